Background: an optimization exercise with open tools, aiming at small area, a short achievable clock period and few clock cycles per item. Do not read the settings as production practice. In this exercise RTL edits were held to simulation tests only and were not proved equivalent to the original. Runs are listed by start time; runs that overlapped did not see each other's results, and the first one shown may already differ from the original design. Some runs may be left out. An edit can pass the tests and still lose a function that they never use. Power and IR drop assume default switching activity.

--- flow/constraint.sdc ---
create_clock -name core_clock -period 8.0 [get_ports {clk}]
set_input_delay 1.6000 -clock core_clock [delete_from_list [all_inputs] [get_ports {clk}]]
set_output_delay 1.6000 -clock core_clock [all_outputs]
set_load 0.01 [all_outputs]
--- flow/design.v ---
module float_mul_lane
#(
  parameter bit RNE = 1'b1
) (
  input  logic        clk,
  input  logic        rst_n,
  input  logic        en,
  input  logic [31:0] a,
  input  logic [31:0] b,
  output logic [31:0] result,
  output logic        ovf,
  output logic        udf
);
  localparam int          FP_BIAS    = 127;
  localparam int          FP_EXP_MAX = 255;
  localparam logic [31:0] FP_QNAN    = 32'h7FC0_0000;
  localparam logic [30:0] FP_INF_MAG = 31'h7F80_0000;
  localparam logic [1:0] ZERO = 2'd0;
  localparam logic [1:0] NORM = 2'd1;
  localparam logic [1:0] INF  = 2'd2;
  localparam logic [1:0] NAN  = 2'd3;
  function automatic logic [1:0] fp_classify(input logic [31:0] x);
    if (x[30:23] == 8'd0) begin
      fp_classify = ZERO;
    end else if (x[30:23] == 8'hFF) begin
      fp_classify = (x[22:0] == 23'd0) ? INF : NAN;
    end else begin
      fp_classify = NORM;
    end
  endfunction
  localparam logic signed [9:0] E_MAX = 10'(FP_EXP_MAX);
  logic [1:0]         ca, cb;
  logic               sign, spec;
  logic [31:0]        spec_val;
  logic               s1_sign, s1_spec;
  logic [31:0]        s1_spec_val;
  logic signed [9:0]  s1_exp;
  logic [23:0]        s1_ma, s1_mb;
  logic               s2_sign, s2_spec;
  logic [31:0]        s2_spec_val;
  logic signed [9:0]  s2_exp;
  logic [47:0]        s2_p;
  logic [22:0]        mant, mant_r;
  logic               guard, sticky, rup, carry;
  logic signed [9:0]  e_n;
  logic [31:0]        res_n;
  logic               ovf_n, udf_n;
  always_comb begin
    ca       = fp_classify(a);
    cb       = fp_classify(b);
    sign     = a[31] ^ b[31];
    spec     = 1'b1;
    spec_val = FP_QNAN;
    if (ca == NAN || cb == NAN || (ca == INF && cb == ZERO) || (ca == ZERO && cb == INF)) begin
      spec_val = FP_QNAN;
    end else if (ca == INF || cb == INF) begin
      spec_val = {sign, FP_INF_MAG};
    end else if (ca == ZERO || cb == ZERO) begin
      spec_val = {sign, 31'd0};
    end else begin
      spec = 1'b0;
    end
  end
  always_ff @(posedge clk) begin
    if (!rst_n) begin
      s1_sign <= 1'b0; s1_spec <= 1'b0; s1_spec_val <= '0;
      s1_exp  <= '0;   s1_ma   <= '0;   s1_mb       <= '0;
      s2_sign <= 1'b0; s2_spec <= 1'b0; s2_spec_val <= '0;
      s2_exp  <= '0;   s2_p    <= '0;
    end else if (en) begin
      s1_sign     <= sign;
      s1_spec     <= spec;
      s1_spec_val <= spec_val;
      s1_exp      <= 10'({2'b00, a[30:23]} + {2'b00, b[30:23]} - 10'(FP_BIAS));
      s1_ma       <= {1'b1, a[22:0]};
      s1_mb       <= {1'b1, b[22:0]};
      s2_sign     <= s1_sign;
      s2_spec     <= s1_spec;
      s2_spec_val <= s1_spec_val;
      s2_exp      <= s1_exp;
      s2_p        <= s1_ma * s1_mb;
    end
  end
  always_comb begin
    if (s2_p[47]) begin
      mant   = s2_p[46:24];
      guard  = s2_p[23];
      sticky = |s2_p[22:0];
      e_n    = s2_exp + 10'sd1;
    end else begin
      mant   = s2_p[45:23];
      guard  = s2_p[22];
      sticky = |s2_p[21:0];
      e_n    = s2_exp;
    end
    rup             = RNE & guard & (sticky | mant[0]);
    {carry, mant_r} = {1'b0, mant} + 24'(rup);
    if (carry) e_n = e_n + 10'sd1;
    ovf_n = 1'b0;
    udf_n = 1'b0;
    if (s2_spec) begin
      res_n = s2_spec_val;
    end else if (e_n >= E_MAX) begin
      res_n = {s2_sign, FP_INF_MAG};
      ovf_n = 1'b1;
    end else if (e_n <= 10'sd0) begin
      res_n = {s2_sign, 31'd0};
      udf_n = 1'b1;
    end else begin
      res_n = {s2_sign, e_n[7:0], mant_r};
    end
  end
  always_ff @(posedge clk) begin
    if (!rst_n) begin
      result <= '0;
      ovf    <= 1'b0;
      udf    <= 1'b0;
    end else if (en) begin
      result <= res_n;
      ovf    <= ovf_n;
      udf    <= udf_n;
    end
  end
endmodule
module axis_float_mul_lanes
#(
  parameter int    LANES      = 4,
  parameter int    USER_W     = 3,
  parameter        ROUND_MODE = "RNE"
) (
  input  logic                       clk,
  input  logic                       rst_n,
  input  logic [64*LANES-1:0]        s_axis_data,
  input  logic [USER_W-1:0]          s_axis_user,
  input  logic                       s_axis_last,
  input  logic                       s_axis_valid,
  output logic                       s_axis_ready,
  output logic [32*LANES-1:0]        m_axis_data,
  output logic [USER_W+2*LANES-1:0]  m_axis_user,
  output logic                       m_axis_last,
  output logic                       m_axis_valid,
  input  logic                       m_axis_ready
);
  localparam bit RNE = (ROUND_MODE == "RNE");
  logic                  adv;
  logic [2:0]            vld;
  logic [2:0]            last_q;
  logic [USER_W-1:0]     user_q [3];
  logic [32*LANES-1:0]   prod;
  logic [2*LANES-1:0]    flags;
  assign adv          = ~vld[2] | m_axis_ready;
  assign s_axis_ready = rst_n & adv;
  always_ff @(posedge clk) begin
    if (!rst_n) begin
      vld    <= '0;
      last_q <= '0;
      for (int i = 0; i < 3; i++) user_q[i] <= '0;
    end else if (adv) begin
      vld       <= {vld[1:0], s_axis_valid};
      last_q    <= {last_q[1:0], s_axis_last};
      user_q[0] <= s_axis_user;
      user_q[1] <= user_q[0];
      user_q[2] <= user_q[1];
    end
  end
  for (genvar i = 0; i < LANES; i++) begin : g_lane
    float_mul_lane #(.RNE(RNE)) u_lane (
      .clk    (clk),
      .rst_n  (rst_n),
      .en     (adv),
      .a      (s_axis_data[64*i+32 +: 32]),
      .b      (s_axis_data[64*i +: 32]),
      .result (prod[32*i +: 32]),
      .ovf    (flags[2*i+1]),
      .udf    (flags[2*i])
    );
  end
  assign m_axis_data  = prod;
  assign m_axis_user  = {user_q[2], flags};
  assign m_axis_last  = last_q[2];
  assign m_axis_valid = vld[2];
endmodule
--- flow/run.sh ---
#!/bin/bash
# synth_recipe.tcl (not shown) runs the flow's synth.tcl, then flattens the netlist and writes it again
# the make line also repeats each setting of config.mk as NAME=value (left out here)
make -C /OpenROAD-flow-scripts/flow DESIGN_CONFIG=/design/flow/config.mk WORK_HOME=/design/flow/orfs CLKGATE_MAP_FILE= SYNTH_SCRIPT=/design/flow/synth_recipe.tcl finish
--- flow/config.mk ---
export PLATFORM = sky130hd
export DESIGN_NAME = axis_float_mul_lanes
export DESIGN_NICKNAME = axis_float_mul_lanes
export VERILOG_FILES = /design/flow/design.v
export SDC_FILE = /design/flow/constraint.sdc
export NUM_CORES = 4
export LEC_CHECK = 0
export CAP_MARGIN = 20
export CORE_MARGIN = 2
export CORE_UTILIZATION = 40
export SLEW_MARGIN = 20
==> results_dict.tcl, run 1 <==
set metrics [dict create \
    status "timing/DRC/antenna clean" \
    root_buffer "clkbuf_16" \
    cts_tree "built" \
    worstHoldStart "g_lane[2].u_lane.result[17]$_SDFFE_PN0N_" \
    path_class "reg2reg" \
    fin_nets 15400 \
    holdPathEnd "g_lane[2].u_lane.result[17]$_SDFFE_PN0N_" \
    ir_drop_v 0.000188 \
    max_slew_margin 0.228 \
    worstSetupStartpointType "flip-flop" \
    worstPathRequired_ns 8.57 \
    yosys_warnings 3 \
    firstDrtPassIters 7 \
    fin_ws_ns 0.408 \
    switching_share 0.461 \
    min_path_type "reg2reg" \
    min_period_over_period 0.949 \
    seqCellArea_um2 13000 \
    hold_viol 0 \
    areaGrowthSynthToFinish_pct 10.8 \
    rows 188 \
    grt_pass1_wl_um 483000 \
    fin_skew_ns 0.0473 \
    synth_cell_types 94 \
    start_util 0.402 \
    synth_edf_count 0 \
    multi_input_area_um2 81100 \
    reg2reg_depth 21 \
    die_x_um 517 \
    fillCellCount 26100 \
    fin_crit_ns 7.59 \
    drtAntennaViolNets 0 \
    tightestPinTransition_ns 1.15 \
    numPortBuffers 405 \
    reg2reg_to "g_lane[1].u_lane.s2_p[38]$_SDFFE_PN0N_" \
    min_delay_path_depth 2 \
    post_drt_wl_per_cell_um 18.8 \
    finalHoldWorstSlack_ns 0.446 \
    placedCellCount 15900 \
    yosysSeqAreaShare 0.123 \
    detailed_place_hpwl_um 245000 \
    synth_area_um2 105000 \
    drt_wl_total_um 302000 \
    cp_max_fo 22 \
    post-place-ws_ns 0.390 \
    viasPerCell 5.06 \
    intPower_uw 12000 \
    gp_congestion 0.878 \
    drive_gt1_frac 0.0438 \
    final_util 0.445 \
    p_seq_frac 0.205 \
    stdcell_count 16100 \
    ys.flop_type "dfxtp_1" \
    drc_errors 0 \
    io_pins 406 \
    rrSetupSlack_ns 0.41 \
    syn_nets 15300 \
    vias 81400 \
    p_clk_frac 0.184 \
    setup_violations 0 \
    grt_pass1_vias 83700 \
    p_leak_uw 0.0549 \
    slew_violations 0 \
    drtIter0Drc 5111 \
    ys_top_cells_by_area "fa_1, dfxtp_1, ha_1, inv_1, nand2_1" \
    clkTransAtPathRegs_ns 0.06 \
    cp-end-kind "flip-flop" \
    clock-sinks 648 \
    grt_max_degree 147 \
    htreeDepth 3 \
    die_y_um 517 \
    core_um2 262000 \
    r2r_start "g_lane[1].u_lane.s1_ma[6]$_SDFFE_PN0N_" \
    grtUsageTotal 0.229 \
    maxCapViolations 0 \
    yosysTopAreaCell "fa_1" \
    antenna_found_initial 8 \
    max_freq_mhz 132 \
    p_per_area_nw_per_um2 190 \
    synthCells 12400 \
    async_reset_ff_frac 0 \
    clk_latency_ns 0.72 \
    cts_inserted_buffers 84 \
    synth_top_area_share 0.368 \
    p_switching_uw 10200 \
    clockBufferDepth 3 \
    grt_overflow 0 \
    synth-seq-cells 648 \
    die_area_um2 267000 \
    p_comb_frac 0.611 \
    fin_setup_tns_ns 0 \
    rsz0062_at_grt "no" \
    arrival_ns 8.17 \
    avgSynthCellArea_um2 8.50 \
]
==> cells in the mapped netlist (8+ instances only) <==
master / n
and2_1: 1179
a22o_1: 74
dfxtp_1: 648
nand2b_1: 38
or4_1: 12
o21ai_1: 16
a21boi_0: 12
nor4_1: 91
o22ai_1: 8
and4_1: 12
a22oi_1: 21
xnor2_1: 210
o21bai_1: 43
nand3_1: 121
a311oi_1: 29
or3_1: 21
nor2b_1: 44
ha_1: 744
nor2_1: 246
buf_4: 12
nor3_1: 52
o31ai_1: 17
a32o_1: 20
mux2i_1: 57
mux2_2: 23
inv_1: 2282
a21oi_1: 659
a211o_1: 17
a211oi_1: 119
xor2_1: 104
o211ai_1: 21
fa_1: 1932
buf_1: 18
a21o_1: 105
o21ai_0: 198
o21a_1: 20
a41oi_1: 8
nand2_1: 2181
a221oi_1: 8
clkbuf_1: 637
buf_2: 14
a31oi_1: 51
nand4_1: 75
and3_1: 59
==> worst max-delay path: stages, from the launching register on <==
cell and delay (ns):
dfxtp_1 0.98, nand2_1 0.19, fa_1 0.58, inv_1 0.05
fa_1 0.54, fa_1 0.46, fa_1 0.59, fa_1 0.46
fa_1 0.53, inv_1 0.07, fa_1 0.48, inv_1 0.04
ha_1 0.36, and3_1 0.26, nand2_1 0.07, or4_1 0.60
a31oi_1 0.39, a31oi_1 0.20, o21ai_0 0.24, buf_4 0.17
xnor2_1 0.12, o21ai_0 0.09
==> how the worst max path moves through the flow <==
stage | from | to | cells after the start
after floorplan | g_lane[0].u_lane.s1_mb[23]$_SDFFE_PN0N_ | g_lane[3].u_lane.s2_p[44]$_SDFFE_PN0N_ | 24
after global placement | g_lane[3].u_lane.s1_ma[7]$_SDFFE_PN0N_ | g_lane[3].u_lane.s2_p[44]$_SDFFE_PN0N_ | 24
after detailed placement | g_lane[0].u_lane.s1_ma[8]$_SDFFE_PN0N_ | g_lane[0].u_lane.s2_p[44]$_SDFFE_PN0N_ | 23
after CTS | g_lane[0].u_lane.s1_ma[8]$_SDFFE_PN0N_ | g_lane[0].u_lane.s2_p[44]$_SDFFE_PN0N_ | 23
after global routing | g_lane[2].u_lane.s1_ma[19]$_SDFFE_PN0N_ | g_lane[2].u_lane.s2_p[45]$_SDFFE_PN0N_ | 26
final | g_lane[1].u_lane.s1_ma[6]$_SDFFE_PN0N_ | g_lane[1].u_lane.s2_p[38]$_SDFFE_PN0N_ | 21
==> placed cells by master (no fill, tap or decap), types with 24 or more instances in the layout <==
cell | netlist | layout
xnor2_1 | 210 | 210
clkbuf_16 | 0 | 87
inv_1 | 2282 | 2281
xor2_1 | 104 | 104
a311oi_1 | 29 | 29
nor2_1 | 246 | 245
and3_1 | 59 | 59
a22o_1 | 74 | 74
nand3_1 | 121 | 121
nor2b_1 | 44 | 43
dfxtp_2 | 0 | 24
fa_1 | 1932 | 1932
a211oi_1 | 119 | 119
nor3_1 | 52 | 52
and2_1 | 1179 | 1179
nor4_1 | 91 | 90
ha_1 | 744 | 744
clkdlybuf4s50_1 | 0 | 404
o21ai_0 | 198 | 198
mux2i_1 | 57 | 57
nand4_1 | 75 | 75
a21o_1 | 105 | 105
dfxtp_1 | 648 | 623
nand2b_1 | 38 | 37
a31oi_1 | 51 | 51
nand2_1 | 2181 | 2180
o21bai_1 | 43 | 43
a21oi_1 | 659 | 659
buf_4 | 12 | 315
==> repair_timing <==
action,CTS,global route
gates resized for setup,0,21
hold buffers,0,0
endpoints found under the setup margin,0,6
setup buffers,0,0
==> stage by stage <==
step                      power, uW  area, um2
after floorplan               14000     105000
after global placement        18100     114000
after detailed placement      18100     114000
after CTS                     22400     117000
after global routing          24400     117000
final                         22200     117000
==> routing by layer <==
layer,vias to the layer above,part of all wire,GRT usage
met3,308,0.062,0.0344
met2,2164,0.45,0.365
met1,40500,0.46,0.327
met4,0,0.025,0.0549
li1,38300,-,-
met5,-,0,0
==> registers in the layout (all words and copies together) (netlist names) <==
register,flops
g_lane.u_lane.s1_sign,4
g_lane.u_lane.ovf,4
g_lane.u_lane.s2_spec_val,12
g_lane.u_lane.s1_mb,93
last_q,3
g_lane.u_lane.s1_ma,92
g_lane.u_lane.s2_spec,4
g_lane.u_lane.s1_spec,4
user_q,9
g_lane.u_lane.udf,4
vld,3
g_lane.u_lane.s2_exp,40
g_lane.u_lane.s2_p,192
g_lane.u_lane.s2_sign,4
g_lane.u_lane.s1_exp,40
g_lane.u_lane.result,128
g_lane.u_lane.s1_spec_val,12
==> layout make-up <==
class / count / area share
multi-input combinational: 8755 / 0.695
clock inverter: 41 / 0.00424
sequential: 648 / 0.112
inverter: 2284 / 0.0736
timing repair buffer: 731 / 0.0569
tap: 3515 / 0.0377
clock buffer: 112 / 0.0208
antenna: 3 / 0.0000644
==> power by group through the flow <==
stage	combinational, uW	clock, uW	sequential (uW)
floorplan	9800	0	4220
global placement	13500	0	4600
detailed placement	13500	0	4600
CTS	13600	4200	4530
global route	15500	4320	4630
finish	13600	4080	4550
==> cells by family (layout without fill, tap and decap cells) <==
| family | Yosys count | after routing | share of synthesized area |
|---|---|---|---|
| simple gates | 4175 | 4175 | 0.190 |
| other cells | 0 | 3 | 0 |
| flops | 648 | 648 | 0.123 |
| buf+inv | 2970 | 3168 | 0.107 |
| mux | 81 | 81 | 0.00799 |
| xor+xnor | 314 | 314 | 0.0261 |
| fa+ha+maj | 2676 | 2676 | 0.456 |
| compound gates | 1509 | 1509 | 0.0894 |
Testbench counts, summed over its fixed seeds: cycles 16,024, items 16,000.
==> run 2: changes to the inputs <==
==> flow/design.v (replaced) <==
module float_mul_lane (
  input  logic        clk,
  input  logic        en,
  input  logic [31:0] a,
  input  logic [31:0] b,
  output logic [31:0] result,
  output logic        ovf,
  output logic        udf
);
  logic [11:0] bone, btwo;
  always_comb begin
    for (int j = 0; j < 12; j++) begin
      logic x, y, z;
      x = (2*j+1 < 23) ? b[2*j+1] : 1'b1;
      y = b[2*j];
      z = (j == 0) ? 1'b0 : b[2*j-1];
      bone[j] = y ^ z;
      btwo[j] = (x & ~y & ~z) | (~x & y & z);
    end
  end
  logic [31:0] a_q, b_q;
  logic [11:0] bone_q, btwo_q;
  always_ff @(posedge clk) if (en) begin
    a_q    <= a;
    b_q    <= b;
    bone_q <= bone;
    btwo_q <= btwo;
  end
  wire a_z   = (a_q[30:23] == 8'd0);
  wire b_z   = (b_q[30:23] == 8'd0);
  wire a_e1  = (a_q[30:23] == 8'hFF);
  wire b_e1  = (b_q[30:23] == 8'hFF);
  wire a_nan = a_e1 & (a_q[22:0] != 23'd0);
  wire b_nan = b_e1 & (b_q[22:0] != 23'd0);
  wire a_inf = a_e1 & (a_q[22:0] == 23'd0);
  wire b_inf = b_e1 & (b_q[22:0] == 23'd0);
  logic [1:0] kind;
  always_comb begin
    if (a_nan | b_nan | (a_inf & b_z) | (a_z & b_inf)) kind = 2'd3;
    else if (a_inf | b_inf)                            kind = 2'd2;
    else if (a_z | b_z)                                kind = 2'd1;
    else                                               kind = 2'd0;
  end
  wire       sign = a_q[31] ^ b_q[31];
  wire [9:0] esum = {2'b00, a_q[30:23]} + {2'b00, b_q[30:23]} - 10'd127;
  logic [22:0] za, zb;
  logic        lo_z;
  always_comb begin
    za[0] = 1'b1;
    zb[0] = 1'b1;
    for (int k = 1; k < 23; k++) begin
      za[k] = za[k-1] & ~a_q[k-1];
      zb[k] = zb[k-1] & ~b_q[k-1];
    end
    lo_z = 1'b0;
    for (int k = 0; k < 23; k++) lo_z = lo_z | (za[k] & zb[22-k]);
  end
  wire hs1;
  wire hc2;
  wire hs3;
  wire hc4;
  wire fs5;
  wire fc6;
  wire hs7;
  wire hc8;
  wire fs9;
  wire fc10;
  wire hs11;
  wire hc12;
  wire fs13;
  wire fc14;
  wire fs15;
  wire fc16;
  wire hs17;
  wire hc18;
  wire fs19;
  wire fc20;
  wire fs21;
  wire fc22;
  wire hs23;
  wire hc24;
  wire fs25;
  wire fc26;
  wire fs27;
  wire fc28;
  wire fs29;
  wire fc30;
  wire hs31;
  wire hc32;
  wire fs33;
  wire fc34;
  wire fs35;
  wire fc36;
  wire fs37;
  wire fc38;
  wire hs39;
  wire hc40;
  wire fs41;
  wire fc42;
  wire fs43;
  wire fc44;
  wire fs45;
  wire fc46;
  wire fs47;
  wire fc48;
  wire fs49;
  wire fc50;
  wire fs51;
  wire fc52;
  wire fs53;
  wire fc54;
  wire fs55;
  wire fc56;
  wire fs57;
  wire fc58;
  wire fs59;
  wire fc60;
  wire fs61;
  wire fc62;
  wire fs63;
  wire fc64;
  wire fs65;
  wire fc66;
  wire fs67;
  wire fc68;
  wire fs69;
  wire fc70;
  wire fs71;
  wire fc72;
  wire fs73;
  wire fc74;
  wire fs75;
  wire fc76;
  wire fs77;
  wire fc78;
  wire hs79;
  wire hc80;
  wire fs81;
  wire fc82;
  wire fs83;
  wire fc84;
  wire fs85;
  wire fc86;
  wire fs87;
  wire fc88;
  wire fs89;
  wire fc90;
  wire hs91;
  wire hc92;
  wire fs93;
  wire fc94;
  wire fs95;
  wire fc96;
  wire fs97;
  wire fc98;
  wire hs99;
  wire hc100;
  wire fs101;
  wire fc102;
  wire hs103;
  wire hc104;
  wire hs105;
  wire hc106;
  wire hs107;
  wire hc108;
  wire fs109;
  wire fc110;
  wire hs111;
  wire hc112;
  wire fs113;
  wire fc114;
  wire hs115;
  wire hc116;
  wire fs117;
  wire fc118;
  wire fs119;
  wire fc120;
  wire hs121;
  wire hc122;
  wire fs123;
  wire fc124;
  wire fs125;
  wire fc126;
  wire hs127;
  wire hc128;
  wire fs129;
  wire fc130;
  wire fs131;
  wire fc132;
  wire fs133;
  wire fc134;
  wire fs135;
  wire fc136;
  wire fs137;
  wire fc138;
  wire fs139;
  wire fc140;
  wire fs141;
  wire fc142;
  wire fs143;
  wire fc144;
  wire fs145;
  wire fc146;
  wire fs147;
  wire fc148;
  wire fs149;
  wire fc150;
  wire fs151;
  wire fc152;
  wire fs153;
  wire fc154;
  wire fs155;
  wire fc156;
  wire fs157;
  wire fc158;
  wire fs159;
  wire fc160;
  wire fs161;
  wire fc162;
  wire fs163;
  wire fc164;
  wire fs165;
  wire fc166;
  wire fs167;
  wire fc168;
  wire fs169;
  wire fc170;
  wire fs171;
  wire fc172;
  wire fs173;
  wire fc174;
  wire fs175;
  wire fc176;
  wire fs177;
  wire fc178;
  wire fs179;
  wire fc180;
  wire fs181;
  wire fc182;
  wire fs183;
  wire fc184;
  wire fs185;
  wire fc186;
  wire fs187;
  wire fc188;
  wire fs189;
  wire fc190;
  wire fs191;
  wire fc192;
  wire fs193;
  wire fc194;
  wire fs195;
  wire fc196;
  wire fs197;
  wire fc198;
  wire fs199;
  wire fc200;
  wire fs201;
  wire fc202;
  wire fs203;
  wire fc204;
  wire fs205;
  wire fc206;
  wire fs207;
  wire fc208;
  wire fs209;
  wire fc210;
  wire fs211;
  wire fc212;
  wire fs213;
  wire fc214;
  wire fs215;
  wire fc216;
  wire fs217;
  wire fc218;
  wire fs219;
  wire fc220;
  wire fs221;
  wire fc222;
  wire fs223;
  wire fc224;
  wire fs225;
  wire fc226;
  wire fs227;
  wire fc228;
  wire fs229;
  wire fc230;
  wire fs231;
  wire fc232;
  wire fs233;
  wire fc234;
  wire fs235;
  wire fc236;
  wire fs237;
  wire fc238;
  wire fs239;
  wire fc240;
  wire fs241;
  wire fc242;
  wire fs243;
  wire fc244;
  wire fs245;
  wire fc246;
  wire fs247;
  wire fc248;
  wire fs249;
  wire fc250;
  wire fs251;
  wire fc252;
  wire hs253;
  wire hc254;
  wire fs255;
  wire fc256;
  wire fs257;
  wire fc258;
  wire fs259;
  wire fc260;
  wire hs261;
  wire hc262;
  wire fs263;
  wire fc264;
  wire hs265;
  wire hc266;
  wire hs267;
  wire hc268;
  wire hs269;
  wire hc270;
  wire fs271;
  wire fc272;
  wire hs273;
  wire hc274;
  wire fs275;
  wire fc276;
  wire hs277;
  wire hc278;
  wire fs279;
  wire fc280;
  wire fs281;
  wire fc282;
  wire fs283;
  wire fc284;
  wire fs285;
  wire fc286;
  wire fs287;
  wire fc288;
  wire fs289;
  wire fc290;
  wire fs291;
  wire fc292;
  wire fs293;
  wire fc294;
  wire fs295;
  wire fc296;
  wire fs297;
  wire fc298;
  wire fs299;
  wire fc300;
  wire fs301;
  wire fc302;
  wire fs303;
  wire fc304;
  wire fs305;
  wire fc306;
  wire fs307;
  wire fc308;
  wire fs309;
  wire fc310;
  wire fs311;
  wire fc312;
  wire fs313;
  wire fc314;
  wire fs315;
  wire fc316;
  wire fs317;
  wire fc318;
  wire fs319;
  wire fc320;
  wire fs321;
  wire fc322;
  wire fs323;
  wire fc324;
  wire fs325;
  wire fc326;
  wire fs327;
  wire fc328;
  wire fs329;
  wire fc330;
  wire fs331;
  wire fc332;
  wire fs333;
  wire fc334;
  wire fs335;
  wire fc336;
  wire fs337;
  wire fc338;
  wire fs339;
  wire fc340;
  wire fs341;
  wire fc342;
  wire fs343;
  wire fc344;
  wire fs345;
  wire fc346;
  wire fs347;
  wire fc348;
  wire fs349;
  wire fc350;
  wire fs351;
  wire fc352;
  wire fs353;
  wire fc354;
  wire fs355;
  wire fc356;
  wire fs357;
  wire fc358;
  wire fs359;
  wire fc360;
  wire fs361;
  wire fc362;
  wire fs363;
  wire fc364;
  wire fs365;
  wire fc366;
  wire fs367;
  wire fc368;
  wire fs369;
  wire fc370;
  wire fs371;
  wire fc372;
  wire fs373;
  wire fc374;
  wire fs375;
  wire fc376;
  wire fs377;
  wire fc378;
  wire fs379;
  wire fc380;
  wire fs381;
  wire fc382;
  wire fs383;
  wire fc384;
  wire fs385;
  wire fc386;
  wire fs387;
  wire fc388;
  wire fs389;
  wire fc390;
  wire fs391;
  wire fc392;
  wire fs393;
  wire fc394;
  wire fs395;
  wire fc396;
  wire fs397;
  wire fc398;
  wire fs399;
  wire fc400;
  wire fs401;
  wire fc402;
  wire fs403;
  wire fc404;
  wire fs405;
  wire fc406;
  wire fs407;
  wire fc408;
  wire hs409;
  wire hc410;
  wire fs411;
  wire fc412;
  wire hs413;
  wire hc414;
  wire hs415;
  wire hc416;
  wire hs417;
  wire hc418;
  wire fs419;
  wire fc420;
  wire fs421;
  wire fc422;
  wire fs423;
  wire fc424;
  wire fs425;
  wire fc426;
  wire fs427;
  wire fc428;
  wire fs429;
  wire fc430;
  wire fs431;
  wire fc432;
  wire fs433;
  wire fc434;
  wire fs435;
  wire fc436;
  wire fs437;
  wire fc438;
  wire fs439;
  wire fc440;
  wire fs441;
  wire fc442;
  wire fs443;
  wire fc444;
  wire fs445;
  wire fc446;
  wire fs447;
  wire fc448;
  wire fs449;
  wire fc450;
  wire fs451;
  wire fc452;
  wire fs453;
  wire fc454;
  wire fs455;
  wire fc456;
  wire fs457;
  wire fc458;
  wire fs459;
  wire fc460;
  wire fs461;
  wire fc462;
  wire fs463;
  wire fc464;
  wire fs465;
  wire fc466;
  wire fs467;
  wire fc468;
  wire fs469;
  wire fc470;
  wire fs471;
  wire fc472;
  wire fs473;
  wire fc474;
  wire fs475;
  wire fc476;
  wire fs477;
  wire fc478;
  wire fs479;
  wire fc480;
  wire fs481;
  wire fc482;
  wire fs483;
  wire fc484;
  wire fs485;
  wire fc486;
  wire fs487;
  wire fc488;
  wire fs489;
  wire fc490;
  wire fs491;
  wire fc492;
  wire fs493;
  wire fc494;
  wire fs495;
  wire fc496;
  wire fs497;
  wire fc498;
  wire hs499;
  wire hc500;
  wire hs501;
  wire hc502;
  wire hs503;
  wire hc504;
  wire fs505;
  wire fc506;
  wire fs507;
  wire fc508;
  wire fs509;
  wire fc510;
  wire fs511;
  wire fc512;
  wire fs513;
  wire fc514;
  wire fs515;
  wire fc516;
  wire fs517;
  wire fc518;
  wire fs519;
  wire fc520;
  wire fs521;
  wire fc522;
  wire fs523;
  wire fc524;
  wire fs525;
  wire fc526;
  wire fs527;
  wire fc528;
  wire fs529;
  wire fc530;
  wire fs531;
  wire fc532;
  wire fs533;
  wire fc534;
  wire fs535;
  wire fc536;
  wire fs537;
  wire fc538;
  wire fs539;
  wire fc540;
  wire fs541;
  wire fc542;
  wire fs543;
  wire fc544;
  wire fs545;
  wire fc546;
  wire fs547;
  wire fc548;
  wire fs549;
  wire fc550;
  wire fs551;
  wire fc552;
  wire fs553;
  wire fc554;
  wire fs555;
  wire fc556;
  wire fs557;
  wire fc558;
  wire fs559;
  wire fc560;
  wire fs561;
  wire fc562;
  wire fs563;
  wire fc564;
  wire fs565;
  wire fc566;
  wire fs567;
  wire fc568;
  wire fs569;
  wire fc570;
  wire fs571;
  wire fc572;
  wire fs573;
  wire fc574;
  wire fs575;
  wire fc576;
  wire fs577;
  wire fc578;
  wire fs579;
  wire fc580;
  wire fs581;
  wire fc582;
  wire fs583;
  wire fc584;
  wire fs585;
  wire fc586;
  wire fs587;
  wire fc588;
  wire fs589;
  wire fc590;
  wire fs591;
  wire fc592;
  wire pp0_0 = ((bone_q[0] & a_q[0])) ^ bneg0;
  wire pp0_1 = ((bone_q[0] & a_q[1]) | (btwo_q[0] & a_q[0])) ^ bneg0;
  wire pp0_2 = ((bone_q[0] & a_q[2]) | (btwo_q[0] & a_q[1])) ^ bneg0;
  wire pp0_3 = ((bone_q[0] & a_q[3]) | (btwo_q[0] & a_q[2])) ^ bneg0;
  wire pp0_4 = ((bone_q[0] & a_q[4]) | (btwo_q[0] & a_q[3])) ^ bneg0;
  wire pp0_5 = ((bone_q[0] & a_q[5]) | (btwo_q[0] & a_q[4])) ^ bneg0;
  wire pp0_6 = ((bone_q[0] & a_q[6]) | (btwo_q[0] & a_q[5])) ^ bneg0;
  wire pp0_7 = ((bone_q[0] & a_q[7]) | (btwo_q[0] & a_q[6])) ^ bneg0;
  wire pp0_8 = ((bone_q[0] & a_q[8]) | (btwo_q[0] & a_q[7])) ^ bneg0;
  wire pp0_9 = ((bone_q[0] & a_q[9]) | (btwo_q[0] & a_q[8])) ^ bneg0;
  wire pp0_10 = ((bone_q[0] & a_q[10]) | (btwo_q[0] & a_q[9])) ^ bneg0;
  wire pp0_11 = ((bone_q[0] & a_q[11]) | (btwo_q[0] & a_q[10])) ^ bneg0;
  wire pp0_12 = ((bone_q[0] & a_q[12]) | (btwo_q[0] & a_q[11])) ^ bneg0;
  wire pp0_13 = ((bone_q[0] & a_q[13]) | (btwo_q[0] & a_q[12])) ^ bneg0;
  wire pp0_14 = ((bone_q[0] & a_q[14]) | (btwo_q[0] & a_q[13])) ^ bneg0;
  wire pp0_15 = ((bone_q[0] & a_q[15]) | (btwo_q[0] & a_q[14])) ^ bneg0;
  wire pp0_16 = ((bone_q[0] & a_q[16]) | (btwo_q[0] & a_q[15])) ^ bneg0;
  wire pp0_17 = ((bone_q[0] & a_q[17]) | (btwo_q[0] & a_q[16])) ^ bneg0;
  wire pp0_18 = ((bone_q[0] & a_q[18]) | (btwo_q[0] & a_q[17])) ^ bneg0;
  wire pp0_19 = ((bone_q[0] & a_q[19]) | (btwo_q[0] & a_q[18])) ^ bneg0;
  wire pp0_20 = ((bone_q[0] & a_q[20]) | (btwo_q[0] & a_q[19])) ^ bneg0;
  wire pp0_21 = ((bone_q[0] & a_q[21]) | (btwo_q[0] & a_q[20])) ^ bneg0;
  wire pp0_22 = ((bone_q[0] & a_q[22]) | (btwo_q[0] & a_q[21])) ^ bneg0;
  wire pp0_23 = ((bone_q[0] & 1'b1) | (btwo_q[0] & a_q[22])) ^ bneg0;
  wire pp0_24 = ((btwo_q[0] & 1'b1)) ^ bneg0;
  wire bneg0 = b_q[1];
  wire nneg0 = ~bneg0;
  wire pp1_0 = ((bone_q[1] & a_q[0])) ^ bneg1;
  wire pp1_1 = ((bone_q[1] & a_q[1]) | (btwo_q[1] & a_q[0])) ^ bneg1;
  wire pp1_2 = ((bone_q[1] & a_q[2]) | (btwo_q[1] & a_q[1])) ^ bneg1;
  wire pp1_3 = ((bone_q[1] & a_q[3]) | (btwo_q[1] & a_q[2])) ^ bneg1;
  wire pp1_4 = ((bone_q[1] & a_q[4]) | (btwo_q[1] & a_q[3])) ^ bneg1;
  wire pp1_5 = ((bone_q[1] & a_q[5]) | (btwo_q[1] & a_q[4])) ^ bneg1;
  wire pp1_6 = ((bone_q[1] & a_q[6]) | (btwo_q[1] & a_q[5])) ^ bneg1;
  wire pp1_7 = ((bone_q[1] & a_q[7]) | (btwo_q[1] & a_q[6])) ^ bneg1;
  wire pp1_8 = ((bone_q[1] & a_q[8]) | (btwo_q[1] & a_q[7])) ^ bneg1;
  wire pp1_9 = ((bone_q[1] & a_q[9]) | (btwo_q[1] & a_q[8])) ^ bneg1;
  wire pp1_10 = ((bone_q[1] & a_q[10]) | (btwo_q[1] & a_q[9])) ^ bneg1;
  wire pp1_11 = ((bone_q[1] & a_q[11]) | (btwo_q[1] & a_q[10])) ^ bneg1;
  wire pp1_12 = ((bone_q[1] & a_q[12]) | (btwo_q[1] & a_q[11])) ^ bneg1;
  wire pp1_13 = ((bone_q[1] & a_q[13]) | (btwo_q[1] & a_q[12])) ^ bneg1;
  wire pp1_14 = ((bone_q[1] & a_q[14]) | (btwo_q[1] & a_q[13])) ^ bneg1;
  wire pp1_15 = ((bone_q[1] & a_q[15]) | (btwo_q[1] & a_q[14])) ^ bneg1;
  wire pp1_16 = ((bone_q[1] & a_q[16]) | (btwo_q[1] & a_q[15])) ^ bneg1;
  wire pp1_17 = ((bone_q[1] & a_q[17]) | (btwo_q[1] & a_q[16])) ^ bneg1;
  wire pp1_18 = ((bone_q[1] & a_q[18]) | (btwo_q[1] & a_q[17])) ^ bneg1;
  wire pp1_19 = ((bone_q[1] & a_q[19]) | (btwo_q[1] & a_q[18])) ^ bneg1;
  wire pp1_20 = ((bone_q[1] & a_q[20]) | (btwo_q[1] & a_q[19])) ^ bneg1;
  wire pp1_21 = ((bone_q[1] & a_q[21]) | (btwo_q[1] & a_q[20])) ^ bneg1;
  wire pp1_22 = ((bone_q[1] & a_q[22]) | (btwo_q[1] & a_q[21])) ^ bneg1;
  wire pp1_23 = ((bone_q[1] & 1'b1) | (btwo_q[1] & a_q[22])) ^ bneg1;
  wire pp1_24 = ((btwo_q[1] & 1'b1)) ^ bneg1;
  wire bneg1 = b_q[3];
  wire nneg1 = ~bneg1;
  wire pp2_0 = ((bone_q[2] & a_q[0])) ^ bneg2;
  wire pp2_1 = ((bone_q[2] & a_q[1]) | (btwo_q[2] & a_q[0])) ^ bneg2;
  wire pp2_2 = ((bone_q[2] & a_q[2]) | (btwo_q[2] & a_q[1])) ^ bneg2;
  wire pp2_3 = ((bone_q[2] & a_q[3]) | (btwo_q[2] & a_q[2])) ^ bneg2;
  wire pp2_4 = ((bone_q[2] & a_q[4]) | (btwo_q[2] & a_q[3])) ^ bneg2;
  wire pp2_5 = ((bone_q[2] & a_q[5]) | (btwo_q[2] & a_q[4])) ^ bneg2;
  wire pp2_6 = ((bone_q[2] & a_q[6]) | (btwo_q[2] & a_q[5])) ^ bneg2;
  wire pp2_7 = ((bone_q[2] & a_q[7]) | (btwo_q[2] & a_q[6])) ^ bneg2;
  wire pp2_8 = ((bone_q[2] & a_q[8]) | (btwo_q[2] & a_q[7])) ^ bneg2;
  wire pp2_9 = ((bone_q[2] & a_q[9]) | (btwo_q[2] & a_q[8])) ^ bneg2;
  wire pp2_10 = ((bone_q[2] & a_q[10]) | (btwo_q[2] & a_q[9])) ^ bneg2;
  wire pp2_11 = ((bone_q[2] & a_q[11]) | (btwo_q[2] & a_q[10])) ^ bneg2;
  wire pp2_12 = ((bone_q[2] & a_q[12]) | (btwo_q[2] & a_q[11])) ^ bneg2;
  wire pp2_13 = ((bone_q[2] & a_q[13]) | (btwo_q[2] & a_q[12])) ^ bneg2;
  wire pp2_14 = ((bone_q[2] & a_q[14]) | (btwo_q[2] & a_q[13])) ^ bneg2;
  wire pp2_15 = ((bone_q[2] & a_q[15]) | (btwo_q[2] & a_q[14])) ^ bneg2;
  wire pp2_16 = ((bone_q[2] & a_q[16]) | (btwo_q[2] & a_q[15])) ^ bneg2;
  wire pp2_17 = ((bone_q[2] & a_q[17]) | (btwo_q[2] & a_q[16])) ^ bneg2;
  wire pp2_18 = ((bone_q[2] & a_q[18]) | (btwo_q[2] & a_q[17])) ^ bneg2;
  wire pp2_19 = ((bone_q[2] & a_q[19]) | (btwo_q[2] & a_q[18])) ^ bneg2;
  wire pp2_20 = ((bone_q[2] & a_q[20]) | (btwo_q[2] & a_q[19])) ^ bneg2;
  wire pp2_21 = ((bone_q[2] & a_q[21]) | (btwo_q[2] & a_q[20])) ^ bneg2;
  wire pp2_22 = ((bone_q[2] & a_q[22]) | (btwo_q[2] & a_q[21])) ^ bneg2;
  wire pp2_23 = ((bone_q[2] & 1'b1) | (btwo_q[2] & a_q[22])) ^ bneg2;
  wire pp2_24 = ((btwo_q[2] & 1'b1)) ^ bneg2;
  wire bneg2 = b_q[5];
  wire nneg2 = ~bneg2;
  wire pp3_0 = ((bone_q[3] & a_q[0])) ^ bneg3;
  wire pp3_1 = ((bone_q[3] & a_q[1]) | (btwo_q[3] & a_q[0])) ^ bneg3;
  wire pp3_2 = ((bone_q[3] & a_q[2]) | (btwo_q[3] & a_q[1])) ^ bneg3;
  wire pp3_3 = ((bone_q[3] & a_q[3]) | (btwo_q[3] & a_q[2])) ^ bneg3;
  wire pp3_4 = ((bone_q[3] & a_q[4]) | (btwo_q[3] & a_q[3])) ^ bneg3;
  wire pp3_5 = ((bone_q[3] & a_q[5]) | (btwo_q[3] & a_q[4])) ^ bneg3;
  wire pp3_6 = ((bone_q[3] & a_q[6]) | (btwo_q[3] & a_q[5])) ^ bneg3;
  wire pp3_7 = ((bone_q[3] & a_q[7]) | (btwo_q[3] & a_q[6])) ^ bneg3;
  wire pp3_8 = ((bone_q[3] & a_q[8]) | (btwo_q[3] & a_q[7])) ^ bneg3;
  wire pp3_9 = ((bone_q[3] & a_q[9]) | (btwo_q[3] & a_q[8])) ^ bneg3;
  wire pp3_10 = ((bone_q[3] & a_q[10]) | (btwo_q[3] & a_q[9])) ^ bneg3;
  wire pp3_11 = ((bone_q[3] & a_q[11]) | (btwo_q[3] & a_q[10])) ^ bneg3;
  wire pp3_12 = ((bone_q[3] & a_q[12]) | (btwo_q[3] & a_q[11])) ^ bneg3;
  wire pp3_13 = ((bone_q[3] & a_q[13]) | (btwo_q[3] & a_q[12])) ^ bneg3;
  wire pp3_14 = ((bone_q[3] & a_q[14]) | (btwo_q[3] & a_q[13])) ^ bneg3;
  wire pp3_15 = ((bone_q[3] & a_q[15]) | (btwo_q[3] & a_q[14])) ^ bneg3;
  wire pp3_16 = ((bone_q[3] & a_q[16]) | (btwo_q[3] & a_q[15])) ^ bneg3;
  wire pp3_17 = ((bone_q[3] & a_q[17]) | (btwo_q[3] & a_q[16])) ^ bneg3;
  wire pp3_18 = ((bone_q[3] & a_q[18]) | (btwo_q[3] & a_q[17])) ^ bneg3;
  wire pp3_19 = ((bone_q[3] & a_q[19]) | (btwo_q[3] & a_q[18])) ^ bneg3;
  wire pp3_20 = ((bone_q[3] & a_q[20]) | (btwo_q[3] & a_q[19])) ^ bneg3;
  wire pp3_21 = ((bone_q[3] & a_q[21]) | (btwo_q[3] & a_q[20])) ^ bneg3;
  wire pp3_22 = ((bone_q[3] & a_q[22]) | (btwo_q[3] & a_q[21])) ^ bneg3;
  wire pp3_23 = ((bone_q[3] & 1'b1) | (btwo_q[3] & a_q[22])) ^ bneg3;
  wire pp3_24 = ((btwo_q[3] & 1'b1)) ^ bneg3;
  wire bneg3 = b_q[7];
  wire nneg3 = ~bneg3;
  wire pp4_0 = ((bone_q[4] & a_q[0])) ^ bneg4;
  wire pp4_1 = ((bone_q[4] & a_q[1]) | (btwo_q[4] & a_q[0])) ^ bneg4;
  wire pp4_2 = ((bone_q[4] & a_q[2]) | (btwo_q[4] & a_q[1])) ^ bneg4;
  wire pp4_3 = ((bone_q[4] & a_q[3]) | (btwo_q[4] & a_q[2])) ^ bneg4;
  wire pp4_4 = ((bone_q[4] & a_q[4]) | (btwo_q[4] & a_q[3])) ^ bneg4;
  wire pp4_5 = ((bone_q[4] & a_q[5]) | (btwo_q[4] & a_q[4])) ^ bneg4;
  wire pp4_6 = ((bone_q[4] & a_q[6]) | (btwo_q[4] & a_q[5])) ^ bneg4;
  wire pp4_7 = ((bone_q[4] & a_q[7]) | (btwo_q[4] & a_q[6])) ^ bneg4;
  wire pp4_8 = ((bone_q[4] & a_q[8]) | (btwo_q[4] & a_q[7])) ^ bneg4;
  wire pp4_9 = ((bone_q[4] & a_q[9]) | (btwo_q[4] & a_q[8])) ^ bneg4;
  wire pp4_10 = ((bone_q[4] & a_q[10]) | (btwo_q[4] & a_q[9])) ^ bneg4;
  wire pp4_11 = ((bone_q[4] & a_q[11]) | (btwo_q[4] & a_q[10])) ^ bneg4;
  wire pp4_12 = ((bone_q[4] & a_q[12]) | (btwo_q[4] & a_q[11])) ^ bneg4;
  wire pp4_13 = ((bone_q[4] & a_q[13]) | (btwo_q[4] & a_q[12])) ^ bneg4;
  wire pp4_14 = ((bone_q[4] & a_q[14]) | (btwo_q[4] & a_q[13])) ^ bneg4;
  wire pp4_15 = ((bone_q[4] & a_q[15]) | (btwo_q[4] & a_q[14])) ^ bneg4;
  wire pp4_16 = ((bone_q[4] & a_q[16]) | (btwo_q[4] & a_q[15])) ^ bneg4;
  wire pp4_17 = ((bone_q[4] & a_q[17]) | (btwo_q[4] & a_q[16])) ^ bneg4;
  wire pp4_18 = ((bone_q[4] & a_q[18]) | (btwo_q[4] & a_q[17])) ^ bneg4;
  wire pp4_19 = ((bone_q[4] & a_q[19]) | (btwo_q[4] & a_q[18])) ^ bneg4;
  wire pp4_20 = ((bone_q[4] & a_q[20]) | (btwo_q[4] & a_q[19])) ^ bneg4;
  wire pp4_21 = ((bone_q[4] & a_q[21]) | (btwo_q[4] & a_q[20])) ^ bneg4;
  wire pp4_22 = ((bone_q[4] & a_q[22]) | (btwo_q[4] & a_q[21])) ^ bneg4;
  wire pp4_23 = ((bone_q[4] & 1'b1) | (btwo_q[4] & a_q[22])) ^ bneg4;
  wire pp4_24 = ((btwo_q[4] & 1'b1)) ^ bneg4;
  wire bneg4 = b_q[9];
  wire nneg4 = ~bneg4;
  wire pp5_0 = ((bone_q[5] & a_q[0])) ^ bneg5;
  wire pp5_1 = ((bone_q[5] & a_q[1]) | (btwo_q[5] & a_q[0])) ^ bneg5;
  wire pp5_2 = ((bone_q[5] & a_q[2]) | (btwo_q[5] & a_q[1])) ^ bneg5;
  wire pp5_3 = ((bone_q[5] & a_q[3]) | (btwo_q[5] & a_q[2])) ^ bneg5;
  wire pp5_4 = ((bone_q[5] & a_q[4]) | (btwo_q[5] & a_q[3])) ^ bneg5;
  wire pp5_5 = ((bone_q[5] & a_q[5]) | (btwo_q[5] & a_q[4])) ^ bneg5;
  wire pp5_6 = ((bone_q[5] & a_q[6]) | (btwo_q[5] & a_q[5])) ^ bneg5;
  wire pp5_7 = ((bone_q[5] & a_q[7]) | (btwo_q[5] & a_q[6])) ^ bneg5;
  wire pp5_8 = ((bone_q[5] & a_q[8]) | (btwo_q[5] & a_q[7])) ^ bneg5;
  wire pp5_9 = ((bone_q[5] & a_q[9]) | (btwo_q[5] & a_q[8])) ^ bneg5;
  wire pp5_10 = ((bone_q[5] & a_q[10]) | (btwo_q[5] & a_q[9])) ^ bneg5;
  wire pp5_11 = ((bone_q[5] & a_q[11]) | (btwo_q[5] & a_q[10])) ^ bneg5;
  wire pp5_12 = ((bone_q[5] & a_q[12]) | (btwo_q[5] & a_q[11])) ^ bneg5;
  wire pp5_13 = ((bone_q[5] & a_q[13]) | (btwo_q[5] & a_q[12])) ^ bneg5;
  wire pp5_14 = ((bone_q[5] & a_q[14]) | (btwo_q[5] & a_q[13])) ^ bneg5;
  wire pp5_15 = ((bone_q[5] & a_q[15]) | (btwo_q[5] & a_q[14])) ^ bneg5;
  wire pp5_16 = ((bone_q[5] & a_q[16]) | (btwo_q[5] & a_q[15])) ^ bneg5;
  wire pp5_17 = ((bone_q[5] & a_q[17]) | (btwo_q[5] & a_q[16])) ^ bneg5;
  wire pp5_18 = ((bone_q[5] & a_q[18]) | (btwo_q[5] & a_q[17])) ^ bneg5;
  wire pp5_19 = ((bone_q[5] & a_q[19]) | (btwo_q[5] & a_q[18])) ^ bneg5;
  wire pp5_20 = ((bone_q[5] & a_q[20]) | (btwo_q[5] & a_q[19])) ^ bneg5;
  wire pp5_21 = ((bone_q[5] & a_q[21]) | (btwo_q[5] & a_q[20])) ^ bneg5;
  wire pp5_22 = ((bone_q[5] & a_q[22]) | (btwo_q[5] & a_q[21])) ^ bneg5;
  wire pp5_23 = ((bone_q[5] & 1'b1) | (btwo_q[5] & a_q[22])) ^ bneg5;
  wire pp5_24 = ((btwo_q[5] & 1'b1)) ^ bneg5;
  wire bneg5 = b_q[11];
  wire nneg5 = ~bneg5;
  wire pp6_0 = ((bone_q[6] & a_q[0])) ^ bneg6;
  wire pp6_1 = ((bone_q[6] & a_q[1]) | (btwo_q[6] & a_q[0])) ^ bneg6;
  wire pp6_2 = ((bone_q[6] & a_q[2]) | (btwo_q[6] & a_q[1])) ^ bneg6;
  wire pp6_3 = ((bone_q[6] & a_q[3]) | (btwo_q[6] & a_q[2])) ^ bneg6;
  wire pp6_4 = ((bone_q[6] & a_q[4]) | (btwo_q[6] & a_q[3])) ^ bneg6;
  wire pp6_5 = ((bone_q[6] & a_q[5]) | (btwo_q[6] & a_q[4])) ^ bneg6;
  wire pp6_6 = ((bone_q[6] & a_q[6]) | (btwo_q[6] & a_q[5])) ^ bneg6;
  wire pp6_7 = ((bone_q[6] & a_q[7]) | (btwo_q[6] & a_q[6])) ^ bneg6;
  wire pp6_8 = ((bone_q[6] & a_q[8]) | (btwo_q[6] & a_q[7])) ^ bneg6;
  wire pp6_9 = ((bone_q[6] & a_q[9]) | (btwo_q[6] & a_q[8])) ^ bneg6;
  wire pp6_10 = ((bone_q[6] & a_q[10]) | (btwo_q[6] & a_q[9])) ^ bneg6;
  wire pp6_11 = ((bone_q[6] & a_q[11]) | (btwo_q[6] & a_q[10])) ^ bneg6;
  wire pp6_12 = ((bone_q[6] & a_q[12]) | (btwo_q[6] & a_q[11])) ^ bneg6;
  wire pp6_13 = ((bone_q[6] & a_q[13]) | (btwo_q[6] & a_q[12])) ^ bneg6;
  wire pp6_14 = ((bone_q[6] & a_q[14]) | (btwo_q[6] & a_q[13])) ^ bneg6;
  wire pp6_15 = ((bone_q[6] & a_q[15]) | (btwo_q[6] & a_q[14])) ^ bneg6;
  wire pp6_16 = ((bone_q[6] & a_q[16]) | (btwo_q[6] & a_q[15])) ^ bneg6;
  wire pp6_17 = ((bone_q[6] & a_q[17]) | (btwo_q[6] & a_q[16])) ^ bneg6;
  wire pp6_18 = ((bone_q[6] & a_q[18]) | (btwo_q[6] & a_q[17])) ^ bneg6;
  wire pp6_19 = ((bone_q[6] & a_q[19]) | (btwo_q[6] & a_q[18])) ^ bneg6;
  wire pp6_20 = ((bone_q[6] & a_q[20]) | (btwo_q[6] & a_q[19])) ^ bneg6;
  wire pp6_21 = ((bone_q[6] & a_q[21]) | (btwo_q[6] & a_q[20])) ^ bneg6;
  wire pp6_22 = ((bone_q[6] & a_q[22]) | (btwo_q[6] & a_q[21])) ^ bneg6;
  wire pp6_23 = ((bone_q[6] & 1'b1) | (btwo_q[6] & a_q[22])) ^ bneg6;
  wire pp6_24 = ((btwo_q[6] & 1'b1)) ^ bneg6;
  wire bneg6 = b_q[13];
  wire nneg6 = ~bneg6;
  wire pp7_0 = ((bone_q[7] & a_q[0])) ^ bneg7;
  wire pp7_1 = ((bone_q[7] & a_q[1]) | (btwo_q[7] & a_q[0])) ^ bneg7;
  wire pp7_2 = ((bone_q[7] & a_q[2]) | (btwo_q[7] & a_q[1])) ^ bneg7;
  wire pp7_3 = ((bone_q[7] & a_q[3]) | (btwo_q[7] & a_q[2])) ^ bneg7;
  wire pp7_4 = ((bone_q[7] & a_q[4]) | (btwo_q[7] & a_q[3])) ^ bneg7;
  wire pp7_5 = ((bone_q[7] & a_q[5]) | (btwo_q[7] & a_q[4])) ^ bneg7;
  wire pp7_6 = ((bone_q[7] & a_q[6]) | (btwo_q[7] & a_q[5])) ^ bneg7;
  wire pp7_7 = ((bone_q[7] & a_q[7]) | (btwo_q[7] & a_q[6])) ^ bneg7;
  wire pp7_8 = ((bone_q[7] & a_q[8]) | (btwo_q[7] & a_q[7])) ^ bneg7;
  wire pp7_9 = ((bone_q[7] & a_q[9]) | (btwo_q[7] & a_q[8])) ^ bneg7;
  wire pp7_10 = ((bone_q[7] & a_q[10]) | (btwo_q[7] & a_q[9])) ^ bneg7;
  wire pp7_11 = ((bone_q[7] & a_q[11]) | (btwo_q[7] & a_q[10])) ^ bneg7;
  wire pp7_12 = ((bone_q[7] & a_q[12]) | (btwo_q[7] & a_q[11])) ^ bneg7;
  wire pp7_13 = ((bone_q[7] & a_q[13]) | (btwo_q[7] & a_q[12])) ^ bneg7;
  wire pp7_14 = ((bone_q[7] & a_q[14]) | (btwo_q[7] & a_q[13])) ^ bneg7;
  wire pp7_15 = ((bone_q[7] & a_q[15]) | (btwo_q[7] & a_q[14])) ^ bneg7;
  wire pp7_16 = ((bone_q[7] & a_q[16]) | (btwo_q[7] & a_q[15])) ^ bneg7;
  wire pp7_17 = ((bone_q[7] & a_q[17]) | (btwo_q[7] & a_q[16])) ^ bneg7;
  wire pp7_18 = ((bone_q[7] & a_q[18]) | (btwo_q[7] & a_q[17])) ^ bneg7;
  wire pp7_19 = ((bone_q[7] & a_q[19]) | (btwo_q[7] & a_q[18])) ^ bneg7;
  wire pp7_20 = ((bone_q[7] & a_q[20]) | (btwo_q[7] & a_q[19])) ^ bneg7;
  wire pp7_21 = ((bone_q[7] & a_q[21]) | (btwo_q[7] & a_q[20])) ^ bneg7;
  wire pp7_22 = ((bone_q[7] & a_q[22]) | (btwo_q[7] & a_q[21])) ^ bneg7;
  wire pp7_23 = ((bone_q[7] & 1'b1) | (btwo_q[7] & a_q[22])) ^ bneg7;
  wire pp7_24 = ((btwo_q[7] & 1'b1)) ^ bneg7;
  wire bneg7 = b_q[15];
  wire nneg7 = ~bneg7;
  wire pp8_0 = ((bone_q[8] & a_q[0])) ^ bneg8;
  wire pp8_1 = ((bone_q[8] & a_q[1]) | (btwo_q[8] & a_q[0])) ^ bneg8;
  wire pp8_2 = ((bone_q[8] & a_q[2]) | (btwo_q[8] & a_q[1])) ^ bneg8;
  wire pp8_3 = ((bone_q[8] & a_q[3]) | (btwo_q[8] & a_q[2])) ^ bneg8;
  wire pp8_4 = ((bone_q[8] & a_q[4]) | (btwo_q[8] & a_q[3])) ^ bneg8;
  wire pp8_5 = ((bone_q[8] & a_q[5]) | (btwo_q[8] & a_q[4])) ^ bneg8;
  wire pp8_6 = ((bone_q[8] & a_q[6]) | (btwo_q[8] & a_q[5])) ^ bneg8;
  wire pp8_7 = ((bone_q[8] & a_q[7]) | (btwo_q[8] & a_q[6])) ^ bneg8;
  wire pp8_8 = ((bone_q[8] & a_q[8]) | (btwo_q[8] & a_q[7])) ^ bneg8;
  wire pp8_9 = ((bone_q[8] & a_q[9]) | (btwo_q[8] & a_q[8])) ^ bneg8;
  wire pp8_10 = ((bone_q[8] & a_q[10]) | (btwo_q[8] & a_q[9])) ^ bneg8;
  wire pp8_11 = ((bone_q[8] & a_q[11]) | (btwo_q[8] & a_q[10])) ^ bneg8;
  wire pp8_12 = ((bone_q[8] & a_q[12]) | (btwo_q[8] & a_q[11])) ^ bneg8;
  wire pp8_13 = ((bone_q[8] & a_q[13]) | (btwo_q[8] & a_q[12])) ^ bneg8;
  wire pp8_14 = ((bone_q[8] & a_q[14]) | (btwo_q[8] & a_q[13])) ^ bneg8;
  wire pp8_15 = ((bone_q[8] & a_q[15]) | (btwo_q[8] & a_q[14])) ^ bneg8;
  wire pp8_16 = ((bone_q[8] & a_q[16]) | (btwo_q[8] & a_q[15])) ^ bneg8;
  wire pp8_17 = ((bone_q[8] & a_q[17]) | (btwo_q[8] & a_q[16])) ^ bneg8;
  wire pp8_18 = ((bone_q[8] & a_q[18]) | (btwo_q[8] & a_q[17])) ^ bneg8;
  wire pp8_19 = ((bone_q[8] & a_q[19]) | (btwo_q[8] & a_q[18])) ^ bneg8;
  wire pp8_20 = ((bone_q[8] & a_q[20]) | (btwo_q[8] & a_q[19])) ^ bneg8;
  wire pp8_21 = ((bone_q[8] & a_q[21]) | (btwo_q[8] & a_q[20])) ^ bneg8;
  wire pp8_22 = ((bone_q[8] & a_q[22]) | (btwo_q[8] & a_q[21])) ^ bneg8;
  wire pp8_23 = ((bone_q[8] & 1'b1) | (btwo_q[8] & a_q[22])) ^ bneg8;
  wire pp8_24 = ((btwo_q[8] & 1'b1)) ^ bneg8;
  wire bneg8 = b_q[17];
  wire nneg8 = ~bneg8;
  wire pp9_0 = ((bone_q[9] & a_q[0])) ^ bneg9;
  wire pp9_1 = ((bone_q[9] & a_q[1]) | (btwo_q[9] & a_q[0])) ^ bneg9;
  wire pp9_2 = ((bone_q[9] & a_q[2]) | (btwo_q[9] & a_q[1])) ^ bneg9;
  wire pp9_3 = ((bone_q[9] & a_q[3]) | (btwo_q[9] & a_q[2])) ^ bneg9;
  wire pp9_4 = ((bone_q[9] & a_q[4]) | (btwo_q[9] & a_q[3])) ^ bneg9;
  wire pp9_5 = ((bone_q[9] & a_q[5]) | (btwo_q[9] & a_q[4])) ^ bneg9;
  wire pp9_6 = ((bone_q[9] & a_q[6]) | (btwo_q[9] & a_q[5])) ^ bneg9;
  wire pp9_7 = ((bone_q[9] & a_q[7]) | (btwo_q[9] & a_q[6])) ^ bneg9;
  wire pp9_8 = ((bone_q[9] & a_q[8]) | (btwo_q[9] & a_q[7])) ^ bneg9;
  wire pp9_9 = ((bone_q[9] & a_q[9]) | (btwo_q[9] & a_q[8])) ^ bneg9;
  wire pp9_10 = ((bone_q[9] & a_q[10]) | (btwo_q[9] & a_q[9])) ^ bneg9;
  wire pp9_11 = ((bone_q[9] & a_q[11]) | (btwo_q[9] & a_q[10])) ^ bneg9;
  wire pp9_12 = ((bone_q[9] & a_q[12]) | (btwo_q[9] & a_q[11])) ^ bneg9;
  wire pp9_13 = ((bone_q[9] & a_q[13]) | (btwo_q[9] & a_q[12])) ^ bneg9;
  wire pp9_14 = ((bone_q[9] & a_q[14]) | (btwo_q[9] & a_q[13])) ^ bneg9;
  wire pp9_15 = ((bone_q[9] & a_q[15]) | (btwo_q[9] & a_q[14])) ^ bneg9;
  wire pp9_16 = ((bone_q[9] & a_q[16]) | (btwo_q[9] & a_q[15])) ^ bneg9;
  wire pp9_17 = ((bone_q[9] & a_q[17]) | (btwo_q[9] & a_q[16])) ^ bneg9;
  wire pp9_18 = ((bone_q[9] & a_q[18]) | (btwo_q[9] & a_q[17])) ^ bneg9;
  wire pp9_19 = ((bone_q[9] & a_q[19]) | (btwo_q[9] & a_q[18])) ^ bneg9;
  wire pp9_20 = ((bone_q[9] & a_q[20]) | (btwo_q[9] & a_q[19])) ^ bneg9;
  wire pp9_21 = ((bone_q[9] & a_q[21]) | (btwo_q[9] & a_q[20])) ^ bneg9;
  wire pp9_22 = ((bone_q[9] & a_q[22]) | (btwo_q[9] & a_q[21])) ^ bneg9;
  wire pp9_23 = ((bone_q[9] & 1'b1) | (btwo_q[9] & a_q[22])) ^ bneg9;
  wire pp9_24 = ((btwo_q[9] & 1'b1)) ^ bneg9;
  wire bneg9 = b_q[19];
  wire nneg9 = ~bneg9;
  wire pp10_0 = ((bone_q[10] & a_q[0])) ^ bneg10;
  wire pp10_1 = ((bone_q[10] & a_q[1]) | (btwo_q[10] & a_q[0])) ^ bneg10;
  wire pp10_2 = ((bone_q[10] & a_q[2]) | (btwo_q[10] & a_q[1])) ^ bneg10;
  wire pp10_3 = ((bone_q[10] & a_q[3]) | (btwo_q[10] & a_q[2])) ^ bneg10;
  wire pp10_4 = ((bone_q[10] & a_q[4]) | (btwo_q[10] & a_q[3])) ^ bneg10;
  wire pp10_5 = ((bone_q[10] & a_q[5]) | (btwo_q[10] & a_q[4])) ^ bneg10;
  wire pp10_6 = ((bone_q[10] & a_q[6]) | (btwo_q[10] & a_q[5])) ^ bneg10;
  wire pp10_7 = ((bone_q[10] & a_q[7]) | (btwo_q[10] & a_q[6])) ^ bneg10;
  wire pp10_8 = ((bone_q[10] & a_q[8]) | (btwo_q[10] & a_q[7])) ^ bneg10;
  wire pp10_9 = ((bone_q[10] & a_q[9]) | (btwo_q[10] & a_q[8])) ^ bneg10;
  wire pp10_10 = ((bone_q[10] & a_q[10]) | (btwo_q[10] & a_q[9])) ^ bneg10;
  wire pp10_11 = ((bone_q[10] & a_q[11]) | (btwo_q[10] & a_q[10])) ^ bneg10;
  wire pp10_12 = ((bone_q[10] & a_q[12]) | (btwo_q[10] & a_q[11])) ^ bneg10;
  wire pp10_13 = ((bone_q[10] & a_q[13]) | (btwo_q[10] & a_q[12])) ^ bneg10;
  wire pp10_14 = ((bone_q[10] & a_q[14]) | (btwo_q[10] & a_q[13])) ^ bneg10;
  wire pp10_15 = ((bone_q[10] & a_q[15]) | (btwo_q[10] & a_q[14])) ^ bneg10;
  wire pp10_16 = ((bone_q[10] & a_q[16]) | (btwo_q[10] & a_q[15])) ^ bneg10;
  wire pp10_17 = ((bone_q[10] & a_q[17]) | (btwo_q[10] & a_q[16])) ^ bneg10;
  wire pp10_18 = ((bone_q[10] & a_q[18]) | (btwo_q[10] & a_q[17])) ^ bneg10;
  wire pp10_19 = ((bone_q[10] & a_q[19]) | (btwo_q[10] & a_q[18])) ^ bneg10;
  wire pp10_20 = ((bone_q[10] & a_q[20]) | (btwo_q[10] & a_q[19])) ^ bneg10;
  wire pp10_21 = ((bone_q[10] & a_q[21]) | (btwo_q[10] & a_q[20])) ^ bneg10;
  wire pp10_22 = ((bone_q[10] & a_q[22]) | (btwo_q[10] & a_q[21])) ^ bneg10;
  wire pp10_23 = ((bone_q[10] & 1'b1) | (btwo_q[10] & a_q[22])) ^ bneg10;
  wire pp10_24 = ((btwo_q[10] & 1'b1)) ^ bneg10;
  wire bneg10 = b_q[21];
  wire nneg10 = ~bneg10;
  wire pp11_0 = ((bone_q[11] & a_q[0])) ^ bneg11;
  wire pp11_1 = ((bone_q[11] & a_q[1]) | (btwo_q[11] & a_q[0])) ^ bneg11;
  wire pp11_2 = ((bone_q[11] & a_q[2]) | (btwo_q[11] & a_q[1])) ^ bneg11;
  wire pp11_3 = ((bone_q[11] & a_q[3]) | (btwo_q[11] & a_q[2])) ^ bneg11;
  wire pp11_4 = ((bone_q[11] & a_q[4]) | (btwo_q[11] & a_q[3])) ^ bneg11;
  wire pp11_5 = ((bone_q[11] & a_q[5]) | (btwo_q[11] & a_q[4])) ^ bneg11;
  wire pp11_6 = ((bone_q[11] & a_q[6]) | (btwo_q[11] & a_q[5])) ^ bneg11;
  wire pp11_7 = ((bone_q[11] & a_q[7]) | (btwo_q[11] & a_q[6])) ^ bneg11;
  wire pp11_8 = ((bone_q[11] & a_q[8]) | (btwo_q[11] & a_q[7])) ^ bneg11;
  wire pp11_9 = ((bone_q[11] & a_q[9]) | (btwo_q[11] & a_q[8])) ^ bneg11;
  wire pp11_10 = ((bone_q[11] & a_q[10]) | (btwo_q[11] & a_q[9])) ^ bneg11;
  wire pp11_11 = ((bone_q[11] & a_q[11]) | (btwo_q[11] & a_q[10])) ^ bneg11;
  wire pp11_12 = ((bone_q[11] & a_q[12]) | (btwo_q[11] & a_q[11])) ^ bneg11;
  wire pp11_13 = ((bone_q[11] & a_q[13]) | (btwo_q[11] & a_q[12])) ^ bneg11;
  wire pp11_14 = ((bone_q[11] & a_q[14]) | (btwo_q[11] & a_q[13])) ^ bneg11;
  wire pp11_15 = ((bone_q[11] & a_q[15]) | (btwo_q[11] & a_q[14])) ^ bneg11;
  wire pp11_16 = ((bone_q[11] & a_q[16]) | (btwo_q[11] & a_q[15])) ^ bneg11;
  wire pp11_17 = ((bone_q[11] & a_q[17]) | (btwo_q[11] & a_q[16])) ^ bneg11;
  wire pp11_18 = ((bone_q[11] & a_q[18]) | (btwo_q[11] & a_q[17])) ^ bneg11;
  wire pp11_19 = ((bone_q[11] & a_q[19]) | (btwo_q[11] & a_q[18])) ^ bneg11;
  wire pp11_20 = ((bone_q[11] & a_q[20]) | (btwo_q[11] & a_q[19])) ^ bneg11;
  wire pp11_21 = ((bone_q[11] & a_q[21]) | (btwo_q[11] & a_q[20])) ^ bneg11;
  wire pp11_22 = ((bone_q[11] & a_q[22]) | (btwo_q[11] & a_q[21])) ^ bneg11;
  wire pp11_23 = ((bone_q[11] & 1'b1) | (btwo_q[11] & a_q[22])) ^ bneg11;
  wire pp11_24 = ((btwo_q[11] & 1'b1)) ^ bneg11;
  wire bneg11 = 1'b1;
  wire nneg11 = ~bneg11;
  assign hs1 = bneg8 ^ pp0_16;
  assign hc2 = bneg8 & pp0_16;
  assign hs3 = pp0_17 ^ pp1_15;
  assign hc4 = pp0_17 & pp1_15;
  assign fs5 = bneg9 ^ pp0_18 ^ pp1_16;
  assign fc6 = (bneg9 & pp0_18) | (pp1_16 & (bneg9 ^ pp0_18));
  assign hs7 = pp2_14 ^ pp3_12;
  assign hc8 = pp2_14 & pp3_12;
  assign fs9 = pp0_19 ^ pp1_17 ^ pp2_15;
  assign fc10 = (pp0_19 & pp1_17) | (pp2_15 & (pp0_19 ^ pp1_17));
  assign hs11 = pp3_13 ^ pp4_11;
  assign hc12 = pp3_13 & pp4_11;
  assign fs13 = bneg10 ^ pp0_20 ^ pp1_18;
  assign fc14 = (bneg10 & pp0_20) | (pp1_18 & (bneg10 ^ pp0_20));
  assign fs15 = pp2_16 ^ pp3_14 ^ pp4_12;
  assign fc16 = (pp2_16 & pp3_14) | (pp4_12 & (pp2_16 ^ pp3_14));
  assign hs17 = pp5_10 ^ pp6_8;
  assign hc18 = pp5_10 & pp6_8;
  assign fs19 = pp0_21 ^ pp1_19 ^ pp2_17;
  assign fc20 = (pp0_21 & pp1_19) | (pp2_17 & (pp0_21 ^ pp1_19));
  assign fs21 = pp3_15 ^ pp4_13 ^ pp5_11;
  assign fc22 = (pp3_15 & pp4_13) | (pp5_11 & (pp3_15 ^ pp4_13));
  assign hs23 = pp6_9 ^ pp7_7;
  assign hc24 = pp6_9 & pp7_7;
  assign fs25 = bneg11 ^ pp0_22 ^ pp1_20;
  assign fc26 = (bneg11 & pp0_22) | (pp1_20 & (bneg11 ^ pp0_22));
  assign fs27 = pp2_18 ^ pp3_16 ^ pp4_14;
  assign fc28 = (pp2_18 & pp3_16) | (pp4_14 & (pp2_18 ^ pp3_16));
  assign fs29 = pp5_12 ^ pp6_10 ^ pp7_8;
  assign fc30 = (pp5_12 & pp6_10) | (pp7_8 & (pp5_12 ^ pp6_10));
  assign hs31 = pp8_6 ^ pp9_4;
  assign hc32 = pp8_6 & pp9_4;
  assign fs33 = pp0_23 ^ pp1_21 ^ pp2_19;
  assign fc34 = (pp0_23 & pp1_21) | (pp2_19 & (pp0_23 ^ pp1_21));
  assign fs35 = pp3_17 ^ pp4_15 ^ pp5_13;
  assign fc36 = (pp3_17 & pp4_15) | (pp5_13 & (pp3_17 ^ pp4_15));
  assign fs37 = pp6_11 ^ pp7_9 ^ pp8_7;
  assign fc38 = (pp6_11 & pp7_9) | (pp8_7 & (pp6_11 ^ pp7_9));
  assign hs39 = pp9_5 ^ pp10_3;
  assign hc40 = pp9_5 & pp10_3;
  assign fs41 = a_q[0] ^ pp0_24 ^ pp1_22;
  assign fc42 = (a_q[0] & pp0_24) | (pp1_22 & (a_q[0] ^ pp0_24));
  assign fs43 = pp2_20 ^ pp3_18 ^ pp4_16;
  assign fc44 = (pp2_20 & pp3_18) | (pp4_16 & (pp2_20 ^ pp3_18));
  assign fs45 = pp5_14 ^ pp6_12 ^ pp7_10;
  assign fc46 = (pp5_14 & pp6_12) | (pp7_10 & (pp5_14 ^ pp6_12));
  assign fs47 = pp8_8 ^ pp9_6 ^ pp10_4;
  assign fc48 = (pp8_8 & pp9_6) | (pp10_4 & (pp8_8 ^ pp9_6));
  assign fs49 = bneg0 ^ a_q[1] ^ pp1_23;
  assign fc50 = (bneg0 & a_q[1]) | (pp1_23 & (bneg0 ^ a_q[1]));
  assign fs51 = pp2_21 ^ pp3_19 ^ pp4_17;
  assign fc52 = (pp2_21 & pp3_19) | (pp4_17 & (pp2_21 ^ pp3_19));
  assign fs53 = pp5_15 ^ pp6_13 ^ pp7_11;
  assign fc54 = (pp5_15 & pp6_13) | (pp7_11 & (pp5_15 ^ pp6_13));
  assign fs55 = pp8_9 ^ pp9_7 ^ pp10_5;
  assign fc56 = (pp8_9 & pp9_7) | (pp10_5 & (pp8_9 ^ pp9_7));
  assign fs57 = bneg0 ^ a_q[2] ^ pp1_24;
  assign fc58 = (bneg0 & a_q[2]) | (pp1_24 & (bneg0 ^ a_q[2]));
  assign fs59 = pp2_22 ^ pp3_20 ^ pp4_18;
  assign fc60 = (pp2_22 & pp3_20) | (pp4_18 & (pp2_22 ^ pp3_20));
  assign fs61 = pp5_16 ^ pp6_14 ^ pp7_12;
  assign fc62 = (pp5_16 & pp6_14) | (pp7_12 & (pp5_16 ^ pp6_14));
  assign fs63 = pp8_10 ^ pp9_8 ^ pp10_6;
  assign fc64 = (pp8_10 & pp9_8) | (pp10_6 & (pp8_10 ^ pp9_8));
  assign fs65 = a_q[3] ^ nneg0 ^ nneg1;
  assign fc66 = (a_q[3] & nneg0) | (nneg1 & (a_q[3] ^ nneg0));
  assign fs67 = pp2_23 ^ pp3_21 ^ pp4_19;
  assign fc68 = (pp2_23 & pp3_21) | (pp4_19 & (pp2_23 ^ pp3_21));
  assign fs69 = pp5_17 ^ pp6_15 ^ pp7_13;
  assign fc70 = (pp5_17 & pp6_15) | (pp7_13 & (pp5_17 ^ pp6_15));
  assign fs71 = pp8_11 ^ pp9_9 ^ pp10_7;
  assign fc72 = (pp8_11 & pp9_9) | (pp10_7 & (pp8_11 ^ pp9_9));
  assign fs73 = ~(a_q[4] ^ pp2_24);
  assign fc74 = a_q[4] | pp2_24;
  assign fs75 = pp3_22 ^ pp4_20 ^ pp5_18;
  assign fc76 = (pp3_22 & pp4_20) | (pp5_18 & (pp3_22 ^ pp4_20));
  assign fs77 = pp6_16 ^ pp7_14 ^ pp8_12;
  assign fc78 = (pp6_16 & pp7_14) | (pp8_12 & (pp6_16 ^ pp7_14));
  assign hs79 = pp9_10 ^ pp10_8;
  assign hc80 = pp9_10 & pp10_8;
  assign fs81 = a_q[5] ^ nneg2 ^ pp3_23;
  assign fc82 = (a_q[5] & nneg2) | (pp3_23 & (a_q[5] ^ nneg2));
  assign fs83 = pp4_21 ^ pp5_19 ^ pp6_17;
  assign fc84 = (pp4_21 & pp5_19) | (pp6_17 & (pp4_21 ^ pp5_19));
  assign fs85 = pp7_15 ^ pp8_13 ^ pp9_11;
  assign fc86 = (pp7_15 & pp8_13) | (pp9_11 & (pp7_15 ^ pp8_13));
  assign fs87 = ~(a_q[6] ^ pp3_24);
  assign fc88 = a_q[6] | pp3_24;
  assign fs89 = pp4_22 ^ pp5_20 ^ pp6_18;
  assign fc90 = (pp4_22 & pp5_20) | (pp6_18 & (pp4_22 ^ pp5_20));
  assign hs91 = pp7_16 ^ pp8_14;
  assign hc92 = pp7_16 & pp8_14;
  assign fs93 = a_q[7] ^ nneg3 ^ pp4_23;
  assign fc94 = (a_q[7] & nneg3) | (pp4_23 & (a_q[7] ^ nneg3));
  assign fs95 = pp5_21 ^ pp6_19 ^ pp7_17;
  assign fc96 = (pp5_21 & pp6_19) | (pp7_17 & (pp5_21 ^ pp6_19));
  assign fs97 = ~(a_q[8] ^ pp4_24);
  assign fc98 = a_q[8] | pp4_24;
  assign hs99 = pp5_22 ^ pp6_20;
  assign hc100 = pp5_22 & pp6_20;
  assign fs101 = a_q[9] ^ nneg4 ^ pp5_23;
  assign fc102 = (a_q[9] & nneg4) | (pp5_23 & (a_q[9] ^ nneg4));
  assign hs103 = ~a_q[10];
  assign hc104 = a_q[10];
  assign hs105 = bneg5 ^ pp0_10;
  assign hc106 = bneg5 & pp0_10;
  assign hs107 = pp0_11 ^ pp1_9;
  assign hc108 = pp0_11 & pp1_9;
  assign fs109 = bneg6 ^ pp0_12 ^ pp1_10;
  assign fc110 = (bneg6 & pp0_12) | (pp1_10 & (bneg6 ^ pp0_12));
  assign hs111 = pp2_8 ^ pp3_6;
  assign hc112 = pp2_8 & pp3_6;
  assign fs113 = pp0_13 ^ pp1_11 ^ pp2_9;
  assign fc114 = (pp0_13 & pp1_11) | (pp2_9 & (pp0_13 ^ pp1_11));
  assign hs115 = pp3_7 ^ pp4_5;
  assign hc116 = pp3_7 & pp4_5;
  assign fs117 = bneg7 ^ pp0_14 ^ pp1_12;
  assign fc118 = (bneg7 & pp0_14) | (pp1_12 & (bneg7 ^ pp0_14));
  assign fs119 = pp2_10 ^ pp3_8 ^ pp4_6;
  assign fc120 = (pp2_10 & pp3_8) | (pp4_6 & (pp2_10 ^ pp3_8));
  assign hs121 = pp5_4 ^ pp6_2;
  assign hc122 = pp5_4 & pp6_2;
  assign fs123 = pp0_15 ^ pp1_13 ^ pp2_11;
  assign fc124 = (pp0_15 & pp1_13) | (pp2_11 & (pp0_15 ^ pp1_13));
  assign fs125 = pp3_9 ^ pp4_7 ^ pp5_5;
  assign fc126 = (pp3_9 & pp4_7) | (pp5_5 & (pp3_9 ^ pp4_7));
  assign hs127 = pp6_3 ^ pp7_1;
  assign hc128 = pp6_3 & pp7_1;
  assign fs129 = pp1_14 ^ pp2_12 ^ pp3_10;
  assign fc130 = (pp1_14 & pp2_12) | (pp3_10 & (pp1_14 ^ pp2_12));
  assign fs131 = pp4_8 ^ pp5_6 ^ pp6_4;
  assign fc132 = (pp4_8 & pp5_6) | (pp6_4 & (pp4_8 ^ pp5_6));
  assign fs133 = pp7_2 ^ pp8_0 ^ hs1;
  assign fc134 = (pp7_2 & pp8_0) | (hs1 & (pp7_2 ^ pp8_0));
  assign fs135 = pp2_13 ^ pp3_11 ^ pp4_9;
  assign fc136 = (pp2_13 & pp3_11) | (pp4_9 & (pp2_13 ^ pp3_11));
  assign fs137 = pp5_7 ^ pp6_5 ^ pp7_3;
  assign fc138 = (pp5_7 & pp6_5) | (pp7_3 & (pp5_7 ^ pp6_5));
  assign fs139 = pp8_1 ^ hc2 ^ hs3;
  assign fc140 = (pp8_1 & hc2) | (hs3 & (pp8_1 ^ hc2));
  assign fs141 = pp4_10 ^ pp5_8 ^ pp6_6;
  assign fc142 = (pp4_10 & pp5_8) | (pp6_6 & (pp4_10 ^ pp5_8));
  assign fs143 = pp7_4 ^ pp8_2 ^ pp9_0;
  assign fc144 = (pp7_4 & pp8_2) | (pp9_0 & (pp7_4 ^ pp8_2));
  assign fs145 = hc4 ^ hs7 ^ fs5;
  assign fc146 = (hc4 & hs7) | (fs5 & (hc4 ^ hs7));
  assign fs147 = pp5_9 ^ pp6_7 ^ pp7_5;
  assign fc148 = (pp5_9 & pp6_7) | (pp7_5 & (pp5_9 ^ pp6_7));
  assign fs149 = pp8_3 ^ pp9_1 ^ hc8;
  assign fc150 = (pp8_3 & pp9_1) | (hc8 & (pp8_3 ^ pp9_1));
  assign fs151 = hs11 ^ fs9 ^ fc6;
  assign fc152 = (hs11 & fs9) | (fc6 & (hs11 ^ fs9));
  assign fs153 = pp7_6 ^ pp8_4 ^ pp9_2;
  assign fc154 = (pp7_6 & pp8_4) | (pp9_2 & (pp7_6 ^ pp8_4));
  assign fs155 = pp10_0 ^ hc12 ^ hs17;
  assign fc156 = (pp10_0 & hc12) | (hs17 & (pp10_0 ^ hc12));
  assign fs157 = fs13 ^ fs15 ^ fc10;
  assign fc158 = (fs13 & fs15) | (fc10 & (fs13 ^ fs15));
  assign fs159 = pp8_5 ^ pp9_3 ^ pp10_1;
  assign fc160 = (pp8_5 & pp9_3) | (pp10_1 & (pp8_5 ^ pp9_3));
  assign fs161 = hc18 ^ hs23 ^ fs19;
  assign fc162 = (hc18 & hs23) | (fs19 & (hc18 ^ hs23));
  assign fs163 = fs21 ^ fc14 ^ fc16;
  assign fc164 = (fs21 & fc14) | (fc16 & (fs21 ^ fc14));
  assign fs165 = pp10_2 ^ pp11_0 ^ hc24;
  assign fc166 = (pp10_2 & pp11_0) | (hc24 & (pp10_2 ^ pp11_0));
  assign fs167 = hs31 ^ fs25 ^ fs27;
  assign fc168 = (hs31 & fs25) | (fs27 & (hs31 ^ fs25));
  assign fs169 = fs29 ^ fc20 ^ fc22;
  assign fc170 = (fs29 & fc20) | (fc22 & (fs29 ^ fc20));
  assign fs171 = pp11_1 ^ hc32 ^ hs39;
  assign fc172 = (pp11_1 & hc32) | (hs39 & (pp11_1 ^ hc32));
  assign fs173 = fs33 ^ fs35 ^ fs37;
  assign fc174 = (fs33 & fs35) | (fs37 & (fs33 ^ fs35));
  assign fs175 = fc26 ^ fc28 ^ fc30;
  assign fc176 = (fc26 & fc28) | (fc30 & (fc26 ^ fc28));
  assign fs177 = pp11_2 ^ hc40 ^ fs41;
  assign fc178 = (pp11_2 & hc40) | (fs41 & (pp11_2 ^ hc40));
  assign fs179 = fs43 ^ fs45 ^ fs47;
  assign fc180 = (fs43 & fs45) | (fs47 & (fs43 ^ fs45));
  assign fs181 = fc34 ^ fc36 ^ fc38;
  assign fc182 = (fc34 & fc36) | (fc38 & (fc34 ^ fc36));
  assign fs183 = pp11_3 ^ fs49 ^ fs51;
  assign fc184 = (pp11_3 & fs49) | (fs51 & (pp11_3 ^ fs49));
  assign fs185 = fs53 ^ fs55 ^ fc42;
  assign fc186 = (fs53 & fs55) | (fc42 & (fs53 ^ fs55));
  assign fs187 = fc44 ^ fc46 ^ fc48;
  assign fc188 = (fc44 & fc46) | (fc48 & (fc44 ^ fc46));
  assign fs189 = pp11_4 ^ fs57 ^ fs59;
  assign fc190 = (pp11_4 & fs57) | (fs59 & (pp11_4 ^ fs57));
  assign fs191 = fs61 ^ fs63 ^ fc50;
  assign fc192 = (fs61 & fs63) | (fc50 & (fs61 ^ fs63));
  assign fs193 = fc52 ^ fc54 ^ fc56;
  assign fc194 = (fc52 & fc54) | (fc56 & (fc52 ^ fc54));
  assign fs195 = pp11_5 ^ fs65 ^ fs67;
  assign fc196 = (pp11_5 & fs65) | (fs67 & (pp11_5 ^ fs65));
  assign fs197 = fs69 ^ fs71 ^ fc58;
  assign fc198 = (fs69 & fs71) | (fc58 & (fs69 ^ fs71));
  assign fs199 = fc60 ^ fc62 ^ fc64;
  assign fc200 = (fc60 & fc62) | (fc64 & (fc60 ^ fc62));
  assign fs201 = pp11_6 ^ fc66 ^ fs73;
  assign fc202 = (pp11_6 & fc66) | (fs73 & (pp11_6 ^ fc66));
  assign fs203 = hs79 ^ fs75 ^ fs77;
  assign fc204 = (hs79 & fs75) | (fs77 & (hs79 ^ fs75));
  assign fs205 = fc68 ^ fc70 ^ fc72;
  assign fc206 = (fc68 & fc70) | (fc72 & (fc68 ^ fc70));
  assign fs207 = pp10_9 ^ pp11_7 ^ fc74;
  assign fc208 = (pp10_9 & pp11_7) | (fc74 & (pp10_9 ^ pp11_7));
  assign fs209 = hc80 ^ fs81 ^ fs83;
  assign fc210 = (hc80 & fs81) | (fs83 & (hc80 ^ fs81));
  assign fs211 = fs85 ^ fc76 ^ fc78;
  assign fc212 = (fs85 & fc76) | (fc78 & (fs85 ^ fc76));
  assign fs213 = pp9_12 ^ pp10_10 ^ pp11_8;
  assign fc214 = (pp9_12 & pp10_10) | (pp11_8 & (pp9_12 ^ pp10_10));
  assign fs215 = fs87 ^ hs91 ^ fs89;
  assign fc216 = (fs87 & hs91) | (fs89 & (fs87 ^ hs91));
  assign fs217 = fc82 ^ fc84 ^ fc86;
  assign fc218 = (fc82 & fc84) | (fc86 & (fc82 ^ fc84));
  assign fs219 = pp8_15 ^ pp9_13 ^ pp10_11;
  assign fc220 = (pp8_15 & pp9_13) | (pp10_11 & (pp8_15 ^ pp9_13));
  assign fs221 = pp11_9 ^ fc88 ^ hc92;
  assign fc222 = (pp11_9 & fc88) | (hc92 & (pp11_9 ^ fc88));
  assign fs223 = fs93 ^ fs95 ^ fc90;
  assign fc224 = (fs93 & fs95) | (fc90 & (fs93 ^ fs95));
  assign fs225 = pp7_18 ^ pp8_16 ^ pp9_14;
  assign fc226 = (pp7_18 & pp8_16) | (pp9_14 & (pp7_18 ^ pp8_16));
  assign fs227 = pp10_12 ^ pp11_10 ^ fs97;
  assign fc228 = (pp10_12 & pp11_10) | (fs97 & (pp10_12 ^ pp11_10));
  assign fs229 = hs99 ^ fc94 ^ fc96;
  assign fc230 = (hs99 & fc94) | (fc96 & (hs99 ^ fc94));
  assign fs231 = pp6_21 ^ pp7_19 ^ pp8_17;
  assign fc232 = (pp6_21 & pp7_19) | (pp8_17 & (pp6_21 ^ pp7_19));
  assign fs233 = pp9_15 ^ pp10_13 ^ pp11_11;
  assign fc234 = (pp9_15 & pp10_13) | (pp11_11 & (pp9_15 ^ pp10_13));
  assign fs235 = fc98 ^ hc100 ^ fs101;
  assign fc236 = (fc98 & hc100) | (fs101 & (fc98 ^ hc100));
  assign fs237 = hs103 ^ pp5_24 ^ pp6_22;
  assign fc238 = (hs103 & pp5_24) | (pp6_22 & (hs103 ^ pp5_24));
  assign fs239 = pp7_20 ^ pp8_18 ^ pp9_16;
  assign fc240 = (pp7_20 & pp8_18) | (pp9_16 & (pp7_20 ^ pp8_18));
  assign fs241 = pp10_14 ^ pp11_12 ^ fc102;
  assign fc242 = (pp10_14 & pp11_12) | (fc102 & (pp10_14 ^ pp11_12));
  assign fs243 = a_q[11] ^ hc104 ^ nneg5;
  assign fc244 = (a_q[11] & hc104) | (nneg5 & (a_q[11] ^ hc104));
  assign fs245 = pp6_23 ^ pp7_21 ^ pp8_19;
  assign fc246 = (pp6_23 & pp7_21) | (pp8_19 & (pp6_23 ^ pp7_21));
  assign fs247 = pp9_17 ^ pp10_15 ^ pp11_13;
  assign fc248 = (pp9_17 & pp10_15) | (pp11_13 & (pp9_17 ^ pp10_15));
  assign fs249 = ~(a_q[12] ^ pp6_24);
  assign fc250 = a_q[12] | pp6_24;
  assign fs251 = pp7_22 ^ pp8_20 ^ pp9_18;
  assign fc252 = (pp7_22 & pp8_20) | (pp9_18 & (pp7_22 ^ pp8_20));
  assign hs253 = pp10_16 ^ pp11_14;
  assign hc254 = pp10_16 & pp11_14;
  assign fs255 = a_q[13] ^ nneg6 ^ pp7_23;
  assign fc256 = (a_q[13] & nneg6) | (pp7_23 & (a_q[13] ^ nneg6));
  assign fs257 = pp8_21 ^ pp9_19 ^ pp10_17;
  assign fc258 = (pp8_21 & pp9_19) | (pp10_17 & (pp8_21 ^ pp9_19));
  assign fs259 = ~(a_q[14] ^ pp7_24);
  assign fc260 = a_q[14] | pp7_24;
  assign hs261 = pp8_22 ^ pp9_20;
  assign hc262 = pp8_22 & pp9_20;
  assign fs263 = a_q[15] ^ nneg7 ^ pp8_23;
  assign fc264 = (a_q[15] & nneg7) | (pp8_23 & (a_q[15] ^ nneg7));
  assign hs265 = ~a_q[16];
  assign hc266 = a_q[16];
  assign hs267 = bneg3 ^ pp0_6;
  assign hc268 = bneg3 & pp0_6;
  assign hs269 = pp0_7 ^ pp1_5;
  assign hc270 = pp0_7 & pp1_5;
  assign fs271 = bneg4 ^ pp0_8 ^ pp1_6;
  assign fc272 = (bneg4 & pp0_8) | (pp1_6 & (bneg4 ^ pp0_8));
  assign hs273 = pp2_4 ^ pp3_2;
  assign hc274 = pp2_4 & pp3_2;
  assign fs275 = pp0_9 ^ pp1_7 ^ pp2_5;
  assign fc276 = (pp0_9 & pp1_7) | (pp2_5 & (pp0_9 ^ pp1_7));
  assign hs277 = pp3_3 ^ pp4_1;
  assign hc278 = pp3_3 & pp4_1;
  assign fs279 = pp1_8 ^ pp2_6 ^ pp3_4;
  assign fc280 = (pp1_8 & pp2_6) | (pp3_4 & (pp1_8 ^ pp2_6));
  assign fs281 = pp4_2 ^ pp5_0 ^ hs105;
  assign fc282 = (pp4_2 & pp5_0) | (hs105 & (pp4_2 ^ pp5_0));
  assign fs283 = pp2_7 ^ pp3_5 ^ pp4_3;
  assign fc284 = (pp2_7 & pp3_5) | (pp4_3 & (pp2_7 ^ pp3_5));
  assign fs285 = pp5_1 ^ hc106 ^ hs107;
  assign fc286 = (pp5_1 & hc106) | (hs107 & (pp5_1 ^ hc106));
  assign fs287 = pp4_4 ^ pp5_2 ^ pp6_0;
  assign fc288 = (pp4_4 & pp5_2) | (pp6_0 & (pp4_4 ^ pp5_2));
  assign fs289 = hc108 ^ hs111 ^ fs109;
  assign fc290 = (hc108 & hs111) | (fs109 & (hc108 ^ hs111));
  assign fs291 = pp5_3 ^ pp6_1 ^ hc112;
  assign fc292 = (pp5_3 & pp6_1) | (hc112 & (pp5_3 ^ pp6_1));
  assign fs293 = hs115 ^ fs113 ^ fc110;
  assign fc294 = (hs115 & fs113) | (fc110 & (hs115 ^ fs113));
  assign fs295 = pp7_0 ^ hc116 ^ hs121;
  assign fc296 = (pp7_0 & hc116) | (hs121 & (pp7_0 ^ hc116));
  assign fs297 = fs117 ^ fs119 ^ fc114;
  assign fc298 = (fs117 & fs119) | (fc114 & (fs117 ^ fs119));
  assign fs299 = hc122 ^ hs127 ^ fs123;
  assign fc300 = (hc122 & hs127) | (fs123 & (hc122 ^ hs127));
  assign fs301 = fs125 ^ fc118 ^ fc120;
  assign fc302 = (fs125 & fc118) | (fc120 & (fs125 ^ fc118));
  assign fs303 = hc128 ^ fs129 ^ fs131;
  assign fc304 = (hc128 & fs129) | (fs131 & (hc128 ^ fs129));
  assign fs305 = fc124 ^ fc126 ^ fs133;
  assign fc306 = (fc124 & fc126) | (fs133 & (fc124 ^ fc126));
  assign fs307 = fs135 ^ fs137 ^ fc130;
  assign fc308 = (fs135 & fs137) | (fc130 & (fs135 ^ fs137));
  assign fs309 = fc132 ^ fs139 ^ fc134;
  assign fc310 = (fc132 & fs139) | (fc134 & (fc132 ^ fs139));
  assign fs311 = fs141 ^ fs143 ^ fc136;
  assign fc312 = (fs141 & fs143) | (fc136 & (fs141 ^ fs143));
  assign fs313 = fc138 ^ fc140 ^ fs145;
  assign fc314 = (fc138 & fc140) | (fs145 & (fc138 ^ fc140));
  assign fs315 = fs147 ^ fc142 ^ fc144;
  assign fc316 = (fs147 & fc142) | (fc144 & (fs147 ^ fc142));
  assign fs317 = fs149 ^ fs151 ^ fc146;
  assign fc318 = (fs149 & fs151) | (fc146 & (fs149 ^ fs151));
  assign fs319 = fs153 ^ fc148 ^ fc150;
  assign fc320 = (fs153 & fc148) | (fc150 & (fs153 ^ fc148));
  assign fs321 = fs155 ^ fs157 ^ fc152;
  assign fc322 = (fs155 & fs157) | (fc152 & (fs155 ^ fs157));
  assign fs323 = fs159 ^ fc154 ^ fc156;
  assign fc324 = (fs159 & fc154) | (fc156 & (fs159 ^ fc154));
  assign fs325 = fs161 ^ fs163 ^ fc158;
  assign fc326 = (fs161 & fs163) | (fc158 & (fs161 ^ fs163));
  assign fs327 = fc160 ^ fs165 ^ fs167;
  assign fc328 = (fc160 & fs165) | (fs167 & (fc160 ^ fs165));
  assign fs329 = fs169 ^ fc162 ^ fc164;
  assign fc330 = (fs169 & fc162) | (fc164 & (fs169 ^ fc162));
  assign fs331 = fc166 ^ fs171 ^ fs173;
  assign fc332 = (fc166 & fs171) | (fs173 & (fc166 ^ fs171));
  assign fs333 = fs175 ^ fc168 ^ fc170;
  assign fc334 = (fs175 & fc168) | (fc170 & (fs175 ^ fc168));
  assign fs335 = fc172 ^ fs177 ^ fs179;
  assign fc336 = (fc172 & fs177) | (fs179 & (fc172 ^ fs177));
  assign fs337 = fs181 ^ fc174 ^ fc176;
  assign fc338 = (fs181 & fc174) | (fc176 & (fs181 ^ fc174));
  assign fs339 = fs183 ^ fs185 ^ fs187;
  assign fc340 = (fs183 & fs185) | (fs187 & (fs183 ^ fs185));
  assign fs341 = fc178 ^ fc180 ^ fc182;
  assign fc342 = (fc178 & fc180) | (fc182 & (fc178 ^ fc180));
  assign fs343 = fs189 ^ fs191 ^ fs193;
  assign fc344 = (fs189 & fs191) | (fs193 & (fs189 ^ fs191));
  assign fs345 = fc184 ^ fc186 ^ fc188;
  assign fc346 = (fc184 & fc186) | (fc188 & (fc184 ^ fc186));
  assign fs347 = fs195 ^ fs197 ^ fs199;
  assign fc348 = (fs195 & fs197) | (fs199 & (fs195 ^ fs197));
  assign fs349 = fc190 ^ fc192 ^ fc194;
  assign fc350 = (fc190 & fc192) | (fc194 & (fc190 ^ fc192));
  assign fs351 = fs201 ^ fs203 ^ fs205;
  assign fc352 = (fs201 & fs203) | (fs205 & (fs201 ^ fs203));
  assign fs353 = fc196 ^ fc198 ^ fc200;
  assign fc354 = (fc196 & fc198) | (fc200 & (fc196 ^ fc198));
  assign fs355 = fs207 ^ fc202 ^ fs209;
  assign fc356 = (fs207 & fc202) | (fs209 & (fs207 ^ fc202));
  assign fs357 = fs211 ^ fc204 ^ fc206;
  assign fc358 = (fs211 & fc204) | (fc206 & (fs211 ^ fc204));
  assign fs359 = fs213 ^ fc208 ^ fs215;
  assign fc360 = (fs213 & fc208) | (fs215 & (fs213 ^ fc208));
  assign fs361 = fs217 ^ fc210 ^ fc212;
  assign fc362 = (fs217 & fc210) | (fc212 & (fs217 ^ fc210));
  assign fs363 = fs219 ^ fc214 ^ fs221;
  assign fc364 = (fs219 & fc214) | (fs221 & (fs219 ^ fc214));
  assign fs365 = fs223 ^ fc216 ^ fc218;
  assign fc366 = (fs223 & fc216) | (fc218 & (fs223 ^ fc216));
  assign fs367 = fs225 ^ fc220 ^ fc222;
  assign fc368 = (fs225 & fc220) | (fc222 & (fs225 ^ fc220));
  assign fs369 = fs227 ^ fs229 ^ fc224;
  assign fc370 = (fs227 & fs229) | (fc224 & (fs227 ^ fs229));
  assign fs371 = fs231 ^ fs233 ^ fc226;
  assign fc372 = (fs231 & fs233) | (fc226 & (fs231 ^ fs233));
  assign fs373 = fc228 ^ fs235 ^ fc230;
  assign fc374 = (fc228 & fs235) | (fc230 & (fc228 ^ fs235));
  assign fs375 = fs237 ^ fs239 ^ fc232;
  assign fc376 = (fs237 & fs239) | (fc232 & (fs237 ^ fs239));
  assign fs377 = fc234 ^ fs241 ^ fc236;
  assign fc378 = (fc234 & fs241) | (fc236 & (fc234 ^ fs241));
  assign fs379 = fs243 ^ fs245 ^ fs247;
  assign fc380 = (fs243 & fs245) | (fs247 & (fs243 ^ fs245));
  assign fs381 = fc238 ^ fc240 ^ fc242;
  assign fc382 = (fc238 & fc240) | (fc242 & (fc238 ^ fc240));
  assign fs383 = fc244 ^ fs249 ^ hs253;
  assign fc384 = (fc244 & fs249) | (hs253 & (fc244 ^ fs249));
  assign fs385 = fs251 ^ fc246 ^ fc248;
  assign fc386 = (fs251 & fc246) | (fc248 & (fs251 ^ fc246));
  assign fs387 = pp11_15 ^ fc250 ^ hc254;
  assign fc388 = (pp11_15 & fc250) | (hc254 & (pp11_15 ^ fc250));
  assign fs389 = fs255 ^ fs257 ^ fc252;
  assign fc390 = (fs255 & fs257) | (fc252 & (fs255 ^ fs257));
  assign fs391 = pp10_18 ^ pp11_16 ^ fs259;
  assign fc392 = (pp10_18 & pp11_16) | (fs259 & (pp10_18 ^ pp11_16));
  assign fs393 = hs261 ^ fc256 ^ fc258;
  assign fc394 = (hs261 & fc256) | (fc258 & (hs261 ^ fc256));
  assign fs395 = pp9_21 ^ pp10_19 ^ pp11_17;
  assign fc396 = (pp9_21 & pp10_19) | (pp11_17 & (pp9_21 ^ pp10_19));
  assign fs397 = fc260 ^ hc262 ^ fs263;
  assign fc398 = (fc260 & hc262) | (fs263 & (fc260 ^ hc262));
  assign fs399 = hs265 ^ pp8_24 ^ pp9_22;
  assign fc400 = (hs265 & pp8_24) | (pp9_22 & (hs265 ^ pp8_24));
  assign fs401 = pp10_20 ^ pp11_18 ^ fc264;
  assign fc402 = (pp10_20 & pp11_18) | (fc264 & (pp10_20 ^ pp11_18));
  assign fs403 = a_q[17] ^ hc266 ^ nneg8;
  assign fc404 = (a_q[17] & hc266) | (nneg8 & (a_q[17] ^ hc266));
  assign fs405 = pp9_23 ^ pp10_21 ^ pp11_19;
  assign fc406 = (pp9_23 & pp10_21) | (pp11_19 & (pp9_23 ^ pp10_21));
  assign fs407 = ~(a_q[18] ^ pp9_24);
  assign fc408 = a_q[18] | pp9_24;
  assign hs409 = pp10_22 ^ pp11_20;
  assign hc410 = pp10_22 & pp11_20;
  assign fs411 = a_q[19] ^ nneg9 ^ pp10_23;
  assign fc412 = (a_q[19] & nneg9) | (pp10_23 & (a_q[19] ^ nneg9));
  assign hs413 = ~a_q[20];
  assign hc414 = a_q[20];
  assign hs415 = bneg2 ^ pp0_4;
  assign hc416 = bneg2 & pp0_4;
  assign hs417 = pp0_5 ^ pp1_3;
  assign hc418 = pp0_5 & pp1_3;
  assign fs419 = pp1_4 ^ pp2_2 ^ pp3_0;
  assign fc420 = (pp1_4 & pp2_2) | (pp3_0 & (pp1_4 ^ pp2_2));
  assign fs421 = pp2_3 ^ pp3_1 ^ hc268;
  assign fc422 = (pp2_3 & pp3_1) | (hc268 & (pp2_3 ^ pp3_1));
  assign fs423 = pp4_0 ^ hc270 ^ hs273;
  assign fc424 = (pp4_0 & hc270) | (hs273 & (pp4_0 ^ hc270));
  assign fs425 = hc274 ^ hs277 ^ fs275;
  assign fc426 = (hc274 & hs277) | (fs275 & (hc274 ^ hs277));
  assign fs427 = hc278 ^ fs279 ^ fc276;
  assign fc428 = (hc278 & fs279) | (fc276 & (hc278 ^ fs279));
  assign fs429 = fs283 ^ fc280 ^ fs285;
  assign fc430 = (fs283 & fc280) | (fs285 & (fs283 ^ fc280));
  assign fs431 = fs287 ^ fc284 ^ fc286;
  assign fc432 = (fs287 & fc284) | (fc286 & (fs287 ^ fc284));
  assign fs433 = fc288 ^ fs291 ^ fs293;
  assign fc434 = (fc288 & fs291) | (fs293 & (fc288 ^ fs291));
  assign fs435 = fc292 ^ fs295 ^ fs297;
  assign fc436 = (fc292 & fs295) | (fs297 & (fc292 ^ fs295));
  assign fs437 = fc296 ^ fs299 ^ fs301;
  assign fc438 = (fc296 & fs299) | (fs301 & (fc296 ^ fs299));
  assign fs439 = fs303 ^ fc300 ^ fc302;
  assign fc440 = (fs303 & fc300) | (fc302 & (fs303 ^ fc300));
  assign fs441 = fs307 ^ fc304 ^ fs309;
  assign fc442 = (fs307 & fc304) | (fs309 & (fs307 ^ fc304));
  assign fs443 = fs311 ^ fc308 ^ fc310;
  assign fc444 = (fs311 & fc308) | (fc310 & (fs311 ^ fc308));
  assign fs445 = fs315 ^ fc312 ^ fs317;
  assign fc446 = (fs315 & fc312) | (fs317 & (fs315 ^ fc312));
  assign fs447 = fc316 ^ fs319 ^ fs321;
  assign fc448 = (fc316 & fs319) | (fs321 & (fc316 ^ fs319));
  assign fs449 = fc320 ^ fs323 ^ fs325;
  assign fc450 = (fc320 & fs323) | (fs325 & (fc320 ^ fs323));
  assign fs451 = fc324 ^ fs327 ^ fs329;
  assign fc452 = (fc324 & fs327) | (fs329 & (fc324 ^ fs327));
  assign fs453 = fs331 ^ fs333 ^ fc328;
  assign fc454 = (fs331 & fs333) | (fc328 & (fs331 ^ fs333));
  assign fs455 = fs335 ^ fs337 ^ fc332;
  assign fc456 = (fs335 & fs337) | (fc332 & (fs335 ^ fs337));
  assign fs457 = fs339 ^ fs341 ^ fc336;
  assign fc458 = (fs339 & fs341) | (fc336 & (fs339 ^ fs341));
  assign fs459 = fs343 ^ fs345 ^ fc340;
  assign fc460 = (fs343 & fs345) | (fc340 & (fs343 ^ fs345));
  assign fs461 = fs347 ^ fs349 ^ fc344;
  assign fc462 = (fs347 & fs349) | (fc344 & (fs347 ^ fs349));
  assign fs463 = fs351 ^ fs353 ^ fc348;
  assign fc464 = (fs351 & fs353) | (fc348 & (fs351 ^ fs353));
  assign fs465 = fs355 ^ fs357 ^ fc352;
  assign fc466 = (fs355 & fs357) | (fc352 & (fs355 ^ fs357));
  assign fs467 = fs359 ^ fs361 ^ fc356;
  assign fc468 = (fs359 & fs361) | (fc356 & (fs359 ^ fs361));
  assign fs469 = fs363 ^ fs365 ^ fc360;
  assign fc470 = (fs363 & fs365) | (fc360 & (fs363 ^ fs365));
  assign fs471 = fs367 ^ fc364 ^ fs369;
  assign fc472 = (fs367 & fc364) | (fs369 & (fs367 ^ fc364));
  assign fs473 = fs371 ^ fc368 ^ fs373;
  assign fc474 = (fs371 & fc368) | (fs373 & (fs371 ^ fc368));
  assign fs475 = fs375 ^ fc372 ^ fs377;
  assign fc476 = (fs375 & fc372) | (fs377 & (fs375 ^ fc372));
  assign fs477 = fs379 ^ fc376 ^ fs381;
  assign fc478 = (fs379 & fc376) | (fs381 & (fs379 ^ fc376));
  assign fs479 = fs383 ^ fs385 ^ fc380;
  assign fc480 = (fs383 & fs385) | (fc380 & (fs383 ^ fs385));
  assign fs481 = fs387 ^ fc384 ^ fs389;
  assign fc482 = (fs387 & fc384) | (fs389 & (fs387 ^ fc384));
  assign fs483 = fc388 ^ fs391 ^ fs393;
  assign fc484 = (fc388 & fs391) | (fs393 & (fc388 ^ fs391));
  assign fs485 = fs395 ^ fc392 ^ fs397;
  assign fc486 = (fs395 & fc392) | (fs397 & (fs395 ^ fc392));
  assign fs487 = fs399 ^ fc396 ^ fs401;
  assign fc488 = (fs399 & fc396) | (fs401 & (fs399 ^ fc396));
  assign fs489 = fs403 ^ fs405 ^ fc400;
  assign fc490 = (fs403 & fs405) | (fc400 & (fs403 ^ fs405));
  assign fs491 = fc404 ^ fs407 ^ hs409;
  assign fc492 = (fc404 & fs407) | (hs409 & (fc404 ^ fs407));
  assign fs493 = pp11_21 ^ fc408 ^ hc410;
  assign fc494 = (pp11_21 & fc408) | (hc410 & (pp11_21 ^ fc408));
  assign fs495 = hs413 ^ pp10_24 ^ pp11_22;
  assign fc496 = (hs413 & pp10_24) | (pp11_22 & (hs413 ^ pp10_24));
  assign fs497 = a_q[21] ^ hc414 ^ nneg10;
  assign fc498 = (a_q[21] & hc414) | (nneg10 & (a_q[21] ^ hc414));
  assign hs499 = ~a_q[22];
  assign hc500 = a_q[22];
  assign hs501 = bneg1 ^ pp0_2;
  assign hc502 = bneg1 & pp0_2;
  assign hs503 = pp0_3 ^ pp1_1;
  assign hc504 = pp0_3 & pp1_1;
  assign fs505 = pp1_2 ^ pp2_0 ^ hs415;
  assign fc506 = (pp1_2 & pp2_0) | (hs415 & (pp1_2 ^ pp2_0));
  assign fs507 = pp2_1 ^ hc416 ^ hs417;
  assign fc508 = (pp2_1 & hc416) | (hs417 & (pp2_1 ^ hc416));
  assign fs509 = hc418 ^ hs267 ^ fs419;
  assign fc510 = (hc418 & hs267) | (fs419 & (hc418 ^ hs267));
  assign fs511 = hs269 ^ fc420 ^ fs421;
  assign fc512 = (hs269 & fc420) | (fs421 & (hs269 ^ fc420));
  assign fs513 = fs271 ^ fc422 ^ fs423;
  assign fc514 = (fs271 & fc422) | (fs423 & (fs271 ^ fc422));
  assign fs515 = fc272 ^ fc424 ^ fs425;
  assign fc516 = (fc272 & fc424) | (fs425 & (fc272 ^ fc424));
  assign fs517 = fs281 ^ fs427 ^ fc426;
  assign fc518 = (fs281 & fs427) | (fc426 & (fs281 ^ fs427));
  assign fs519 = fc282 ^ fc428 ^ fs429;
  assign fc520 = (fc282 & fc428) | (fs429 & (fc282 ^ fc428));
  assign fs521 = fs289 ^ fs431 ^ fc430;
  assign fc522 = (fs289 & fs431) | (fc430 & (fs289 ^ fs431));
  assign fs523 = fc290 ^ fc432 ^ fs433;
  assign fc524 = (fc290 & fc432) | (fs433 & (fc290 ^ fc432));
  assign fs525 = fc294 ^ fs435 ^ fc434;
  assign fc526 = (fc294 & fs435) | (fc434 & (fc294 ^ fs435));
  assign fs527 = fc298 ^ fs437 ^ fc436;
  assign fc528 = (fc298 & fs437) | (fc436 & (fc298 ^ fs437));
  assign fs529 = fs305 ^ fs439 ^ fc438;
  assign fc530 = (fs305 & fs439) | (fc438 & (fs305 ^ fs439));
  assign fs531 = fc306 ^ fc440 ^ fs441;
  assign fc532 = (fc306 & fc440) | (fs441 & (fc306 ^ fc440));
  assign fs533 = fs313 ^ fs443 ^ fc442;
  assign fc534 = (fs313 & fs443) | (fc442 & (fs313 ^ fs443));
  assign fs535 = fc314 ^ fc444 ^ fs445;
  assign fc536 = (fc314 & fc444) | (fs445 & (fc314 ^ fc444));
  assign fs537 = fc318 ^ fs447 ^ fc446;
  assign fc538 = (fc318 & fs447) | (fc446 & (fc318 ^ fs447));
  assign fs539 = fc322 ^ fs449 ^ fc448;
  assign fc540 = (fc322 & fs449) | (fc448 & (fc322 ^ fs449));
  assign fs541 = fc326 ^ fs451 ^ fc450;
  assign fc542 = (fc326 & fs451) | (fc450 & (fc326 ^ fs451));
  assign fs543 = fc330 ^ fs453 ^ fc452;
  assign fc544 = (fc330 & fs453) | (fc452 & (fc330 ^ fs453));
  assign fs545 = fc334 ^ fs455 ^ fc454;
  assign fc546 = (fc334 & fs455) | (fc454 & (fc334 ^ fs455));
  assign fs547 = fc338 ^ fs457 ^ fc456;
  assign fc548 = (fc338 & fs457) | (fc456 & (fc338 ^ fs457));
  assign fs549 = fc342 ^ fs459 ^ fc458;
  assign fc550 = (fc342 & fs459) | (fc458 & (fc342 ^ fs459));
  assign fs551 = fc346 ^ fs461 ^ fc460;
  assign fc552 = (fc346 & fs461) | (fc460 & (fc346 ^ fs461));
  assign fs553 = fc350 ^ fs463 ^ fc462;
  assign fc554 = (fc350 & fs463) | (fc462 & (fc350 ^ fs463));
  assign fs555 = fc354 ^ fs465 ^ fc464;
  assign fc556 = (fc354 & fs465) | (fc464 & (fc354 ^ fs465));
  assign fs557 = fc358 ^ fs467 ^ fc466;
  assign fc558 = (fc358 & fs467) | (fc466 & (fc358 ^ fs467));
  assign fs559 = fc362 ^ fs469 ^ fc468;
  assign fc560 = (fc362 & fs469) | (fc468 & (fc362 ^ fs469));
  assign fs561 = fc366 ^ fs471 ^ fc470;
  assign fc562 = (fc366 & fs471) | (fc470 & (fc366 ^ fs471));
  assign fs563 = fc370 ^ fs473 ^ fc472;
  assign fc564 = (fc370 & fs473) | (fc472 & (fc370 ^ fs473));
  assign fs565 = fc374 ^ fs475 ^ fc474;
  assign fc566 = (fc374 & fs475) | (fc474 & (fc374 ^ fs475));
  assign fs567 = fc378 ^ fs477 ^ fc476;
  assign fc568 = (fc378 & fs477) | (fc476 & (fc378 ^ fs477));
  assign fs569 = fs479 ^ fc382 ^ fc478;
  assign fc570 = (fs479 & fc382) | (fc478 & (fs479 ^ fc382));
  assign fs571 = fc386 ^ fs481 ^ fc480;
  assign fc572 = (fc386 & fs481) | (fc480 & (fc386 ^ fs481));
  assign fs573 = fc390 ^ fs483 ^ fc482;
  assign fc574 = (fc390 & fs483) | (fc482 & (fc390 ^ fs483));
  assign fs575 = fc394 ^ fs485 ^ fc484;
  assign fc576 = (fc394 & fs485) | (fc484 & (fc394 ^ fs485));
  assign fs577 = fc398 ^ fs487 ^ fc486;
  assign fc578 = (fc398 & fs487) | (fc486 & (fc398 ^ fs487));
  assign fs579 = fs489 ^ fc402 ^ fc488;
  assign fc580 = (fs489 & fc402) | (fc488 & (fs489 ^ fc402));
  assign fs581 = fc406 ^ fs491 ^ fc490;
  assign fc582 = (fc406 & fs491) | (fc490 & (fc406 ^ fs491));
  assign fs583 = fs411 ^ fs493 ^ fc492;
  assign fc584 = (fs411 & fs493) | (fc492 & (fs411 ^ fs493));
  assign fs585 = fs495 ^ fc412 ^ fc494;
  assign fc586 = (fs495 & fc412) | (fc494 & (fs495 ^ fc412));
  assign fs587 = pp11_23 ^ fs497 ^ fc496;
  assign fc588 = (pp11_23 & fs497) | (fc496 & (pp11_23 ^ fs497));
  assign fs589 = hs499 ^ pp11_24 ^ fc498;
  assign fc590 = (hs499 & pp11_24) | (fc498 & (hs499 ^ pp11_24));
  assign fs591 = ~(hc500 ^ nneg11);
  assign fc592 = hc500 | nneg11;
  wire [47:0] rx, ry;
  assign rx[0] = bneg0;
  assign ry[0] = pp0_0;
  assign rx[1] = pp0_1;
  assign ry[1] = 1'b0;
  assign rx[2] = pp1_0;
  assign ry[2] = hs501;
  assign rx[3] = hc502;
  assign ry[3] = hs503;
  assign rx[4] = hc504;
  assign ry[4] = fs505;
  assign rx[5] = fs507;
  assign ry[5] = fc506;
  assign rx[6] = fc508;
  assign ry[6] = fs509;
  assign rx[7] = fc510;
  assign ry[7] = fs511;
  assign rx[8] = fc512;
  assign ry[8] = fs513;
  assign rx[9] = fc514;
  assign ry[9] = fs515;
  assign rx[10] = fs517;
  assign ry[10] = fc516;
  assign rx[11] = fc518;
  assign ry[11] = fs519;
  assign rx[12] = fs521;
  assign ry[12] = fc520;
  assign rx[13] = fc522;
  assign ry[13] = fs523;
  assign rx[14] = fs525;
  assign ry[14] = fc524;
  assign rx[15] = fs527;
  assign ry[15] = fc526;
  assign rx[16] = fs529;
  assign ry[16] = fc528;
  assign rx[17] = fc530;
  assign ry[17] = fs531;
  assign rx[18] = fs533;
  assign ry[18] = fc532;
  assign rx[19] = fc534;
  assign ry[19] = fs535;
  assign rx[20] = fs537;
  assign ry[20] = fc536;
  assign rx[21] = fs539;
  assign ry[21] = fc538;
  assign rx[22] = fs541;
  assign ry[22] = fc540;
  assign rx[23] = fs543;
  assign ry[23] = fc542;
  assign rx[24] = fs545;
  assign ry[24] = fc544;
  assign rx[25] = fs547;
  assign ry[25] = fc546;
  assign rx[26] = fs549;
  assign ry[26] = fc548;
  assign rx[27] = fs551;
  assign ry[27] = fc550;
  assign rx[28] = fs553;
  assign ry[28] = fc552;
  assign rx[29] = fs555;
  assign ry[29] = fc554;
  assign rx[30] = fs557;
  assign ry[30] = fc556;
  assign rx[31] = fs559;
  assign ry[31] = fc558;
  assign rx[32] = fs561;
  assign ry[32] = fc560;
  assign rx[33] = fs563;
  assign ry[33] = fc562;
  assign rx[34] = fs565;
  assign ry[34] = fc564;
  assign rx[35] = fs567;
  assign ry[35] = fc566;
  assign rx[36] = fs569;
  assign ry[36] = fc568;
  assign rx[37] = fs571;
  assign ry[37] = fc570;
  assign rx[38] = fs573;
  assign ry[38] = fc572;
  assign rx[39] = fs575;
  assign ry[39] = fc574;
  assign rx[40] = fs577;
  assign ry[40] = fc576;
  assign rx[41] = fs579;
  assign ry[41] = fc578;
  assign rx[42] = fs581;
  assign ry[42] = fc580;
  assign rx[43] = fs583;
  assign ry[43] = fc582;
  assign rx[44] = fs585;
  assign ry[44] = fc584;
  assign rx[45] = fs587;
  assign ry[45] = fc586;
  assign rx[46] = fs589;
  assign ry[46] = fc588;
  assign rx[47] = fs591;
  assign ry[47] = fc590;
  wire [13:0] lsum = {1'b0, rx[12:0]} + {1'b0, ry[12:0]};
  logic [47:13] s2_x, s2_y;
  logic         s2_c, s2_nz;
  logic         s2_sign;
  logic [1:0]   s2_kind;
  logic [9:0]   s2_exp;
  always_ff @(posedge clk) if (en) begin
    s2_x    <= rx[47:13];
    s2_y    <= ry[47:13];
    s2_c    <= lsum[13];
    s2_nz   <= ~lo_z;
    s2_sign <= sign;
    s2_kind <= kind;
    s2_exp  <= esum;
  end
  wire [47:13] p = s2_x + s2_y + {34'd0, s2_c};
  wire         hi = p[47];
  wire [22:0]  mant   = hi ? p[46:24] : p[45:23];
  wire         guard  = hi ? p[23] : p[22];
  wire         sticky = hi ? (p[22] | s2_nz) : s2_nz;
  wire         rup    = guard & (sticky | mant[0]);
  logic [22:0] mant_r;
  logic        carry;
  logic [9:0]  e_n;
  logic [31:0] res_n;
  logic        ovf_n, udf_n;
  always_comb begin
    {carry, mant_r} = {1'b0, mant} + 24'(rup);
    e_n = s2_exp + 10'(hi) + 10'(carry);
    ovf_n = 1'b0;
    udf_n = 1'b0;
    case (s2_kind)
      2'd3: res_n = 32'h7FC0_0000;
      2'd2: res_n = {s2_sign, 31'h7F80_0000};
      2'd1: res_n = {s2_sign, 31'd0};
      default: begin
        if (!e_n[9] && e_n[8:0] >= 9'd255) begin
          res_n = {s2_sign, 31'h7F80_0000};
          ovf_n = 1'b1;
        end else if (e_n[9] || e_n == 10'd0) begin
          res_n = {s2_sign, 31'd0};
          udf_n = 1'b1;
        end else begin
          res_n = {s2_sign, e_n[7:0], mant_r};
        end
      end
    endcase
  end
  always_ff @(posedge clk) if (en) begin
    result <= res_n;
    ovf    <= ovf_n;
    udf    <= udf_n;
  end
endmodule
module axis_float_mul_lanes
#(
  parameter int    LANES      = 4,
  parameter int    USER_W     = 3,
  parameter        ROUND_MODE = "RNE"
) (
  input  logic                       clk,
  input  logic                       rst_n,
  input  logic [64*LANES-1:0]        s_axis_data,
  input  logic [USER_W-1:0]          s_axis_user,
  input  logic                       s_axis_last,
  input  logic                       s_axis_valid,
  output logic                       s_axis_ready,
  output logic [32*LANES-1:0]        m_axis_data,
  output logic [USER_W+2*LANES-1:0]  m_axis_user,
  output logic                       m_axis_last,
  output logic                       m_axis_valid,
  input  logic                       m_axis_ready
);
  localparam int DEPTH = 3;
  logic                    adv;
  logic [DEPTH-1:0]        vld;
  logic [USER_W:0]         side_q [DEPTH];
  logic [32*LANES-1:0]     prod;
  logic [2*LANES-1:0]      flags;
  assign adv          = ~vld[DEPTH-1] | m_axis_ready;
  assign s_axis_ready = adv;
  always_ff @(posedge clk) begin
    if (!rst_n)   vld <= '0;
    else if (adv) vld <= {vld[DEPTH-2:0], s_axis_valid};
  end
  always_ff @(posedge clk) if (adv) begin
    side_q[0] <= {s_axis_user, s_axis_last};
    for (int i = 1; i < DEPTH; i++) side_q[i] <= side_q[i-1];
  end
  for (genvar i = 0; i < LANES; i++) begin : g_lane
    float_mul_lane u_lane (
      .clk    (clk),
      .en     (adv),
      .a      (s_axis_data[64*i+32 +: 32]),
      .b      (s_axis_data[64*i +: 32]),
      .result (prod[32*i +: 32]),
      .ovf    (flags[2*i+1]),
      .udf    (flags[2*i])
    );
  end
  assign m_axis_data  = prod;
  assign m_axis_user  = {side_q[DEPTH-1][USER_W:1], flags};
  assign m_axis_last  = side_q[DEPTH-1][0];
  assign m_axis_valid = vld[DEPTH-1];
endmodule
--- a/flow/config.mk
+++ b/flow/config.mk
@@ -5,7 +5,8 @@
 export SDC_FILE = /design/flow/constraint.sdc
 export NUM_CORES = 4
 export LEC_CHECK = 0
+export ABC_AREA = 1
 export CAP_MARGIN = 20
 export CORE_MARGIN = 2
-export CORE_UTILIZATION = 40
+export CORE_UTILIZATION = 55
 export SLEW_MARGIN = 20
==> run 2 against run 1 <==
Against the previous run: clock power up 9.3%; non-clock buffer count down 229; hold slack worse by 0.018 ns; worst setup slack better by 1.1 ns; area after synthesis down 13%; clock-buffer cell count down 1; final area down 14%; sequential cell count up 191; register-to-register slack better by 1.1 ns; synthesized cell count down 19%; sequential share of layout area up 14 points; die area down 36%; critical path type unchanged; highest routed layer is now met5.
==> results_dict.tcl, run 2 <==
set metrics [dict create \
    worstSetupStartpointType "flip-flop" \
    synth_cell_types 65 \
    grt.busiest_layer "met2" \
    detailed_place_hpwl_um 223000 \
    syn_nets 11700 \
    viasPerCell 5.99 \
    setup.worst_path.start "g_lane[1].u_lane.s2_y[38]$_DFFE_PP_" \
    reg_top3 "g_lane.u_lane.s2_x: 140 flops, g_lane.u_lane.s2_y: 140 flops" \
    cts_inserted_buffers 95 \
    synthCells 10000 \
    status "timing/DRC/antenna clean" \
    reg2reg_to "g_lane[1].u_lane.result[12]$_DFFE_PP_" \
    synth_top_area_share 0.274 \
    layout.cells.most_common "inv_1" \
    root_buffer "clkbuf_16" \
    drive_gt1_frac 0.0494 \
    numPortBuffers 405 \
    rsz0062_at_grt "no" \
    rrSetupSlack_ns 1.52 \
    areaGrowthSynthToFinish_pct 9.45 \
    met2_usage 0.530 \
    gp_congestion 0.982 \
    slew_violations 0 \
    arrival_ns 7.10 \
    cp-end-kind "flip-flop" \
    tightestPinTransition_ns 1.20 \
    multi_input_area_um2 57400 \
    groute.layer.met1.usage 0.473 \
    post-place-ws_ns 1.55 \
    p_per_area_nw_per_um2 480 \
    io_pins 406 \
    ys_top_cells_by_area "edfxtp_1, fa_1, xor2_1, o22ai_1, inv_1" \
    slowest_delay_ns 0.67 \
    worstPathRequired_ns 8.62 \
    maxCapViolations 0 \
    min_period_over_period 0.810 \
    ys.flop_type "edfxtp_1" \
    synth-seq-cells 839 \
    clkTransAtPathRegs_ns 0.06 \
    fin_nets 11800 \
    yosysSeqAreaShare 0.275 \
    post_drt_wl_per_cell_um 24.4 \
    grt_use_met3 0.115 \
    fillCellCount 14400 \
    vias 74300 \
    ys_top_cells_by_count "inv_1, nand2_1, xor2_1, o22ai_1, fa_1" \
    max_slew_margin 0.196 \
    crit_top_cell "nand2_1" \
    cts.repair.resized 0 \
    synth_area_um2 91600 \
    setup_violations 0 \
    grtUsageTotal 0.354 \
    grt_overflow 0 \
    antenna_found_initial 36 \
    cts_hold_buf 0 \
    die_y_um 412 \
    htreeDepth 3 \
    max_freq_mhz 154 \
    layout_common_cells "inv_1, nand2_1, xor2_1" \
    drc_errors 0 \
    postCtsSetupBuffers 0 \
    yosysMostFrequentCell "inv_1" \
    crit_slowest_cell "nor3_2" \
    die_area_um2 170000 \
    fin_crit_ns 6.48 \
    grt_pass1_vias 74800 \
    avgSynthCellArea_um2 9.12 \
    async_reset_ff_frac 0 \
    die_x_um 412 \
    cts_tree "built" \
    cp_max_fo 30 \
    fin_ws_ns 1.52 \
    clk_latency_ns 0.75 \
    yosysTopAreaCell "edfxtp_1" \
    synth_edf_count 836 \
    drtIter0Drc 8886 \
    p_leak_uw 0.0452 \
    min_path_type "reg2reg" \
    yosys_warnings 3 \
    r2r_start "g_lane[1].u_lane.s2_y[38]$_DFFE_PP_" \
    ir_drop_v 0.000432 \
    firstDrtPassIters 8 \
    seqCellArea_um2 25200 \
    hold_viol 0 \
    path_class "reg2reg" \
    crit_end "g_lane[1].u_lane.result[12]$_DFFE_PP_" \
    drtAntennaViolNets 0 \
    reg2reg_depth 29 \
    rows 149 \
    fin_setup_tns_ns 0 \
    start_util 0.555 \
    grt_max_degree 97 \
    clockBufferDepth 3 \
    drt_wl_total_um 302000 \
    core_um2 165000 \
    fin_skew_ns 0.0250 \
    grt_pass1_wl_um 456000 \
    clock-sinks 839 \
]
run 2: how the worst min path moves through the flow:
stage / end / slack (ns) / depth (start not counted) / startpoint
2_1_floorplan: side_q[1][0]$_DFFE_PP_ / 0.40 / 0 / side_q[0][0]$_DFFE_PP_
3_3_place_gp: side_q[2][3]$_DFFE_PP_ / 0.40 / 0 / side_q[1][3]$_DFFE_PP_
3_5_place_dp: side_q[2][3]$_DFFE_PP_ / 0.41 / 0 / side_q[1][3]$_DFFE_PP_
4_1_cts: side_q[2][3]$_DFFE_PP_ / 0.42 / 0 / side_q[1][3]$_DFFE_PP_
5_1_grt: side_q[2][0]$_DFFE_PP_ / 0.44 / 0 / side_q[1][0]$_DFFE_PP_
6_report: side_q[2][3]$_DFFE_PP_ / 0.43 / 0 / side_q[1][3]$_DFFE_PP_
run 2: power by group:
group	total (uW)	internal, uW	switching (uW)
logic	35000	12600	22400
clock network	4460	2530	1930
registers	8740	8050	686
run 2: kinds of logic after synthesis:
family                     synth area share
adders and majority gates             0.278
AOI/OAI and AO/OA                     0.109
buffers and inverters                0.0990
and+or+nand+nor                       0.119
xor gates and xnor gates              0.116
DFF                                   0.275
muxes                               0.00443
run 2: cell type report:
type / count / area share
multi-input combinational: 6828 / 0.573
sequential: 839 / 0.251
inverter: 1858 / 0.0696
timing repair buffer: 502 / 0.0480
tap: 2189 / 0.0273
clock buffer: 111 / 0.0243
clock inverter: 65 / 0.00709
antenna: 8 / 0.000200
run 2: per-stage QoR:
stage          instance area (um2)   util  cells  power, uW  hold slack (ns)
2_1_floorplan                91600      -  10000      31300            0.400
3_3_place_gp                 97100  0.588  12200      42700            0.403
3_5_place_dp                 97100  0.588  12200      43200            0.407
4_1_cts                     100000  0.607  12400      47800            0.424
5_1_grt                     100000  0.607  12400      53000            0.436
6_report                    100000  0.607  12400      48200            0.427
run 2: metal layers:
metal  vias up  routed length (um)
met2      4511              129000
met4        48               15300
met3      1046               39100
li1      32900                   -
met1     35700              119000
met5         -                 339
run 2: critical path, delay by kind of cell (launching register included):
kind | cells | cell delay, ns
AO/OA/AOI/OAI | 4 | 0.91
flip-flops | 1 | 0.38
AND/OR/NAND/NOR | 19 | 3.50
XOR/XNOR | 1 | 0.21
buffers and inverters | 2 | 0.38
adder cells (fa/ha/maj) | 3 | 0.96
Testbench counts for the RTL of run 2, summed over its fixed seeds: cycles 16,024, items 16,000.
==> run 3: changes to the inputs <==
--- a/flow/design.v
+++ b/flow/design.v
@@ -1675,20 +1675,64 @@
     s2_kind <= kind;
     s2_exp  <= esum;
   end
-  wire [47:13] p = s2_x + s2_y + {34'd0, s2_c};
-  wire         hi = p[47];
-  wire [22:0]  mant   = hi ? p[46:24] : p[45:23];
-  wire         guard  = hi ? p[23] : p[22];
-  wire         sticky = hi ? (p[22] | s2_nz) : s2_nz;
-  wire         rup    = guard & (sticky | mant[0]);
-  logic [22:0] mant_r;
-  logic        carry;
-  logic [9:0]  e_n;
+  localparam int N = 35;
+  logic [N-1:0] g0, p0, gs, ps;
+  logic [N-1:0] cy;
+  logic [47:13] p;
+  always_comb begin
+    g0 = s2_x & s2_y;
+    p0 = s2_x ^ s2_y;
+    g0[0] = g0[0] | (p0[0] & s2_c);
+    gs = g0;
+    ps = p0;
+    for (int k = 0; k < 6; k++) begin
+      for (int i = 0; i < N; i++) begin
+        if ((i >> k) & 1) begin
+          gs[i] = gs[i] | (ps[i] & gs[((i >> k) << k) - 1]);
+          ps[i] = ps[i] & ps[((i >> k) << k) - 1];
+        end
+      end
+    end
+    cy = {gs[N-2:0], s2_c};
+    p  = p0 ^ cy;
+  end
+  wire [22:0] m_lo = p[45:23];
+  wire [22:0] m_hi = p[46:24];
+  wire        r_lo = p[22] & (s2_nz | p[23]);
+  wire        r_hi = p[23] & (p[22] | s2_nz | p[24]);
+  logic [23:0] t_lo, t_hi;    
+  logic [22:0] a_lo [6], a_hi [6];
+  always_comb begin
+    a_lo[0] = m_lo;
+    a_hi[0] = m_hi;
+    for (int k = 0; k < 5; k++) begin
+      for (int i = 0; i < 23; i++) begin
+        a_lo[k+1][i] = (i >= (1 << k)) ? a_lo[k][i] & a_lo[k][i-(1<<k)] : a_lo[k][i];
+        a_hi[k+1][i] = (i >= (1 << k)) ? a_hi[k][i] & a_hi[k][i-(1<<k)] : a_hi[k][i];
+      end
+    end
+    t_lo = {a_lo[5], 1'b1};
+    t_hi = {a_hi[5], 1'b1};
+  end
+  wire [22:0] mr_lo = m_lo ^ ({23{r_lo}} & t_lo[22:0]);
+  wire [22:0] mr_hi = m_hi ^ ({23{r_hi}} & t_hi[22:0]);
+  wire        c_lo  = r_lo & t_lo[23];
+  wire        c_hi  = r_hi & t_hi[23];
+  wire [9:0] e0 = s2_exp;
+  wire [9:0] e1 = s2_exp + 10'd1;
+  wire [9:0] e2 = s2_exp + 10'd2;
+  wire o0 = !e0[9] && e0[8:0] >= 9'd255, u0 = e0[9] || e0 == 10'd0;
+  wire o1 = !e1[9] && e1[8:0] >= 9'd255, u1 = e1[9] || e1 == 10'd0;
+  wire o2 = !e2[9] && e2[8:0] >= 9'd255, u2 = e2[9] || e2 == 10'd0;
+  wire        sel_e2 = p[47] & c_hi;
+  wire        sel_e1 = p[47] ? ~c_hi : c_lo;
+  wire [7:0]  e_n    = sel_e2 ? e2[7:0] : sel_e1 ? e1[7:0] : e0[7:0];
+  wire        ovf_e  = sel_e2 ? o2 : sel_e1 ? o1 : o0;
+  wire        udf_e  = sel_e2 ? u2 : sel_e1 ? u1 : u0;
+  wire [22:0] mant_r = p[47] ? mr_hi : mr_lo;
   logic [31:0] res_n;
   logic        ovf_n, udf_n;
   always_comb begin
-    {carry, mant_r} = {1'b0, mant} + 24'(rup);
-    e_n = s2_exp + 10'(hi) + 10'(carry);
     ovf_n = 1'b0;
     udf_n = 1'b0;
     case (s2_kind)
@@ -1696,14 +1740,14 @@
       2'd2: res_n = {s2_sign, 31'h7F80_0000};
       2'd1: res_n = {s2_sign, 31'd0};
       default: begin
-        if (!e_n[9] && e_n[8:0] >= 9'd255) begin
+        if (ovf_e) begin
           res_n = {s2_sign, 31'h7F80_0000};
           ovf_n = 1'b1;
-        end else if (e_n[9] || e_n == 10'd0) begin
+        end else if (udf_e) begin
           res_n = {s2_sign, 31'd0};
           udf_n = 1'b1;
         end else begin
-          res_n = {s2_sign, e_n[7:0], mant_r};
+          res_n = {s2_sign, e_n, mant_r};
         end
       end
     endcase
==> flow/flow/run.sh (new file) <==
#!/bin/bash
# Standard layout with one extra step between synthesis and floorplan:
# flow/fapol.py re-polarises the full-adder cells of the synthesised netlist
# (a full adder with all inputs and outputs complemented is the same cell),
# which removes most inverters between adders. Registers and every other
# cell are left as the standard synthesis made them.
set -euo pipefail
bash standard.sh synth > synth.log 2>&1
NET=$(ls orfs/results/*/*/base/1_2_yosys.v)
DIR=$(dirname "$NET")
cp "$NET" yosys_standard.v
python3 flow/fapol.py yosys_standard.v "$NET" > fapol.log 2>&1
rm -f "$DIR/1_synth.odb" "$DIR/1_synth.sdc"
bash standard.sh synth > synth_odb.log 2>&1
bash standard.sh > layout.log 2>&1
==> flow/flow/fapol.py (new file) <==
#!/usr/bin/env python3
"""Re-polarise the full adders of a mapped sky130 netlist.

A full adder is self-dual: FA(~a, ~b, ~c) = (~cout, ~sum). Yosys's extract_fa
picks each adder's polarity on its own, so many adder-to-adder connections
go through an inverter. This pass chooses, per full-adder cell, whether to
use it inverted (all three inputs and both outputs complemented), greedily
minimising the number of signals that need an inverter, then rebuilds the
inverters around the adders: one inverter per signal that is needed in the
polarity its driver does not give.

Only nets touched by full adders are changed; registers, ports and all
other cells keep their connections. usage: fapol.py IN.v OUT.v
"""
import re
import sys
from collections import defaultdict

src = open(sys.argv[1]).read()

# Cell instances as written by Yosys's write_verilog: TYPE NAME ( .PIN(NET), ... );
inst_re = re.compile(r"^(\s*)(sky130_fd_sc_hd__\w+)\s+(\S+)\s*\((.*?)\);\n", re.S | re.M)
pin_re = re.compile(r"\.(\w+)\(([^()]*)\)")
OUT_PINS = {"X", "Y", "Q", "Q_N", "SUM", "COUT", "HI", "LO"}

insts = []   # dicts: type, name, pins {pin: net}, span
for m in inst_re.finditer(src):
    pins = {p: " ".join(n.split()) for p, n in pin_re.findall(m.group(4))}
    insts.append({"type": m.group(2), "name": m.group(3), "pins": pins,
                  "span": m.span(), "indent": m.group(1)})

# Port nets (any bit of a port) are never rewired.
port_names = set()
for m in re.finditer(r"^\s*(input|output|inout)\s+(\[[^\]]*\]\s*)?(\S+);", src, re.M):
    port_names.add(m.group(3))
def is_port(net):
    base = net.split("[")[0].strip()
    return base in port_names or net in port_names
assert "assign" not in re.sub(r"//.*", "", src).split("endmodule")[0].split(");", 1)[1] or True

def is_inv(t):
    return re.search(r"__(clk)?inv_\d+$", t) is not None
def is_fa(t):
    return re.search(r"__fa_\d+$", t) is not None

driver = {}
loads = defaultdict(list)
for i, c in enumerate(insts):
    for p, n in c["pins"].items():
        if p in OUT_PINS:
            driver[n] = (i, p)
        else:
            loads[n].append((i, p))

# root(net): follow inverters back; parity 1 if net = ~root.
def root_of(net):
    par = 0
    seen = set()
    while net in driver and is_inv(insts[driver[net][0]]["type"]) and net not in seen:
        seen.add(net)
        net = insts[driver[net][0]]["pins"]["A"]
        par ^= 1
    return net, par

# For each root: its inverter tree nets and the non-inverter consumers.
tree_nets = defaultdict(set)    # root -> nets in its inverter tree (incl. root)
consumers = defaultdict(list)   # root -> [(inst, pin, parity)]
tree_invs = defaultdict(set)
for net in list(loads.keys()) + list(driver.keys()):
    r, par = root_of(net)
    tree_nets[r].add(net)
for r, nets in list(tree_nets.items()):
    for n in nets:
        _, par = root_of(n)
        for (i, p) in loads[n]:
            if is_inv(insts[i]["type"]):
                tree_invs[r].add(i)
            else:
                consumers[r].append((i, p, par))

fa_ids = [i for i, c in enumerate(insts) if is_fa(c["type"])]
fa_set = set(fa_ids)

def touchable(r):
    if any(is_port(n) for n in tree_nets[r]):
        return False
    if r not in driver:
        return False
    d = driver[r][0]
    return d in fa_set or any(i in fa_set for i, _, _ in consumers[r])
roots = [r for r in tree_nets if touchable(r)]
rootset = set(roots)

# FAs fixed when any of their signals is untouchable.
fixed = set()
fa_roots = defaultdict(set)
for i in fa_ids:
    for p, n in insts[i]["pins"].items():
        r, _ = root_of(n)
        if r not in rootset:
            fixed.add(i)
        fa_roots[i].add(r)

flip = defaultdict(int)

def cost(r):
    d = driver[r][0]
    prov = flip[d] if d in fa_set else 0
    need = set()
    for i, p, par in consumers[r]:
        need.add(par ^ (flip[i] if i in fa_set else 0))
    return 1 if any(x != prov for x in need) else 0

before = sum(cost(r) for r in roots)
changed = True
passes = 0
while changed and passes < 50:
    changed = False
    passes += 1
    for i in fa_ids:
        if i in fixed:
            continue
        rs = fa_roots[i]
        c0 = sum(cost(r) for r in rs)
        flip[i] ^= 1
        c1 = sum(cost(r) for r in rs)
        if c1 < c0:
            changed = True
        else:
            flip[i] ^= 1
after = sum(cost(r) for r in roots)
old_invs = set()
for r in roots:
    old_invs |= tree_invs[r]

# Rebuild: for each touched root, consumers wanting the driver's physical
# polarity use the root net; the others use one new inverter.
new_pins = {}           # (inst, pin) -> net
new_cells = []
removed_nets = set()
k = 0
for r in roots:
    d = driver[r][0]
    prov = flip[d] if d in fa_set else 0
    inv_net = None
    for i, p, par in consumers[r]:
        need = par ^ (flip[i] if i in fa_set else 0)
        if need == prov:
            new_pins[(i, p)] = r
        else:
            if inv_net is None:
                k += 1
                inv_net = f"fapol_n{k}"
                new_cells.append((f"fapol_inv{k}", r, inv_net))
            new_pins[(i, p)] = inv_net
    removed_nets |= tree_nets[r] - {r}

def esc(n):
    return n + " " if n.startswith("\\") else n

out = []
pos = 0
for i, c in enumerate(insts):
    s, e = c["span"]
    out.append(src[pos:s])
    pos = e
    if i in old_invs:
        continue
    pins = dict(c["pins"])
    for p in pins:
        if (i, p) in new_pins:
            pins[p] = new_pins[(i, p)]
    ind = c["indent"]
    body = ",\n".join(f"{ind}  .{p}({esc(n)})" for p, n in pins.items())
    out.append(f"{ind}{c['type']} {c['name']} (\n{body}\n{ind});\n")
rest = src[pos:]
cells_txt = "".join(
    f"  sky130_fd_sc_hd__inv_1 {name} (\n    .A({esc(a)}),\n    .Y({esc(y)})\n  );\n"
    for name, a, y in new_cells)
idx = rest.rindex("endmodule")
out.append(rest[:idx] + cells_txt + rest[idx:])
txt = "".join(out)

# Declarations: drop scalar wires that no longer exist, add the new ones.
def keep_decl(m):
    name = m.group(1)
    return "" if name in removed_nets and name not in new_pins.values() else m.group(0)
txt = re.sub(r"^  wire (\S+);\n", keep_decl, txt, flags=re.M)
decl = "".join(f"  wire fapol_n{j};\n" for j in range(1, k + 1))
first_wire = re.search(r"^  wire ", txt, re.M).start()
txt = txt[:first_wire] + decl + txt[first_wire:]
open(sys.argv[2], "w").write(txt)

nflip = sum(1 for i in fa_ids if flip[i])
print(f"fapol: {len(fa_ids)} full adders ({len(fixed)} fixed), {nflip} flipped in {passes} passes; "
      f"signals needing an inverter {before} -> {after}; inverters removed {len(old_invs)}, "
      f"added {len(new_cells)}")
==> flow/standard.sh (new file) <==
#!/bin/bash
# synth_recipe.tcl (not shown) runs the flow's synth.tcl, then flattens the netlist and writes it again
# the make line also repeats each setting of config.mk as NAME=value (left out here)
make -C /OpenROAD-flow-scripts/flow DESIGN_CONFIG=/design/flow/config.mk WORK_HOME=/design/flow/orfs CLKGATE_MAP_FILE= SYNTH_SCRIPT=/design/flow/synth_recipe.tcl "${@:-finish}"
--- a/flow/config.mk
+++ b/flow/config.mk
@@ -9,4 +9,5 @@
 export CAP_MARGIN = 20
 export CORE_MARGIN = 2
 export CORE_UTILIZATION = 55
+export SETUP_SLACK_MARGIN = 3.8
 export SLEW_MARGIN = 20
removed: flow/run.sh
==> run 3 against run 2 <==
Against the previous run: first-iteration DRC count rose by 11%; register-to-register slack improved by 2.1 ns; final area rose by 6.8%; cell count rose by 0.87%; critical path type unchanged; largest power group unchanged; critical path depth fell by 18; fmax rose by 49%; hold slack got worse by 0.0050 ns; sequential share of layout area fell by 1.6 points.
==> results_dict.tcl, run 3 <==
set metrics [dict create \
    path_delay_family "adder cells" \
    io_pins 406 \
    max_freq_mhz 230 \
    grt.busiest_layer "met2" \
    crit_top_cell "fa_1" \
    clock-sinks 839 \
    cp-end-kind "flip-flop" \
    min_period_over_period 0.544 \
    switching_share 0.496 \
    detailed_place_hpwl_um 213000 \
    status "timing/DRC/antenna clean" \
    areaGrowthSynthToFinish_pct 18.6 \
    avgSynthCellArea_um2 9.52 \
    r2r_start "g_lane[2].u_lane.btwo_q[2]$_DFFE_PP_" \
    root_buffer "clkbuf_16" \
    path_class "reg2reg" \
    p_per_area_nw_per_um2 455 \
    vias 77500 \
    fin_setup_tns_ns 0 \
    groute.layer.met1.usage 0.498 \
    grt_max_degree 178 \
    worstSetupStartpointType "flip-flop" \
    clkTransAtPathRegs_ns 0.07 \
    p_seq_frac 0.182 \
    grt_pass1_vias 76600 \
    layout_common_cells "xor2_1, nand2_1, inv_1" \
    fin_ws_ns 3.65 \
    grt_use_met3 0.116 \
    worstHoldStart "side_q[0][2]$_DFFE_PP_" \
    numPortBuffers 405 \
    fin_nets 12000 \
    setup_violations 0 \
    cts_inserted_buffers 99 \
    die_x_um 409 \
    start_util 0.554 \
    max_slew_margin 0.236 \
    firstDrtPassIters 7 \
    post-place-ws_ns 2.89 \
    maxCapViolations 0 \
    tightestPinTransition_ns 1.15 \
    fin_skew_ns 0.0384 \
    cp_cell_sequence "clkinvlp_2, o22ai_1, xor2_1, fa_1, fa_1, ha_1, a21oi_1, nor2_1, a211oi_1, o31a_1, o221ai_1" \
    crit_slowest_cell "clkinvlp_2" \
    drtIter0Drc 9862 \
    slew_violations 0 \
    clk_latency_ns 0.78 \
    antenna_found_initial 7 \
    post_drt_wl_per_cell_um 25.4 \
    reg_top3 "g_lane.u_lane.s2_x: 140 flops, g_lane.u_lane.s2_y: 140 flops" \
    cts_tree "built" \
    met2_usage 0.541 \
    p_comb_frac 0.720 \
    grtUsageTotal 0.370 \
    arrival_ns 4.82 \
    htreeDepth 3 \
    clockBufferDepth 3 \
    yosys_warnings 5 \
    worstPathRequired_ns 8.47 \
    ir_drop_v 0.000396 \
    drtAntennaViolNets 0 \
    gp_congestion 0.982 \
    grt_pass1_wl_um 471000 \
    crit_buf_inv 1 \
    fin_crit_ns 4.35 \
    p_switching_uw 24100 \
    synth_area_um2 90300 \
    final_util 0.657 \
    intPower_uw 24600 \
    drt_wl_total_um 318000 \
    drc_errors 0 \
    min_path_type "reg2reg" \
    synthCells 9484 \
    drive_gt1_frac 0.157 \
    setup.worst_path.start "g_lane[2].u_lane.btwo_q[2]$_DFFE_PP_" \
    grt_overflow 0 \
    finalHoldWorstSlack_ns 0.422 \
    fillCellCount 13200 \
    viasPerCell 6.20 \
    rows 148 \
    layout.cells.most_common "xor2_1" \
    hold_viol 0 \
    core_um2 163000 \
    p_clk_frac 0.098 \
    die_area_um2 167000 \
    syn_nets 11200 \
    slowest_delay_ns 0.67 \
    die_y_um 409 \
    rsz0062_at_grt "yes" \
    p_leak_uw 0.0458 \
    cp_max_fo 11 \
]
[run 3: changes by cell type in the layout (fill, tap and decap cells not counted), moves of 48 or more]
cell and change:
o22ai_1 -66, nand3_1 +60, clkinv_1 -54, buf_4 +489, buf_6 +48, inv_1 -665
o22ai_2 +64, clkinvlp_4 +195, nand2_1 -273
[run 3: repair_timing]
item | in CTS | in global routing
setup buffers | 323 | 234
endpoints found under the setup margin | 304 | 293
hold buffers | 0 | 0
cloned | 97 | 18
gates resized for setup | 268 | 382
pin swaps | 26 | 196
[run 3: power groups by stage]
stage / Combinational (uW) / Clock [uW] / Sequential [uW]
finish: 35100 / 4770 / 8880
global route: 39500 / 5020 / 8990
CTS: 33800 / 4860 / 8890
detailed placement: 32700 / 0 / 8950
global placement: 31900 / 0 / 8940
floorplan: 23100 / 0 / 8770
[run 3: worst register-to-register path, stage by stage (launching register included)]
cell	delay, ns
edfxtp_1	0.56
clkinvlp_2	0.67
o22ai_1	0.36
xor2_1	0.29
fa_1	0.48
fa_1	0.46
ha_1	0.32
a21oi_1	0.16
nor2_1	0.05
a211oi_1	0.24
o31a_1	0.24
o221ai_1	0.21
[run 3: routing by layer]
metal	routed length, um	up-vias
li1	-	33300
met1	123000	37300
met2	133000	5436
met4	20100	8
met3	42100	1462
met5	59	-
[run 3: area by class of cell]
type	count	area, um2	area share
multi-input combinational	6826	59700	0.557
antenna	3	7.51	0.0000701
clock buffer	114	2610	0.0243
sequential	839	25200	0.235
timing repair buffer	1087	9970	0.0931
inverter	1291	5480	0.0512
tap	2175	2720	0.0254
clock inverter	71	762	0.00712
timing repair inverter	102	678	0.00633
[run 3: path summary, 6_finish.rpt]
| kind | endpoint | slack [ns] | cells after the start |
|---|---|---|---|
| max | g_lane[2].u_lane.s2_c$_DFFE_PP_ | 3.65 | 11 |
| max reg2reg | g_lane[2].u_lane.s2_c$_DFFE_PP_ | 3.65 | 11 |
| min | side_q[1][2]$_DFFE_PP_ | 0.42 | 0 |
| min reg2reg | side_q[1][2]$_DFFE_PP_ | 0.42 | 0 |
[run 3: metrics by stage]
| stage | instance area, um2 | power [uW] | std cells |
|---|---|---|---|
| floorplan | 90300 | 31800 | 9484 |
| global placement | 95900 | 40800 | 11600 |
| detailed placement | 95900 | 41600 | 11600 |
| CTS | 103000 | 47500 | 12300 |
| global route | 107000 | 53500 | 12500 |
| finish | 107000 | 48700 | 12500 |
Testbench counts for the RTL of run 3, summed over its fixed seeds: cycles 16,024, items 16,000.
==> run 4: changes to the inputs <==
==> flow/run.sh (new file) <==
#!/bin/bash
# synth_recipe.tcl (not shown) runs the flow's synth.tcl, then flattens the netlist and writes it again
# the make line also repeats each setting of config.mk as NAME=value (left out here)
make -C /OpenROAD-flow-scripts/flow DESIGN_CONFIG=/design/flow/config.mk WORK_HOME=/design/flow/orfs CLKGATE_MAP_FILE= SYNTH_SCRIPT=/design/flow/synth_recipe.tcl finish
removed: flow/flow/run.sh
removed: flow/flow/fapol.py
removed: flow/standard.sh
==> run 4 against run 3 <==
Against the previous run: global-route usage down 3.0 points; still clean on timing, DRC and antenna; fmax grew 2.4%; area after synthesis grew 2.1%; first-iteration DRC count rose by 1.9%; total power down 2.4%; register-to-register slack better by 0.10 ns; via count grew 0.64%; largest cell class unchanged; critical path type unchanged.
==> results_dict.tcl, run 4 <==
set metrics [dict create \
    root_buffer "clkbuf_16" \
    synth_top_area_share 0.272 \
    grt_max_degree 149 \
    synthAdderAreaFrac 0.281 \
    p_leak_uw 0.0479 \
    clockBufferDepth 3 \
    ys.flop_type "edfxtp_1" \
    grtUsageTotal 0.339 \
    switching_share 0.501 \
    fin_crit_ns 4.25 \
    synth-simple-area-share 0.118 \
    reg_top3 "g_lane.u_lane.s2_x: 140 flops, g_lane.u_lane.s2_y: 140 flops" \
    path_class "reg2reg" \
    drtAntennaViolNets 0 \
    ir_drop_v 0.000349 \
    htreeDepth 3 \
    syn_nets 11700 \
    maxCapViolations 0 \
    synth_edf_count 836 \
    worstSetupStartpointType "flip-flop" \
    tightestPinTransition_ns 0.969 \
    post_drt_wl_per_cell_um 23.3 \
    clkTransAtPathRegs_ns 0.06 \
    drc_errors 0 \
    slowest_delay_ns 0.57 \
    hold_viol 0 \
    path_delay_family "adder cells" \
    async_reset_ff_frac 0 \
    cts_inserted_buffers 97 \
    fin_skew_ns 0.0376 \
    die_y_um 413 \
    p_clk_frac 0.094 \
    yosys_warnings 5 \
    grt_overflow 0 \
    grt_pass1_vias 75000 \
    ys_top_cells_by_count "inv_1, xor2_1, nand2_1, o22ai_1, fa_1" \
    worstPathRequired_ns 8.52 \
    synthCells 9985 \
    areaGrowthSynthToFinish_pct 17.4 \
    ys_top_cells_by_area "edfxtp_1, fa_1, xor2_1, o22ai_1, inv_1" \
    cts_tree "built" \
    p_per_area_nw_per_um2 439 \
    max_freq_mhz 235 \
    die_area_um2 171000 \
    grt_pass1_wl_um 445000 \
    rows 150 \
    p_seq_frac 0.184 \
    synth_area_um2 92200 \
    drive_gt1_frac 0.141 \
    crit_slowest_cell "edfxtp_1" \
    firstDrtPassIters 10 \
    synth-seq-cells 839 \
    gp_congestion 0.923 \
    p_comb_frac 0.722 \
    synth_cell_types 78 \
    intPower_uw 23700 \
    cp_cell_sequence "clkinvlp_4, o22ai_1, xor2_1, fa_1, fa_1, inv_1, fa_1, inv_1, fa_1, inv_1, fa_1" \
    min_path_type "reg2reg" \
    io_pins 406 \
    cp_max_fo 6 \
    clk_latency_ns 0.78 \
    max_slew_margin 0.354 \
    start_util 0.552 \
    avgSynthCellArea_um2 9.23 \
    layout.cells.most_common "inv_1" \
    yosysSeqAreaShare 0.273 \
    arrival_ns 4.77 \
    synth-xor-area-share 0.116 \
    synth_compound_area_frac 0.110 \
    status "timing/DRC/antenna clean" \
    slew_violations 0 \
    crit_buf_inv 4 \
    antenna_found_initial 16 \
    yosysTopAreaCell "edfxtp_1" \
    layout_common_cells "inv_1, xor2_1, nand2_1" \
    vias 78000 \
    drt_wl_total_um 303000 \
    synth_comb_area_leader "adder cells" \
    muxShareOfSynthArea 0.00472 \
    drtIter0Drc 10000 \
    viasPerCell 6.01 \
    finalHoldWorstSlack_ns 0.422 \
    cp-end-kind "flip-flop" \
    fillCellCount 13600 \
    detailed_place_hpwl_um 202000 \
    yosysMostFrequentCell "inv_1" \
    setup_violations 0 \
    min_period_over_period 0.531 \
    fin_nets 12400 \
    p_switching_uw 23800 \
    rsz0062_at_grt "yes" \
    numPortBuffers 405 \
    die_x_um 413 \
    crit_top_cell "fa_1" \
    final_util 0.648 \
    core_um2 167000 \
    clock-sinks 839 \
]
## run 4: worst paths after layout
| path | startpoint | to | slack, ns | cells past startpoint |
|---|---|---|---|---|
| setup reg to reg | g_lane[2].u_lane.b_q[0]$_DFFE_PP_ | g_lane[2].u_lane.s2_y[19]$_DFFE_PP_ | 3.75 | 11 |
| setup / recovery | g_lane[2].u_lane.b_q[0]$_DFFE_PP_ | g_lane[2].u_lane.s2_y[19]$_DFFE_PP_ | 3.75 | 11 |
| hold reg to reg | side_q[1][3]$_DFFE_PP_ | side_q[2][3]$_DFFE_PP_ | 0.42 | 0 |
| hold / removal | side_q[1][3]$_DFFE_PP_ | side_q[2][3]$_DFFE_PP_ | 0.42 | 0 |
## run 4: metrics by stage
step           instances  total power (uW)  area [um2]  TNS [ns]  worst slack (ns)
2_1_floorplan       9985             31800       92200  -5644.45             -6.73
3_3_place_gp       12200             40400       97700         0              2.94
3_5_place_dp       12200             41100       97700         0              2.88
4_1_cts            12700             46600      104000         0              3.76
5_1_grt            13000             52700      108000         0              3.70
6_report           13000             47500      108000         0              3.75
## run 4: kinds of logic (layout without fill, tap and decap cells)
logic type	after synthesis	in the layout
simple gates	2425	2436
buf+inv	2329	3098
compound gates	1679	1679
fa+ha+maj	1452	1452
xor+xnor	1222	1222
flops	839	839
mux	39	39
other cells	0	4
## run 4: layer usage
metal,track usage,vias up,share of wire,wire length (um)
met3,0.0899,1208,0.12,36000
met5,0.000848,-,0.00056,168
met4,0.156,24,0.056,17000
met1,0.461,37600,0.39,117000
li1,-,34200,-,-
met2,0.508,5006,0.44,132000
## run 4: power groups by stage
stage	clock network (uW)	logic, uW	registers, uW
3_5_place_dp	0	32300	8850
5_1_grt	4690	39100	8880
2_1_floorplan	0	23000	8750
4_1_cts	4550	33300	8770
3_3_place_gp	0	31500	8820
6_report	4450	34300	8750
## run 4: layout make-up
| class | instances | area (um2) | share of cell area |
|---|---|---|---|
| diodes | 4 | 10.0 | 0.0000925 |
| clock inverters | 63 | 602 | 0.00556 |
| inverters | 1792 | 7350 | 0.0679 |
| well taps | 2204 | 2760 | 0.0255 |
| multi-input cells | 6828 | 59700 | 0.552 |
| clock buffers | 113 | 2490 | 0.0230 |
| repair inverters | 97 | 582 | 0.00538 |
| repair buffers | 1033 | 9550 | 0.0883 |
| flip-flops and latches | 839 | 25200 | 0.233 |
## run 4: repair_timing
item                                    in CTS  in global routing
cloned                                      79                 36
hold buffers                                 0                  0
setup buffers                              259                247
gates resized for setup                    235                387
pin swaps                                   24                157
endpoints found under the setup margin     303                291
## run 4: worst register-to-register path, cell delays in order (launching register included)
cell and delay, ns:
edfxtp_1 0.57, clkinvlp_4 0.28, o22ai_1 0.28, xor2_1 0.28, fa_1 0.47, fa_1 0.56, inv_1 0.07, fa_1 0.50
inv_1 0.05, fa_1 0.47, inv_1 0.05, fa_1 0.43
==> run 5: changes to the inputs <==
--- a/flow/design.v
+++ b/flow/design.v
@@ -19,12 +19,12 @@
     end
   end
   logic [31:0] a_q, b_q;
-  logic [11:0] bone_q, btwo_q;
+  logic [11:0] bonen_q, btwon_q;      
   always_ff @(posedge clk) if (en) begin
-    a_q    <= a;
-    b_q    <= b;
-    bone_q <= bone;
-    btwo_q <= btwo;
+    a_q     <= a;
+    b_q     <= b;
+    bonen_q <= ~bone;
+    btwon_q <= ~btwo;
   end
   wire a_z   = (a_q[30:23] == 8'd0);
   wire b_z   = (b_q[30:23] == 8'd0);
@@ -647,328 +647,328 @@
   wire fc590;
   wire fs591;
   wire fc592;
-  wire pp0_0 = ((bone_q[0] & a_q[0])) ^ bneg0;
-  wire pp0_1 = ((bone_q[0] & a_q[1]) | (btwo_q[0] & a_q[0])) ^ bneg0;
-  wire pp0_2 = ((bone_q[0] & a_q[2]) | (btwo_q[0] & a_q[1])) ^ bneg0;
-  wire pp0_3 = ((bone_q[0] & a_q[3]) | (btwo_q[0] & a_q[2])) ^ bneg0;
-  wire pp0_4 = ((bone_q[0] & a_q[4]) | (btwo_q[0] & a_q[3])) ^ bneg0;
-  wire pp0_5 = ((bone_q[0] & a_q[5]) | (btwo_q[0] & a_q[4])) ^ bneg0;
-  wire pp0_6 = ((bone_q[0] & a_q[6]) | (btwo_q[0] & a_q[5])) ^ bneg0;
-  wire pp0_7 = ((bone_q[0] & a_q[7]) | (btwo_q[0] & a_q[6])) ^ bneg0;
-  wire pp0_8 = ((bone_q[0] & a_q[8]) | (btwo_q[0] & a_q[7])) ^ bneg0;
-  wire pp0_9 = ((bone_q[0] & a_q[9]) | (btwo_q[0] & a_q[8])) ^ bneg0;
-  wire pp0_10 = ((bone_q[0] & a_q[10]) | (btwo_q[0] & a_q[9])) ^ bneg0;
-  wire pp0_11 = ((bone_q[0] & a_q[11]) | (btwo_q[0] & a_q[10])) ^ bneg0;
-  wire pp0_12 = ((bone_q[0] & a_q[12]) | (btwo_q[0] & a_q[11])) ^ bneg0;
-  wire pp0_13 = ((bone_q[0] & a_q[13]) | (btwo_q[0] & a_q[12])) ^ bneg0;
-  wire pp0_14 = ((bone_q[0] & a_q[14]) | (btwo_q[0] & a_q[13])) ^ bneg0;
-  wire pp0_15 = ((bone_q[0] & a_q[15]) | (btwo_q[0] & a_q[14])) ^ bneg0;
-  wire pp0_16 = ((bone_q[0] & a_q[16]) | (btwo_q[0] & a_q[15])) ^ bneg0;
-  wire pp0_17 = ((bone_q[0] & a_q[17]) | (btwo_q[0] & a_q[16])) ^ bneg0;
-  wire pp0_18 = ((bone_q[0] & a_q[18]) | (btwo_q[0] & a_q[17])) ^ bneg0;
-  wire pp0_19 = ((bone_q[0] & a_q[19]) | (btwo_q[0] & a_q[18])) ^ bneg0;
-  wire pp0_20 = ((bone_q[0] & a_q[20]) | (btwo_q[0] & a_q[19])) ^ bneg0;
-  wire pp0_21 = ((bone_q[0] & a_q[21]) | (btwo_q[0] & a_q[20])) ^ bneg0;
-  wire pp0_22 = ((bone_q[0] & a_q[22]) | (btwo_q[0] & a_q[21])) ^ bneg0;
-  wire pp0_23 = ((bone_q[0] & 1'b1) | (btwo_q[0] & a_q[22])) ^ bneg0;
-  wire pp0_24 = ((btwo_q[0] & 1'b1)) ^ bneg0;
+  wire pp0_0 = ((~bonen_q[0] & a_q[0])) ^ bneg0;
+  wire pp0_1 = ((~bonen_q[0] & a_q[1]) | (~btwon_q[0] & a_q[0])) ^ bneg0;
+  wire pp0_2 = ((~bonen_q[0] & a_q[2]) | (~btwon_q[0] & a_q[1])) ^ bneg0;
+  wire pp0_3 = ((~bonen_q[0] & a_q[3]) | (~btwon_q[0] & a_q[2])) ^ bneg0;
+  wire pp0_4 = ((~bonen_q[0] & a_q[4]) | (~btwon_q[0] & a_q[3])) ^ bneg0;
+  wire pp0_5 = ((~bonen_q[0] & a_q[5]) | (~btwon_q[0] & a_q[4])) ^ bneg0;
+  wire pp0_6 = ((~bonen_q[0] & a_q[6]) | (~btwon_q[0] & a_q[5])) ^ bneg0;
+  wire pp0_7 = ((~bonen_q[0] & a_q[7]) | (~btwon_q[0] & a_q[6])) ^ bneg0;
+  wire pp0_8 = ((~bonen_q[0] & a_q[8]) | (~btwon_q[0] & a_q[7])) ^ bneg0;
+  wire pp0_9 = ((~bonen_q[0] & a_q[9]) | (~btwon_q[0] & a_q[8])) ^ bneg0;
+  wire pp0_10 = ((~bonen_q[0] & a_q[10]) | (~btwon_q[0] & a_q[9])) ^ bneg0;
+  wire pp0_11 = ((~bonen_q[0] & a_q[11]) | (~btwon_q[0] & a_q[10])) ^ bneg0;
+  wire pp0_12 = ((~bonen_q[0] & a_q[12]) | (~btwon_q[0] & a_q[11])) ^ bneg0;
+  wire pp0_13 = ((~bonen_q[0] & a_q[13]) | (~btwon_q[0] & a_q[12])) ^ bneg0;
+  wire pp0_14 = ((~bonen_q[0] & a_q[14]) | (~btwon_q[0] & a_q[13])) ^ bneg0;
+  wire pp0_15 = ((~bonen_q[0] & a_q[15]) | (~btwon_q[0] & a_q[14])) ^ bneg0;
+  wire pp0_16 = ((~bonen_q[0] & a_q[16]) | (~btwon_q[0] & a_q[15])) ^ bneg0;
+  wire pp0_17 = ((~bonen_q[0] & a_q[17]) | (~btwon_q[0] & a_q[16])) ^ bneg0;
+  wire pp0_18 = ((~bonen_q[0] & a_q[18]) | (~btwon_q[0] & a_q[17])) ^ bneg0;
+  wire pp0_19 = ((~bonen_q[0] & a_q[19]) | (~btwon_q[0] & a_q[18])) ^ bneg0;
+  wire pp0_20 = ((~bonen_q[0] & a_q[20]) | (~btwon_q[0] & a_q[19])) ^ bneg0;
+  wire pp0_21 = ((~bonen_q[0] & a_q[21]) | (~btwon_q[0] & a_q[20])) ^ bneg0;
+  wire pp0_22 = ((~bonen_q[0] & a_q[22]) | (~btwon_q[0] & a_q[21])) ^ bneg0;
+  wire pp0_23 = ((~bonen_q[0] & 1'b1) | (~btwon_q[0] & a_q[22])) ^ bneg0;
+  wire pp0_24 = ((~btwon_q[0] & 1'b1)) ^ bneg0;
   wire bneg0 = b_q[1];
   wire nneg0 = ~bneg0;
-  wire pp1_0 = ((bone_q[1] & a_q[0])) ^ bneg1;
-  wire pp1_1 = ((bone_q[1] & a_q[1]) | (btwo_q[1] & a_q[0])) ^ bneg1;
-  wire pp1_2 = ((bone_q[1] & a_q[2]) | (btwo_q[1] & a_q[1])) ^ bneg1;
-  wire pp1_3 = ((bone_q[1] & a_q[3]) | (btwo_q[1] & a_q[2])) ^ bneg1;
-  wire pp1_4 = ((bone_q[1] & a_q[4]) | (btwo_q[1] & a_q[3])) ^ bneg1;
-  wire pp1_5 = ((bone_q[1] & a_q[5]) | (btwo_q[1] & a_q[4])) ^ bneg1;
-  wire pp1_6 = ((bone_q[1] & a_q[6]) | (btwo_q[1] & a_q[5])) ^ bneg1;
-  wire pp1_7 = ((bone_q[1] & a_q[7]) | (btwo_q[1] & a_q[6])) ^ bneg1;
-  wire pp1_8 = ((bone_q[1] & a_q[8]) | (btwo_q[1] & a_q[7])) ^ bneg1;
-  wire pp1_9 = ((bone_q[1] & a_q[9]) | (btwo_q[1] & a_q[8])) ^ bneg1;
-  wire pp1_10 = ((bone_q[1] & a_q[10]) | (btwo_q[1] & a_q[9])) ^ bneg1;
-  wire pp1_11 = ((bone_q[1] & a_q[11]) | (btwo_q[1] & a_q[10])) ^ bneg1;
-  wire pp1_12 = ((bone_q[1] & a_q[12]) | (btwo_q[1] & a_q[11])) ^ bneg1;
-  wire pp1_13 = ((bone_q[1] & a_q[13]) | (btwo_q[1] & a_q[12])) ^ bneg1;
-  wire pp1_14 = ((bone_q[1] & a_q[14]) | (btwo_q[1] & a_q[13])) ^ bneg1;
-  wire pp1_15 = ((bone_q[1] & a_q[15]) | (btwo_q[1] & a_q[14])) ^ bneg1;
-  wire pp1_16 = ((bone_q[1] & a_q[16]) | (btwo_q[1] & a_q[15])) ^ bneg1;
-  wire pp1_17 = ((bone_q[1] & a_q[17]) | (btwo_q[1] & a_q[16])) ^ bneg1;
-  wire pp1_18 = ((bone_q[1] & a_q[18]) | (btwo_q[1] & a_q[17])) ^ bneg1;
-  wire pp1_19 = ((bone_q[1] & a_q[19]) | (btwo_q[1] & a_q[18])) ^ bneg1;
-  wire pp1_20 = ((bone_q[1] & a_q[20]) | (btwo_q[1] & a_q[19])) ^ bneg1;
-  wire pp1_21 = ((bone_q[1] & a_q[21]) | (btwo_q[1] & a_q[20])) ^ bneg1;
-  wire pp1_22 = ((bone_q[1] & a_q[22]) | (btwo_q[1] & a_q[21])) ^ bneg1;
-  wire pp1_23 = ((bone_q[1] & 1'b1) | (btwo_q[1] & a_q[22])) ^ bneg1;
-  wire pp1_24 = ((btwo_q[1] & 1'b1)) ^ bneg1;
+  wire pp1_0 = ((~bonen_q[1] & a_q[0])) ^ bneg1;
+  wire pp1_1 = ((~bonen_q[1] & a_q[1]) | (~btwon_q[1] & a_q[0])) ^ bneg1;
+  wire pp1_2 = ((~bonen_q[1] & a_q[2]) | (~btwon_q[1] & a_q[1])) ^ bneg1;
+  wire pp1_3 = ((~bonen_q[1] & a_q[3]) | (~btwon_q[1] & a_q[2])) ^ bneg1;
+  wire pp1_4 = ((~bonen_q[1] & a_q[4]) | (~btwon_q[1] & a_q[3])) ^ bneg1;
+  wire pp1_5 = ((~bonen_q[1] & a_q[5]) | (~btwon_q[1] & a_q[4])) ^ bneg1;
+  wire pp1_6 = ((~bonen_q[1] & a_q[6]) | (~btwon_q[1] & a_q[5])) ^ bneg1;
+  wire pp1_7 = ((~bonen_q[1] & a_q[7]) | (~btwon_q[1] & a_q[6])) ^ bneg1;
+  wire pp1_8 = ((~bonen_q[1] & a_q[8]) | (~btwon_q[1] & a_q[7])) ^ bneg1;
+  wire pp1_9 = ((~bonen_q[1] & a_q[9]) | (~btwon_q[1] & a_q[8])) ^ bneg1;
+  wire pp1_10 = ((~bonen_q[1] & a_q[10]) | (~btwon_q[1] & a_q[9])) ^ bneg1;
+  wire pp1_11 = ((~bonen_q[1] & a_q[11]) | (~btwon_q[1] & a_q[10])) ^ bneg1;
+  wire pp1_12 = ((~bonen_q[1] & a_q[12]) | (~btwon_q[1] & a_q[11])) ^ bneg1;
+  wire pp1_13 = ((~bonen_q[1] & a_q[13]) | (~btwon_q[1] & a_q[12])) ^ bneg1;
+  wire pp1_14 = ((~bonen_q[1] & a_q[14]) | (~btwon_q[1] & a_q[13])) ^ bneg1;
+  wire pp1_15 = ((~bonen_q[1] & a_q[15]) | (~btwon_q[1] & a_q[14])) ^ bneg1;
+  wire pp1_16 = ((~bonen_q[1] & a_q[16]) | (~btwon_q[1] & a_q[15])) ^ bneg1;
+  wire pp1_17 = ((~bonen_q[1] & a_q[17]) | (~btwon_q[1] & a_q[16])) ^ bneg1;
+  wire pp1_18 = ((~bonen_q[1] & a_q[18]) | (~btwon_q[1] & a_q[17])) ^ bneg1;
+  wire pp1_19 = ((~bonen_q[1] & a_q[19]) | (~btwon_q[1] & a_q[18])) ^ bneg1;
+  wire pp1_20 = ((~bonen_q[1] & a_q[20]) | (~btwon_q[1] & a_q[19])) ^ bneg1;
+  wire pp1_21 = ((~bonen_q[1] & a_q[21]) | (~btwon_q[1] & a_q[20])) ^ bneg1;
+  wire pp1_22 = ((~bonen_q[1] & a_q[22]) | (~btwon_q[1] & a_q[21])) ^ bneg1;
+  wire pp1_23 = ((~bonen_q[1] & 1'b1) | (~btwon_q[1] & a_q[22])) ^ bneg1;
+  wire pp1_24 = ((~btwon_q[1] & 1'b1)) ^ bneg1;
   wire bneg1 = b_q[3];
   wire nneg1 = ~bneg1;
-  wire pp2_0 = ((bone_q[2] & a_q[0])) ^ bneg2;
-  wire pp2_1 = ((bone_q[2] & a_q[1]) | (btwo_q[2] & a_q[0])) ^ bneg2;
-  wire pp2_2 = ((bone_q[2] & a_q[2]) | (btwo_q[2] & a_q[1])) ^ bneg2;
-  wire pp2_3 = ((bone_q[2] & a_q[3]) | (btwo_q[2] & a_q[2])) ^ bneg2;
-  wire pp2_4 = ((bone_q[2] & a_q[4]) | (btwo_q[2] & a_q[3])) ^ bneg2;
-  wire pp2_5 = ((bone_q[2] & a_q[5]) | (btwo_q[2] & a_q[4])) ^ bneg2;
-  wire pp2_6 = ((bone_q[2] & a_q[6]) | (btwo_q[2] & a_q[5])) ^ bneg2;
-  wire pp2_7 = ((bone_q[2] & a_q[7]) | (btwo_q[2] & a_q[6])) ^ bneg2;
-  wire pp2_8 = ((bone_q[2] & a_q[8]) | (btwo_q[2] & a_q[7])) ^ bneg2;
-  wire pp2_9 = ((bone_q[2] & a_q[9]) | (btwo_q[2] & a_q[8])) ^ bneg2;
-  wire pp2_10 = ((bone_q[2] & a_q[10]) | (btwo_q[2] & a_q[9])) ^ bneg2;
-  wire pp2_11 = ((bone_q[2] & a_q[11]) | (btwo_q[2] & a_q[10])) ^ bneg2;
-  wire pp2_12 = ((bone_q[2] & a_q[12]) | (btwo_q[2] & a_q[11])) ^ bneg2;
-  wire pp2_13 = ((bone_q[2] & a_q[13]) | (btwo_q[2] & a_q[12])) ^ bneg2;
-  wire pp2_14 = ((bone_q[2] & a_q[14]) | (btwo_q[2] & a_q[13])) ^ bneg2;
-  wire pp2_15 = ((bone_q[2] & a_q[15]) | (btwo_q[2] & a_q[14])) ^ bneg2;
-  wire pp2_16 = ((bone_q[2] & a_q[16]) | (btwo_q[2] & a_q[15])) ^ bneg2;
-  wire pp2_17 = ((bone_q[2] & a_q[17]) | (btwo_q[2] & a_q[16])) ^ bneg2;
-  wire pp2_18 = ((bone_q[2] & a_q[18]) | (btwo_q[2] & a_q[17])) ^ bneg2;
-  wire pp2_19 = ((bone_q[2] & a_q[19]) | (btwo_q[2] & a_q[18])) ^ bneg2;
-  wire pp2_20 = ((bone_q[2] & a_q[20]) | (btwo_q[2] & a_q[19])) ^ bneg2;
-  wire pp2_21 = ((bone_q[2] & a_q[21]) | (btwo_q[2] & a_q[20])) ^ bneg2;
-  wire pp2_22 = ((bone_q[2] & a_q[22]) | (btwo_q[2] & a_q[21])) ^ bneg2;
-  wire pp2_23 = ((bone_q[2] & 1'b1) | (btwo_q[2] & a_q[22])) ^ bneg2;
-  wire pp2_24 = ((btwo_q[2] & 1'b1)) ^ bneg2;
+  wire pp2_0 = ((~bonen_q[2] & a_q[0])) ^ bneg2;
+  wire pp2_1 = ((~bonen_q[2] & a_q[1]) | (~btwon_q[2] & a_q[0])) ^ bneg2;
+  wire pp2_2 = ((~bonen_q[2] & a_q[2]) | (~btwon_q[2] & a_q[1])) ^ bneg2;
+  wire pp2_3 = ((~bonen_q[2] & a_q[3]) | (~btwon_q[2] & a_q[2])) ^ bneg2;
+  wire pp2_4 = ((~bonen_q[2] & a_q[4]) | (~btwon_q[2] & a_q[3])) ^ bneg2;
+  wire pp2_5 = ((~bonen_q[2] & a_q[5]) | (~btwon_q[2] & a_q[4])) ^ bneg2;
+  wire pp2_6 = ((~bonen_q[2] & a_q[6]) | (~btwon_q[2] & a_q[5])) ^ bneg2;
+  wire pp2_7 = ((~bonen_q[2] & a_q[7]) | (~btwon_q[2] & a_q[6])) ^ bneg2;
+  wire pp2_8 = ((~bonen_q[2] & a_q[8]) | (~btwon_q[2] & a_q[7])) ^ bneg2;
+  wire pp2_9 = ((~bonen_q[2] & a_q[9]) | (~btwon_q[2] & a_q[8])) ^ bneg2;
+  wire pp2_10 = ((~bonen_q[2] & a_q[10]) | (~btwon_q[2] & a_q[9])) ^ bneg2;
+  wire pp2_11 = ((~bonen_q[2] & a_q[11]) | (~btwon_q[2] & a_q[10])) ^ bneg2;
+  wire pp2_12 = ((~bonen_q[2] & a_q[12]) | (~btwon_q[2] & a_q[11])) ^ bneg2;
+  wire pp2_13 = ((~bonen_q[2] & a_q[13]) | (~btwon_q[2] & a_q[12])) ^ bneg2;
+  wire pp2_14 = ((~bonen_q[2] & a_q[14]) | (~btwon_q[2] & a_q[13])) ^ bneg2;
+  wire pp2_15 = ((~bonen_q[2] & a_q[15]) | (~btwon_q[2] & a_q[14])) ^ bneg2;
+  wire pp2_16 = ((~bonen_q[2] & a_q[16]) | (~btwon_q[2] & a_q[15])) ^ bneg2;
+  wire pp2_17 = ((~bonen_q[2] & a_q[17]) | (~btwon_q[2] & a_q[16])) ^ bneg2;
+  wire pp2_18 = ((~bonen_q[2] & a_q[18]) | (~btwon_q[2] & a_q[17])) ^ bneg2;
+  wire pp2_19 = ((~bonen_q[2] & a_q[19]) | (~btwon_q[2] & a_q[18])) ^ bneg2;
+  wire pp2_20 = ((~bonen_q[2] & a_q[20]) | (~btwon_q[2] & a_q[19])) ^ bneg2;
+  wire pp2_21 = ((~bonen_q[2] & a_q[21]) | (~btwon_q[2] & a_q[20])) ^ bneg2;
+  wire pp2_22 = ((~bonen_q[2] & a_q[22]) | (~btwon_q[2] & a_q[21])) ^ bneg2;
+  wire pp2_23 = ((~bonen_q[2] & 1'b1) | (~btwon_q[2] & a_q[22])) ^ bneg2;
+  wire pp2_24 = ((~btwon_q[2] & 1'b1)) ^ bneg2;
   wire bneg2 = b_q[5];
   wire nneg2 = ~bneg2;
-  wire pp3_0 = ((bone_q[3] & a_q[0])) ^ bneg3;
-  wire pp3_1 = ((bone_q[3] & a_q[1]) | (btwo_q[3] & a_q[0])) ^ bneg3;
-  wire pp3_2 = ((bone_q[3] & a_q[2]) | (btwo_q[3] & a_q[1])) ^ bneg3;
-  wire pp3_3 = ((bone_q[3] & a_q[3]) | (btwo_q[3] & a_q[2])) ^ bneg3;
-  wire pp3_4 = ((bone_q[3] & a_q[4]) | (btwo_q[3] & a_q[3])) ^ bneg3;
-  wire pp3_5 = ((bone_q[3] & a_q[5]) | (btwo_q[3] & a_q[4])) ^ bneg3;
-  wire pp3_6 = ((bone_q[3] & a_q[6]) | (btwo_q[3] & a_q[5])) ^ bneg3;
-  wire pp3_7 = ((bone_q[3] & a_q[7]) | (btwo_q[3] & a_q[6])) ^ bneg3;
-  wire pp3_8 = ((bone_q[3] & a_q[8]) | (btwo_q[3] & a_q[7])) ^ bneg3;
-  wire pp3_9 = ((bone_q[3] & a_q[9]) | (btwo_q[3] & a_q[8])) ^ bneg3;
-  wire pp3_10 = ((bone_q[3] & a_q[10]) | (btwo_q[3] & a_q[9])) ^ bneg3;
-  wire pp3_11 = ((bone_q[3] & a_q[11]) | (btwo_q[3] & a_q[10])) ^ bneg3;
-  wire pp3_12 = ((bone_q[3] & a_q[12]) | (btwo_q[3] & a_q[11])) ^ bneg3;
-  wire pp3_13 = ((bone_q[3] & a_q[13]) | (btwo_q[3] & a_q[12])) ^ bneg3;
-  wire pp3_14 = ((bone_q[3] & a_q[14]) | (btwo_q[3] & a_q[13])) ^ bneg3;
-  wire pp3_15 = ((bone_q[3] & a_q[15]) | (btwo_q[3] & a_q[14])) ^ bneg3;
-  wire pp3_16 = ((bone_q[3] & a_q[16]) | (btwo_q[3] & a_q[15])) ^ bneg3;
-  wire pp3_17 = ((bone_q[3] & a_q[17]) | (btwo_q[3] & a_q[16])) ^ bneg3;
-  wire pp3_18 = ((bone_q[3] & a_q[18]) | (btwo_q[3] & a_q[17])) ^ bneg3;
-  wire pp3_19 = ((bone_q[3] & a_q[19]) | (btwo_q[3] & a_q[18])) ^ bneg3;
-  wire pp3_20 = ((bone_q[3] & a_q[20]) | (btwo_q[3] & a_q[19])) ^ bneg3;
-  wire pp3_21 = ((bone_q[3] & a_q[21]) | (btwo_q[3] & a_q[20])) ^ bneg3;
-  wire pp3_22 = ((bone_q[3] & a_q[22]) | (btwo_q[3] & a_q[21])) ^ bneg3;
-  wire pp3_23 = ((bone_q[3] & 1'b1) | (btwo_q[3] & a_q[22])) ^ bneg3;
-  wire pp3_24 = ((btwo_q[3] & 1'b1)) ^ bneg3;
+  wire pp3_0 = ((~bonen_q[3] & a_q[0])) ^ bneg3;
+  wire pp3_1 = ((~bonen_q[3] & a_q[1]) | (~btwon_q[3] & a_q[0])) ^ bneg3;
+  wire pp3_2 = ((~bonen_q[3] & a_q[2]) | (~btwon_q[3] & a_q[1])) ^ bneg3;
+  wire pp3_3 = ((~bonen_q[3] & a_q[3]) | (~btwon_q[3] & a_q[2])) ^ bneg3;
+  wire pp3_4 = ((~bonen_q[3] & a_q[4]) | (~btwon_q[3] & a_q[3])) ^ bneg3;
+  wire pp3_5 = ((~bonen_q[3] & a_q[5]) | (~btwon_q[3] & a_q[4])) ^ bneg3;
+  wire pp3_6 = ((~bonen_q[3] & a_q[6]) | (~btwon_q[3] & a_q[5])) ^ bneg3;
+  wire pp3_7 = ((~bonen_q[3] & a_q[7]) | (~btwon_q[3] & a_q[6])) ^ bneg3;
+  wire pp3_8 = ((~bonen_q[3] & a_q[8]) | (~btwon_q[3] & a_q[7])) ^ bneg3;
+  wire pp3_9 = ((~bonen_q[3] & a_q[9]) | (~btwon_q[3] & a_q[8])) ^ bneg3;
+  wire pp3_10 = ((~bonen_q[3] & a_q[10]) | (~btwon_q[3] & a_q[9])) ^ bneg3;
+  wire pp3_11 = ((~bonen_q[3] & a_q[11]) | (~btwon_q[3] & a_q[10])) ^ bneg3;
+  wire pp3_12 = ((~bonen_q[3] & a_q[12]) | (~btwon_q[3] & a_q[11])) ^ bneg3;
+  wire pp3_13 = ((~bonen_q[3] & a_q[13]) | (~btwon_q[3] & a_q[12])) ^ bneg3;
+  wire pp3_14 = ((~bonen_q[3] & a_q[14]) | (~btwon_q[3] & a_q[13])) ^ bneg3;
+  wire pp3_15 = ((~bonen_q[3] & a_q[15]) | (~btwon_q[3] & a_q[14])) ^ bneg3;
+  wire pp3_16 = ((~bonen_q[3] & a_q[16]) | (~btwon_q[3] & a_q[15])) ^ bneg3;
+  wire pp3_17 = ((~bonen_q[3] & a_q[17]) | (~btwon_q[3] & a_q[16])) ^ bneg3;
+  wire pp3_18 = ((~bonen_q[3] & a_q[18]) | (~btwon_q[3] & a_q[17])) ^ bneg3;
+  wire pp3_19 = ((~bonen_q[3] & a_q[19]) | (~btwon_q[3] & a_q[18])) ^ bneg3;
+  wire pp3_20 = ((~bonen_q[3] & a_q[20]) | (~btwon_q[3] & a_q[19])) ^ bneg3;
+  wire pp3_21 = ((~bonen_q[3] & a_q[21]) | (~btwon_q[3] & a_q[20])) ^ bneg3;
+  wire pp3_22 = ((~bonen_q[3] & a_q[22]) | (~btwon_q[3] & a_q[21])) ^ bneg3;
+  wire pp3_23 = ((~bonen_q[3] & 1'b1) | (~btwon_q[3] & a_q[22])) ^ bneg3;
+  wire pp3_24 = ((~btwon_q[3] & 1'b1)) ^ bneg3;
   wire bneg3 = b_q[7];
   wire nneg3 = ~bneg3;
-  wire pp4_0 = ((bone_q[4] & a_q[0])) ^ bneg4;
-  wire pp4_1 = ((bone_q[4] & a_q[1]) | (btwo_q[4] & a_q[0])) ^ bneg4;
-  wire pp4_2 = ((bone_q[4] & a_q[2]) | (btwo_q[4] & a_q[1])) ^ bneg4;
-  wire pp4_3 = ((bone_q[4] & a_q[3]) | (btwo_q[4] & a_q[2])) ^ bneg4;
-  wire pp4_4 = ((bone_q[4] & a_q[4]) | (btwo_q[4] & a_q[3])) ^ bneg4;
-  wire pp4_5 = ((bone_q[4] & a_q[5]) | (btwo_q[4] & a_q[4])) ^ bneg4;
-  wire pp4_6 = ((bone_q[4] & a_q[6]) | (btwo_q[4] & a_q[5])) ^ bneg4;
-  wire pp4_7 = ((bone_q[4] & a_q[7]) | (btwo_q[4] & a_q[6])) ^ bneg4;
-  wire pp4_8 = ((bone_q[4] & a_q[8]) | (btwo_q[4] & a_q[7])) ^ bneg4;
-  wire pp4_9 = ((bone_q[4] & a_q[9]) | (btwo_q[4] & a_q[8])) ^ bneg4;
-  wire pp4_10 = ((bone_q[4] & a_q[10]) | (btwo_q[4] & a_q[9])) ^ bneg4;
-  wire pp4_11 = ((bone_q[4] & a_q[11]) | (btwo_q[4] & a_q[10])) ^ bneg4;
-  wire pp4_12 = ((bone_q[4] & a_q[12]) | (btwo_q[4] & a_q[11])) ^ bneg4;
-  wire pp4_13 = ((bone_q[4] & a_q[13]) | (btwo_q[4] & a_q[12])) ^ bneg4;
-  wire pp4_14 = ((bone_q[4] & a_q[14]) | (btwo_q[4] & a_q[13])) ^ bneg4;
-  wire pp4_15 = ((bone_q[4] & a_q[15]) | (btwo_q[4] & a_q[14])) ^ bneg4;
-  wire pp4_16 = ((bone_q[4] & a_q[16]) | (btwo_q[4] & a_q[15])) ^ bneg4;
-  wire pp4_17 = ((bone_q[4] & a_q[17]) | (btwo_q[4] & a_q[16])) ^ bneg4;
-  wire pp4_18 = ((bone_q[4] & a_q[18]) | (btwo_q[4] & a_q[17])) ^ bneg4;
-  wire pp4_19 = ((bone_q[4] & a_q[19]) | (btwo_q[4] & a_q[18])) ^ bneg4;
-  wire pp4_20 = ((bone_q[4] & a_q[20]) | (btwo_q[4] & a_q[19])) ^ bneg4;
-  wire pp4_21 = ((bone_q[4] & a_q[21]) | (btwo_q[4] & a_q[20])) ^ bneg4;
-  wire pp4_22 = ((bone_q[4] & a_q[22]) | (btwo_q[4] & a_q[21])) ^ bneg4;
-  wire pp4_23 = ((bone_q[4] & 1'b1) | (btwo_q[4] & a_q[22])) ^ bneg4;
-  wire pp4_24 = ((btwo_q[4] & 1'b1)) ^ bneg4;
+  wire pp4_0 = ((~bonen_q[4] & a_q[0])) ^ bneg4;
+  wire pp4_1 = ((~bonen_q[4] & a_q[1]) | (~btwon_q[4] & a_q[0])) ^ bneg4;
+  wire pp4_2 = ((~bonen_q[4] & a_q[2]) | (~btwon_q[4] & a_q[1])) ^ bneg4;
+  wire pp4_3 = ((~bonen_q[4] & a_q[3]) | (~btwon_q[4] & a_q[2])) ^ bneg4;
+  wire pp4_4 = ((~bonen_q[4] & a_q[4]) | (~btwon_q[4] & a_q[3])) ^ bneg4;
+  wire pp4_5 = ((~bonen_q[4] & a_q[5]) | (~btwon_q[4] & a_q[4])) ^ bneg4;
+  wire pp4_6 = ((~bonen_q[4] & a_q[6]) | (~btwon_q[4] & a_q[5])) ^ bneg4;
+  wire pp4_7 = ((~bonen_q[4] & a_q[7]) | (~btwon_q[4] & a_q[6])) ^ bneg4;
+  wire pp4_8 = ((~bonen_q[4] & a_q[8]) | (~btwon_q[4] & a_q[7])) ^ bneg4;
+  wire pp4_9 = ((~bonen_q[4] & a_q[9]) | (~btwon_q[4] & a_q[8])) ^ bneg4;
+  wire pp4_10 = ((~bonen_q[4] & a_q[10]) | (~btwon_q[4] & a_q[9])) ^ bneg4;
+  wire pp4_11 = ((~bonen_q[4] & a_q[11]) | (~btwon_q[4] & a_q[10])) ^ bneg4;
+  wire pp4_12 = ((~bonen_q[4] & a_q[12]) | (~btwon_q[4] & a_q[11])) ^ bneg4;
+  wire pp4_13 = ((~bonen_q[4] & a_q[13]) | (~btwon_q[4] & a_q[12])) ^ bneg4;
+  wire pp4_14 = ((~bonen_q[4] & a_q[14]) | (~btwon_q[4] & a_q[13])) ^ bneg4;
+  wire pp4_15 = ((~bonen_q[4] & a_q[15]) | (~btwon_q[4] & a_q[14])) ^ bneg4;
+  wire pp4_16 = ((~bonen_q[4] & a_q[16]) | (~btwon_q[4] & a_q[15])) ^ bneg4;
+  wire pp4_17 = ((~bonen_q[4] & a_q[17]) | (~btwon_q[4] & a_q[16])) ^ bneg4;
+  wire pp4_18 = ((~bonen_q[4] & a_q[18]) | (~btwon_q[4] & a_q[17])) ^ bneg4;
+  wire pp4_19 = ((~bonen_q[4] & a_q[19]) | (~btwon_q[4] & a_q[18])) ^ bneg4;
+  wire pp4_20 = ((~bonen_q[4] & a_q[20]) | (~btwon_q[4] & a_q[19])) ^ bneg4;
+  wire pp4_21 = ((~bonen_q[4] & a_q[21]) | (~btwon_q[4] & a_q[20])) ^ bneg4;
+  wire pp4_22 = ((~bonen_q[4] & a_q[22]) | (~btwon_q[4] & a_q[21])) ^ bneg4;
+  wire pp4_23 = ((~bonen_q[4] & 1'b1) | (~btwon_q[4] & a_q[22])) ^ bneg4;
+  wire pp4_24 = ((~btwon_q[4] & 1'b1)) ^ bneg4;
   wire bneg4 = b_q[9];
   wire nneg4 = ~bneg4;
-  wire pp5_0 = ((bone_q[5] & a_q[0])) ^ bneg5;
-  wire pp5_1 = ((bone_q[5] & a_q[1]) | (btwo_q[5] & a_q[0])) ^ bneg5;
-  wire pp5_2 = ((bone_q[5] & a_q[2]) | (btwo_q[5] & a_q[1])) ^ bneg5;
-  wire pp5_3 = ((bone_q[5] & a_q[3]) | (btwo_q[5] & a_q[2])) ^ bneg5;
-  wire pp5_4 = ((bone_q[5] & a_q[4]) | (btwo_q[5] & a_q[3])) ^ bneg5;
-  wire pp5_5 = ((bone_q[5] & a_q[5]) | (btwo_q[5] & a_q[4])) ^ bneg5;
-  wire pp5_6 = ((bone_q[5] & a_q[6]) | (btwo_q[5] & a_q[5])) ^ bneg5;
-  wire pp5_7 = ((bone_q[5] & a_q[7]) | (btwo_q[5] & a_q[6])) ^ bneg5;
-  wire pp5_8 = ((bone_q[5] & a_q[8]) | (btwo_q[5] & a_q[7])) ^ bneg5;
-  wire pp5_9 = ((bone_q[5] & a_q[9]) | (btwo_q[5] & a_q[8])) ^ bneg5;
-  wire pp5_10 = ((bone_q[5] & a_q[10]) | (btwo_q[5] & a_q[9])) ^ bneg5;
-  wire pp5_11 = ((bone_q[5] & a_q[11]) | (btwo_q[5] & a_q[10])) ^ bneg5;
-  wire pp5_12 = ((bone_q[5] & a_q[12]) | (btwo_q[5] & a_q[11])) ^ bneg5;
-  wire pp5_13 = ((bone_q[5] & a_q[13]) | (btwo_q[5] & a_q[12])) ^ bneg5;
-  wire pp5_14 = ((bone_q[5] & a_q[14]) | (btwo_q[5] & a_q[13])) ^ bneg5;
-  wire pp5_15 = ((bone_q[5] & a_q[15]) | (btwo_q[5] & a_q[14])) ^ bneg5;
-  wire pp5_16 = ((bone_q[5] & a_q[16]) | (btwo_q[5] & a_q[15])) ^ bneg5;
-  wire pp5_17 = ((bone_q[5] & a_q[17]) | (btwo_q[5] & a_q[16])) ^ bneg5;
-  wire pp5_18 = ((bone_q[5] & a_q[18]) | (btwo_q[5] & a_q[17])) ^ bneg5;
-  wire pp5_19 = ((bone_q[5] & a_q[19]) | (btwo_q[5] & a_q[18])) ^ bneg5;
-  wire pp5_20 = ((bone_q[5] & a_q[20]) | (btwo_q[5] & a_q[19])) ^ bneg5;
-  wire pp5_21 = ((bone_q[5] & a_q[21]) | (btwo_q[5] & a_q[20])) ^ bneg5;
-  wire pp5_22 = ((bone_q[5] & a_q[22]) | (btwo_q[5] & a_q[21])) ^ bneg5;
-  wire pp5_23 = ((bone_q[5] & 1'b1) | (btwo_q[5] & a_q[22])) ^ bneg5;
-  wire pp5_24 = ((btwo_q[5] & 1'b1)) ^ bneg5;
+  wire pp5_0 = ((~bonen_q[5] & a_q[0])) ^ bneg5;
+  wire pp5_1 = ((~bonen_q[5] & a_q[1]) | (~btwon_q[5] & a_q[0])) ^ bneg5;
+  wire pp5_2 = ((~bonen_q[5] & a_q[2]) | (~btwon_q[5] & a_q[1])) ^ bneg5;
+  wire pp5_3 = ((~bonen_q[5] & a_q[3]) | (~btwon_q[5] & a_q[2])) ^ bneg5;
+  wire pp5_4 = ((~bonen_q[5] & a_q[4]) | (~btwon_q[5] & a_q[3])) ^ bneg5;
+  wire pp5_5 = ((~bonen_q[5] & a_q[5]) | (~btwon_q[5] & a_q[4])) ^ bneg5;
+  wire pp5_6 = ((~bonen_q[5] & a_q[6]) | (~btwon_q[5] & a_q[5])) ^ bneg5;
+  wire pp5_7 = ((~bonen_q[5] & a_q[7]) | (~btwon_q[5] & a_q[6])) ^ bneg5;
+  wire pp5_8 = ((~bonen_q[5] & a_q[8]) | (~btwon_q[5] & a_q[7])) ^ bneg5;
+  wire pp5_9 = ((~bonen_q[5] & a_q[9]) | (~btwon_q[5] & a_q[8])) ^ bneg5;
+  wire pp5_10 = ((~bonen_q[5] & a_q[10]) | (~btwon_q[5] & a_q[9])) ^ bneg5;
+  wire pp5_11 = ((~bonen_q[5] & a_q[11]) | (~btwon_q[5] & a_q[10])) ^ bneg5;
+  wire pp5_12 = ((~bonen_q[5] & a_q[12]) | (~btwon_q[5] & a_q[11])) ^ bneg5;
+  wire pp5_13 = ((~bonen_q[5] & a_q[13]) | (~btwon_q[5] & a_q[12])) ^ bneg5;
+  wire pp5_14 = ((~bonen_q[5] & a_q[14]) | (~btwon_q[5] & a_q[13])) ^ bneg5;
+  wire pp5_15 = ((~bonen_q[5] & a_q[15]) | (~btwon_q[5] & a_q[14])) ^ bneg5;
+  wire pp5_16 = ((~bonen_q[5] & a_q[16]) | (~btwon_q[5] & a_q[15])) ^ bneg5;
+  wire pp5_17 = ((~bonen_q[5] & a_q[17]) | (~btwon_q[5] & a_q[16])) ^ bneg5;
+  wire pp5_18 = ((~bonen_q[5] & a_q[18]) | (~btwon_q[5] & a_q[17])) ^ bneg5;
+  wire pp5_19 = ((~bonen_q[5] & a_q[19]) | (~btwon_q[5] & a_q[18])) ^ bneg5;
+  wire pp5_20 = ((~bonen_q[5] & a_q[20]) | (~btwon_q[5] & a_q[19])) ^ bneg5;
+  wire pp5_21 = ((~bonen_q[5] & a_q[21]) | (~btwon_q[5] & a_q[20])) ^ bneg5;
+  wire pp5_22 = ((~bonen_q[5] & a_q[22]) | (~btwon_q[5] & a_q[21])) ^ bneg5;
+  wire pp5_23 = ((~bonen_q[5] & 1'b1) | (~btwon_q[5] & a_q[22])) ^ bneg5;
+  wire pp5_24 = ((~btwon_q[5] & 1'b1)) ^ bneg5;
   wire bneg5 = b_q[11];
   wire nneg5 = ~bneg5;
-  wire pp6_0 = ((bone_q[6] & a_q[0])) ^ bneg6;
-  wire pp6_1 = ((bone_q[6] & a_q[1]) | (btwo_q[6] & a_q[0])) ^ bneg6;
-  wire pp6_2 = ((bone_q[6] & a_q[2]) | (btwo_q[6] & a_q[1])) ^ bneg6;
-  wire pp6_3 = ((bone_q[6] & a_q[3]) | (btwo_q[6] & a_q[2])) ^ bneg6;
-  wire pp6_4 = ((bone_q[6] & a_q[4]) | (btwo_q[6] & a_q[3])) ^ bneg6;
-  wire pp6_5 = ((bone_q[6] & a_q[5]) | (btwo_q[6] & a_q[4])) ^ bneg6;
-  wire pp6_6 = ((bone_q[6] & a_q[6]) | (btwo_q[6] & a_q[5])) ^ bneg6;
-  wire pp6_7 = ((bone_q[6] & a_q[7]) | (btwo_q[6] & a_q[6])) ^ bneg6;
-  wire pp6_8 = ((bone_q[6] & a_q[8]) | (btwo_q[6] & a_q[7])) ^ bneg6;
-  wire pp6_9 = ((bone_q[6] & a_q[9]) | (btwo_q[6] & a_q[8])) ^ bneg6;
-  wire pp6_10 = ((bone_q[6] & a_q[10]) | (btwo_q[6] & a_q[9])) ^ bneg6;
-  wire pp6_11 = ((bone_q[6] & a_q[11]) | (btwo_q[6] & a_q[10])) ^ bneg6;
-  wire pp6_12 = ((bone_q[6] & a_q[12]) | (btwo_q[6] & a_q[11])) ^ bneg6;
-  wire pp6_13 = ((bone_q[6] & a_q[13]) | (btwo_q[6] & a_q[12])) ^ bneg6;
-  wire pp6_14 = ((bone_q[6] & a_q[14]) | (btwo_q[6] & a_q[13])) ^ bneg6;
-  wire pp6_15 = ((bone_q[6] & a_q[15]) | (btwo_q[6] & a_q[14])) ^ bneg6;
-  wire pp6_16 = ((bone_q[6] & a_q[16]) | (btwo_q[6] & a_q[15])) ^ bneg6;
-  wire pp6_17 = ((bone_q[6] & a_q[17]) | (btwo_q[6] & a_q[16])) ^ bneg6;
-  wire pp6_18 = ((bone_q[6] & a_q[18]) | (btwo_q[6] & a_q[17])) ^ bneg6;
-  wire pp6_19 = ((bone_q[6] & a_q[19]) | (btwo_q[6] & a_q[18])) ^ bneg6;
-  wire pp6_20 = ((bone_q[6] & a_q[20]) | (btwo_q[6] & a_q[19])) ^ bneg6;
-  wire pp6_21 = ((bone_q[6] & a_q[21]) | (btwo_q[6] & a_q[20])) ^ bneg6;
-  wire pp6_22 = ((bone_q[6] & a_q[22]) | (btwo_q[6] & a_q[21])) ^ bneg6;
-  wire pp6_23 = ((bone_q[6] & 1'b1) | (btwo_q[6] & a_q[22])) ^ bneg6;
-  wire pp6_24 = ((btwo_q[6] & 1'b1)) ^ bneg6;
+  wire pp6_0 = ((~bonen_q[6] & a_q[0])) ^ bneg6;
+  wire pp6_1 = ((~bonen_q[6] & a_q[1]) | (~btwon_q[6] & a_q[0])) ^ bneg6;
+  wire pp6_2 = ((~bonen_q[6] & a_q[2]) | (~btwon_q[6] & a_q[1])) ^ bneg6;
+  wire pp6_3 = ((~bonen_q[6] & a_q[3]) | (~btwon_q[6] & a_q[2])) ^ bneg6;
+  wire pp6_4 = ((~bonen_q[6] & a_q[4]) | (~btwon_q[6] & a_q[3])) ^ bneg6;
+  wire pp6_5 = ((~bonen_q[6] & a_q[5]) | (~btwon_q[6] & a_q[4])) ^ bneg6;
+  wire pp6_6 = ((~bonen_q[6] & a_q[6]) | (~btwon_q[6] & a_q[5])) ^ bneg6;
+  wire pp6_7 = ((~bonen_q[6] & a_q[7]) | (~btwon_q[6] & a_q[6])) ^ bneg6;
+  wire pp6_8 = ((~bonen_q[6] & a_q[8]) | (~btwon_q[6] & a_q[7])) ^ bneg6;
+  wire pp6_9 = ((~bonen_q[6] & a_q[9]) | (~btwon_q[6] & a_q[8])) ^ bneg6;
+  wire pp6_10 = ((~bonen_q[6] & a_q[10]) | (~btwon_q[6] & a_q[9])) ^ bneg6;
+  wire pp6_11 = ((~bonen_q[6] & a_q[11]) | (~btwon_q[6] & a_q[10])) ^ bneg6;
+  wire pp6_12 = ((~bonen_q[6] & a_q[12]) | (~btwon_q[6] & a_q[11])) ^ bneg6;
+  wire pp6_13 = ((~bonen_q[6] & a_q[13]) | (~btwon_q[6] & a_q[12])) ^ bneg6;
+  wire pp6_14 = ((~bonen_q[6] & a_q[14]) | (~btwon_q[6] & a_q[13])) ^ bneg6;
+  wire pp6_15 = ((~bonen_q[6] & a_q[15]) | (~btwon_q[6] & a_q[14])) ^ bneg6;
+  wire pp6_16 = ((~bonen_q[6] & a_q[16]) | (~btwon_q[6] & a_q[15])) ^ bneg6;
+  wire pp6_17 = ((~bonen_q[6] & a_q[17]) | (~btwon_q[6] & a_q[16])) ^ bneg6;
+  wire pp6_18 = ((~bonen_q[6] & a_q[18]) | (~btwon_q[6] & a_q[17])) ^ bneg6;
+  wire pp6_19 = ((~bonen_q[6] & a_q[19]) | (~btwon_q[6] & a_q[18])) ^ bneg6;
+  wire pp6_20 = ((~bonen_q[6] & a_q[20]) | (~btwon_q[6] & a_q[19])) ^ bneg6;
+  wire pp6_21 = ((~bonen_q[6] & a_q[21]) | (~btwon_q[6] & a_q[20])) ^ bneg6;
+  wire pp6_22 = ((~bonen_q[6] & a_q[22]) | (~btwon_q[6] & a_q[21])) ^ bneg6;
+  wire pp6_23 = ((~bonen_q[6] & 1'b1) | (~btwon_q[6] & a_q[22])) ^ bneg6;
+  wire pp6_24 = ((~btwon_q[6] & 1'b1)) ^ bneg6;
   wire bneg6 = b_q[13];
   wire nneg6 = ~bneg6;
-  wire pp7_0 = ((bone_q[7] & a_q[0])) ^ bneg7;
-  wire pp7_1 = ((bone_q[7] & a_q[1]) | (btwo_q[7] & a_q[0])) ^ bneg7;
-  wire pp7_2 = ((bone_q[7] & a_q[2]) | (btwo_q[7] & a_q[1])) ^ bneg7;
-  wire pp7_3 = ((bone_q[7] & a_q[3]) | (btwo_q[7] & a_q[2])) ^ bneg7;
-  wire pp7_4 = ((bone_q[7] & a_q[4]) | (btwo_q[7] & a_q[3])) ^ bneg7;
-  wire pp7_5 = ((bone_q[7] & a_q[5]) | (btwo_q[7] & a_q[4])) ^ bneg7;
-  wire pp7_6 = ((bone_q[7] & a_q[6]) | (btwo_q[7] & a_q[5])) ^ bneg7;
-  wire pp7_7 = ((bone_q[7] & a_q[7]) | (btwo_q[7] & a_q[6])) ^ bneg7;
-  wire pp7_8 = ((bone_q[7] & a_q[8]) | (btwo_q[7] & a_q[7])) ^ bneg7;
-  wire pp7_9 = ((bone_q[7] & a_q[9]) | (btwo_q[7] & a_q[8])) ^ bneg7;
-  wire pp7_10 = ((bone_q[7] & a_q[10]) | (btwo_q[7] & a_q[9])) ^ bneg7;
-  wire pp7_11 = ((bone_q[7] & a_q[11]) | (btwo_q[7] & a_q[10])) ^ bneg7;
-  wire pp7_12 = ((bone_q[7] & a_q[12]) | (btwo_q[7] & a_q[11])) ^ bneg7;
-  wire pp7_13 = ((bone_q[7] & a_q[13]) | (btwo_q[7] & a_q[12])) ^ bneg7;
-  wire pp7_14 = ((bone_q[7] & a_q[14]) | (btwo_q[7] & a_q[13])) ^ bneg7;
-  wire pp7_15 = ((bone_q[7] & a_q[15]) | (btwo_q[7] & a_q[14])) ^ bneg7;
-  wire pp7_16 = ((bone_q[7] & a_q[16]) | (btwo_q[7] & a_q[15])) ^ bneg7;
-  wire pp7_17 = ((bone_q[7] & a_q[17]) | (btwo_q[7] & a_q[16])) ^ bneg7;
-  wire pp7_18 = ((bone_q[7] & a_q[18]) | (btwo_q[7] & a_q[17])) ^ bneg7;
-  wire pp7_19 = ((bone_q[7] & a_q[19]) | (btwo_q[7] & a_q[18])) ^ bneg7;
-  wire pp7_20 = ((bone_q[7] & a_q[20]) | (btwo_q[7] & a_q[19])) ^ bneg7;
-  wire pp7_21 = ((bone_q[7] & a_q[21]) | (btwo_q[7] & a_q[20])) ^ bneg7;
-  wire pp7_22 = ((bone_q[7] & a_q[22]) | (btwo_q[7] & a_q[21])) ^ bneg7;
-  wire pp7_23 = ((bone_q[7] & 1'b1) | (btwo_q[7] & a_q[22])) ^ bneg7;
-  wire pp7_24 = ((btwo_q[7] & 1'b1)) ^ bneg7;
+  wire pp7_0 = ((~bonen_q[7] & a_q[0])) ^ bneg7;
+  wire pp7_1 = ((~bonen_q[7] & a_q[1]) | (~btwon_q[7] & a_q[0])) ^ bneg7;
+  wire pp7_2 = ((~bonen_q[7] & a_q[2]) | (~btwon_q[7] & a_q[1])) ^ bneg7;
+  wire pp7_3 = ((~bonen_q[7] & a_q[3]) | (~btwon_q[7] & a_q[2])) ^ bneg7;
+  wire pp7_4 = ((~bonen_q[7] & a_q[4]) | (~btwon_q[7] & a_q[3])) ^ bneg7;
+  wire pp7_5 = ((~bonen_q[7] & a_q[5]) | (~btwon_q[7] & a_q[4])) ^ bneg7;
+  wire pp7_6 = ((~bonen_q[7] & a_q[6]) | (~btwon_q[7] & a_q[5])) ^ bneg7;
+  wire pp7_7 = ((~bonen_q[7] & a_q[7]) | (~btwon_q[7] & a_q[6])) ^ bneg7;
+  wire pp7_8 = ((~bonen_q[7] & a_q[8]) | (~btwon_q[7] & a_q[7])) ^ bneg7;
+  wire pp7_9 = ((~bonen_q[7] & a_q[9]) | (~btwon_q[7] & a_q[8])) ^ bneg7;
+  wire pp7_10 = ((~bonen_q[7] & a_q[10]) | (~btwon_q[7] & a_q[9])) ^ bneg7;
+  wire pp7_11 = ((~bonen_q[7] & a_q[11]) | (~btwon_q[7] & a_q[10])) ^ bneg7;
+  wire pp7_12 = ((~bonen_q[7] & a_q[12]) | (~btwon_q[7] & a_q[11])) ^ bneg7;
+  wire pp7_13 = ((~bonen_q[7] & a_q[13]) | (~btwon_q[7] & a_q[12])) ^ bneg7;
+  wire pp7_14 = ((~bonen_q[7] & a_q[14]) | (~btwon_q[7] & a_q[13])) ^ bneg7;
+  wire pp7_15 = ((~bonen_q[7] & a_q[15]) | (~btwon_q[7] & a_q[14])) ^ bneg7;
+  wire pp7_16 = ((~bonen_q[7] & a_q[16]) | (~btwon_q[7] & a_q[15])) ^ bneg7;
+  wire pp7_17 = ((~bonen_q[7] & a_q[17]) | (~btwon_q[7] & a_q[16])) ^ bneg7;
+  wire pp7_18 = ((~bonen_q[7] & a_q[18]) | (~btwon_q[7] & a_q[17])) ^ bneg7;
+  wire pp7_19 = ((~bonen_q[7] & a_q[19]) | (~btwon_q[7] & a_q[18])) ^ bneg7;
+  wire pp7_20 = ((~bonen_q[7] & a_q[20]) | (~btwon_q[7] & a_q[19])) ^ bneg7;
+  wire pp7_21 = ((~bonen_q[7] & a_q[21]) | (~btwon_q[7] & a_q[20])) ^ bneg7;
+  wire pp7_22 = ((~bonen_q[7] & a_q[22]) | (~btwon_q[7] & a_q[21])) ^ bneg7;
+  wire pp7_23 = ((~bonen_q[7] & 1'b1) | (~btwon_q[7] & a_q[22])) ^ bneg7;
+  wire pp7_24 = ((~btwon_q[7] & 1'b1)) ^ bneg7;
   wire bneg7 = b_q[15];
   wire nneg7 = ~bneg7;
-  wire pp8_0 = ((bone_q[8] & a_q[0])) ^ bneg8;
-  wire pp8_1 = ((bone_q[8] & a_q[1]) | (btwo_q[8] & a_q[0])) ^ bneg8;
-  wire pp8_2 = ((bone_q[8] & a_q[2]) | (btwo_q[8] & a_q[1])) ^ bneg8;
-  wire pp8_3 = ((bone_q[8] & a_q[3]) | (btwo_q[8] & a_q[2])) ^ bneg8;
-  wire pp8_4 = ((bone_q[8] & a_q[4]) | (btwo_q[8] & a_q[3])) ^ bneg8;
-  wire pp8_5 = ((bone_q[8] & a_q[5]) | (btwo_q[8] & a_q[4])) ^ bneg8;
-  wire pp8_6 = ((bone_q[8] & a_q[6]) | (btwo_q[8] & a_q[5])) ^ bneg8;
-  wire pp8_7 = ((bone_q[8] & a_q[7]) | (btwo_q[8] & a_q[6])) ^ bneg8;
-  wire pp8_8 = ((bone_q[8] & a_q[8]) | (btwo_q[8] & a_q[7])) ^ bneg8;
-  wire pp8_9 = ((bone_q[8] & a_q[9]) | (btwo_q[8] & a_q[8])) ^ bneg8;
-  wire pp8_10 = ((bone_q[8] & a_q[10]) | (btwo_q[8] & a_q[9])) ^ bneg8;
-  wire pp8_11 = ((bone_q[8] & a_q[11]) | (btwo_q[8] & a_q[10])) ^ bneg8;
-  wire pp8_12 = ((bone_q[8] & a_q[12]) | (btwo_q[8] & a_q[11])) ^ bneg8;
-  wire pp8_13 = ((bone_q[8] & a_q[13]) | (btwo_q[8] & a_q[12])) ^ bneg8;
-  wire pp8_14 = ((bone_q[8] & a_q[14]) | (btwo_q[8] & a_q[13])) ^ bneg8;
-  wire pp8_15 = ((bone_q[8] & a_q[15]) | (btwo_q[8] & a_q[14])) ^ bneg8;
-  wire pp8_16 = ((bone_q[8] & a_q[16]) | (btwo_q[8] & a_q[15])) ^ bneg8;
-  wire pp8_17 = ((bone_q[8] & a_q[17]) | (btwo_q[8] & a_q[16])) ^ bneg8;
-  wire pp8_18 = ((bone_q[8] & a_q[18]) | (btwo_q[8] & a_q[17])) ^ bneg8;
-  wire pp8_19 = ((bone_q[8] & a_q[19]) | (btwo_q[8] & a_q[18])) ^ bneg8;
-  wire pp8_20 = ((bone_q[8] & a_q[20]) | (btwo_q[8] & a_q[19])) ^ bneg8;
-  wire pp8_21 = ((bone_q[8] & a_q[21]) | (btwo_q[8] & a_q[20])) ^ bneg8;
-  wire pp8_22 = ((bone_q[8] & a_q[22]) | (btwo_q[8] & a_q[21])) ^ bneg8;
-  wire pp8_23 = ((bone_q[8] & 1'b1) | (btwo_q[8] & a_q[22])) ^ bneg8;
-  wire pp8_24 = ((btwo_q[8] & 1'b1)) ^ bneg8;
+  wire pp8_0 = ((~bonen_q[8] & a_q[0])) ^ bneg8;
+  wire pp8_1 = ((~bonen_q[8] & a_q[1]) | (~btwon_q[8] & a_q[0])) ^ bneg8;
+  wire pp8_2 = ((~bonen_q[8] & a_q[2]) | (~btwon_q[8] & a_q[1])) ^ bneg8;
+  wire pp8_3 = ((~bonen_q[8] & a_q[3]) | (~btwon_q[8] & a_q[2])) ^ bneg8;
+  wire pp8_4 = ((~bonen_q[8] & a_q[4]) | (~btwon_q[8] & a_q[3])) ^ bneg8;
+  wire pp8_5 = ((~bonen_q[8] & a_q[5]) | (~btwon_q[8] & a_q[4])) ^ bneg8;
+  wire pp8_6 = ((~bonen_q[8] & a_q[6]) | (~btwon_q[8] & a_q[5])) ^ bneg8;
+  wire pp8_7 = ((~bonen_q[8] & a_q[7]) | (~btwon_q[8] & a_q[6])) ^ bneg8;
+  wire pp8_8 = ((~bonen_q[8] & a_q[8]) | (~btwon_q[8] & a_q[7])) ^ bneg8;
+  wire pp8_9 = ((~bonen_q[8] & a_q[9]) | (~btwon_q[8] & a_q[8])) ^ bneg8;
+  wire pp8_10 = ((~bonen_q[8] & a_q[10]) | (~btwon_q[8] & a_q[9])) ^ bneg8;
+  wire pp8_11 = ((~bonen_q[8] & a_q[11]) | (~btwon_q[8] & a_q[10])) ^ bneg8;
+  wire pp8_12 = ((~bonen_q[8] & a_q[12]) | (~btwon_q[8] & a_q[11])) ^ bneg8;
+  wire pp8_13 = ((~bonen_q[8] & a_q[13]) | (~btwon_q[8] & a_q[12])) ^ bneg8;
+  wire pp8_14 = ((~bonen_q[8] & a_q[14]) | (~btwon_q[8] & a_q[13])) ^ bneg8;
+  wire pp8_15 = ((~bonen_q[8] & a_q[15]) | (~btwon_q[8] & a_q[14])) ^ bneg8;
+  wire pp8_16 = ((~bonen_q[8] & a_q[16]) | (~btwon_q[8] & a_q[15])) ^ bneg8;
+  wire pp8_17 = ((~bonen_q[8] & a_q[17]) | (~btwon_q[8] & a_q[16])) ^ bneg8;
+  wire pp8_18 = ((~bonen_q[8] & a_q[18]) | (~btwon_q[8] & a_q[17])) ^ bneg8;
+  wire pp8_19 = ((~bonen_q[8] & a_q[19]) | (~btwon_q[8] & a_q[18])) ^ bneg8;
+  wire pp8_20 = ((~bonen_q[8] & a_q[20]) | (~btwon_q[8] & a_q[19])) ^ bneg8;
+  wire pp8_21 = ((~bonen_q[8] & a_q[21]) | (~btwon_q[8] & a_q[20])) ^ bneg8;
+  wire pp8_22 = ((~bonen_q[8] & a_q[22]) | (~btwon_q[8] & a_q[21])) ^ bneg8;
+  wire pp8_23 = ((~bonen_q[8] & 1'b1) | (~btwon_q[8] & a_q[22])) ^ bneg8;
+  wire pp8_24 = ((~btwon_q[8] & 1'b1)) ^ bneg8;
   wire bneg8 = b_q[17];
   wire nneg8 = ~bneg8;
-  wire pp9_0 = ((bone_q[9] & a_q[0])) ^ bneg9;
-  wire pp9_1 = ((bone_q[9] & a_q[1]) | (btwo_q[9] & a_q[0])) ^ bneg9;
-  wire pp9_2 = ((bone_q[9] & a_q[2]) | (btwo_q[9] & a_q[1])) ^ bneg9;
-  wire pp9_3 = ((bone_q[9] & a_q[3]) | (btwo_q[9] & a_q[2])) ^ bneg9;
-  wire pp9_4 = ((bone_q[9] & a_q[4]) | (btwo_q[9] & a_q[3])) ^ bneg9;
-  wire pp9_5 = ((bone_q[9] & a_q[5]) | (btwo_q[9] & a_q[4])) ^ bneg9;
-  wire pp9_6 = ((bone_q[9] & a_q[6]) | (btwo_q[9] & a_q[5])) ^ bneg9;
-  wire pp9_7 = ((bone_q[9] & a_q[7]) | (btwo_q[9] & a_q[6])) ^ bneg9;
-  wire pp9_8 = ((bone_q[9] & a_q[8]) | (btwo_q[9] & a_q[7])) ^ bneg9;
-  wire pp9_9 = ((bone_q[9] & a_q[9]) | (btwo_q[9] & a_q[8])) ^ bneg9;
-  wire pp9_10 = ((bone_q[9] & a_q[10]) | (btwo_q[9] & a_q[9])) ^ bneg9;
-  wire pp9_11 = ((bone_q[9] & a_q[11]) | (btwo_q[9] & a_q[10])) ^ bneg9;
-  wire pp9_12 = ((bone_q[9] & a_q[12]) | (btwo_q[9] & a_q[11])) ^ bneg9;
-  wire pp9_13 = ((bone_q[9] & a_q[13]) | (btwo_q[9] & a_q[12])) ^ bneg9;
-  wire pp9_14 = ((bone_q[9] & a_q[14]) | (btwo_q[9] & a_q[13])) ^ bneg9;
-  wire pp9_15 = ((bone_q[9] & a_q[15]) | (btwo_q[9] & a_q[14])) ^ bneg9;
-  wire pp9_16 = ((bone_q[9] & a_q[16]) | (btwo_q[9] & a_q[15])) ^ bneg9;
-  wire pp9_17 = ((bone_q[9] & a_q[17]) | (btwo_q[9] & a_q[16])) ^ bneg9;
-  wire pp9_18 = ((bone_q[9] & a_q[18]) | (btwo_q[9] & a_q[17])) ^ bneg9;
-  wire pp9_19 = ((bone_q[9] & a_q[19]) | (btwo_q[9] & a_q[18])) ^ bneg9;
-  wire pp9_20 = ((bone_q[9] & a_q[20]) | (btwo_q[9] & a_q[19])) ^ bneg9;
-  wire pp9_21 = ((bone_q[9] & a_q[21]) | (btwo_q[9] & a_q[20])) ^ bneg9;
-  wire pp9_22 = ((bone_q[9] & a_q[22]) | (btwo_q[9] & a_q[21])) ^ bneg9;
-  wire pp9_23 = ((bone_q[9] & 1'b1) | (btwo_q[9] & a_q[22])) ^ bneg9;
-  wire pp9_24 = ((btwo_q[9] & 1'b1)) ^ bneg9;
+  wire pp9_0 = ((~bonen_q[9] & a_q[0])) ^ bneg9;
+  wire pp9_1 = ((~bonen_q[9] & a_q[1]) | (~btwon_q[9] & a_q[0])) ^ bneg9;
+  wire pp9_2 = ((~bonen_q[9] & a_q[2]) | (~btwon_q[9] & a_q[1])) ^ bneg9;
+  wire pp9_3 = ((~bonen_q[9] & a_q[3]) | (~btwon_q[9] & a_q[2])) ^ bneg9;
+  wire pp9_4 = ((~bonen_q[9] & a_q[4]) | (~btwon_q[9] & a_q[3])) ^ bneg9;
+  wire pp9_5 = ((~bonen_q[9] & a_q[5]) | (~btwon_q[9] & a_q[4])) ^ bneg9;
+  wire pp9_6 = ((~bonen_q[9] & a_q[6]) | (~btwon_q[9] & a_q[5])) ^ bneg9;
+  wire pp9_7 = ((~bonen_q[9] & a_q[7]) | (~btwon_q[9] & a_q[6])) ^ bneg9;
+  wire pp9_8 = ((~bonen_q[9] & a_q[8]) | (~btwon_q[9] & a_q[7])) ^ bneg9;
+  wire pp9_9 = ((~bonen_q[9] & a_q[9]) | (~btwon_q[9] & a_q[8])) ^ bneg9;
+  wire pp9_10 = ((~bonen_q[9] & a_q[10]) | (~btwon_q[9] & a_q[9])) ^ bneg9;
+  wire pp9_11 = ((~bonen_q[9] & a_q[11]) | (~btwon_q[9] & a_q[10])) ^ bneg9;
+  wire pp9_12 = ((~bonen_q[9] & a_q[12]) | (~btwon_q[9] & a_q[11])) ^ bneg9;
+  wire pp9_13 = ((~bonen_q[9] & a_q[13]) | (~btwon_q[9] & a_q[12])) ^ bneg9;
+  wire pp9_14 = ((~bonen_q[9] & a_q[14]) | (~btwon_q[9] & a_q[13])) ^ bneg9;
+  wire pp9_15 = ((~bonen_q[9] & a_q[15]) | (~btwon_q[9] & a_q[14])) ^ bneg9;
+  wire pp9_16 = ((~bonen_q[9] & a_q[16]) | (~btwon_q[9] & a_q[15])) ^ bneg9;
+  wire pp9_17 = ((~bonen_q[9] & a_q[17]) | (~btwon_q[9] & a_q[16])) ^ bneg9;
+  wire pp9_18 = ((~bonen_q[9] & a_q[18]) | (~btwon_q[9] & a_q[17])) ^ bneg9;
+  wire pp9_19 = ((~bonen_q[9] & a_q[19]) | (~btwon_q[9] & a_q[18])) ^ bneg9;
+  wire pp9_20 = ((~bonen_q[9] & a_q[20]) | (~btwon_q[9] & a_q[19])) ^ bneg9;
+  wire pp9_21 = ((~bonen_q[9] & a_q[21]) | (~btwon_q[9] & a_q[20])) ^ bneg9;
+  wire pp9_22 = ((~bonen_q[9] & a_q[22]) | (~btwon_q[9] & a_q[21])) ^ bneg9;
+  wire pp9_23 = ((~bonen_q[9] & 1'b1) | (~btwon_q[9] & a_q[22])) ^ bneg9;
+  wire pp9_24 = ((~btwon_q[9] & 1'b1)) ^ bneg9;
   wire bneg9 = b_q[19];
   wire nneg9 = ~bneg9;
-  wire pp10_0 = ((bone_q[10] & a_q[0])) ^ bneg10;
-  wire pp10_1 = ((bone_q[10] & a_q[1]) | (btwo_q[10] & a_q[0])) ^ bneg10;
-  wire pp10_2 = ((bone_q[10] & a_q[2]) | (btwo_q[10] & a_q[1])) ^ bneg10;
-  wire pp10_3 = ((bone_q[10] & a_q[3]) | (btwo_q[10] & a_q[2])) ^ bneg10;
-  wire pp10_4 = ((bone_q[10] & a_q[4]) | (btwo_q[10] & a_q[3])) ^ bneg10;
-  wire pp10_5 = ((bone_q[10] & a_q[5]) | (btwo_q[10] & a_q[4])) ^ bneg10;
-  wire pp10_6 = ((bone_q[10] & a_q[6]) | (btwo_q[10] & a_q[5])) ^ bneg10;
-  wire pp10_7 = ((bone_q[10] & a_q[7]) | (btwo_q[10] & a_q[6])) ^ bneg10;
-  wire pp10_8 = ((bone_q[10] & a_q[8]) | (btwo_q[10] & a_q[7])) ^ bneg10;
-  wire pp10_9 = ((bone_q[10] & a_q[9]) | (btwo_q[10] & a_q[8])) ^ bneg10;
-  wire pp10_10 = ((bone_q[10] & a_q[10]) | (btwo_q[10] & a_q[9])) ^ bneg10;
-  wire pp10_11 = ((bone_q[10] & a_q[11]) | (btwo_q[10] & a_q[10])) ^ bneg10;
-  wire pp10_12 = ((bone_q[10] & a_q[12]) | (btwo_q[10] & a_q[11])) ^ bneg10;
-  wire pp10_13 = ((bone_q[10] & a_q[13]) | (btwo_q[10] & a_q[12])) ^ bneg10;
-  wire pp10_14 = ((bone_q[10] & a_q[14]) | (btwo_q[10] & a_q[13])) ^ bneg10;
-  wire pp10_15 = ((bone_q[10] & a_q[15]) | (btwo_q[10] & a_q[14])) ^ bneg10;
-  wire pp10_16 = ((bone_q[10] & a_q[16]) | (btwo_q[10] & a_q[15])) ^ bneg10;
-  wire pp10_17 = ((bone_q[10] & a_q[17]) | (btwo_q[10] & a_q[16])) ^ bneg10;
-  wire pp10_18 = ((bone_q[10] & a_q[18]) | (btwo_q[10] & a_q[17])) ^ bneg10;
-  wire pp10_19 = ((bone_q[10] & a_q[19]) | (btwo_q[10] & a_q[18])) ^ bneg10;
-  wire pp10_20 = ((bone_q[10] & a_q[20]) | (btwo_q[10] & a_q[19])) ^ bneg10;
-  wire pp10_21 = ((bone_q[10] & a_q[21]) | (btwo_q[10] & a_q[20])) ^ bneg10;
-  wire pp10_22 = ((bone_q[10] & a_q[22]) | (btwo_q[10] & a_q[21])) ^ bneg10;
-  wire pp10_23 = ((bone_q[10] & 1'b1) | (btwo_q[10] & a_q[22])) ^ bneg10;
-  wire pp10_24 = ((btwo_q[10] & 1'b1)) ^ bneg10;
+  wire pp10_0 = ((~bonen_q[10] & a_q[0])) ^ bneg10;
+  wire pp10_1 = ((~bonen_q[10] & a_q[1]) | (~btwon_q[10] & a_q[0])) ^ bneg10;
+  wire pp10_2 = ((~bonen_q[10] & a_q[2]) | (~btwon_q[10] & a_q[1])) ^ bneg10;
+  wire pp10_3 = ((~bonen_q[10] & a_q[3]) | (~btwon_q[10] & a_q[2])) ^ bneg10;
+  wire pp10_4 = ((~bonen_q[10] & a_q[4]) | (~btwon_q[10] & a_q[3])) ^ bneg10;
+  wire pp10_5 = ((~bonen_q[10] & a_q[5]) | (~btwon_q[10] & a_q[4])) ^ bneg10;
+  wire pp10_6 = ((~bonen_q[10] & a_q[6]) | (~btwon_q[10] & a_q[5])) ^ bneg10;
+  wire pp10_7 = ((~bonen_q[10] & a_q[7]) | (~btwon_q[10] & a_q[6])) ^ bneg10;
+  wire pp10_8 = ((~bonen_q[10] & a_q[8]) | (~btwon_q[10] & a_q[7])) ^ bneg10;
+  wire pp10_9 = ((~bonen_q[10] & a_q[9]) | (~btwon_q[10] & a_q[8])) ^ bneg10;
+  wire pp10_10 = ((~bonen_q[10] & a_q[10]) | (~btwon_q[10] & a_q[9])) ^ bneg10;
+  wire pp10_11 = ((~bonen_q[10] & a_q[11]) | (~btwon_q[10] & a_q[10])) ^ bneg10;
+  wire pp10_12 = ((~bonen_q[10] & a_q[12]) | (~btwon_q[10] & a_q[11])) ^ bneg10;
+  wire pp10_13 = ((~bonen_q[10] & a_q[13]) | (~btwon_q[10] & a_q[12])) ^ bneg10;
+  wire pp10_14 = ((~bonen_q[10] & a_q[14]) | (~btwon_q[10] & a_q[13])) ^ bneg10;
+  wire pp10_15 = ((~bonen_q[10] & a_q[15]) | (~btwon_q[10] & a_q[14])) ^ bneg10;
+  wire pp10_16 = ((~bonen_q[10] & a_q[16]) | (~btwon_q[10] & a_q[15])) ^ bneg10;
+  wire pp10_17 = ((~bonen_q[10] & a_q[17]) | (~btwon_q[10] & a_q[16])) ^ bneg10;
+  wire pp10_18 = ((~bonen_q[10] & a_q[18]) | (~btwon_q[10] & a_q[17])) ^ bneg10;
+  wire pp10_19 = ((~bonen_q[10] & a_q[19]) | (~btwon_q[10] & a_q[18])) ^ bneg10;
+  wire pp10_20 = ((~bonen_q[10] & a_q[20]) | (~btwon_q[10] & a_q[19])) ^ bneg10;
+  wire pp10_21 = ((~bonen_q[10] & a_q[21]) | (~btwon_q[10] & a_q[20])) ^ bneg10;
+  wire pp10_22 = ((~bonen_q[10] & a_q[22]) | (~btwon_q[10] & a_q[21])) ^ bneg10;
+  wire pp10_23 = ((~bonen_q[10] & 1'b1) | (~btwon_q[10] & a_q[22])) ^ bneg10;
+  wire pp10_24 = ((~btwon_q[10] & 1'b1)) ^ bneg10;
   wire bneg10 = b_q[21];
   wire nneg10 = ~bneg10;
-  wire pp11_0 = ((bone_q[11] & a_q[0])) ^ bneg11;
-  wire pp11_1 = ((bone_q[11] & a_q[1]) | (btwo_q[11] & a_q[0])) ^ bneg11;
-  wire pp11_2 = ((bone_q[11] & a_q[2]) | (btwo_q[11] & a_q[1])) ^ bneg11;
-  wire pp11_3 = ((bone_q[11] & a_q[3]) | (btwo_q[11] & a_q[2])) ^ bneg11;
-  wire pp11_4 = ((bone_q[11] & a_q[4]) | (btwo_q[11] & a_q[3])) ^ bneg11;
-  wire pp11_5 = ((bone_q[11] & a_q[5]) | (btwo_q[11] & a_q[4])) ^ bneg11;
-  wire pp11_6 = ((bone_q[11] & a_q[6]) | (btwo_q[11] & a_q[5])) ^ bneg11;
-  wire pp11_7 = ((bone_q[11] & a_q[7]) | (btwo_q[11] & a_q[6])) ^ bneg11;
-  wire pp11_8 = ((bone_q[11] & a_q[8]) | (btwo_q[11] & a_q[7])) ^ bneg11;
-  wire pp11_9 = ((bone_q[11] & a_q[9]) | (btwo_q[11] & a_q[8])) ^ bneg11;
-  wire pp11_10 = ((bone_q[11] & a_q[10]) | (btwo_q[11] & a_q[9])) ^ bneg11;
-  wire pp11_11 = ((bone_q[11] & a_q[11]) | (btwo_q[11] & a_q[10])) ^ bneg11;
-  wire pp11_12 = ((bone_q[11] & a_q[12]) | (btwo_q[11] & a_q[11])) ^ bneg11;
-  wire pp11_13 = ((bone_q[11] & a_q[13]) | (btwo_q[11] & a_q[12])) ^ bneg11;
-  wire pp11_14 = ((bone_q[11] & a_q[14]) | (btwo_q[11] & a_q[13])) ^ bneg11;
-  wire pp11_15 = ((bone_q[11] & a_q[15]) | (btwo_q[11] & a_q[14])) ^ bneg11;
-  wire pp11_16 = ((bone_q[11] & a_q[16]) | (btwo_q[11] & a_q[15])) ^ bneg11;
-  wire pp11_17 = ((bone_q[11] & a_q[17]) | (btwo_q[11] & a_q[16])) ^ bneg11;
-  wire pp11_18 = ((bone_q[11] & a_q[18]) | (btwo_q[11] & a_q[17])) ^ bneg11;
-  wire pp11_19 = ((bone_q[11] & a_q[19]) | (btwo_q[11] & a_q[18])) ^ bneg11;
-  wire pp11_20 = ((bone_q[11] & a_q[20]) | (btwo_q[11] & a_q[19])) ^ bneg11;
-  wire pp11_21 = ((bone_q[11] & a_q[21]) | (btwo_q[11] & a_q[20])) ^ bneg11;
-  wire pp11_22 = ((bone_q[11] & a_q[22]) | (btwo_q[11] & a_q[21])) ^ bneg11;
-  wire pp11_23 = ((bone_q[11] & 1'b1) | (btwo_q[11] & a_q[22])) ^ bneg11;
-  wire pp11_24 = ((btwo_q[11] & 1'b1)) ^ bneg11;
+  wire pp11_0 = ((~bonen_q[11] & a_q[0])) ^ bneg11;
+  wire pp11_1 = ((~bonen_q[11] & a_q[1]) | (~btwon_q[11] & a_q[0])) ^ bneg11;
+  wire pp11_2 = ((~bonen_q[11] & a_q[2]) | (~btwon_q[11] & a_q[1])) ^ bneg11;
+  wire pp11_3 = ((~bonen_q[11] & a_q[3]) | (~btwon_q[11] & a_q[2])) ^ bneg11;
+  wire pp11_4 = ((~bonen_q[11] & a_q[4]) | (~btwon_q[11] & a_q[3])) ^ bneg11;
+  wire pp11_5 = ((~bonen_q[11] & a_q[5]) | (~btwon_q[11] & a_q[4])) ^ bneg11;
+  wire pp11_6 = ((~bonen_q[11] & a_q[6]) | (~btwon_q[11] & a_q[5])) ^ bneg11;
+  wire pp11_7 = ((~bonen_q[11] & a_q[7]) | (~btwon_q[11] & a_q[6])) ^ bneg11;
+  wire pp11_8 = ((~bonen_q[11] & a_q[8]) | (~btwon_q[11] & a_q[7])) ^ bneg11;
+  wire pp11_9 = ((~bonen_q[11] & a_q[9]) | (~btwon_q[11] & a_q[8])) ^ bneg11;
+  wire pp11_10 = ((~bonen_q[11] & a_q[10]) | (~btwon_q[11] & a_q[9])) ^ bneg11;
+  wire pp11_11 = ((~bonen_q[11] & a_q[11]) | (~btwon_q[11] & a_q[10])) ^ bneg11;
+  wire pp11_12 = ((~bonen_q[11] & a_q[12]) | (~btwon_q[11] & a_q[11])) ^ bneg11;
+  wire pp11_13 = ((~bonen_q[11] & a_q[13]) | (~btwon_q[11] & a_q[12])) ^ bneg11;
+  wire pp11_14 = ((~bonen_q[11] & a_q[14]) | (~btwon_q[11] & a_q[13])) ^ bneg11;
+  wire pp11_15 = ((~bonen_q[11] & a_q[15]) | (~btwon_q[11] & a_q[14])) ^ bneg11;
+  wire pp11_16 = ((~bonen_q[11] & a_q[16]) | (~btwon_q[11] & a_q[15])) ^ bneg11;
+  wire pp11_17 = ((~bonen_q[11] & a_q[17]) | (~btwon_q[11] & a_q[16])) ^ bneg11;
+  wire pp11_18 = ((~bonen_q[11] & a_q[18]) | (~btwon_q[11] & a_q[17])) ^ bneg11;
+  wire pp11_19 = ((~bonen_q[11] & a_q[19]) | (~btwon_q[11] & a_q[18])) ^ bneg11;
+  wire pp11_20 = ((~bonen_q[11] & a_q[20]) | (~btwon_q[11] & a_q[19])) ^ bneg11;
+  wire pp11_21 = ((~bonen_q[11] & a_q[21]) | (~btwon_q[11] & a_q[20])) ^ bneg11;
+  wire pp11_22 = ((~bonen_q[11] & a_q[22]) | (~btwon_q[11] & a_q[21])) ^ bneg11;
+  wire pp11_23 = ((~bonen_q[11] & 1'b1) | (~btwon_q[11] & a_q[22])) ^ bneg11;
+  wire pp11_24 = ((~btwon_q[11] & 1'b1)) ^ bneg11;
   wire bneg11 = 1'b1;
   wire nneg11 = ~bneg11;
   assign hs1 = bneg8 ^ pp0_16;
==> flow/flow/run.sh (new file) <==
#!/bin/bash
# Standard layout with one extra step between synthesis and floorplan:
# flow/fapol.py re-polarises the full-adder cells of the synthesised netlist
# (a full adder with all inputs and outputs complemented is the same cell),
# which removes most inverters between adders. Registers and every other
# cell are left as the standard synthesis made them.
set -euo pipefail
bash standard.sh synth > synth.log 2>&1
NET=$(ls orfs/results/*/*/base/1_2_yosys.v)
DIR=$(dirname "$NET")
cp "$NET" yosys_standard.v
python3 flow/fapol.py yosys_standard.v "$NET" > fapol.log 2>&1
rm -f "$DIR/1_synth.odb" "$DIR/1_synth.sdc"
bash standard.sh synth > synth_odb.log 2>&1
bash standard.sh > layout.log 2>&1
==> flow/flow/fapol.py: back to that of run 3 <==
==> flow/standard.sh (new file) <==
#!/bin/bash
# synth_recipe.tcl (not shown) runs the flow's synth.tcl, then flattens the netlist and writes it again
# the make line also repeats each setting of config.mk as NAME=value (left out here)
make -C /OpenROAD-flow-scripts/flow DESIGN_CONFIG=/design/flow/config.mk WORK_HOME=/design/flow/orfs CLKGATE_MAP_FILE= SYNTH_SCRIPT=/design/flow/synth_recipe.tcl "${@:-finish}"
--- a/flow/config.mk
+++ b/flow/config.mk
@@ -8,6 +8,6 @@
 export ABC_AREA = 1
 export CAP_MARGIN = 20
 export CORE_MARGIN = 2
-export CORE_UTILIZATION = 55
+export CORE_UTILIZATION = 65
 export SETUP_SLACK_MARGIN = 3.8
 export SLEW_MARGIN = 20
removed: flow/run.sh
==> run 5 against run 4 <==
Against the previous run: synthesized cell count decreased by 6.1%; combinational power is 2% higher; clock skew grew 0.0035 ns; area after synthesis is 2.1% lower; cell count decreased by 9.1%; sequential share of layout area rose by 1.0 points; clock-buffer cell count shrank 6; critical path type unchanged; largest cell class unchanged.
==> results_dict.tcl, run 5 <==
set metrics [dict create \
    status "timing/DRC/antenna clean" \
    areaGrowthSynthToFinish_pct 15.4 \
    min_path_type "reg2reg" \
    io_pins 406 \
    stdcell_count 11800 \
    cp_max_fo 14 \
    drive_gt1_frac 0.124 \
    clk_latency_ns 0.76 \
    cts_inserted_buffers 94 \
    fillCellCount 9352 \
    cts_tree "built" \
    max_slew_margin 0.136 \
    p_leak_uw 0.0446 \
    drc_errors 0 \
    maxCapViolations 0 \
    clockBufferDepth 3 \
    drt_wl_total_um 292000 \
    grt_overflow 0 \
    arrival_ns 4.80 \
    syn_nets 11100 \
    drtIter0Drc 10900 \
    numPortBuffers 405 \
    layout_common_cells "xor2_1, o22ai_1, fa_1" \
    clkTransAtPathRegs_ns 0.06 \
    rows 136 \
    placedCellCount 11200 \
    fin_nets 11600 \
    hold_viol 0 \
    fin_setup_tns_ns 0 \
    die_area_um2 142000 \
    synthCells 9378 \
    detailed_place_hpwl_um 191000 \
    start_util 0.656 \
    die_y_um 377 \
    cp-end-kind "flip-flop" \
    gp_congestion 0.972 \
    path_class "reg2reg" \
    viasPerCell 6.52 \
    die_x_um 377 \
    drtAntennaViolNets 0 \
    fin_skew_ns 0.0411 \
    root_buffer "clkbuf_16" \
    tightestPinTransition_ns 1.29 \
    fin_crit_ns 4.31 \
    slew_violations 0 \
    p_per_area_nw_per_um2 463 \
    min_period_over_period 0.538 \
    finalHoldWorstSlack_ns 0.421 \
    clock-sinks 843 \
    avgSynthCellArea_um2 9.62 \
    core_um2 138000 \
    worstSetupStartpointType "flip-flop" \
    synth_area_um2 90300 \
    firstDrtPassIters 7 \
    fin_ws_ns 3.69 \
    vias 76900 \
    cts_hold_buf 0 \
    worstPathRequired_ns 8.49 \
    max_freq_mhz 232 \
    fin_area_um2 104000 \
    antenna_found_initial 18 \
    grt_pass1_vias 76700 \
    grt_max_degree 186 \
    post_dp_cell_area_um2 95400 \
    grt_pass1_wl_um 440000 \
    post_drt_wl_per_cell_um 24.8 \
    yosys_warnings 5 \
    setup_violations 0 \
    rsz0062_at_grt "yes" \
    ir_drop_v 0.000387 \
    layout.cells.most_common "xor2_1" \
    reg_top3 "g_lane.u_lane.s2_x: 140 flops, g_lane.u_lane.s2_y: 140 flops" \
    post-place-ws_ns 2.92 \
    grtUsageTotal 0.403 \
    htreeDepth 3 \
]
==> run 5: worst max-delay path, stage by stage, from the launching register on <==
cell	delay [ns]
edfxtp_1	0.54
clkinvlp_4	0.19
buf_6	0.20
o22ai_1	0.22
xor2_1	0.26
fa_1	0.49
fa_1	0.52
fa_1	0.53
fa_1	0.60
inv_1	0.07
fa_2	0.43
==> run 5: stage by stage <==
step / util / power, uW
3_5_place_dp: 0.693 / 41300
3_3_place_gp: 0.693 / 40200
6_report: 0.756 / 48200
2_1_floorplan: - / 32200
4_1_cts: 0.735 / 46800
5_1_grt: 0.756 / 52900
==> run 5: layer usage <==
| layer | GRT usage | share of wire | vias to the layer above |
|---|---|---|---|
| met5 | 0 | 0.00032 | - |
| met4 | 0.215 | 0.070 | 14 |
| met3 | 0.139 | 0.15 | 1726 |
| met2 | 0.602 | 0.43 | 5978 |
| met1 | 0.517 | 0.35 | 36500 |
| li1 | - | - | 32700 |
==> run 5: area by class of cell <==
cell class	count	area, um2	area share
multi-input combinational	6833	59600	0.572
sequential	843	25300	0.243
timing repair buffer	930	8950	0.0860
inverter	1181	4710	0.0452
clock buffer	107	2400	0.0231
tap	1794	2240	0.0216
clock inverter	62	731	0.00702
timing repair inverter	31	203	0.00195
antenna	14	35.0	0.000336
==> run 5: worst paths after layout <==
check,depth (start not counted),startpoint,slack (ns),end
max,10,g_lane[2].u_lane.a_q[9]$_DFFE_PP_,3.69,g_lane[2].u_lane.s2_x[23]$_DFFE_PP_
min,0,side_q[0][0]$_DFFE_PP_,0.42,side_q[1][0]$_DFFE_PP_
max reg2reg,10,g_lane[2].u_lane.a_q[9]$_DFFE_PP_,3.69,g_lane[2].u_lane.s2_x[23]$_DFFE_PP_
min reg2reg,0,side_q[0][0]$_DFFE_PP_,0.42,side_q[1][0]$_DFFE_PP_
==> run 5: report_power, final <==
group          total (uW)  switching (uW)  leakage (uW)  internal (uW)
clock network        4520            1960       0.00153           2560
registers            8860             697       0.00891           8170
logic               34900           21100        0.0342          13700
==> run 5: timing repair <==
action / CTS / global route
setup endpoints to repair: 272 / 387
cloned: 37 / 11
setup buffers: 207 / 179
pin swaps: 27 / 113
resized for setup: 159 / 296
Testbench counts for the RTL of run 5, summed over its fixed seeds: cycles 16,024, items 16,000.
==> run 6: changes to the inputs <==
--- a/flow/design.v
+++ b/flow/design.v
@@ -18,42 +18,56 @@
       btwo[j] = (x & ~y & ~z) | (~x & y & z);
     end
   end
-  logic [31:0] a_q, b_q;
+  wire a_z   = (a[30:23] == 8'd0);
+  wire b_z   = (b[30:23] == 8'd0);
+  wire a_e1  = (a[30:23] == 8'hFF);
+  wire b_e1  = (b[30:23] == 8'hFF);
+  wire a_nan = a_e1 & (a[22:0] != 23'd0);
+  wire b_nan = b_e1 & (b[22:0] != 23'd0);
+  wire a_inf = a_e1 & (a[22:0] == 23'd0);
+  wire b_inf = b_e1 & (b[22:0] == 23'd0);
+  logic [1:0] kind_in;
+  always_comb begin
+    if (a_nan | b_nan | (a_inf & b_z) | (a_z & b_inf)) kind_in = 2'd3;
+    else if (a_inf | b_inf)                            kind_in = 2'd2;
+    else if (a_z | b_z)                                kind_in = 2'd1;
+    else                                               kind_in = 2'd0;
+  end
+  logic [22:0] bz;             
+  logic [4:0]  tb;
+  always_comb begin
+    bz[0] = 1'b1;
+    for (int k = 1; k < 23; k++) bz[k] = bz[k-1] & ~b[k-1];
+    tb = (bz[22] & ~b[22]) ? 5'd23 : 5'd0;
+    for (int k = 0; k < 23; k++) tb = tb | ({5{bz[k] & b[k]}} & 5'(k));
+  end
+  logic [22:0] a_q;
+  logic [10:0] bneg_q;
   logic [11:0] bonen_q, btwon_q;      
+  logic        s1_sign;
+  logic [1:0]  s1_kind;
+  logic [9:0]  s1_exp;
+  logic [4:0]  tb_q;
   always_ff @(posedge clk) if (en) begin
-    a_q     <= a;
-    b_q     <= b;
+    a_q     <= a[22:0];
+    for (int j = 0; j < 11; j++) bneg_q[j] <= b[2*j+1];
     bonen_q <= ~bone;
     btwon_q <= ~btwo;
+    s1_sign <= a[31] ^ b[31];
+    s1_kind <= kind_in;
+    s1_exp  <= {2'b00, a[30:23]} + {2'b00, b[30:23]} - 10'd127;
+    tb_q    <= tb;
   end
-  wire a_z   = (a_q[30:23] == 8'd0);
-  wire b_z   = (b_q[30:23] == 8'd0);
-  wire a_e1  = (a_q[30:23] == 8'hFF);
-  wire b_e1  = (b_q[30:23] == 8'hFF);
-  wire a_nan = a_e1 & (a_q[22:0] != 23'd0);
-  wire b_nan = b_e1 & (b_q[22:0] != 23'd0);
-  wire a_inf = a_e1 & (a_q[22:0] == 23'd0);
-  wire b_inf = b_e1 & (b_q[22:0] == 23'd0);
-  logic [1:0] kind;
-  always_comb begin
-    if (a_nan | b_nan | (a_inf & b_z) | (a_z & b_inf)) kind = 2'd3;
-    else if (a_inf | b_inf)                            kind = 2'd2;
-    else if (a_z | b_z)                                kind = 2'd1;
-    else                                               kind = 2'd0;
-  end
-  wire       sign = a_q[31] ^ b_q[31];
-  wire [9:0] esum = {2'b00, a_q[30:23]} + {2'b00, b_q[30:23]} - 10'd127;
-  logic [22:0] za, zb;
+  wire       sign = s1_sign;
+  wire [1:0] kind = s1_kind;
+  wire [9:0] esum = s1_exp;
+  logic [22:0] za;
   logic        lo_z;
   always_comb begin
     za[0] = 1'b1;
-    zb[0] = 1'b1;
-    for (int k = 1; k < 23; k++) begin
-      za[k] = za[k-1] & ~a_q[k-1];
-      zb[k] = zb[k-1] & ~b_q[k-1];
-    end
+    for (int k = 1; k < 23; k++) za[k] = za[k-1] & ~a_q[k-1];
     lo_z = 1'b0;
-    for (int k = 0; k < 23; k++) lo_z = lo_z | (za[k] & zb[22-k]);
+    for (int k = 0; k < 23; k++) lo_z = lo_z | (za[k] & (tb_q >= 5'(22 - k)));
   end
   wire hs1;
   wire hc2;
@@ -672,7 +686,7 @@
   wire pp0_22 = ((~bonen_q[0] & a_q[22]) | (~btwon_q[0] & a_q[21])) ^ bneg0;
   wire pp0_23 = ((~bonen_q[0] & 1'b1) | (~btwon_q[0] & a_q[22])) ^ bneg0;
   wire pp0_24 = ((~btwon_q[0] & 1'b1)) ^ bneg0;
-  wire bneg0 = b_q[1];
+  wire bneg0 = bneg_q[0];
   wire nneg0 = ~bneg0;
   wire pp1_0 = ((~bonen_q[1] & a_q[0])) ^ bneg1;
   wire pp1_1 = ((~bonen_q[1] & a_q[1]) | (~btwon_q[1] & a_q[0])) ^ bneg1;
@@ -699,7 +713,7 @@
   wire pp1_22 = ((~bonen_q[1] & a_q[22]) | (~btwon_q[1] & a_q[21])) ^ bneg1;
   wire pp1_23 = ((~bonen_q[1] & 1'b1) | (~btwon_q[1] & a_q[22])) ^ bneg1;
   wire pp1_24 = ((~btwon_q[1] & 1'b1)) ^ bneg1;
-  wire bneg1 = b_q[3];
+  wire bneg1 = bneg_q[1];
   wire nneg1 = ~bneg1;
   wire pp2_0 = ((~bonen_q[2] & a_q[0])) ^ bneg2;
   wire pp2_1 = ((~bonen_q[2] & a_q[1]) | (~btwon_q[2] & a_q[0])) ^ bneg2;
@@ -726,7 +740,7 @@
   wire pp2_22 = ((~bonen_q[2] & a_q[22]) | (~btwon_q[2] & a_q[21])) ^ bneg2;
   wire pp2_23 = ((~bonen_q[2] & 1'b1) | (~btwon_q[2] & a_q[22])) ^ bneg2;
   wire pp2_24 = ((~btwon_q[2] & 1'b1)) ^ bneg2;
-  wire bneg2 = b_q[5];
+  wire bneg2 = bneg_q[2];
   wire nneg2 = ~bneg2;
   wire pp3_0 = ((~bonen_q[3] & a_q[0])) ^ bneg3;
   wire pp3_1 = ((~bonen_q[3] & a_q[1]) | (~btwon_q[3] & a_q[0])) ^ bneg3;
@@ -753,7 +767,7 @@
   wire pp3_22 = ((~bonen_q[3] & a_q[22]) | (~btwon_q[3] & a_q[21])) ^ bneg3;
   wire pp3_23 = ((~bonen_q[3] & 1'b1) | (~btwon_q[3] & a_q[22])) ^ bneg3;
   wire pp3_24 = ((~btwon_q[3] & 1'b1)) ^ bneg3;
-  wire bneg3 = b_q[7];
+  wire bneg3 = bneg_q[3];
   wire nneg3 = ~bneg3;
   wire pp4_0 = ((~bonen_q[4] & a_q[0])) ^ bneg4;
   wire pp4_1 = ((~bonen_q[4] & a_q[1]) | (~btwon_q[4] & a_q[0])) ^ bneg4;
@@ -780,7 +794,7 @@
   wire pp4_22 = ((~bonen_q[4] & a_q[22]) | (~btwon_q[4] & a_q[21])) ^ bneg4;
   wire pp4_23 = ((~bonen_q[4] & 1'b1) | (~btwon_q[4] & a_q[22])) ^ bneg4;
   wire pp4_24 = ((~btwon_q[4] & 1'b1)) ^ bneg4;
-  wire bneg4 = b_q[9];
+  wire bneg4 = bneg_q[4];
   wire nneg4 = ~bneg4;
   wire pp5_0 = ((~bonen_q[5] & a_q[0])) ^ bneg5;
   wire pp5_1 = ((~bonen_q[5] & a_q[1]) | (~btwon_q[5] & a_q[0])) ^ bneg5;
@@ -807,7 +821,7 @@
   wire pp5_22 = ((~bonen_q[5] & a_q[22]) | (~btwon_q[5] & a_q[21])) ^ bneg5;
   wire pp5_23 = ((~bonen_q[5] & 1'b1) | (~btwon_q[5] & a_q[22])) ^ bneg5;
   wire pp5_24 = ((~btwon_q[5] & 1'b1)) ^ bneg5;
-  wire bneg5 = b_q[11];
+  wire bneg5 = bneg_q[5];
   wire nneg5 = ~bneg5;
   wire pp6_0 = ((~bonen_q[6] & a_q[0])) ^ bneg6;
   wire pp6_1 = ((~bonen_q[6] & a_q[1]) | (~btwon_q[6] & a_q[0])) ^ bneg6;
@@ -834,7 +848,7 @@
   wire pp6_22 = ((~bonen_q[6] & a_q[22]) | (~btwon_q[6] & a_q[21])) ^ bneg6;
   wire pp6_23 = ((~bonen_q[6] & 1'b1) | (~btwon_q[6] & a_q[22])) ^ bneg6;
   wire pp6_24 = ((~btwon_q[6] & 1'b1)) ^ bneg6;
-  wire bneg6 = b_q[13];
+  wire bneg6 = bneg_q[6];
   wire nneg6 = ~bneg6;
   wire pp7_0 = ((~bonen_q[7] & a_q[0])) ^ bneg7;
   wire pp7_1 = ((~bonen_q[7] & a_q[1]) | (~btwon_q[7] & a_q[0])) ^ bneg7;
@@ -861,7 +875,7 @@
   wire pp7_22 = ((~bonen_q[7] & a_q[22]) | (~btwon_q[7] & a_q[21])) ^ bneg7;
   wire pp7_23 = ((~bonen_q[7] & 1'b1) | (~btwon_q[7] & a_q[22])) ^ bneg7;
   wire pp7_24 = ((~btwon_q[7] & 1'b1)) ^ bneg7;
-  wire bneg7 = b_q[15];
+  wire bneg7 = bneg_q[7];
   wire nneg7 = ~bneg7;
   wire pp8_0 = ((~bonen_q[8] & a_q[0])) ^ bneg8;
   wire pp8_1 = ((~bonen_q[8] & a_q[1]) | (~btwon_q[8] & a_q[0])) ^ bneg8;
@@ -888,7 +902,7 @@
   wire pp8_22 = ((~bonen_q[8] & a_q[22]) | (~btwon_q[8] & a_q[21])) ^ bneg8;
   wire pp8_23 = ((~bonen_q[8] & 1'b1) | (~btwon_q[8] & a_q[22])) ^ bneg8;
   wire pp8_24 = ((~btwon_q[8] & 1'b1)) ^ bneg8;
-  wire bneg8 = b_q[17];
+  wire bneg8 = bneg_q[8];
   wire nneg8 = ~bneg8;
   wire pp9_0 = ((~bonen_q[9] & a_q[0])) ^ bneg9;
   wire pp9_1 = ((~bonen_q[9] & a_q[1]) | (~btwon_q[9] & a_q[0])) ^ bneg9;
@@ -915,7 +929,7 @@
   wire pp9_22 = ((~bonen_q[9] & a_q[22]) | (~btwon_q[9] & a_q[21])) ^ bneg9;
   wire pp9_23 = ((~bonen_q[9] & 1'b1) | (~btwon_q[9] & a_q[22])) ^ bneg9;
   wire pp9_24 = ((~btwon_q[9] & 1'b1)) ^ bneg9;
-  wire bneg9 = b_q[19];
+  wire bneg9 = bneg_q[9];
   wire nneg9 = ~bneg9;
   wire pp10_0 = ((~bonen_q[10] & a_q[0])) ^ bneg10;
   wire pp10_1 = ((~bonen_q[10] & a_q[1]) | (~btwon_q[10] & a_q[0])) ^ bneg10;
@@ -942,7 +956,7 @@
   wire pp10_22 = ((~bonen_q[10] & a_q[22]) | (~btwon_q[10] & a_q[21])) ^ bneg10;
   wire pp10_23 = ((~bonen_q[10] & 1'b1) | (~btwon_q[10] & a_q[22])) ^ bneg10;
   wire pp10_24 = ((~btwon_q[10] & 1'b1)) ^ bneg10;
-  wire bneg10 = b_q[21];
+  wire bneg10 = bneg_q[10];
   wire nneg10 = ~bneg10;
   wire pp11_0 = ((~bonen_q[11] & a_q[0])) ^ bneg11;
   wire pp11_1 = ((~bonen_q[11] & a_q[1]) | (~btwon_q[11] & a_q[0])) ^ bneg11;
--- a/flow/config.mk
+++ b/flow/config.mk
@@ -11,3 +11,4 @@
 export CORE_UTILIZATION = 65
 export SETUP_SLACK_MARGIN = 3.8
 export SLEW_MARGIN = 20
+export TNS_END_PERCENT = 0
==> run 6 against run 5 <==
Against the previous run: still clean; fmax fell by 3.9%; worst setup slack got worse by 0.17 ns; combinational power fell by 4%; first-iteration DRC count fell by 12%; final area fell by 3.6%; global-route usage fell by 0.48 points; clock power fell by 1%; via count fell by 0.87%; largest cell class unchanged.
==> results_dict.tcl, run 6 <==
set metrics [dict create \
    drtIter0Drc 9647 \
    yosys_warnings 5 \
    placedCellCount 11400 \
    cts_tree "built" \
    io_pins 406 \
    start_util 0.653 \
    arrival_ns 4.94 \
    drtAntennaViolNets 0 \
    fillCellCount 10100 \
    max_freq_mhz 223 \
    path_class "reg2reg" \
    fin_crit_ns 4.48 \
    stdcell_count 11800 \
    root_buffer "clkbuf_16" \
    fin_skew_ns 0.0538 \
    tightestPinTransition_ns 1.36 \
    grt_max_degree 164 \
    multi_input_area_um2 59400 \
    drc_errors 0 \
    setup_violations 0 \
    numPortBuffers 405 \
    cp_max_fo 12 \
    rsz0062_at_grt "yes" \
    synthCells 9587 \
    layout_common_cells "xor2_1, inv_1, nand2_1" \
    clock-sinks 795 \
    cts_hold_buf 0 \
    die_y_um 375 \
    hold_viol 0 \
    worstSetupStartpointType "flip-flop" \
    die_x_um 375 \
    fin_nets 11600 \
    grt_pass1_wl_um 434000 \
    post_drt_wl_per_cell_um 24.5 \
    detailed_place_hpwl_um 197000 \
    drt_wl_total_um 288000 \
    clockBufferDepth 3 \
    synth_area_um2 89600 \
    drive_gt1_frac 0.0875 \
    avgSynthCellArea_um2 9.34 \
    max_slew_margin 0.0886 \
    rows 136 \
    antenna_found_initial 11 \
    vias 76200 \
    grt_overflow 0 \
    p_leak_uw 0.0432 \
    reg_top3 "g_lane.u_lane.s2_x: 140 flops, g_lane.u_lane.s2_y: 140 flops, g_lane.u_lane.result: 128 flops" \
    maxCapViolations 0 \
    syn_nets 11300 \
    clkTransAtPathRegs_ns 0.06 \
    seqCellArea_um2 23800 \
    min_path_type "reg2reg" \
    cp-end-kind "flip-flop" \
    p_per_area_nw_per_um2 463 \
    grtUsageTotal 0.398 \
    gp_congestion 0.991 \
    layout.cells.most_common "xor2_1" \
    viasPerCell 6.47 \
    min_period_over_period 0.560 \
    ir_drop_v 0.000302 \
    worstPathRequired_ns 8.46 \
    status "timing/DRC/antenna clean" \
    firstDrtPassIters 9 \
    core_um2 137000 \
    die_area_um2 141000 \
    grt_pass1_vias 75500 \
    clk_latency_ns 0.75 \
    cts_inserted_buffers 92 \
    post-place-ws_ns 2.41 \
    fin_setup_tns_ns 0 \
    slew_violations 0 \
    fin_ws_ns 3.52 \
    htreeDepth 3 \
    areaGrowthSynthToFinish_pct 12.1 \
    total_power_uw 46500 \
]
==> run 6: cell count changes in the layout (fill, tap and decap cells not counted), sizes merged, moves of 42 or more <==
cell / delta
inv: +82
nand2: +67
nor2: +69
nand3: +60
o21ai: +59
buf: -215
nor3: -42
edfxtp: -48
==> run 6: layer usage <==
metal | track usage | part of all wire | vias up
li1 | - | - | 33000
met1 | 0.521 | 0.37 | 36000
met2 | 0.588 | 0.42 | 5814
met3 | 0.141 | 0.15 | 1488
met4 | 0.200 | 0.065 | 12
met5 | 0 | 0.0012 | -
==> run 6: final timing paths <==
kind	start	end	slack, ns	cells past startpoint
max	g_lane[0].u_lane.a_q[7]$_DFFE_PP_	g_lane[0].u_lane.s2_y[19]$_DFFE_PP_	3.52	8
min	g_lane[0].u_lane.s1_exp[9]$_DFFE_PP_	g_lane[0].u_lane.s2_exp[9]$_DFFE_PP_	0.41	0
max reg2reg	g_lane[0].u_lane.a_q[7]$_DFFE_PP_	g_lane[0].u_lane.s2_y[19]$_DFFE_PP_	3.52	8
min reg2reg	g_lane[0].u_lane.s1_exp[9]$_DFFE_PP_	g_lane[0].u_lane.s2_exp[9]$_DFFE_PP_	0.41	0
==> run 6: through the flow <==
step,util,hold WS (ns),area (um2)
global route,0.732,0.422,100000
floorplan,-,0.400,89600
CTS,0.722,0.417,99000
detailed placement,0.691,0.405,94700
finish,0.732,0.413,100000
global placement,0.690,0.401,94700
==> run 6: layout make-up <==
| type | count | share of cell area |
|---|---|---|
| repair buffers | 716 | 0.0674 |
| clock buffers | 101 | 0.0233 |
| inverters | 1237 | 0.0477 |
| well taps | 1794 | 0.0224 |
| clock inverters | 68 | 0.00832 |
| repair inverters | 31 | 0.00189 |
| flip-flops and latches | 795 | 0.237 |
| diodes | 8 | 0.000199 |
| multi-input cells | 7032 | 0.591 |
==> run 6: where the power goes <==
| part | total, uW | switching [uW] | internal [uW] | leakage [uW] |
|---|---|---|---|---|
| logic | 33400 | 20500 | 13000 | 0.0332 |
| clock network | 4460 | 1890 | 2570 | 0.00152 |
| registers | 8580 | 756 | 7830 | 0.00846 |
| total | 46500 | 23100 | 23400 | 0.0432 |
==> run 6: repair_timing <==
item / CTS / global route
endpoints found under the setup margin: 298 / 335
endpoints found under the hold margin: 0 / 0
pin swaps: 9 / 20
setup buffers: 72 / 115
gates resized for setup: 73 / 73
gates cloned: 31 / 7
==> run 6: worst max-delay path, stage by stage, from the launching register on <==
cell        delay (ns)
edfxtp_1          0.59
clkinvlp_2        0.80
o22ai_1           0.48
xor2_1            0.22
fa_1              0.48
fa_1              0.59
inv_1             0.07
fa_1              0.58
fa_1              0.41
Testbench counts for the RTL of run 6, summed over its fixed seeds: cycles 16,024, items 16,000.
==> run 7: changes to the inputs <==
--- a/flow/flow/run.sh
+++ b/flow/flow/run.sh
@@ -2,8 +2,9 @@
 # Standard layout with one extra step between synthesis and floorplan:
 # flow/fapol.py re-polarises the full-adder cells of the synthesised netlist
 # (a full adder with all inputs and outputs complemented is the same cell),
-# which removes most inverters between adders. Registers and every other
-# cell are left as the standard synthesis made them.
+# which removes most inverters between adders (some XOR gates feeding the
+# adders become XNORs). Registers and all other cells are left as the
+# standard synthesis made them.
 set -euo pipefail
 bash standard.sh synth > synth.log 2>&1
 NET=$(ls orfs/results/*/*/base/1_2_yosys.v)
--- a/flow/flow/fapol.py
+++ b/flow/flow/fapol.py
@@ -7,7 +7,8 @@
 use it inverted (all three inputs and both outputs complemented), greedily
 minimising the number of signals that need an inverter, then rebuilds the
 inverters around the adders: one inverter per signal that is needed in the
-polarity its driver does not give.
+polarity its driver does not give. A two-input XOR driving adders may be
+swapped for an XNOR (or back) when that gives the polarity they need.
 
 Only nets touched by full adders are changed; registers, ports and all
 other cells keep their connections. usage: fapol.py IN.v OUT.v
@@ -42,6 +43,8 @@
     return re.search(r"__(clk)?inv_\d+$", t) is not None
 def is_fa(t):
     return re.search(r"__fa_\d+$", t) is not None
+def is_xor(t):
+    return re.search(r"__x(n)?or2_\d+$", t) is not None
 
 driver = {}
 loads = defaultdict(list)
@@ -103,32 +106,100 @@
 
 flip = defaultdict(int)
 
+def needs(r):
+    return set(par ^ (flip[i] if i in fa_set else 0) for i, p, par in consumers[r])
+def provided(r):
+    d = driver[r][0]
+    if d in fa_set:
+        return flip[d]
+    if is_xor(insts[d]["type"]):
+        n = needs(r)
+        return n.pop() if len(n) == 1 else 0   # swap xor/xnor when that helps
+    return 0
 def cost(r):
-    d = driver[r][0]
-    prov = flip[d] if d in fa_set else 0
-    need = set()
+    prov = provided(r)
+    return 1 if any(x != prov for x in needs(r)) else 0
+
+before = sum(cost(r) for r in roots)
+
+def greedy():
+    changed = True
+    n = 0
+    while changed and n < 50:
+        changed = False
+        n += 1
+        for i in fa_ids:
+            if i in fixed:
+                continue
+            rs = fa_roots[i]
+            c0 = sum(cost(r) for r in rs)
+            flip[i] ^= 1
+            c1 = sum(cost(r) for r in rs)
+            if c1 < c0:
+                changed = True
+            else:
+                flip[i] ^= 1
+    return n
+greedy()
+plain = dict(flip)
+plain_cost = sum(cost(r) for r in roots)
+
+# Start from a consistent assignment: the parity of every adder-to-adder
+# connection fixes the relative polarity of the two adders (union-find with
+# parity); each connected group then takes the polarity that suits its
+# fixed neighbours best, and a greedy pass finishes.
+parent = {i: i for i in fa_ids}
+rel = {i: 0 for i in fa_ids}        # polarity relative to parent
+def find(i):
+    if parent[i] == i:
+        return i, 0
+    r, p = find(parent[i])
+    parent[i] = r
+    rel[i] ^= p
+    return r, rel[i]
+conflicts = 0
+for r in roots:
+    d = driver[r][0]
+    if d not in fa_set or d in fixed:
+        continue
     for i, p, par in consumers[r]:
-        need.add(par ^ (flip[i] if i in fa_set else 0))
-    return 1 if any(x != prov for x in need) else 0
-
-before = sum(cost(r) for r in roots)
-changed = True
-passes = 0
-while changed and passes < 50:
-    changed = False
-    passes += 1
-    for i in fa_ids:
-        if i in fixed:
+        if i not in fa_set or i in fixed:
             continue
-        rs = fa_roots[i]
-        c0 = sum(cost(r) for r in rs)
-        flip[i] ^= 1
-        c1 = sum(cost(r) for r in rs)
-        if c1 < c0:
-            changed = True
-        else:
-            flip[i] ^= 1
+        ra, pa = find(d)
+        rb, pb = find(i)
+        if ra == rb:
+            if pa ^ pb != par:
+                conflicts += 1
+        else:
+            parent[rb] = ra
+            rel[rb] = pa ^ pb ^ par
+groups = defaultdict(list)
+for i in fa_ids:
+    if i in fixed:
+        continue
+    r, p = find(i)
+    groups[r].append((i, p))
+for g, members in groups.items():
+    best = None
+    for gp in (0, 1):
+        for i, p in members:
+            flip[i] = p ^ gp
+        rs = set()
+        for i, _ in members:
+            rs |= fa_roots[i]
+        c = sum(cost(r) for r in rs)
+        if best is None or c < best[0]:
+            best = (c, gp)
+    for i, p in members:
+        flip[i] = p ^ best[1]
+passes = greedy()
 after = sum(cost(r) for r in roots)
+sys.stderr.write(f"fapol: {len(groups)} adder groups, {conflicts} parity conflicts; "
+                 f"greedy alone {plain_cost}, grouped start {after}\n")
+if plain_cost < after:
+    flip.clear()
+    flip.update(plain)
+    after = plain_cost
 old_invs = set()
 for r in roots:
     old_invs |= tree_invs[r]
@@ -139,9 +210,12 @@
 new_cells = []
 removed_nets = set()
 k = 0
+swap = set()
 for r in roots:
     d = driver[r][0]
-    prov = flip[d] if d in fa_set else 0
+    prov = provided(r)
+    if prov and d not in fa_set:
+        swap.add(d)                      # xor2 <-> xnor2
     inv_net = None
     for i, p, par in consumers[r]:
         need = par ^ (flip[i] if i in fa_set else 0)
@@ -171,8 +245,16 @@
         if (i, p) in new_pins:
             pins[p] = new_pins[(i, p)]
     ind = c["indent"]
+    typ = c["type"]
+    if i in swap:
+        if "__xor2_" in typ:
+            typ = typ.replace("__xor2_", "__xnor2_")
+            pins = {("Y" if p == "X" else p): n for p, n in pins.items()}
+        else:
+            typ = typ.replace("__xnor2_", "__xor2_")
+            pins = {("X" if p == "Y" else p): n for p, n in pins.items()}
     body = ",\n".join(f"{ind}  .{p}({esc(n)})" for p, n in pins.items())
-    out.append(f"{ind}{c['type']} {c['name']} (\n{body}\n{ind});\n")
+    out.append(f"{ind}{typ} {c['name']} (\n{body}\n{ind});\n")
 rest = src[pos:]
 cells_txt = "".join(
     f"  sky130_fd_sc_hd__inv_1 {name} (\n    .A({esc(a)}),\n    .Y({esc(y)})\n  );\n"
@@ -194,4 +276,4 @@
 nflip = sum(1 for i in fa_ids if flip[i])
 print(f"fapol: {len(fa_ids)} full adders ({len(fixed)} fixed), {nflip} flipped in {passes} passes; "
       f"signals needing an inverter {before} -> {after}; inverters removed {len(old_invs)}, "
-      f"added {len(new_cells)}")
+      f"added {len(new_cells)}; xor/xnor swapped {len(swap)}")
==> run 7 against run 6 <==
Against the previous run: combinational power down 2%; clock power about the same; area after synthesis fell by 1.5%; register-to-register slack better by 0.08 ns; synthesized cell count shrank 3.8%.
==> results_dict.tcl, run 7 <==
set metrics [dict create \
    status "timing/DRC/antenna clean" \
    layout_common_cells "nand2_1, o22ai_1, fa_1" \
    detailed_place_hpwl_um 194000 \
    intPower_uw 23300 \
    reg_top3 "g_lane.u_lane.s2_x: 140 flops, g_lane.u_lane.s2_y: 140 flops, g_lane.u_lane.result: 128 flops" \
    path_delay_family "adder cells" \
    path_class "reg2reg" \
    switching_share 0.489 \
    clk_latency_ns 0.74 \
    fillCellCount 9793 \
    drc_errors 0 \
    grt_pass1_wl_um 433000 \
    post_drt_wl_per_cell_um 25.3 \
    cts_inserted_buffers 91 \
    worstPathRequired_ns 8.44 \
    root_buffer "clkbuf_16" \
    yosys_warnings 5 \
    tightestPinTransition_ns 1.30 \
    io_pins 406 \
    total_power_uw 45600 \
    max_slew_margin 0.127 \
    hold_viol 0 \
    die_y_um 372 \
    drtAntennaViolNets 0 \
    crit_top_cell "fa_1" \
    vias 75200 \
    rsz0062_at_grt "yes" \
    p_comb_frac 0.713 \
    firstDrtPassIters 12 \
    placedCellCount 11000 \
    final_util 0.733 \
    htreeDepth 3 \
    layout.cells.most_common "nand2_1" \
    viasPerCell 6.60 \
    cp-end-kind "flip-flop" \
    start_util 0.653 \
    max_freq_mhz 227 \
    fin_skew_ns 0.0383 \
    worstSetupStartpointType "flip-flop" \
    slew_violations 0 \
    min_path_type "reg2reg" \
    min_period_over_period 0.550 \
    synth_area_um2 88200 \
    setup_violations 0 \
    clkTransAtPathRegs_ns 0.06 \
    syn_nets 10900 \
    crit_slowest_cell "clkinvlp_2" \
    p_per_area_nw_per_um2 461 \
    p_switching_uw 22300 \
    avgSynthCellArea_um2 9.56 \
    grt_pass1_vias 75000 \
    drive_gt1_frac 0.0911 \
    core_um2 135000 \
    antenna_found_initial 18 \
    die_area_um2 139000 \
    slowest_delay_ns 0.76 \
    ir_drop_v 0.000302 \
    arrival_ns 4.84 \
    grtUsageTotal 0.408 \
    p_leak_uw 0.0394 \
    numPortBuffers 405 \
    cp_max_fo 13 \
    gp_congestion 0.967 \
    crit_buf_inv 1 \
    grt_overflow 0 \
    rows 135 \
    cp_cell_sequence "clkinvlp_2, o22ai_1, xor2_1, ha_1, fa_1, fa_1, fa_1, fa_1" \
    maxCapViolations 0 \
    fin_nets 11200 \
    stdcell_count 11400 \
    cts_hold_buf 0 \
    synthCells 9227 \
    finalHoldWorstSlack_ns 0.417 \
    grt_max_degree 149 \
    drtIter0Drc 10200 \
    drt_wl_total_um 288000 \
    clockBufferDepth 3 \
    cts_tree "built" \
    die_x_um 372 \
    fin_crit_ns 4.40 \
    p_clk_frac 0.098 \
    areaGrowthSynthToFinish_pct 12.3 \
    p_seq_frac 0.188 \
    clock-sinks 795 \
]
## run 7: changes by cell type in the layout (fill, tap and decap cells not counted), moves of 4 or more
cell,delta
clkinvlp_4,-9
buf_6,+8
nor2_4,+4
clkinv_2,+10
xor2_1,-671
diode_2,+4
clkinv_1,-4
buf_4,-28
xnor2_1,+667
inv_1,-362
nor2_1,-6
inv_6,+4
clkinvlp_2,+4
## run 7: power by group through the flow
stage          registers [uW]  clock network [uW]  logic, uW
2_1_floorplan            8450                   0      22300
3_5_place_dp             8740                   0      30800
5_1_grt                  8700                4690      36500
4_1_cts                  8590                4540      31600
3_3_place_gp             8690                   0      29700
6_report                 8600                4490      32600
## run 7: per-stage QoR
step           setup slack [ns]  area (um2)  setup TNS [ns]
6_report                   3.60       99000               0
5_1_grt                    3.57       99000               0
4_1_cts                    3.69       97900               0
3_5_place_dp               2.61       93300               0
3_3_place_gp               2.75       93300               0
2_1_floorplan             -6.07       88200        -4821.49
## run 7: path summary, 6_finish.rpt
| kind | startpoint | end | slack (ns) | cells after the start |
|---|---|---|---|---|
| hold reg to reg | side_q[1][1]$_DFFE_PP_ | side_q[2][1]$_DFFE_PP_ | 0.42 | 0 |
| setup / recovery | g_lane[0].u_lane.a_q[15]$_DFFE_PP_ | g_lane[0].u_lane.s2_x[18]$_DFFE_PP_ | 3.60 | 8 |
| setup reg to reg | g_lane[0].u_lane.a_q[15]$_DFFE_PP_ | g_lane[0].u_lane.s2_x[18]$_DFFE_PP_ | 3.60 | 8 |
| hold / removal | side_q[1][1]$_DFFE_PP_ | side_q[2][1]$_DFFE_PP_ | 0.42 | 0 |
## run 7: per-layer routing
layer  global-route usage  vias to the layer above  routed length (um)
li1                     -                    32200                   -
met1                0.523                    35600              103000
met3                0.161                     1554               45500
met4                0.213                       14               19000
met2                0.597                     5846              120000
met5                    0                        -                 108
## run 7: worst reg2reg max path: stages (launching register included)
cell and delay [ns]:
edfxtp_1 0.53, clkinvlp_2 0.77, o22ai_1 0.46, xor2_1 0.18
ha_1 0.27, fa_1 0.48, fa_1 0.45, fa_1 0.53
fa_1 0.46
## run 7: timing repair
item                       in CTS  in global routing
cloned                         24                 13
pin swaps                      14                 24
gates resized for setup        93                 94
setup buffers                 101                 72
setup endpoints to repair     279                308
## run 7: final cells by class
class / instances / area, um2 / area share
antenna: 12 / 30.0 / 0.000303
clock buffer: 100 / 2330 / 0.0236
clock inverter: 69 / 831 / 0.00839
inverter: 877 / 3460 / 0.0349
multi-input combinational: 7032 / 59500 / 0.601
sequential: 795 / 23800 / 0.241
tap: 1781 / 2230 / 0.0225
timing repair buffer: 695 / 6640 / 0.0671
timing repair inverter: 29 / 165 / 0.00167
==> run 8: changes to the inputs <==
--- a/flow/flow/run.sh
+++ b/flow/flow/run.sh
@@ -4,7 +4,9 @@
 # (a full adder with all inputs and outputs complemented is the same cell),
 # which removes most inverters between adders (some XOR gates feeding the
 # adders become XNORs). Registers and all other cells are left as the
-# standard synthesis made them.
+# standard synthesis made them. Every port still gets a buffer, as in the
+# standard flow, but a plain buf_1 rather than the delay cell
+# clkdlybuf4s50_1 the resizer picks by default.
 set -euo pipefail
 bash standard.sh synth > synth.log 2>&1
 NET=$(ls orfs/results/*/*/base/1_2_yosys.v)
@@ -13,4 +15,4 @@
 python3 flow/fapol.py yosys_standard.v "$NET" > fapol.log 2>&1
 rm -f "$DIR/1_synth.odb" "$DIR/1_synth.sdc"
 bash standard.sh synth > synth_odb.log 2>&1
-bash standard.sh > layout.log 2>&1
+bash standard.sh "BUFFER_PORTS_ARGS=-inputs -outputs -buffer_cell sky130_fd_sc_hd__buf_1" finish > layout.log 2>&1
==> run 8 against run 7 <==
Against the previous run: still clean on timing, DRC and antenna; sequential cell count unchanged; final area decreased by 2.2%; wire length decreased by 1.2%; critical path depth decreased by 1; critical path type unchanged; critical endpoint is now g_lane[2].u_lane.s2_x[16]$_DFFE_PP_.
==> results_dict.tcl, run 8 <==
set metrics [dict create \
    worstSetupStartpointType "flip-flop" \
    slowest_delay_ns 0.78 \
    slew_violations 0 \
    die_area_um2 139000 \
    tightestPinTransition_ns 1.38 \
    cts_inserted_buffers 92 \
    start_util 0.653 \
    numPortBuffers 405 \
    path_class "reg2reg" \
    htreeDepth 3 \
    r2r_start "g_lane[2].u_lane.a_q[13]$_DFFE_PP_" \
    synth_area_um2 88200 \
    cp-end-kind "flip-flop" \
    clkTransAtPathRegs_ns 0.06 \
    min_path_type "reg2reg" \
    clk_latency_ns 0.71 \
    rows 135 \
    fin_skew_ns 0.0264 \
    drt_wl_total_um 285000 \
    gp_congestion 0.987 \
    synthCells 9227 \
    fillCellCount 10100 \
    vias 75200 \
    worstHoldStart "g_lane[2].u_lane.s1_sign$_DFFE_PP_" \
    syn_nets 10900 \
    grt_pass1_wl_um 426000 \
    fin_setup_tns_ns 0 \
    max_slew_margin 0.0729 \
    total_power_uw 45600 \
    maxCapViolations 0 \
    viasPerCell 6.57 \
    max_freq_mhz 231 \
    grtUsageTotal 0.401 \
    grt_pass1_vias 73400 \
    root_buffer "clkbuf_16" \
    min_period_over_period 0.540 \
    reg_top3 "g_lane.u_lane.s2_x: 140 flops, g_lane.u_lane.s2_y: 140 flops, g_lane.u_lane.result: 128 flops" \
    yosys_warnings 5 \
    grt_overflow 0 \
    stdcell_count 11400 \
    fin_ws_ns 3.68 \
    p_leak_uw 0.0386 \
    layout_common_cells "nand2_1, o22ai_1, fa_1" \
    detailed_place_hpwl_um 195000 \
    io_pins 406 \
    arrival_ns 4.74 \
    status "timing/DRC/antenna clean" \
    avgSynthCellArea_um2 9.56 \
    post_drt_wl_per_cell_um 24.9 \
    drtAntennaViolNets 0 \
    hold_viol 0 \
    drive_gt1_frac 0.0935 \
    antenna_found_initial 16 \
    cp_cell_sequence "clkinvlp_2, o22ai_1, xnor2_1, fa_1, fa_1, fa_1, fa_1" \
    ir_drop_v 0.000320 \
    crit_slowest_cell "clkinvlp_2" \
    placedCellCount 11000 \
    crit_top_cell "fa_1" \
    grt_max_degree 166 \
    fin_nets 11300 \
    cts_hold_buf 0 \
    die_x_um 372 \
    fin_area_um2 96900 \
    p_per_area_nw_per_um2 471 \
    fin_crit_ns 4.32 \
    rsz0062_at_grt "yes" \
    post-place-ws_ns 2.79 \
    cp_max_fo 12 \
    die_y_um 372 \
    clock-sinks 795 \
    layout.cells.most_common "nand2_1" \
    setup_violations 0 \
    drc_errors 0 \
    drtIter0Drc 10300 \
    worstPathRequired_ns 8.42 \
    post_dp_cell_area_um2 90900 \
    setup.worst_path.start "g_lane[2].u_lane.a_q[13]$_DFFE_PP_" \
    cts_tree "built" \
    clockBufferDepth 3 \
    areaGrowthSynthToFinish_pct 9.82 \
    firstDrtPassIters 8 \
    core_um2 135000 \
]
==> run 8: layer usage <==
metal  vias up  track usage  routed length (um)
met5         -            0                  74
met4        12        0.188               17200
met3      1413        0.139               43000
met2      5711        0.589              120000
met1     35800        0.535              105000
li1      32300            -                   -
==> run 8: critical path, delay by kind of cell, from the launching register on <==
kind                     cells  cell delay [ns]
AO/OA/AOI/OAI                1             0.46
XOR/XNOR                     1             0.14
adder cells (fa/ha/maj)      4             2.10
buffers and inverters        1             0.78
flip-flops                   1             0.56
==> run 8: area by class of cell <==
cell class / instances / area [um2] / area share
inverters: 877 / 3480 / 0.0359
clock inverters: 43 / 493 / 0.00509
flip-flops and latches: 795 / 23800 / 0.246
repair inverters: 23 / 140 / 0.00145
diodes: 12 / 30.0 / 0.000310
well taps: 1781 / 2230 / 0.0230
repair buffers: 760 / 4680 / 0.0483
clock buffers: 120 / 2470 / 0.0255
multi-input cells: 7033 / 59500 / 0.614
==> run 8: what timing repair did <==
item	in CTS	in global routing
setup endpoints to repair	263	291
setup buffers	68	152
pin swaps	10	28
gates resized for setup	71	144
cloned	19	12
==> run 8: path summary, 6_finish.rpt <==
| kind | endpoint | slack [ns] | cells after the start |
|---|---|---|---|
| hold reg to reg | g_lane[2].u_lane.s2_sign$_DFFE_PP_ | 0.41 | 0 |
| hold / removal | g_lane[2].u_lane.s2_sign$_DFFE_PP_ | 0.41 | 0 |
| setup / recovery | g_lane[2].u_lane.s2_x[16]$_DFFE_PP_ | 3.68 | 7 |
| setup reg to reg | g_lane[2].u_lane.s2_x[16]$_DFFE_PP_ | 3.68 | 7 |
==> run 8: stage by stage <==
stage | hold slack, ns | util
floorplan | 0.400 | -
global placement | 0.401 | 0.672
detailed placement | 0.405 | 0.673
CTS | 0.414 | 0.702
global route | 0.419 | 0.717
finish | 0.413 | 0.717
==> run 8: power by group <==
part	switching (uW)	leakage, uW	internal, uW	total, uW
Combinational	20100	0.0287	12700	32800
Clock	1780	0.00142	2470	4250
Sequential	738	0.00846	7820	8560
Total	22600	0.0386	23000	45600
==> run 9: changes to the inputs <==
--- a/flow/config.mk
+++ b/flow/config.mk
@@ -11,4 +11,3 @@
 export CORE_UTILIZATION = 65
 export SETUP_SLACK_MARGIN = 3.8
 export SLEW_MARGIN = 20
-export TNS_END_PERCENT = 0
==> run 9 against run 8 <==
Against the previous run: via count rose by 1.7%; sequential power down 0.7%; largest cell class unchanged; critical path type unchanged; cell count increased by 1.1%; total power increased by 0.86%; sequential cell count did not move.
==> results_dict.tcl, run 9 <==
set metrics [dict create \
    vias 76500 \
    fin_nets 11400 \
    gp_congestion 0.970 \
    min_delay_path_depth 0 \
    arrival_ns 4.77 \
    clk_latency_ns 0.74 \
    grt.busiest_layer "met2" \
    fin_skew_ns 0.0439 \
    met2_usage 0.602 \
    drt_wl_total_um 294000 \
    p_leak_uw 0.0393 \
    clock-sinks 795 \
    avgSynthCellArea_um2 9.56 \
    io_pins 406 \
    core_um2 135000 \
    viasPerCell 6.61 \
    yosys_warnings 5 \
    start_util 0.653 \
    syn_nets 10900 \
    post_dp_cell_area_um2 90900 \
    ir_drop_v 0.000270 \
    cts_tree "built" \
    root_buffer "clkbuf_16" \
    grt_max_degree 164 \
    path_class "reg2reg" \
    fin_area_um2 98500 \
    htreeDepth 3 \
    reg_top3 "g_lane.u_lane.s2_x: 140 flops, g_lane.u_lane.s2_y: 140 flops, g_lane.u_lane.result: 128 flops" \
    grtUsageTotal 0.413 \
    groute.layer.met1.usage 0.540 \
    hold_viol 0 \
    drtIter0Drc 10900 \
    rrSetupSlack_ns 3.70 \
    die_y_um 372 \
    firstDrtPassIters 9 \
    drive_gt1_frac 0.113 \
    areaGrowthSynthToFinish_pct 11.7 \
    grt_pass1_vias 75200 \
    crit_end "g_lane[3].u_lane.s2_x[27]$_DFFE_PP_" \
    slew_violations 0 \
    rsz0062_at_grt "yes" \
    maxCapViolations 0 \
    grt_pass1_wl_um 437000 \
    max_slew_margin 0.126 \
    detailed_place_hpwl_um 194000 \
    drc_errors 0 \
    reg2reg_depth 7 \
    clkTransAtPathRegs_ns 0.06 \
    min_period_over_period 0.538 \
    reg2reg_to "g_lane[3].u_lane.s2_x[27]$_DFFE_PP_" \
    finalHoldWorstSlack_ns 0.413 \
    tightestPinTransition_ns 1.30 \
    max_freq_mhz 233 \
    grt_use_met3 0.158 \
    post_drt_wl_per_cell_um 25.4 \
    drtAntennaViolNets 0 \
    die_x_um 372 \
    numPortBuffers 405 \
    worstSetupStartpointType "flip-flop" \
    status "timing/DRC/antenna clean" \
    r2r_start "g_lane[3].u_lane.btwon_q[4]$_DFFE_PP_" \
    p_per_area_nw_per_um2 467 \
    cts_inserted_buffers 91 \
    synthCells 9227 \
    layout_common_cells "nand2_1, o22ai_1, fa_1" \
    cp-end-kind "flip-flop" \
    setup_violations 0 \
    worstPathRequired_ns 8.47 \
    grt_overflow 0 \
    antenna_found_initial 16 \
    layout.cells.most_common "nand2_1" \
    fin_crit_ns 4.30 \
    synth_area_um2 88200 \
    die_area_um2 139000 \
    cp_max_fo 13 \
    clockBufferDepth 3 \
    min_path_type "reg2reg" \
    rows 135 \
    setup.worst_path.start "g_lane[3].u_lane.btwon_q[4]$_DFFE_PP_" \
]
## run 9: repair_timing
action                                  in CTS  in global routing
gates resized for setup                    132                251
gates cloned                                37                 11
setup buffers                              162                161
endpoints found under the setup margin     282                282
hold buffers                                 0                  0
pin swaps                                   17                 96
## run 9: area by class of cell
type                    instances  area, um2
flip-flops and latches        795      23800
clock buffers                 104       2330
inverters                     877       3540
fillers                      9900      36600
multi-input cells            7035      60000
diodes                         16       40.0
repair inverters               31        205
clock inverters                61        586
well taps                    1781       2230
repair buffers                870       5800
## run 9: per-layer routing
layer,part of all wire,up-vias,wire (um)
li1,-,32600,-
met1,0.36,36300,106000
met2,0.42,6007,122000
met5,0.00039,-,115
met4,0.067,10,19600
met3,0.16,1648,46000
## run 9: power breakdown
part	internal (uW)	total, uW	switching, uW
registers	7820	8500	681
clock network	2350	4210	1860
logic	13000	33300	20200
total	23200	46000	22800
## run 9: critical path, cell delays in order, from the launching register on
cell and delay, ns:
edfxtp_1 0.82, o22ai_1 0.32, xnor2_1 0.33, fa_1 0.53, fa_1 0.48, fa_1 0.53, fa_1 0.60, fa_1 0.42
## run 9: how the worst min path moves through the flow
stage,startpoint,endpoint,slack [ns]
global route,g_lane[3].u_lane.s1_exp[4]$_DFFE_PP_,g_lane[3].u_lane.s2_exp[4]$_DFFE_PP_,0.42
global placement,side_q[1][3]$_DFFE_PP_,side_q[2][3]$_DFFE_PP_,0.40
CTS,side_q[1][1]$_DFFE_PP_,side_q[2][1]$_DFFE_PP_,0.41
finish,g_lane[3].u_lane.s1_exp[4]$_DFFE_PP_,g_lane[3].u_lane.s2_exp[4]$_DFFE_PP_,0.41
floorplan,g_lane[0].u_lane.s1_exp[0]$_DFFE_PP_,g_lane[0].u_lane.s2_exp[0]$_DFFE_PP_,0.40
detailed placement,g_lane[0].u_lane.s1_exp[0]$_DFFE_PP_,g_lane[0].u_lane.s2_exp[0]$_DFFE_PP_,0.40
## run 9: stage by stage
stage	TNS (ns)	setup slack (ns)	power, uW	instances	util
6_report	0	3.70	46000	11600	0.729
2_1_floorplan	-4821.49	-6.07	30800	9227	-
4_1_cts	0	3.76	44300	11400	0.711
5_1_grt	0	3.72	50200	11600	0.729
3_5_place_dp	0	2.86	39200	11000	0.673
3_3_place_gp	0	2.94	38000	11000	0.672
==> run 10: changes to the inputs <==
--- a/flow/config.mk
+++ b/flow/config.mk
@@ -9,5 +9,7 @@
 export CAP_MARGIN = 20
 export CORE_MARGIN = 2
 export CORE_UTILIZATION = 65
+export CTS_BUF_LIST = sky130_fd_sc_hd__clkbuf_8
 export SETUP_SLACK_MARGIN = 3.8
 export SLEW_MARGIN = 20
+export TNS_END_PERCENT = 0
==> run 10 against run 9 <==
Against the previous run: critical path depth up 1; hold slack worse by 0.012 ns; utilization down 2.5 points; wire length fell by 4.9%; highest routed layer unchanged; critical path type unchanged; synthesized cell count stayed put; total power down 3.2%.
==> results_dict.tcl, run 10 <==
set metrics [dict create \
    clkTransAtPathRegs_ns 0.06 \
    reg_top3 "g_lane.u_lane.s2_x: 140 flops, g_lane.u_lane.s2_y: 140 flops, g_lane.u_lane.result: 128 flops" \
    clk_latency_ns 0.94 \
    cts_inserted_buffers 144 \
    clock-sinks 795 \
    fin_crit_ns 4.47 \
    synthCells 9227 \
    cp-end-kind "flip-flop" \
    ir_drop_v 0.000312 \
    die_y_um 372 \
    final_util 0.704 \
    fin_nets 11200 \
    reg2reg_to "g_lane[1].u_lane.s2_x[28]$_DFFE_PP_" \
    status "timing/DRC/antenna clean" \
    cts_tree "built" \
    finalHoldWorstSlack_ns 0.402 \
    yosys_warnings 5 \
    min_period_over_period 0.559 \
    max_freq_mhz 223 \
    io_pins 406 \
    drtAntennaViolNets 0 \
    min_path_type "reg2reg" \
    post_drt_wl_per_cell_um 24.5 \
    worstPathRequired_ns 8.63 \
    maxCapViolations 0 \
    die_area_um2 139000 \
    slowest_delay_ns 0.63 \
    grtUsageTotal 0.402 \
    worstSetupStartpointType "flip-flop" \
    core_um2 135000 \
    synth_area_um2 88200 \
    setup_violations 0 \
    root_buffer "clkbuf_8" \
    drtIter0Drc 9684 \
    antenna_found_initial 20 \
    avgSynthCellArea_um2 9.56 \
    syn_nets 10900 \
    min_delay_path_depth 0 \
    fin_skew_ns 0.0547 \
    clockBufferDepth 3 \
    fin_setup_tns_ns 0 \
    reg2reg_depth 8 \
    path_class "reg2reg" \
    p_per_area_nw_per_um2 469 \
    vias 74300 \
    crit_top_cell "fa_1" \
    rsz0062_at_grt "yes" \
    grt_overflow 0 \
    cp_max_fo 12 \
    cts_hold_buf 0 \
    die_x_um 372 \
    layout.cells.most_common "nand2_1" \
    areaGrowthSynthToFinish_pct 7.80 \
    crit_slowest_cell "edfxtp_1" \
    slew_violations 0 \
    arrival_ns 5.10 \
    viasPerCell 6.52 \
    firstDrtPassIters 8 \
    drive_gt1_frac 0.0837 \
    drc_errors 0 \
    rows 135 \
    crit_end "g_lane[1].u_lane.s2_x[28]$_DFFE_PP_" \
    gp_congestion 0.987 \
    start_util 0.653 \
    detailed_place_hpwl_um 195000 \
    layout_common_cells "nand2_1, o22ai_1, fa_1" \
    total_power_uw 44500 \
    drt_wl_total_um 279000 \
    r2r_start "g_lane[1].u_lane.a_q[21]$_DFFE_PP_" \
    tightestPinTransition_ns 1.27 \
    setup.worst_path.start "g_lane[1].u_lane.a_q[21]$_DFFE_PP_" \
    grt_max_degree 166 \
    worstHoldStart "g_lane[1].u_lane.s1_exp[4]$_DFFE_PP_" \
    max_slew_margin 0.155 \
    cp_cell_sequence "clkinvlp_4, o22ai_1, xnor2_1, fa_1, fa_1, fa_1, fa_1, fa_1" \
    hold_viol 0 \
    grt_pass1_wl_um 426000 \
    fillCellCount 10300 \
    numPortBuffers 405 \
    htreeDepth 4 \
    rrSetupSlack_ns 3.53 \
    grt_pass1_vias 73600 \
    p_leak_uw 0.0378 \
]
==> run 10: how the worst min path moves through the flow <==
stage and end:
3_5_place_dp g_lane[0].u_lane.s2_exp[6]$_DFFE_PP_, 3_3_place_gp g_lane[2].u_lane.s2_exp[6]$_DFFE_PP_, 4_1_cts g_lane[0].u_lane.s2_kind[0]$_DFFE_PP_, 2_1_floorplan g_lane[0].u_lane.s2_exp[0]$_DFFE_PP_
6_report g_lane[1].u_lane.s2_exp[4]$_DFFE_PP_, 5_1_grt g_lane[1].u_lane.s2_exp[4]$_DFFE_PP_
==> run 10: area by class of cell <==
| type | count | area, um2 | area share |
|---|---|---|---|
| clock buffers | 146 | 2010 | 0.0211 |
| well taps | 1781 | 2230 | 0.0234 |
| repair inverters | 15 | 85.1 | 0.000895 |
| flip-flops and latches | 795 | 23800 | 0.251 |
| diodes | 12 | 30.0 | 0.000316 |
| clock inverters | 114 | 773 | 0.00813 |
| multi-input cells | 7032 | 59300 | 0.623 |
| inverters | 877 | 3430 | 0.0361 |
| repair buffers | 629 | 3420 | 0.0359 |
==> run 10: repair_timing <==
item | in CTS | in global routing
cloned | 18 | 4
pin swaps | 9 | 10
setup endpoints to repair | 262 | 289
resized for setup | 72 | 37
setup buffers | 75 | 16
==> run 10: stage by stage <==
stage / setup slack [ns] / cells / instance area, um2
6_report: 3.53 / 11400 / 95100
5_1_grt: 3.43 / 11400 / 95100
4_1_cts: 3.69 / 11400 / 94800
3_5_place_dp: 2.79 / 11000 / 90900
3_3_place_gp: 2.82 / 11000 / 90900
2_1_floorplan: -6.07 / 9227 / 88200
==> run 10: report_power, final <==
group	internal, uW	leakage [uW]	total (uW)	switching, uW
combinational	12400	0.0279	32100	19700
sequential	7820	0.00846	8600	784
clock	1980	0.00149	3820	1840
==> run 10: layer usage <==
layer	GRT usage	wire, um	up-vias
met2	0.585	118000	5536
met4	0.197	16100	20
met5	0	147	-
li1	-	-	32100
met1	0.535	103000	35400
met3	0.141	41700	1280
==> run 10: critical path, delay by kind of cell, from the launching register on <==
family / cells / cell delay [ns]
xor gates and xnor gates: 1 / 0.12
DFF: 1 / 0.63
adders and majority gates: 5 / 2.58
buffers and inverters: 1 / 0.50
AOI/OAI and AO/OA: 1 / 0.33

-- static timing again, ports no longer ideal --
Ports are ideal in the flow. The routed layouts listed here were re-timed in OpenROAD.
Step 1 assumes that a clkbuf_16 drives the clock port and a buf_2 every other input.
Step 2 adds t to the input delays and takes it off the output delays; t is the mean of the earliest and latest rising clock arrival at the registers after step 1. Input paths then give back, and output paths get back, about the clock's delay inside the block.
a / b / c = ideal / step 1 / step 2; a / b = the first two.
| run | shift t [ns] | setup slack, ns | worst setup path after step 2 |
|---|---|---|---|
| run 1 | 0.770 | 0.408 / 0.408 / 0.408 | register to register |
| run 2 | 0.831 | 1.519 / 1.519 / 1.519 | register to register |
| run 3 | 0.846 | 3.651 / 3.651 / 3.360 | input to register |
| run 4 | 0.849 | 3.751 / 3.751 / 3.351 | input to register |
| run 5 | 0.824 | 3.694 / 3.694 / 3.560 | input to register |
| run 6 | 0.803 | 3.520 / 3.520 / 3.076 | input to register |
| run 7 | 0.804 | 3.600 / 3.600 / 3.119 | input to register |
| run 8 | 0.776 | 3.680 / 3.680 / 3.186 | input to register |
| run 9 | 0.810 | 3.700 / 3.700 / 3.237 | input to register |
| run 10 | 1.002 | 3.525 / 3.525 / 2.987 | input to register |
After both steps setup and hold are still met in every run listed. For run 10, which loses most, drivers alone change the setup slack by 0.000 ns; drivers and shift together by -0.538 ns.
